Background: an optimization exercise with open tools, aiming at small area, a short achievable clock period and few clock cycles per item. Do not read the settings as production practice. At most, simulation tests tie the RTL to the original design; equivalence was not proved. Order is by start time. A run may have started before the one above it ended, and the first run may already hold edits. The series may have gaps, and a smaller design here may also do less where the tests do not look. No functional check of the RTL was part of runs 2 to 4.

--- flow/run.sh ---
#!/bin/bash
# synth_recipe.tcl (not shown) runs the flow's synth.tcl, then flattens the netlist and writes it again
# the make line also repeats each setting of config.mk as NAME=value (left out here)
make -C /OpenROAD-flow-scripts/flow DESIGN_CONFIG=/design/flow/config.mk WORK_HOME=/design/flow/orfs CLKGATE_MAP_FILE= SYNTH_SCRIPT=/design/flow/synth_recipe.tcl finish
--- flow/config.mk ---
export PLATFORM = sky130hd
export DESIGN_NAME = datapath
export DESIGN_NICKNAME = datapath
export VERILOG_FILES = /design/flow/design.v
export SDC_FILE = /design/flow/constraint.sdc
export NUM_CORES = 4
export LEC_CHECK = 0
export CAP_MARGIN = 20
export CORE_MARGIN = 2
export CORE_UTILIZATION = 40
export SLEW_MARGIN = 20
--- flow/constraint.sdc ---
create_clock -name core_clock -period 6.2 [get_ports {CLK}]
set_input_delay 1.2400 -clock core_clock [delete_from_list [all_inputs] [get_ports {CLK}]]
set_output_delay 1.2400 -clock core_clock [all_outputs]
set_load 0.01 [all_outputs]
--- flow/design.v ---
`default_nettype none
package mips_isa_pkg;
   typedef logic [4:0]  reg_idx_t;    
   typedef logic [31:0] word_t;       
   typedef enum logic [5:0] {
      OP_RTYPE = 6'h00,    
      OP_ADDIU = 6'h09,
      OP_SLTI  = 6'h0a,
      OP_ANDI  = 6'h0c,
      OP_ORI   = 6'h0d,
      OP_XORI  = 6'h0e,
      OP_LUI   = 6'h0f
   } opcode_t;
   typedef enum logic [5:0] {
      F_SLL  = 6'h00,
      F_SRL  = 6'h02,
      F_ADDU = 6'h21,
      F_SUBU = 6'h23,
      F_AND  = 6'h24,
      F_OR   = 6'h25,
      F_XOR  = 6'h26,
      F_NOR  = 6'h27,
      F_SLT  = 6'h2a,
      F_SLTU = 6'h2b
   } funct_t;
   typedef enum logic [3:0] {
      ALU_ADD, ALU_SUB, ALU_AND, ALU_OR, ALU_XOR, ALU_NOR,
      ALU_SLT, ALU_SLTU, ALU_SLL, ALU_SRL, ALU_LUI
   } alu_op_t;
   typedef struct packed {
      alu_op_t  alu_op;
      reg_idx_t rs;         
      reg_idx_t rt;
      reg_idx_t wsel;       
      word_t    rdat1;
      word_t    rdat2;
      word_t    imm;        
      logic [4:0]             shamt;
      logic                   alu_src;    
      logic                   regwr;
      logic                   illegal;
   } dec_ex_t;
   typedef struct packed {
      reg_idx_t wsel;
      word_t    wdat;
      logic                   regwr;
      logic                   illegal;
   } ex_wb_t;
   typedef struct packed {
      reg_idx_t wsel;
      word_t    wdat;
      logic                   regwr;
      logic                   illegal;    
   } retire_t;
endpackage
`default_nettype wire
`default_nettype none
`timescale 1ns/10ps
module pipe_stage_reg #(
   parameter int W = 32
) (
   input  logic     CLK,
   input  logic     rst_n,
   input  logic     in_valid,
   input  logic [W-1:0] in_data,
   input  logic     advance,
   output logic     out_valid,
   output logic [W-1:0] out_data
);
   always_ff @(posedge CLK) begin
      if (!rst_n) begin
         out_valid <= 1'b0;
      end else if (advance) begin
         out_valid <= in_valid;
      end
   end
   always_ff @(posedge CLK) begin
      if (advance) begin
         out_data <= in_data;    
      end
   end
endmodule
`default_nettype wire
`default_nettype none
`timescale 1ns/10ps
module register_file (
   input  logic                   CLK,
   input  logic                   rst_n,
   input  mips_isa_pkg::reg_idx_t rsel1,
   input  mips_isa_pkg::reg_idx_t rsel2,
   output mips_isa_pkg::word_t    rdat1,
   output mips_isa_pkg::word_t    rdat2,
   input  logic                   wen,
   input  mips_isa_pkg::reg_idx_t wsel,
   input  mips_isa_pkg::word_t    wdat
);
   mips_isa_pkg::word_t regs [32];
   always_ff @(posedge CLK) begin
      if (!rst_n) begin
         for (int i = 0; i < 32; i++) begin
            regs[i] <= '0;
         end
      end else if (wen && (wsel != '0)) begin
         regs[wsel] <= wdat;
      end
   end
   assign rdat1 = (rsel1 == '0)                  ? '0   :
                  (wen && (wsel == rsel1))       ? wdat : regs[rsel1];
   assign rdat2 = (rsel2 == '0)                  ? '0   :
                  (wen && (wsel == rsel2))       ? wdat : regs[rsel2];
endmodule
`default_nettype wire
`default_nettype none
`timescale 1ns/10ps
module alu (
   input  mips_isa_pkg::alu_op_t op,
   input  mips_isa_pkg::word_t   op1,
   input  mips_isa_pkg::word_t   op2,
   input  logic [4:0]            shamt,
   output mips_isa_pkg::word_t   res
);
   always_comb begin
      case (op)
         mips_isa_pkg::ALU_ADD:  res = op1 + op2;    
         mips_isa_pkg::ALU_SUB:  res = op1 - op2;
         mips_isa_pkg::ALU_AND:  res = op1 & op2;
         mips_isa_pkg::ALU_OR:   res = op1 | op2;
         mips_isa_pkg::ALU_XOR:  res = op1 ^ op2;
         mips_isa_pkg::ALU_NOR:  res = ~(op1 | op2);
         mips_isa_pkg::ALU_SLT: begin
            res = {31'b0, $signed(op1) < $signed(op2)};
         end
         mips_isa_pkg::ALU_SLTU: begin
            res = {31'b0, op1 < op2};
         end
         mips_isa_pkg::ALU_SLL:  res = op2 << shamt;
         mips_isa_pkg::ALU_SRL:  res = op2 >> shamt;
         mips_isa_pkg::ALU_LUI:  res = {op2[15:0], 16'b0};
         default:                res = '0;
      endcase
   end
endmodule
`default_nettype wire
`default_nettype none
`timescale 1ns/10ps
module instr_decode #(
   parameter int INSTR_DEPTH = 4
) (
   input  logic                   CLK,
   input  logic                   rst_n,
   input  logic                   instr_valid,
   input  mips_isa_pkg::word_t    instr,
   output logic                   instr_credit,
   input  logic                   ex_ready,
   output mips_isa_pkg::reg_idx_t rsel1,
   output mips_isa_pkg::reg_idx_t rsel2,
   input  mips_isa_pkg::word_t    rdat1,
   input  mips_isa_pkg::word_t    rdat2,
   output logic                   dec_valid,
   output mips_isa_pkg::dec_ex_t      dec
);
   localparam int AW = (INSTR_DEPTH > 1) ? $clog2(INSTR_DEPTH) : 1;
   localparam int CW = $clog2(INSTR_DEPTH + 1);
   mips_isa_pkg::word_t   fifo_mem [INSTR_DEPTH];
   logic [AW-1:0]         wr_ptr;
   logic [AW-1:0]         rd_ptr;
   logic [CW-1:0]         count;
   logic                  full;
   logic                  pop;
   logic                  legal;
   mips_isa_pkg::word_t   head;
   mips_isa_pkg::opcode_t opcode;
   mips_isa_pkg::funct_t  funct;
   logic [15:0]           imm16;
   assign full      = (count == CW'(INSTR_DEPTH));
   assign dec_valid = (count != '0);
   assign pop       = dec_valid && ex_ready;
   assign head      = fifo_mem[rd_ptr];
   always_ff @(posedge CLK) begin
      if (instr_valid) begin
         fifo_mem[wr_ptr] <= instr;
      end
   end
   always_ff @(posedge CLK) begin
      if (!rst_n) begin
         wr_ptr       <= '0;
         rd_ptr       <= '0;
         count        <= '0;
         instr_credit <= 1'b0;
      end else begin
         if (instr_valid) begin
            wr_ptr <= (wr_ptr == AW'(INSTR_DEPTH - 1)) ? '0 : wr_ptr + 1'b1;
         end
         if (pop) begin
            rd_ptr <= (rd_ptr == AW'(INSTR_DEPTH - 1)) ? '0 : rd_ptr + 1'b1;
         end
         count        <= count + CW'(instr_valid) - CW'(pop);
         instr_credit <= pop;    
      end
   end
   assign opcode = mips_isa_pkg::opcode_t'(head[31:26]);
   assign funct  = mips_isa_pkg::funct_t'(head[5:0]);
   assign imm16  = head[15:0];
   assign rsel1  = head[25:21];
   assign rsel2  = head[20:16];
   always_comb begin
      dec         = '0;
      dec.rs      = rsel1;
      dec.rt      = rsel2;
      dec.rdat1   = rdat1;
      dec.rdat2   = rdat2;
      dec.shamt   = head[10:6];
      dec.wsel    = rsel2;              
      dec.alu_src = 1'b1;
      dec.imm     = {16'b0, imm16};     
      dec.alu_op  = mips_isa_pkg::ALU_ADD;
      legal       = 1'b1;
      case (opcode)
         mips_isa_pkg::OP_RTYPE: begin
            dec.wsel    = head[15:11];
            dec.alu_src = 1'b0;
            case (funct)
               mips_isa_pkg::F_ADDU: dec.alu_op = mips_isa_pkg::ALU_ADD;
               mips_isa_pkg::F_SUBU: dec.alu_op = mips_isa_pkg::ALU_SUB;
               mips_isa_pkg::F_AND:  dec.alu_op = mips_isa_pkg::ALU_AND;
               mips_isa_pkg::F_OR:   dec.alu_op = mips_isa_pkg::ALU_OR;
               mips_isa_pkg::F_XOR:  dec.alu_op = mips_isa_pkg::ALU_XOR;
               mips_isa_pkg::F_NOR:  dec.alu_op = mips_isa_pkg::ALU_NOR;
               mips_isa_pkg::F_SLT:  dec.alu_op = mips_isa_pkg::ALU_SLT;
               mips_isa_pkg::F_SLTU: dec.alu_op = mips_isa_pkg::ALU_SLTU;
               mips_isa_pkg::F_SLL:  dec.alu_op = mips_isa_pkg::ALU_SLL;
               mips_isa_pkg::F_SRL:  dec.alu_op = mips_isa_pkg::ALU_SRL;
               default:              legal      = 1'b0;
            endcase
         end
         mips_isa_pkg::OP_ADDIU: dec.imm    = {{16{imm16[15]}}, imm16};
         mips_isa_pkg::OP_SLTI: begin
            dec.alu_op = mips_isa_pkg::ALU_SLT;
            dec.imm    = {{16{imm16[15]}}, imm16};
         end
         mips_isa_pkg::OP_ANDI:  dec.alu_op = mips_isa_pkg::ALU_AND;
         mips_isa_pkg::OP_ORI:   dec.alu_op = mips_isa_pkg::ALU_OR;
         mips_isa_pkg::OP_XORI:  dec.alu_op = mips_isa_pkg::ALU_XOR;
         mips_isa_pkg::OP_LUI:   dec.alu_op = mips_isa_pkg::ALU_LUI;
         default:                legal      = 1'b0;
      endcase
      dec.illegal = !legal;
      dec.regwr   = legal && (dec.wsel != '0);    
   end
endmodule
`default_nettype wire
`default_nettype none
`timescale 1ns/10ps
module instr_execute (
   input  logic              CLK,
   input  logic              rst_n,
   input  logic              dec_valid,
   input  mips_isa_pkg::dec_ex_t dec,
   input  logic              wb_ready,
   output logic              ex_ready,
   input  logic              fwd_valid,
   input  mips_isa_pkg::ex_wb_t  fwd,
   output logic              ex_valid,
   output mips_isa_pkg::ex_wb_t  ex
);
   mips_isa_pkg::dec_ex_t   de;
   logic                de_valid;
   logic                fwd_rs;
   logic                fwd_rt;
   mips_isa_pkg::word_t op_a;
   mips_isa_pkg::word_t rt_val;
   mips_isa_pkg::word_t op_b;
   mips_isa_pkg::word_t alu_res;
   assign ex_ready = !de_valid || wb_ready;
   pipe_stage_reg #(.W($bits(de))) u_dec_ex (
      .CLK       (CLK),
      .rst_n     (rst_n),
      .in_valid  (dec_valid),
      .in_data   (dec),
      .advance   (ex_ready),
      .out_valid (de_valid),
      .out_data  (de)
   );
   assign fwd_rs = fwd_valid && fwd.regwr && (fwd.wsel == de.rs);
   assign fwd_rt = fwd_valid && fwd.regwr && (fwd.wsel == de.rt);
   assign op_a   = fwd_rs ? fwd.wdat : de.rdat1;
   assign rt_val = fwd_rt ? fwd.wdat : de.rdat2;
   assign op_b   = de.alu_src ? de.imm : rt_val;
   alu u_alu (
      .op    (de.alu_op),
      .op1   (op_a),
      .op2   (op_b),
      .shamt (de.shamt),
      .res   (alu_res)
   );
   assign ex_valid = de_valid;
   always_comb begin
      ex.wsel    = de.wsel;
      ex.wdat    = alu_res;
      ex.regwr   = de.regwr;
      ex.illegal = de.illegal;
   end
endmodule
`default_nettype wire
`default_nettype none
`timescale 1ns/10ps
module wb_result #(
   parameter int RES_CREDITS = 2
) (
   input  logic                   CLK,
   input  logic                   rst_n,
   input  logic                   ex_valid,
   input  mips_isa_pkg::ex_wb_t       ex,
   output logic                   wb_ready,
   output logic                   fwd_valid,
   output mips_isa_pkg::ex_wb_t       fwd,
   output logic                   wen,
   output mips_isa_pkg::reg_idx_t wsel,
   output mips_isa_pkg::word_t    wdat,
   output logic                   res_valid,
   output mips_isa_pkg::retire_t      res,
   input  logic                   res_credit
);
   localparam int CW = $clog2(RES_CREDITS + 1);
   mips_isa_pkg::ex_wb_t wb;
   logic             wb_valid;
   logic             retire;
   logic [CW-1:0]    credits;
   pipe_stage_reg #(.W($bits(wb))) u_ex_wb (
      .CLK       (CLK),
      .rst_n     (rst_n),
      .in_valid  (ex_valid),
      .in_data   (ex),
      .advance   (wb_ready),
      .out_valid (wb_valid),
      .out_data  (wb)
   );
   assign retire   = wb_valid && (credits != '0);
   assign wb_ready = !wb_valid || retire;
   always_ff @(posedge CLK) begin
      if (!rst_n) begin
         credits <= CW'(RES_CREDITS);
      end else begin
         credits <= credits - CW'(retire) + CW'(res_credit);
      end
   end
   assign fwd_valid = wb_valid;    
   assign fwd       = wb;
   assign wen       = retire && wb.regwr;
   assign wsel      = wb.wsel;
   assign wdat      = wb.wdat;
   assign res_valid = retire;
   always_comb begin
      res.wsel    = wb.wsel;
      res.wdat    = wb.wdat;
      res.regwr   = wb.regwr;
      res.illegal = wb.illegal;
   end
endmodule
`default_nettype wire
`default_nettype none
`timescale 1ns/10ps
module datapath #(
   parameter int INSTR_DEPTH = 4,    
   parameter int RES_CREDITS = 2
) (
   input  logic                CLK,
   input  logic                rst_n,
   input  logic                instr_valid,
   input  logic [31:0]         instr,
   output logic                instr_credit,
   output logic                res_valid,
   output logic [4:0]          res_wsel,
   output logic [31:0]         res_wdat,
   output logic                res_regwr,
   output logic                res_illegal,
   input  logic                res_credit
);
   mips_isa_pkg::reg_idx_t rsel1;
   mips_isa_pkg::reg_idx_t rsel2;
   mips_isa_pkg::reg_idx_t wsel;
   mips_isa_pkg::word_t    rdat1;
   mips_isa_pkg::word_t    rdat2;
   mips_isa_pkg::word_t    wdat;
   logic                   wen;
   logic                   dec_valid;
   logic                   ex_ready;
   logic                   ex_valid;
   logic                   wb_ready;
   logic                   fwd_valid;
   mips_isa_pkg::dec_ex_t      dec;
   mips_isa_pkg::ex_wb_t       ex;
   mips_isa_pkg::ex_wb_t       fwd;
   mips_isa_pkg::retire_t      res;
   instr_decode #(.INSTR_DEPTH(INSTR_DEPTH)) u_instr_decode (
      .CLK          (CLK),
      .rst_n        (rst_n),
      .instr_valid  (instr_valid),
      .instr        (instr),
      .instr_credit (instr_credit),
      .ex_ready     (ex_ready),
      .rsel1        (rsel1),
      .rsel2        (rsel2),
      .rdat1        (rdat1),
      .rdat2        (rdat2),
      .dec_valid    (dec_valid),
      .dec          (dec)
   );
   register_file u_register_file (
      .CLK   (CLK),
      .rst_n (rst_n),
      .rsel1 (rsel1),
      .rsel2 (rsel2),
      .rdat1 (rdat1),
      .rdat2 (rdat2),
      .wen   (wen),
      .wsel  (wsel),
      .wdat  (wdat)
   );
   instr_execute u_instr_execute (
      .CLK       (CLK),
      .rst_n     (rst_n),
      .dec_valid (dec_valid),
      .dec       (dec),
      .wb_ready  (wb_ready),
      .ex_ready  (ex_ready),
      .fwd_valid (fwd_valid),
      .fwd       (fwd),
      .ex_valid  (ex_valid),
      .ex        (ex)
   );
   wb_result #(.RES_CREDITS(RES_CREDITS)) u_wb_result (
      .CLK        (CLK),
      .rst_n      (rst_n),
      .ex_valid   (ex_valid),
      .ex         (ex),
      .wb_ready   (wb_ready),
      .fwd_valid  (fwd_valid),
      .fwd        (fwd),
      .wen        (wen),
      .wsel       (wsel),
      .wdat       (wdat),
      .res_valid  (res_valid),
      .res        (res),
      .res_credit (res_credit)
   );
   assign res_wsel    = res.wsel;
   assign res_wdat    = res.wdat;
   assign res_regwr   = res.regwr;
   assign res_illegal = res.illegal;
endmodule
`default_nettype wire
==> results.toml, run 1 <==
[cts]
cts_setup_buffers = 0
clock-sinks = 1308
insertion_delay_ps = 830
cts_resized = 0
htree_levels = 4
clk_pin_slew_ps = 60
cts_buffer_depth = 3
root_buffer = "clkbuf_16"
cts_buffers = 147
postCtsHoldBufs = 0
cts_tree = "done"

[route]
dr_total_vias = 53500
ant_nets = 0
drc_errors = 0
vias_per_cell = 6.57
drt-total-wl_um = 279000
wl_per_cell_um = 34.3
drtPass1Iterations = 8
dr.first_iter.drc_count = 7513

[synth]
ys_warn_count = 7
ys_ff_latch = 1308
synth_top_area_share_pct = 52.1
synth.most_common_cell = "edfxtp_1"
synth-edff-count = 1294
synth_area_leaders = "edfxtp_1, mux4_2, and2_1"
synth_area_per_cell_um2 = 13.3
synth_common_cells = "edfxtp_1, mux4_2, and2_1"
synthDistinctLibCells = 85
syn_area_um2 = 74600
syn_inst = 5608
synth_top_area_cell = "edfxtp_1"
ys.flop_type = "edfxtp_1"
async_flop_share_pct = 0
seq_area_frac_synth_pct = 52.4

[floorplan]
rows = 158
initial_core_util_pct = 40.3
die_h_um = 436
die_x_um = 436
dieArea_um2 = 190000
io_pins = 77
core_area_um2 = 185000

[critical_path]
path_max_fanout = 19
cp-startpoint = "u_wb_result.u_ex_wb.out_valid"
worstSetupStartpointType = "flip-flop"
cpMaxStageDelayCell = "a31oi_1"
crit_path_cell_trace = "nand2_1 -> and3b_1 -> nand4_1 -> a31oi_1 -> ha_1 -> a21o_1 -> a221oi_1 -> o21a_1 -> nand4_1 -> a21oi_1 -> or3_1 -> a21oi_1 -> nor4_1 -> or3b_2"
crit_required_ps = 6760
crit_buf_inv = 0
cp.arrival_ps = 6510
end_kind = "flip-flop"
critPathKind = "reg -> reg"
rr_startpoint = "u_wb_result.u_ex_wb.out_valid"
critPathTopFamily = "compound AO/OA/AOI/OAI gates"
slowest_delay_ps = 860

[sta]
maxSlewViolCount = 0
worst_slew_pin_slew_ps = 1180
skew_ps = 53.2
finalHoldWorstSlack_ps = 410
final_hold_viol_count = 0
finalSetupViolCount = 0
fin_setup_tns_ps = 0
timing.final.crit_share_pct = 96.0
post-route-min-period_ps = 5950
rsz0062_at_grt = "false"
slew_headroom_pct = 20.6
fmax_ghz = 0.168
fin_ws_ps = 249

[grt]
grt_max_degree = 86
grt_usage_pct = 28.8
antenna_found_initial = 8
grt_pass1_wl_um = 394000
overflow = 0
grt_pass1_vias = 52500

[placed_design]
hpwlAfterDp_um = 185000
place.gp.congestion = 1.08
dp_slack_ps = 294
io_buffer_count = 76

[flow_run]
drv_cap = 0

[worst_hold_path]
hp-class = "reg -> reg"
min_from = "u_instr_execute.u_dec_ex.out_data[0]"

[cells_and_area]
final_nets = 5689
finish.utilization_pct = 45.3
drive_gt1_share_pct = 20.8
area_growth_pct = 12.4

[outcome]
status = "no timing/DRC/antenna violations"
worst paths after layout:
| kind | endpoint | slack (ps) | depth (start not counted) |
|---|---|---|---|
| worst min register to register | u_wb_result.u_ex_wb.out_data[0] | 410 | 0 |
| worst max-delay path | u_wb_result.u_ex_wb.out_data[31] | 250 | 14 |
| worst max register to register | u_wb_result.u_ex_wb.out_data[31] | 250 | 14 |
| worst min-delay path | u_wb_result.u_ex_wb.out_data[0] | 410 | 0 |
cell families (layout without fill, tap and decap cells):
logic type,Yosys count,after routing,share of synthesized area (%)
adder cells (fa/ha/maj),108,108,1.84
buffers and inverters,715,738,3.76
XOR/XNOR,47,47,0.551
AO/OA/AOI/OAI,877,877,7.92
flip-flops,1308,1308,52.4
AND/OR/NAND/NOR,1667,1667,11.8
other,1,33,0.00502
multiplexers,885,885,21.7
cell usage in the layout (no fill, tap or decap), types with 118 or more instances in the layout:
cell	n
edfxtp_1	1294
and2_1	574
mux4_2	573
nor3_1	467
mux2i_1	267
nor2_1	261
buf_4	238
a21oi_1	236
clkbuf_16	149
nand2_1	138
inv_1	124
o21ai_0	118
layer usage:
| metal | GRT usage (%) | vias to the layer above | part of all wire (%) |
|---|---|---|---|
| li1 | - | 21900 | - |
| met1 | 38.7 | 27700 | 39 |
| met2 | 43.6 | 3281 | 45 |
| met3 | 7.23 | 683 | 11 |
| met4 | 14.1 | 0 | 5.6 |
| met5 | 0 | - | 0 |
state kept, by name, summed over array words and instances (netlist names), named ones only:
register                            flops
u_instr_decode.count                    3
u_instr_decode.fifo_mem               128
u_instr_decode.instr_credit             1
u_instr_decode.rd_ptr                   2
u_instr_decode.wr_ptr                   2
u_instr_execute.u_dec_ex.out_data     103
u_instr_execute.u_dec_ex.out_valid      1
u_register_file.regs                 1024
u_wb_result.credits                     2
u_wb_result.u_ex_wb.out_data           39
u_wb_result.u_ex_wb.out_valid           1
through the flow:
stage,area (µm²),std cells
5_1_grt,83900,8142
4_1_cts,83900,8141
3_3_place_gp,79100,7874
2_1_floorplan,74800,5639
6_report,83900,8143
3_5_place_dp,79100,7875
layout make-up:
cell class	instances	area, µm²
inverters	131	493
diodes	1	2.50
repair buffers	341	3100
flip-flops and latches	1308	39100
well taps	2480	3100
multi-input cells	3616	33300
clock inverters	85	896
clock buffers	181	3880
fillers	16600	102000
Testbench counts, summed over its fixed seeds: cycles 16,024, items 16,000.
Power of run 1 is not shown: the default activity estimate is doubtful for this run.
==> inputs of run 2 (changes only) <==
==> flow/design.v (replaced) <==
`default_nettype none
package mips_isa_pkg;
   typedef logic [4:0]  reg_idx_t;    
   typedef logic [31:0] word_t;       
   localparam logic [5:0] OP_RTYPE = 6'h00;    
   localparam logic [5:0] OP_ADDIU = 6'h09;
   localparam logic [5:0] OP_SLTI  = 6'h0a;
   localparam logic [5:0] OP_ANDI  = 6'h0c;
   localparam logic [5:0] OP_ORI   = 6'h0d;
   localparam logic [5:0] OP_XORI  = 6'h0e;
   localparam logic [5:0] OP_LUI   = 6'h0f;
   localparam logic [5:0] F_SLL  = 6'h00;
   localparam logic [5:0] F_SRL  = 6'h02;
   localparam logic [5:0] F_ADDU = 6'h21;
   localparam logic [5:0] F_SUBU = 6'h23;
   localparam logic [5:0] F_AND  = 6'h24;
   localparam logic [5:0] F_OR   = 6'h25;
   localparam logic [5:0] F_XOR  = 6'h26;
   localparam logic [5:0] F_NOR  = 6'h27;
   localparam logic [5:0] F_SLT  = 6'h2a;
   localparam logic [5:0] F_SLTU = 6'h2b;
   localparam logic [3:0] TT_AND  = 4'b1000;
   localparam logic [3:0] TT_OR   = 4'b1110;
   localparam logic [3:0] TT_XOR  = 4'b0110;
   localparam logic [3:0] TT_NOR  = 4'b0001;
   localparam logic [3:0] TT_PASS = 4'b1010;    
   typedef struct packed {
      logic       sub;         
      logic       sel_add;     
      logic       sel_slt;     
      logic       slt_sgn;     
      logic [3:0] tt;          
      logic       sel_sll;
      logic       sel_srl;
      logic [4:0] shamt;
      logic [4:0] rot;         
   } ctl_t;
endpackage
`default_nettype wire
`default_nettype none
`timescale 1ns/10ps
module pipe_stage_reg (
   input  logic        CLK,
   input  logic        rst_n,
   input  logic        in_valid,
   input  logic [31:0] in_data,
   input  logic        pop,
   output logic        head_valid,
   output logic [31:0] head
);
   logic [31:0] second;
   logic        second_valid;
   logic        head_load;
   assign head_load = pop || !head_valid;
   always_ff @(posedge CLK) begin
      if (head_load) begin
         head <= second_valid ? second : in_data;
      end
      if (in_valid) begin
         second <= in_data;
      end
   end
   always_ff @(posedge CLK) begin
      if (!rst_n) begin
         head_valid   <= 1'b0;
         second_valid <= 1'b0;
      end else begin
         head_valid   <= head_load ? (second_valid || in_valid) : 1'b1;
         second_valid <= head_valid && (pop ? (second_valid && in_valid)
                                            : (second_valid || in_valid));
      end
   end
endmodule
`default_nettype wire
`default_nettype none
`timescale 1ns/10ps
module register_file (
   input  logic        CLK,
   input  logic        clr,         
   input  logic [31:1] rsel1,       
   input  logic [31:1] rsel2,
   output logic [31:0] rdat1,
   output logic [31:0] rdat2,
   input  logic [31:1] wen,         
   input  logic [31:0] wdat
);
   logic [31:0] regs [1:31];
   logic [31:0] wd;
   assign wd = clr ? 32'b0 : wdat;
   always_ff @(posedge CLK) begin
      for (int i = 1; i < 32; i++) begin
         if (wen[i] || clr) begin
            regs[i] <= wd;
         end
      end
   end
   always_comb begin
      rdat1 = '0;
      rdat2 = '0;
      for (int i = 1; i < 32; i++) begin
         rdat1 = rdat1 | ({32{rsel1[i]}} & regs[i]);
         rdat2 = rdat2 | ({32{rsel2[i]}} & regs[i]);
      end
   end
endmodule
`default_nettype wire
`default_nettype none
`timescale 1ns/10ps
module alu_pg (
   input  logic [31:0] a,
   input  logic [31:0] b,
   input  logic        cin,
   output logic [32:0] ng,      
   output logic [32:0] nt,      
   output logic [31:0] x        
);
   assign ng = ~{a & b, cin};
   assign nt = ~{a | b, 1'b0};
   assign x  = a ^ b;
endmodule
module alu_prefix #(
   parameter int S   = 1,
   parameter bit INV = 0
) (
   input  logic [32:0] g_in,
   input  logic [32:0] t_in,
   output logic [32:0] g_out,
   output logic [32:0] t_out
);
   always_comb begin
      for (int p = 0; p < 33; p++) begin
         if (p >= S) begin
            if (INV) begin
               g_out[p] = !(g_in[p] | (t_in[p] & g_in[p-S]));
               t_out[p] = !(t_in[p] & t_in[p-S]);
            end else begin
               g_out[p] = !(g_in[p] & (t_in[p] | g_in[p-S]));
               t_out[p] = !(t_in[p] | t_in[p-S]);
            end
         end else begin
            g_out[p] = !g_in[p];
            t_out[p] = !t_in[p];
         end
      end
   end
endmodule
module alu_out (
   input  mips_isa_pkg::ctl_t ctl,
   input  logic [31:0]        a,
   input  logic [31:0]        b,
   input  logic [31:0]        x,
   input  logic [31:0]        c,        
   input  logic [31:0]        other,    
   output logic [31:0]        res
);
   logic a_msb;
   logic b_msb;
   logic lt;
   assign a_msb = a[31] ^ ctl.slt_sgn;
   assign b_msb = b[31] ^ ctl.slt_sgn;
   assign lt    = !((a_msb & b_msb) | ((a_msb | b_msb) & c[31]));
   assign res = ({32{ctl.sel_add}} & (x ^ c)) | other | {31'b0, ctl.sel_slt & lt};
endmodule
module alu_misc (
   input  mips_isa_pkg::ctl_t ctl,
   input  logic [31:0]        a,
   input  logic [31:0]        b,
   output logic [31:0]        other
);
   logic [31:0] lu;
   logic [31:0] r [0:5];
   logic [31:0] keep;
   always_comb begin
      for (int i = 0; i < 32; i++) begin
         lu[i] = ctl.tt[{a[i], b[i]}];
      end
   end
   always_comb begin
      r[0] = b;
      for (int l = 0; l < 5; l++) begin
         r[l+1] = ctl.rot[l] ? ((r[l] << (1 << l)) | (r[l] >> (32 - (1 << l)))) : r[l];
      end
   end
   always_comb begin
      for (int i = 0; i < 32; i++) begin
         keep[i] = ctl.sel_sll ? (5'(i) >= ctl.shamt) :
                   ctl.sel_srl ? (5'(31 - i) >= ctl.shamt) : 1'b0;
      end
   end
   assign other = lu | (r[5] & keep);
endmodule
module alu (
   input  mips_isa_pkg::ctl_t  ctl,
   input  logic [31:0]         op1,
   input  logic [31:0]         op2,
   output logic [31:0]         res
);
   logic [32:0] g0, t0, g1, t1, g2, t2, g3, t3, g4, t4, g5, t5;
   logic [31:0] x;
   logic [31:0] other;
   alu_pg u_pg (.a(op1), .b(op2), .cin(ctl.sub), .ng(g0), .nt(t0), .x(x));
   alu_prefix #(.S(1),  .INV(0)) u_l1 (.g_in(g0), .t_in(t0), .g_out(g1), .t_out(t1));
   alu_prefix #(.S(2),  .INV(1)) u_l2 (.g_in(g1), .t_in(t1), .g_out(g2), .t_out(t2));
   alu_prefix #(.S(4),  .INV(0)) u_l3 (.g_in(g2), .t_in(t2), .g_out(g3), .t_out(t3));
   alu_prefix #(.S(8),  .INV(1)) u_l4 (.g_in(g3), .t_in(t3), .g_out(g4), .t_out(t4));
   alu_prefix #(.S(16), .INV(0)) u_l5 (.g_in(g4), .t_in(t4), .g_out(g5), .t_out(t5));
   alu_misc u_misc (.ctl(ctl), .a(op1), .b(op2), .other(other));
   alu_out  u_out  (.ctl(ctl), .a(op1), .b(op2), .x(x), .c(g5[31:0]),
                    .other(other), .res(res));
endmodule
`default_nettype wire
`default_nettype none
`timescale 1ns/10ps
module instr_decode (
   input  logic [31:0]        head,
   output logic [31:1]        rsel1,
   output logic [31:1]        rsel2,
   input  logic [31:0]        rdat1,
   input  logic [31:0]        rdat2,
   input  logic               w_wr,       
   input  logic [4:0]         w_sel,
   input  logic [31:0]        w_dat,
   input  logic               e_wr,
   input  logic [4:0]         e_sel,
   output logic [31:0]        op1,
   output logic [31:0]        op2,
   output logic               fwd1,
   output logic               fwd2,
   output mips_isa_pkg::ctl_t ctl,
   output logic [4:0]         wsel,
   output logic               regwr,
   output logic               illegal
);
   logic [5:0]  opcode;
   logic [5:0]  funct;
   logic [4:0]  rs;
   logic [4:0]  rt;
   logic [15:0] imm16;
   logic        rtype;
   logic        legal;
   logic        wf1;
   logic        wf2;
   logic [31:0] imm;
   assign opcode = head[31:26];
   assign funct  = head[5:0];
   assign rs     = head[25:21];
   assign rt     = head[20:16];
   assign imm16  = head[15:0];
   assign rtype  = (opcode == mips_isa_pkg::OP_RTYPE);
   assign wf1 = w_wr && (w_sel == rs);
   assign wf2 = w_wr && (w_sel == rt) && rtype;
   always_comb begin
      for (int i = 1; i < 32; i++) begin
         rsel1[i] = (rs == 5'(i));
         rsel2[i] = (rt == 5'(i));
      end
   end
   always_comb begin
      ctl     = '0;
      imm     = '0;
      legal   = 1'b1;
      wsel    = rt;
      case (opcode)
         mips_isa_pkg::OP_RTYPE: begin
            wsel = head[15:11];
            case (funct)
               mips_isa_pkg::F_ADDU: ctl.sel_add = 1'b1;
               mips_isa_pkg::F_SUBU: begin ctl.sel_add = 1'b1; ctl.sub = 1'b1; end
               mips_isa_pkg::F_AND:  ctl.tt = mips_isa_pkg::TT_AND;
               mips_isa_pkg::F_OR:   ctl.tt = mips_isa_pkg::TT_OR;
               mips_isa_pkg::F_XOR:  ctl.tt = mips_isa_pkg::TT_XOR;
               mips_isa_pkg::F_NOR:  ctl.tt = mips_isa_pkg::TT_NOR;
               mips_isa_pkg::F_SLT:  begin ctl.sel_slt = 1'b1; ctl.sub = 1'b1; ctl.slt_sgn = 1'b1; end
               mips_isa_pkg::F_SLTU: begin ctl.sel_slt = 1'b1; ctl.sub = 1'b1; end
               mips_isa_pkg::F_SLL:  begin
                  ctl.sel_sll = 1'b1; ctl.shamt = head[10:6]; ctl.rot = head[10:6];
               end
               mips_isa_pkg::F_SRL:  begin
                  ctl.sel_srl = 1'b1; ctl.shamt = head[10:6]; ctl.rot = 5'd0 - head[10:6];
               end
               default: legal = 1'b0;
            endcase
         end
         mips_isa_pkg::OP_ADDIU: begin ctl.sel_add = 1'b1; imm = {{16{imm16[15]}}, imm16}; end
         mips_isa_pkg::OP_SLTI:  begin
            ctl.sel_slt = 1'b1; ctl.sub = 1'b1; ctl.slt_sgn = 1'b1;
            imm = {{16{imm16[15]}}, imm16};
         end
         mips_isa_pkg::OP_ANDI:  begin ctl.tt = mips_isa_pkg::TT_AND;  imm = {16'b0, imm16}; end
         mips_isa_pkg::OP_ORI:   begin ctl.tt = mips_isa_pkg::TT_OR;   imm = {16'b0, imm16}; end
         mips_isa_pkg::OP_XORI:  begin ctl.tt = mips_isa_pkg::TT_XOR;  imm = {16'b0, imm16}; end
         mips_isa_pkg::OP_LUI:   begin ctl.tt = mips_isa_pkg::TT_PASS; imm = {imm16, 16'b0}; end
         default:  legal = 1'b0;
      endcase
      regwr   = legal && (wsel != 5'd0);    
      illegal = !legal;
   end
   assign op1  = wf1 ? w_dat : rdat1;
   assign op2  = (wf2 ? w_dat : rtype ? rdat2 : imm) ^ {32{ctl.sub}};
   assign fwd1 = e_wr && (e_sel == rs);
   assign fwd2 = e_wr && (e_sel == rt) && rtype;
endmodule
`default_nettype wire
`default_nettype none
`timescale 1ns/10ps
module instr_execute (
   input  mips_isa_pkg::ctl_t ctl,
   input  logic [31:0]        op1,
   input  logic [31:0]        op2,
   output logic [31:0]        res
);
   alu u_alu (
      .ctl (ctl),
      .op1 (op1),
      .op2 (op2),
      .res (res)
   );
endmodule
`default_nettype wire
`default_nettype none
`timescale 1ns/10ps
module wb_result #(
   parameter int RES_CREDITS = 2
) (
   input  logic CLK,
   input  logic rst_n,
   input  logic de_valid,        
   input  logic res_credit,
   output logic ew_valid,        
   output logic ew_hold,         
   output logic res_valid,       
   output logic instr_credit
);
   localparam int CW = $clog2(RES_CREDITS + 1);
   logic [CW-1:0] credits;
   logic [CW-1:0] credits_nx;
   logic          ew_valid_nx;
   logic          have_nx;
   assign credits_nx  = credits - CW'(res_valid) + CW'(res_credit);
   assign ew_valid_nx = ew_hold || de_valid;
   assign have_nx     = (credits_nx != '0);
   always_ff @(posedge CLK) begin
      if (!rst_n) begin
         credits      <= CW'(RES_CREDITS);
         ew_valid     <= 1'b0;
         ew_hold      <= 1'b0;
         res_valid    <= 1'b0;
         instr_credit <= 1'b0;
      end else begin
         credits      <= credits_nx;
         ew_valid     <= ew_valid_nx;
         ew_hold      <= ew_valid_nx && !have_nx;
         res_valid    <= ew_valid_nx && have_nx;
         instr_credit <= ew_valid_nx && have_nx;    
      end
   end
endmodule
`default_nettype wire
`default_nettype none
`timescale 1ns/10ps
module datapath #(
   parameter int INSTR_DEPTH = 4,    
   parameter int RES_CREDITS = 2
) (
   input  logic                CLK,
   input  logic                rst_n,
   input  logic                instr_valid,
   input  logic [31:0]         instr,
   output logic                instr_credit,
   output logic                res_valid,
   output logic [4:0]          res_wsel,
   output logic [31:0]         res_wdat,
   output logic                res_regwr,
   output logic                res_illegal,
   input  logic                res_credit
);
   logic        clr;
   logic        hv;
   logic [31:0] head;
   logic        pop;
   logic [31:1] rsel1;
   logic [31:1] rsel2;
   logic [31:0] rdat1;
   logic [31:0] rdat2;
   logic [31:1] wen;
   logic [31:0]        d_op1;
   logic [31:0]        d_op2;
   logic               d_fwd1;
   logic               d_fwd2;
   mips_isa_pkg::ctl_t d_ctl;
   logic [4:0]         d_wsel;
   logic               d_regwr;
   logic               d_illegal;
   logic               de_valid;
   logic [31:0]        de_op1;
   logic [31:0]        de_op2;
   mips_isa_pkg::ctl_t de_ctl;
   logic [4:0]         de_wsel;
   logic               de_regwr;
   logic               de_illegal;
   logic               de_load;
   logic [31:0]        alu_res;
   logic               ew_valid;
   logic               ew_hold;
   logic [31:0]        ew_wdat;
   logic [4:0]         ew_wsel;
   logic               ew_regwr;
   logic               ew_illegal;
   always_ff @(posedge CLK) begin
      clr <= !rst_n;
   end
   assign de_load = !de_valid || !ew_hold;
   assign pop     = de_load && hv;
   pipe_stage_reg u_buf (
      .CLK        (CLK),
      .rst_n      (rst_n),
      .in_valid   (instr_valid),
      .in_data    (instr),
      .pop        (pop),
      .head_valid (hv),
      .head       (head)
   );
   register_file u_register_file (
      .CLK   (CLK),
      .clr   (clr),
      .rsel1 (rsel1),
      .rsel2 (rsel2),
      .rdat1 (rdat1),
      .rdat2 (rdat2),
      .wen   (wen),
      .wdat  (ew_wdat)
   );
   instr_decode u_instr_decode (
      .head    (head),
      .rsel1   (rsel1),
      .rsel2   (rsel2),
      .rdat1   (rdat1),
      .rdat2   (rdat2),
      .w_wr    (ew_valid && ew_regwr),
      .w_sel   (ew_wsel),
      .w_dat   (ew_wdat),
      .e_wr    (de_valid && de_regwr),
      .e_sel   (de_wsel),
      .op1     (d_op1),
      .op2     (d_op2),
      .fwd1    (d_fwd1),
      .fwd2    (d_fwd2),
      .ctl     (d_ctl),
      .wsel    (d_wsel),
      .regwr   (d_regwr),
      .illegal (d_illegal)
   );
   always_ff @(posedge CLK) begin
      if (!rst_n) begin
         de_valid <= 1'b0;
      end else if (de_load) begin
         de_valid <= hv;
      end
   end
   always_ff @(posedge CLK) begin
      if (de_load) begin
         de_op1     <= d_fwd1 ? alu_res : d_op1;
         de_op2     <= d_fwd2 ? (alu_res ^ {32{d_ctl.sub}}) : d_op2;
         de_ctl     <= d_ctl;
         de_wsel    <= d_wsel;
         de_regwr   <= d_regwr;
         de_illegal <= d_illegal;
      end
   end
   instr_execute u_instr_execute (
      .ctl  (de_ctl),
      .op1  (de_op1),
      .op2  (de_op2),
      .res  (alu_res)
   );
   always_ff @(posedge CLK) begin
      if (!ew_hold) begin
         ew_wdat    <= alu_res;
         ew_wsel    <= de_wsel;
         ew_regwr   <= de_regwr;
         ew_illegal <= de_illegal;
      end
   end
   wb_result #(.RES_CREDITS(RES_CREDITS)) u_wb_result (
      .CLK          (CLK),
      .rst_n        (rst_n),
      .de_valid     (de_valid),
      .res_credit   (res_credit),
      .ew_valid     (ew_valid),
      .ew_hold      (ew_hold),
      .res_valid    (res_valid),
      .instr_credit (instr_credit)
   );
   always_comb begin
      for (int i = 1; i < 32; i++) begin
         wen[i] = ew_valid && ew_regwr && (ew_wsel == 5'(i));
      end
   end
   assign res_wsel    = ew_wsel;
   assign res_wdat    = ew_wdat;
   assign res_regwr   = ew_regwr;
   assign res_illegal = ew_illegal;
endmodule
`default_nettype wire
--- a/flow/config.mk
+++ b/flow/config.mk
@@ -7,5 +7,7 @@
 export LEC_CHECK = 0
 export CAP_MARGIN = 20
 export CORE_MARGIN = 2
-export CORE_UTILIZATION = 40
+export CORE_UTILIZATION = 45
+export SETUP_SLACK_MARGIN = 2.9
 export SLEW_MARGIN = 20
+export SYNTH_HIERARCHICAL = 1
==> run 2 against run 1 <==
Effect of this change:
- register-to-register slack improved by 2300 ps
- sequential share of layout area rose by 6.2 points
- first-iteration DRC count is 15% higher
- synthesized cell count is 24% lower
- non-clock buffer count up 55
- wire length down 15%
- core utilization grew 7.9 points
- critical path type unchanged
- critical endpoint is now de_op2[12]
- highest routed layer is now met5
==> results.toml, run 2 <==
[outcome]
status = "no timing/DRC/antenna violations"

[route]
dr.first_iter.drc_count = 8650
wl_per_cell_um = 38.0
ant_nets = 0
dr_total_vias = 44500
drtPass1Iterations = 9
drc_errors = 0
drt-total-wl_um = 237000
vias_per_cell = 7.13

[critical_path]
ff2ff_setup_slack_ps = 2560
path_max_fanout = 5
crit_required_ps = 6610
reg2reg_to = "de_op2[12]"
worstSetupStartpointType = "flip-flop"
rr_worst_depth = 14
end_kind = "flip-flop"
critPathKind = "reg -> reg"
rr_startpoint = "u_buf.head[16]"
cp.arrival_ps = 4050

[cts]
clock-sinks = 1195
htree_levels = 3
cts_tree = "done"
cts_buffers = 121
root_buffer = "clkbuf_16"
insertion_delay_ps = 740
clk_pin_slew_ps = 60
cts_buffer_depth = 3

[cells_and_area]
largest_register_ffs = 992
drive_gt1_share_pct = 21.4
nFillCells = 10500
multiInputGateArea_um2 = 21200
layout_commonest_cell = "edfxtp_1"
regMostFlops = "u_register_file.regs"
seq_area_um2 = 35800
design_area_um2 = 67700
final_cell_mix = "edfxtp_1, a22oi_1, buf_4"
area_growth_pct = 17.4
final_nets = 4587

[placed_design]
place.gp.congestion = 1.01
hpwlAfterDp_um = 143000
io_buffer_count = 76
post_dp_cell_area_um2 = 60700

[floorplan]
io_pins = 77
initial_core_util_pct = 45.3
core_area_um2 = 127000
die_h_um = 362
rows = 131
dieArea_um2 = 131000
die_x_um = 362

[sta]
rsz0062_at_grt = "true"
post-route-min-period_ps = 3640
fin_setup_tns_ps = 0
maxSlewViolCount = 0
timing.final.crit_share_pct = 58.7
skew_ps = 25.7
finalSetupViolCount = 0
final_hold_viol_count = 0
fmax_ghz = 0.275
slew_headroom_pct = 17.9
worst_slew_pin_slew_ps = 1230

[grt]
grt_max_degree = 65
antenna_found_initial = 17
grt_pass1_wl_um = 322000
overflow = 0
grt_pass1_vias = 42000
grt_usage_pct = 34.8

[flow_run]
drv_cap = 0

[worst_hold_path]
holdPathEnd = "ew_illegal"
hp-class = "reg -> reg"
min_from = "de_illegal"
hold_depth = 0

[synth]
syn_area_um2 = 57700
ys_warn_count = 19
syn_inst = 4281
synth_area_per_cell_um2 = 13.5
[run 2: repair_timing]
item | in CTS | in global routing
setup buffers | 106 | 65
endpoints found under the setup margin | 70 | 65
gates resized for setup | 158 | 131
endpoints found under the hold margin | 0 | 0
pin swaps | 66 | 105
hold buffers | 0 | 0
cloned | 8 | 6
[run 2: through the flow]
step                worst slack [ps]  instances  utilization (%)  hold slack (ps)
detailed placement              2060       5839             47.6              416
finish                          2560       6246             53.2              427
CTS                             2690       6170             52.1              429
global placement                2050       5839             47.6              412
global route                    2530       6241             53.2              455
floorplan                       3160       4281                -              400
[run 2: layout make-up]
type	count	share of cell area [%]
well taps	1662	3.07
clock buffers	163	5.01
inverters	152	0.842
diodes	5	0.0185
flip-flops and latches	1195	52.8
multi-input cells	2619	31.3
clock inverters	54	0.935
repair buffers	396	5.99
[run 2: worst max-delay path: stages (launching register included)]
cell and delay [ps]:
edfxtp_1 410, buf_6 150, buf_6 110, or3b_4 270, nor2_4 100, buf_12 160, buf_8 120, a22oi_2 160
nand4_1 330, or4_4 660, a22o_1 240, mux2i_1 190, xnor2_1 100, nor2_1 210, a21oi_1 90
[run 2: worst max-delay path by stage]
stage / from / endpoint / slack, ps / cells after the start
CTS: u_buf.head[16] / de_op2[26] / 2690 / 13
floorplan: u_buf.head[19] / de_op2[16] / 3160 / 14
finish: u_buf.head[16] / de_op2[12] / 2560 / 14
global placement: u_buf.head[18] / de_op2[29] / 2050 / 11
global route: u_buf.head[16] / de_op2[24] / 2530 / 14
detailed placement: u_buf.head[18] / de_op2[29] / 2060 / 11
[run 2: metal layers]
metal,up-vias,global-route usage [%],wire length (µm)
met5,-,0,34
met4,6,20.5,15800
met3,791,11.1,33600
met2,3715,51.0,102000
met1,22100,45.3,85400
li1,17900,-,-
Power of run 2 is not shown: the default activity estimate is doubtful for this run.
==> inputs of run 3 (changes only) <==
--- a/flow/config.mk
+++ b/flow/config.mk
@@ -8,6 +8,5 @@
 export CAP_MARGIN = 20
 export CORE_MARGIN = 2
 export CORE_UTILIZATION = 45
-export SETUP_SLACK_MARGIN = 2.9
 export SLEW_MARGIN = 20
 export SYNTH_HIERARCHICAL = 1
==> run 3 against run 2 <==
Effect of this change:
- still clean
- final area down 4.2%
- die area unchanged
- flip-flop and latch count stayed put
- via count fell by 3.2%
- setup slack lost 560 ps
- non-clock buffer count is 183 lower
- first-iteration DRC count is 16% lower
- largest cell class unchanged
==> results.toml, run 3 <==
[outcome]
status = "no timing/DRC/antenna violations"

[cells_and_area]
largest_register_ffs = 992
drive_gt1_share_pct = 15.0
nFillCells = 10700
multiInputGateArea_um2 = 20500
layout.cells.non_filler = 6066
regMostFlops = "u_register_file.regs"
layout_commonest_cell = "edfxtp_1"
final_cell_mix = "edfxtp_1, a22oi_1, inv_1"
area_growth_pct = 12.5
seq_area_um2 = 35800
final_nets = 4401

[critical_path]
crit_path_cell_trace = "nand2b_1 -> nor2_4 -> buf_4 -> a22oi_1 -> nand4_1 -> or4_1 -> a221o_1 -> mux2i_1 -> xnor2_1 -> nor2_1 -> a21oi_1"
end_kind = "flip-flop"
cpMaxStageDelayCell = "nand2b_1"
rr_startpoint = "u_buf.head[18]"
path_max_fanout = 18
worstSetupStartpointType = "flip-flop"
critPathTopFamily = "simple AND/OR/NAND/NOR gates"
critPathKind = "reg -> reg"
cp.arrival_ps = 4640
cp-startpoint = "u_buf.head[18]"
slowest_delay_ps = 700
crit_required_ps = 6640
crit_buf_inv = 1

[synth]
syn_area_um2 = 57700
syn_inst = 4281
synth_area_per_cell_um2 = 13.5
ys_warn_count = 19

[sta]
skew_ps = 40.1
worst_slew_pin_slew_ps = 1260
final_hold_viol_count = 0
fin_setup_tns_ps = 0
fin_ws_ps = 2000
timing.final.crit_share_pct = 67.7
rsz0062_at_grt = "false"
fmax_ghz = 0.238
maxSlewViolCount = 0
slew_headroom_pct = 15.7
post-route-min-period_ps = 4200
finalSetupViolCount = 0

[worst_hold_path]
min_from = "de_illegal"
hp-class = "reg -> reg"

[floorplan]
rows = 131
core_area_um2 = 127000
initial_core_util_pct = 45.3
die_x_um = 362
io_pins = 77
die_h_um = 362
dieArea_um2 = 131000

[cts]
clock-sinks = 1195
cts_resized = 0
clk_pin_slew_ps = 70
cts_buffer_depth = 3
root_buffer = "clkbuf_16"
cts_buffers = 120
cts_tree = "done"
cts_setup_buffers = 0
htree_levels = 3
insertion_delay_ps = 750
postCtsHoldBufs = 0

[route]
drtPass1Iterations = 8
dr.first_iter.drc_count = 7288
ant_nets = 0
drt-total-wl_um = 221000
dr_total_vias = 43100
wl_per_cell_um = 36.5
vias_per_cell = 7.10
drc_errors = 0

[grt]
grt_max_degree = 69
grt_usage_pct = 32.9
antenna_found_initial = 17
overflow = 0
grt_pass1_wl_um = 307000
grt_pass1_vias = 41100

[placed_design]
dp_slack_ps = 2110
place.gp.congestion = 1.00
dp.cells = 5839
io_buffer_count = 76
hpwlAfterDp_um = 139000

[flow_run]
drv_cap = 0
## run 3: changes by cell type in the layout (fill, tap and decap cells not counted), sizes merged
| cell | change |
|---|---|
| buf | -175 |
| clkbuf | -24 |
| bufinv | +7 |
| clkinvlp | +7 |
| inv | +5 |
| clkinv | +4 |
| and4 | -1 |
| bufbuf | -1 |
| diode | -1 |
| nor2b | -1 |
## run 3: routing by layer
layer,track usage [%],share of wire [%]
met1,42.7,37
met2,49.4,43
met3,9.89,13
met4,18.5,6.5
met5,0,0.031
## run 3: worst paths after layout
path,endpoint,slack (ps),depth (start not counted)
setup reg to reg,de_op2[29],2000,11
hold reg to reg,ew_illegal,430,0
setup / recovery,de_op2[29],2000,11
hold / removal,ew_illegal,430,0
## run 3: cell type report
class	instances	area share (%)
multi-input cells	2617	31.5
clock inverters	77	1.49
diodes	4	0.0154
clock buffers	146	4.94
flip-flops and latches	1195	55.2
repair buffers	213	2.78
well taps	1662	3.20
inverters	152	0.879
## run 3: metrics by stage
step	utilization, %	cell area [µm²]	hold slack, ps
after floorplan	-	57700	400
after global placement	47.6	60600	408
after detailed placement	47.6	60600	423
after CTS	50.9	64800	434
after global routing	51.0	64900	435
final	51.0	64900	429
Power of run 3 is not shown: the default activity estimate is doubtful for this run.
==> inputs of run 4 (changes only) <==
--- a/flow/design.v
+++ b/flow/design.v
@@ -146,20 +146,25 @@
 endmodule
 module alu_out (
    input  mips_isa_pkg::ctl_t ctl,
+   input  logic               inv,
    input  logic [31:0]        a,
    input  logic [31:0]        b,
    input  logic [31:0]        x,
    input  logic [31:0]        c,        
    input  logic [31:0]        other,    
-   output logic [31:0]        res
+   output logic [31:0]        res,
+   output logic [31:0]        res_x
 );
-   logic a_msb;
-   logic b_msb;
-   logic lt;
+   logic        a_msb;
+   logic        b_msb;
+   logic        lt;
+   logic [31:0] rest;
    assign a_msb = a[31] ^ ctl.slt_sgn;
    assign b_msb = b[31] ^ ctl.slt_sgn;
    assign lt    = !((a_msb & b_msb) | ((a_msb | b_msb) & c[31]));
-   assign res = ({32{ctl.sel_add}} & (x ^ c)) | other | {31'b0, ctl.sel_slt & lt};
+   assign rest  = other | {31'b0, ctl.sel_slt & lt};
+   assign res   = ctl.sel_add ? (x ^ c) : rest;
+   assign res_x = ctl.sel_add ? ((x ^ {32{inv}}) ^ c) : (rest ^ {32{inv}});
 endmodule
 module alu_misc (
    input  mips_isa_pkg::ctl_t ctl,
@@ -191,9 +196,11 @@
 endmodule
 module alu (
    input  mips_isa_pkg::ctl_t  ctl,
+   input  logic                inv,
    input  logic [31:0]         op1,
    input  logic [31:0]         op2,
-   output logic [31:0]         res
+   output logic [31:0]         res,
+   output logic [31:0]         res_x
 );
    logic [32:0] g0, t0, g1, t1, g2, t2, g3, t3, g4, t4, g5, t5;
    logic [31:0] x;
@@ -205,27 +212,50 @@
    alu_prefix #(.S(8),  .INV(1)) u_l4 (.g_in(g3), .t_in(t3), .g_out(g4), .t_out(t4));
    alu_prefix #(.S(16), .INV(0)) u_l5 (.g_in(g4), .t_in(t4), .g_out(g5), .t_out(t5));
    alu_misc u_misc (.ctl(ctl), .a(op1), .b(op2), .other(other));
-   alu_out  u_out  (.ctl(ctl), .a(op1), .b(op2), .x(x), .c(g5[31:0]),
-                    .other(other), .res(res));
+   alu_out  u_out  (.ctl(ctl), .inv(inv), .a(op1), .b(op2), .x(x), .c(g5[31:0]),
+                    .other(other), .res(res), .res_x(res_x));
 endmodule
 `default_nettype wire
 `default_nettype none
 `timescale 1ns/10ps
+module reg_read (
+   input  logic [31:0] head,
+   output logic [31:1] rsel1,
+   output logic [31:1] rsel2,
+   input  logic [31:0] rdat1,
+   input  logic [31:0] rdat2,
+   input  logic        w_wr,       
+   input  logic [4:0]  w_sel,
+   input  logic [31:0] w_dat,
+   output logic [31:0] rd1,
+   output logic [31:0] rd2
+);
+   logic [4:0] rs;
+   logic [4:0] rt;
+   assign rs = head[25:21];
+   assign rt = head[20:16];
+   always_comb begin
+      for (int i = 1; i < 32; i++) begin
+         rsel1[i] = (rs == 5'(i));
+         rsel2[i] = (rt == 5'(i));
+      end
+   end
+   assign rd1 = (w_wr && (w_sel == rs)) ? w_dat : rdat1;
+   assign rd2 = (w_wr && (w_sel == rt)) ? w_dat : rdat2;
+endmodule
 module instr_decode (
-   input  logic [31:0]        head,
-   output logic [31:1]        rsel1,
-   output logic [31:1]        rsel2,
-   input  logic [31:0]        rdat1,
-   input  logic [31:0]        rdat2,
+   input  logic [31:0]        instr,
+   input  logic [31:0]        rd1,        
+   input  logic [31:0]        rd2,
    input  logic               w_wr,       
    input  logic [4:0]         w_sel,
    input  logic [31:0]        w_dat,
    input  logic               e_wr,
    input  logic [4:0]         e_sel,
    output logic [31:0]        op1,
-   output logic [31:0]        op2,
-   output logic               fwd1,
-   output logic               fwd2,
+   output logic [31:0]        op2,        
+   output logic               fwd1,       
+   output logic               fwd2,       
    output mips_isa_pkg::ctl_t ctl,
    output logic [4:0]         wsel,
    output logic               regwr,
@@ -241,20 +271,12 @@
    logic        wf1;
    logic        wf2;
    logic [31:0] imm;
-   assign opcode = head[31:26];
-   assign funct  = head[5:0];
-   assign rs     = head[25:21];
-   assign rt     = head[20:16];
-   assign imm16  = head[15:0];
+   assign opcode = instr[31:26];
+   assign funct  = instr[5:0];
+   assign rs     = instr[25:21];
+   assign rt     = instr[20:16];
+   assign imm16  = instr[15:0];
    assign rtype  = (opcode == mips_isa_pkg::OP_RTYPE);
-   assign wf1 = w_wr && (w_sel == rs);
-   assign wf2 = w_wr && (w_sel == rt) && rtype;
-   always_comb begin
-      for (int i = 1; i < 32; i++) begin
-         rsel1[i] = (rs == 5'(i));
-         rsel2[i] = (rt == 5'(i));
-      end
-   end
    always_comb begin
       ctl     = '0;
       imm     = '0;
@@ -262,7 +284,7 @@
       wsel    = rt;
       case (opcode)
          mips_isa_pkg::OP_RTYPE: begin
-            wsel = head[15:11];
+            wsel = instr[15:11];
             case (funct)
                mips_isa_pkg::F_ADDU: ctl.sel_add = 1'b1;
                mips_isa_pkg::F_SUBU: begin ctl.sel_add = 1'b1; ctl.sub = 1'b1; end
@@ -273,10 +295,10 @@
                mips_isa_pkg::F_SLT:  begin ctl.sel_slt = 1'b1; ctl.sub = 1'b1; ctl.slt_sgn = 1'b1; end
                mips_isa_pkg::F_SLTU: begin ctl.sel_slt = 1'b1; ctl.sub = 1'b1; end
                mips_isa_pkg::F_SLL:  begin
-                  ctl.sel_sll = 1'b1; ctl.shamt = head[10:6]; ctl.rot = head[10:6];
+                  ctl.sel_sll = 1'b1; ctl.shamt = instr[10:6]; ctl.rot = instr[10:6];
                end
                mips_isa_pkg::F_SRL:  begin
-                  ctl.sel_srl = 1'b1; ctl.shamt = head[10:6]; ctl.rot = 5'd0 - head[10:6];
+                  ctl.sel_srl = 1'b1; ctl.shamt = instr[10:6]; ctl.rot = 5'd0 - instr[10:6];
                end
                default: legal = 1'b0;
             endcase
@@ -295,8 +317,10 @@
       regwr   = legal && (wsel != 5'd0);    
       illegal = !legal;
    end
-   assign op1  = wf1 ? w_dat : rdat1;
-   assign op2  = (wf2 ? w_dat : rtype ? rdat2 : imm) ^ {32{ctl.sub}};
+   assign wf1  = w_wr && (w_sel == rs);
+   assign wf2  = w_wr && (w_sel == rt) && rtype;
+   assign op1  = wf1 ? w_dat : rd1;
+   assign op2  = (wf2 ? w_dat : rtype ? rd2 : imm) ^ {32{ctl.sub}};
    assign fwd1 = e_wr && (e_sel == rs);
    assign fwd2 = e_wr && (e_sel == rt) && rtype;
 endmodule
@@ -305,15 +329,19 @@
 `timescale 1ns/10ps
 module instr_execute (
    input  mips_isa_pkg::ctl_t ctl,
+   input  logic               inv,
    input  logic [31:0]        op1,
    input  logic [31:0]        op2,
-   output logic [31:0]        res
+   output logic [31:0]        res,
+   output logic [31:0]        res_x
 );
    alu u_alu (
-      .ctl (ctl),
-      .op1 (op1),
-      .op2 (op2),
-      .res (res)
+      .ctl   (ctl),
+      .inv   (inv),
+      .op1   (op1),
+      .op2   (op2),
+      .res   (res),
+      .res_x (res_x)
    );
 endmodule
 `default_nettype wire
@@ -325,11 +353,12 @@
    input  logic CLK,
    input  logic rst_n,
    input  logic de_valid,        
+   input  logic de_valid_nx,     
    input  logic res_credit,
    output logic ew_valid,        
    output logic ew_hold,         
    output logic res_valid,       
-   output logic instr_credit
+   output logic instr_credit     
 );
    localparam int CW = $clog2(RES_CREDITS + 1);
    logic [CW-1:0] credits;
@@ -351,7 +380,7 @@
          ew_valid     <= ew_valid_nx;
          ew_hold      <= ew_valid_nx && !have_nx;
          res_valid    <= ew_valid_nx && have_nx;
-         instr_credit <= ew_valid_nx && have_nx;    
+         instr_credit <= de_valid_nx && !(ew_valid_nx && !have_nx);
       end
    end
 endmodule
@@ -383,6 +412,13 @@
    logic [31:0] rdat1;
    logic [31:0] rdat2;
    logic [31:1] wen;
+   logic [31:0] rd1;
+   logic [31:0] rd2;
+   logic               r_valid;
+   logic [31:0]        r_instr;
+   logic [31:0]        r_rd1;
+   logic [31:0]        r_rd2;
+   logic               r_load;
    logic [31:0]        d_op1;
    logic [31:0]        d_op2;
    logic               d_fwd1;
@@ -392,6 +428,7 @@
    logic               d_regwr;
    logic               d_illegal;
    logic               de_valid;
+   logic               de_valid_nx;
    logic [31:0]        de_op1;
    logic [31:0]        de_op2;
    mips_isa_pkg::ctl_t de_ctl;
@@ -400,6 +437,7 @@
    logic               de_illegal;
    logic               de_load;
    logic [31:0]        alu_res;
+   logic [31:0]        alu_res_x;
    logic               ew_valid;
    logic               ew_hold;
    logic [31:0]        ew_wdat;
@@ -409,8 +447,10 @@
    always_ff @(posedge CLK) begin
       clr <= !rst_n;
    end
-   assign de_load = !de_valid || !ew_hold;
-   assign pop     = de_load && hv;
+   assign de_load     = !de_valid || !ew_hold;
+   assign r_load      = !r_valid || de_load;
+   assign pop         = r_load && hv;
+   assign de_valid_nx = de_load ? r_valid : de_valid;
    pipe_stage_reg u_buf (
       .CLK        (CLK),
       .rst_n      (rst_n),
@@ -430,12 +470,36 @@
       .wen   (wen),
       .wdat  (ew_wdat)
    );
+   reg_read u_reg_read (
+      .head  (head),
+      .rsel1 (rsel1),
+      .rsel2 (rsel2),
+      .rdat1 (rdat1),
+      .rdat2 (rdat2),
+      .w_wr  (ew_valid && ew_regwr),
+      .w_sel (ew_wsel),
+      .w_dat (ew_wdat),
+      .rd1   (rd1),
+      .rd2   (rd2)
+   );
+   always_ff @(posedge CLK) begin
+      if (!rst_n) begin
+         r_valid <= 1'b0;
+      end else if (r_load) begin
+         r_valid <= hv;
+      end
+   end
+   always_ff @(posedge CLK) begin
+      if (r_load) begin
+         r_instr <= head;
+         r_rd1   <= rd1;
+         r_rd2   <= rd2;
+      end
+   end
    instr_decode u_instr_decode (
-      .head    (head),
-      .rsel1   (rsel1),
-      .rsel2   (rsel2),
-      .rdat1   (rdat1),
-      .rdat2   (rdat2),
+      .instr   (r_instr),
+      .rd1     (r_rd1),
+      .rd2     (r_rd2),
       .w_wr    (ew_valid && ew_regwr),
       .w_sel   (ew_wsel),
       .w_dat   (ew_wdat),
@@ -453,14 +517,14 @@
    always_ff @(posedge CLK) begin
       if (!rst_n) begin
          de_valid <= 1'b0;
-      end else if (de_load) begin
-         de_valid <= hv;
+      end else begin
+         de_valid <= de_valid_nx;
       end
    end
    always_ff @(posedge CLK) begin
       if (de_load) begin
          de_op1     <= d_fwd1 ? alu_res : d_op1;
-         de_op2     <= d_fwd2 ? (alu_res ^ {32{d_ctl.sub}}) : d_op2;
+         de_op2     <= d_fwd2 ? alu_res_x : d_op2;
          de_ctl     <= d_ctl;
          de_wsel    <= d_wsel;
          de_regwr   <= d_regwr;
@@ -468,10 +532,12 @@
       end
    end
    instr_execute u_instr_execute (
-      .ctl  (de_ctl),
-      .op1  (de_op1),
-      .op2  (de_op2),
-      .res  (alu_res)
+      .ctl   (de_ctl),
+      .inv   (d_ctl.sub),
+      .op1   (de_op1),
+      .op2   (de_op2),
+      .res   (alu_res),
+      .res_x (alu_res_x)
    );
    always_ff @(posedge CLK) begin
       if (!ew_hold) begin
@@ -485,6 +551,7 @@
       .CLK          (CLK),
       .rst_n        (rst_n),
       .de_valid     (de_valid),
+      .de_valid_nx  (de_valid_nx),
       .res_credit   (res_credit),
       .ew_valid     (ew_valid),
       .ew_hold      (ew_hold),
--- a/flow/config.mk
+++ b/flow/config.mk
@@ -7,6 +7,7 @@
 export LEC_CHECK = 0
 export CAP_MARGIN = 20
 export CORE_MARGIN = 2
-export CORE_UTILIZATION = 45
+export CORE_UTILIZATION = 40
+export SETUP_SLACK_MARGIN = 3.2
 export SLEW_MARGIN = 20
 export SYNTH_HIERARCHICAL = 1
==> run 4 against run 3 <==
Effect of this change:
- still clean on timing, DRC and antenna
- clock skew down 6.3 ps
- global-route usage down 3.2 points
- final cell count up 15%
- via count up 8.7%
- critical endpoint is now de_op2[0]
==> results.toml, run 4 <==
[outcome]
status = "no timing/DRC/antenna violations"

[critical_path]
end_kind = "flip-flop"
critPathKind = "reg -> reg"
path_max_fanout = 7
crit_required_ps = 6710
worstSetupStartpointType = "flip-flop"
cp.arrival_ps = 3750

[grt]
grt_max_degree = 62
grt_usage_pct = 29.7
grt_pass1_wl_um = 335000
antenna_found_initial = 11
grt_pass1_vias = 44800
overflow = 0

[floorplan]
die_h_um = 400
dieArea_um2 = 160000
die_x_um = 400
rows = 145
core_area_um2 = 156000
io_pins = 77
initial_core_util_pct = 40.2

[cts]
clk_pin_slew_ps = 60
clock-sinks = 1293
cts_buffer_depth = 3
htree_levels = 4
insertion_delay_ps = 790
root_buffer = "clkbuf_16"
cts_buffers = 140
postCtsHoldBufs = 0
cts_tree = "done"

[sta]
skew_ps = 33.8
maxSlewViolCount = 0
fin_setup_tns_ps = 0
finalSetupViolCount = 0
worst_slew_pin_slew_ps = 1260
rsz0062_at_grt = "true"
post-route-min-period_ps = 3230
fmax_ghz = 0.309
timing.final.crit_share_pct = 52.2
slew_headroom_pct = 16.1
fin_ws_ps = 2970
final_hold_viol_count = 0

[placed_design]
post_dp_cell_area_um2 = 65900
dp_slack_ps = 2320
io_buffer_count = 76
place.gp.congestion = 1.02
hpwlAfterDp_um = 145000

[route]
vias_per_cell = 6.72
dr.first_iter.drc_count = 7501
drtPass1Iterations = 9
drt-total-wl_um = 243000
dr_total_vias = 46800
drc_errors = 0
ant_nets = 0
wl_per_cell_um = 34.9

[synth]
syn_area_um2 = 62600
syn_inst = 4508
synth_area_per_cell_um2 = 13.9
ys_warn_count = 20

[cells_and_area]
largest_register_ffs = 992
final_cell_mix = "edfxtp_1, a22oi_1, buf_4"
area_growth_pct = 19.0
regMostFlops = "u_register_file.regs"
drive_gt1_share_pct = 26.0
final_nets = 4906
layout_commonest_cell = "edfxtp_1"
nFillCells = 13400
design_area_um2 = 74500

[flow_run]
drv_cap = 0

[worst_hold_path]
hp-class = "reg -> reg"
run 4: area by class of cell:
class / instances / area (µm²) / share of cell area (%)
Sequential cell: 1293 / 38700 / 52.0
Multi-Input combinational cell: 2728 / 23700 / 31.8
Timing Repair Buffer: 476 / 4410 / 5.93
Clock buffer: 183 / 3770 / 5.06
Tap cell: 2058 / 2570 / 3.46
Clock inverter: 67 / 658 / 0.884
Inverter: 165 / 619 / 0.832
Antenna cell: 3 / 7.51 / 0.0101
run 4: critical path, cell delays in order (launching register included):
cell	delay [ps]
edfxtp_1	430
buf_6	190
buf_12	130
buf_16	140
mux2_4	340
mux4_2	520
o22ai_1	200
o41ai_2	150
a2111oi_2	390
nand3b_1	150
mux2_1	320
run 4: routing by layer:
metal  part of all wire, %  vias up  GRT usage (%)
met5                 0.040        -              0
met4                   6.6       14           17.1
met3                    13      855           8.91
met2                    44     3525           45.1
met1                    37    23400           37.7
li1                      -    19000              -
run 4: timing repair:
action / CTS / global route
gates resized for setup: 289 / 184
pin swaps: 61 / 98
setup buffers: 194 / 67
setup endpoints to repair: 357 / 296
gates cloned: 7 / 0
run 4: stage by stage:
step	utilization [%]	instances	hold WS, ps
5_1_grt	47.8	6970	423
3_5_place_dp	42.3	6450	405
6_report	47.8	6973	418
2_1_floorplan	-	4508	400
3_3_place_gp	42.2	6449	406
4_1_cts	46.9	6901	418
run 4: worst paths after layout:
path	cells after the start	to	slack [ps]	startpoint
setup / recovery	10	de_op2[0]	2970	de_ctl[1]
hold / removal	0	r_instr[29]	420	u_buf.head[29]
setup reg to reg	10	de_op2[0]	2970	de_ctl[1]
hold reg to reg	0	r_instr[29]	420	u_buf.head[29]
Power of run 4 is not shown: the default activity estimate is doubtful for this run.
==> inputs of run 5 (changes only) <==
--- a/flow/design.v
+++ b/flow/design.v
@@ -33,7 +33,8 @@
       logic       sel_sll;
       logic       sel_srl;
       logic [4:0] shamt;
-      logic [4:0] rot;         
+      logic [3:0] rot_lo;      
+      logic [7:0] rot_hi;      
    } ctl_t;
 endpackage
 `default_nettype wire
@@ -46,15 +47,29 @@
    input  logic [31:0] in_data,
    input  logic        pop,
    output logic        head_valid,
-   output logic [31:0] head
+   output logic [31:0] head,
+   output logic [31:1] head_rs,     
+   output logic [31:1] head_rt      
 );
    logic [31:0] second;
    logic        second_valid;
    logic        head_load;
+   logic [31:0] head_nx;
+   logic [31:1] rs_nx;
+   logic [31:1] rt_nx;
    assign head_load = pop || !head_valid;
+   assign head_nx = second_valid ? second : in_data;
+   always_comb begin
+      for (int i = 1; i < 32; i++) begin
+         rs_nx[i] = (head_nx[25:21] == 5'(i));
+         rt_nx[i] = (head_nx[20:16] == 5'(i));
+      end
+   end
    always_ff @(posedge CLK) begin
       if (head_load) begin
-         head <= second_valid ? second : in_data;
+         head    <= head_nx;
+         head_rs <= rs_nx;
+         head_rt <= rt_nx;
       end
       if (in_valid) begin
          second <= in_data;
@@ -111,12 +126,10 @@
    input  logic [31:0] b,
    input  logic        cin,
    output logic [32:0] ng,      
-   output logic [32:0] nt,      
-   output logic [31:0] x        
+   output logic [32:0] nt       
 );
    assign ng = ~{a & b, cin};
    assign nt = ~{a | b, 1'b0};
-   assign x  = a ^ b;
 endmodule
 module alu_prefix #(
    parameter int S   = 1,
@@ -149,22 +162,51 @@
    input  logic               inv,
    input  logic [31:0]        a,
    input  logic [31:0]        b,
-   input  logic [31:0]        x,
    input  logic [31:0]        c,        
    input  logic [31:0]        other,    
-   output logic [31:0]        res,
-   output logic [31:0]        res_x
+   input  logic               fwd1,     
+   input  logic               fwd2,     
+   input  logic [31:0]        d_op1,
+   input  logic [31:0]        d_op2,
+   output logic [31:0]        px1,      
+   output logic [31:0]        px2,      
+   output logic               fa0,      
+   output logic               fa1,      
+   output logic               fa2,      
+   output logic [31:0]        q0,       
+   output logic [31:0]        q1,
+   output logic [31:0]        q2,
+   output logic               q0_lt,    
+   output logic               q1_lt,    
+   output logic               q2_lt,
+   output logic               slt_g,    
+   output logic               slt_t,    
+   output logic               slt_n     
 );
+   logic        sa;
    logic        a_msb;
    logic        b_msb;
-   logic        lt;
    logic [31:0] rest;
+   logic [31:0] x;
+   assign x = a ^ b;
    assign a_msb = a[31] ^ ctl.slt_sgn;
    assign b_msb = b[31] ^ ctl.slt_sgn;
-   assign lt    = !((a_msb & b_msb) | ((a_msb | b_msb) & c[31]));
-   assign rest  = other | {31'b0, ctl.sel_slt & lt};
-   assign res   = ctl.sel_add ? (x ^ c) : rest;
-   assign res_x = ctl.sel_add ? ((x ^ {32{inv}}) ^ c) : (rest ^ {32{inv}});
+   assign rest  = other;
+   assign sa    = ctl.sel_add;
+   assign px1   = x;
+   assign px2   = x ^ {32{inv}};
+   assign fa0   = sa;
+   assign fa1   = fwd1 & sa;
+   assign fa2   = fwd2 & sa;
+   assign q0    = {32{!sa}} & rest;
+   assign q1    = ({32{fwd1 & !sa}} & rest) | ({32{!fwd1}} & d_op1);
+   assign q2    = ({32{fwd2 & !sa}} & (rest ^ {32{inv}})) | ({32{!fwd2}} & d_op2);
+   assign q0_lt = !sa | q0[0];
+   assign q1_lt = (fwd1 & !sa) | q1[0];
+   assign q2_lt = (fwd2 & !sa) ? !inv : q2[0];
+   assign slt_g = ctl.sel_slt & a_msb & b_msb;
+   assign slt_t = ctl.sel_slt & (a_msb | b_msb);
+   assign slt_n = !ctl.sel_slt;
 endmodule
 module alu_misc (
    input  mips_isa_pkg::ctl_t ctl,
@@ -173,17 +215,27 @@
    output logic [31:0]        other
 );
    logic [31:0] lu;
-   logic [31:0] r [0:5];
+   logic [31:0] r1;
+   logic [31:0] r2;
    logic [31:0] keep;
    always_comb begin
       for (int i = 0; i < 32; i++) begin
-         lu[i] = ctl.tt[{a[i], b[i]}];
+         lu[i] = (ctl.tt[3] & a[i] & b[i]) | (ctl.tt[2] & a[i] & !b[i]) |
+                 (ctl.tt[1] & !a[i] & b[i]) | (ctl.tt[0] & !a[i] & !b[i]);
       end
    end
    always_comb begin
-      r[0] = b;
-      for (int l = 0; l < 5; l++) begin
-         r[l+1] = ctl.rot[l] ? ((r[l] << (1 << l)) | (r[l] >> (32 - (1 << l)))) : r[l];
+      for (int i = 0; i < 32; i++) begin
+         r1[i] = 1'b0;
+         for (int j = 0; j < 4; j++) begin
+            r1[i] = r1[i] | (ctl.rot_lo[j] & b[(i - j) & 31]);
+         end
+      end
+      for (int i = 0; i < 32; i++) begin
+         r2[i] = 1'b0;
+         for (int m = 0; m < 8; m++) begin
+            r2[i] = r2[i] | (ctl.rot_hi[m] & r1[(i - 4 * m) & 31]);
+         end
       end
    end
    always_comb begin
@@ -192,34 +244,78 @@
                    ctl.sel_srl ? (5'(31 - i) >= ctl.shamt) : 1'b0;
       end
    end
-   assign other = lu | (r[5] & keep);
+   assign other = lu | (r2 & keep);
+endmodule
+module alu_fin (
+   input  logic [31:0] c,
+   input  logic [31:0] px1,
+   input  logic [31:0] px2,
+   input  logic        fa0,
+   input  logic        fa1,
+   input  logic        fa2,
+   input  logic [31:0] q0,
+   input  logic [31:0] q1,
+   input  logic [31:0] q2,
+   input  logic        q0_lt,
+   input  logic        q1_lt,
+   input  logic        q2_lt,
+   input  logic        slt_g,
+   input  logic        slt_t,
+   input  logic        slt_n,
+   output logic [31:0] res,
+   output logic [31:0] n_op1,
+   output logic [31:0] n_op2
+);
+   logic lt;    
+   assign lt    = !(slt_n | slt_g | (slt_t & c[31]));
+   assign res   = ({32{fa0}} & (px1 ^ c)) | {q0[31:1], lt ? q0_lt : q0[0]};
+   assign n_op1 = ({32{fa1}} & (px1 ^ c)) | {q1[31:1], lt ? q1_lt : q1[0]};
+   assign n_op2 = ({32{fa2}} & (px2 ^ c)) | {q2[31:1], lt ? q2_lt : q2[0]};
 endmodule
 module alu (
    input  mips_isa_pkg::ctl_t  ctl,
    input  logic                inv,
    input  logic [31:0]         op1,
    input  logic [31:0]         op2,
+   input  logic                fwd1,
+   input  logic                fwd2,
+   input  logic [31:0]         d_op1,
+   input  logic [31:0]         d_op2,
    output logic [31:0]         res,
-   output logic [31:0]         res_x
+   output logic [31:0]         n_op1,
+   output logic [31:0]         n_op2
 );
    logic [32:0] g0, t0, g1, t1, g2, t2, g3, t3, g4, t4, g5, t5;
-   logic [31:0] x;
    logic [31:0] other;
-   alu_pg u_pg (.a(op1), .b(op2), .cin(ctl.sub), .ng(g0), .nt(t0), .x(x));
+   logic [31:0] px1, px2, q0, q1, q2;
+   logic        fa0, fa1, fa2;
+   logic        q0_lt, q1_lt, q2_lt, slt_g, slt_t, slt_n;
+   alu_pg u_pg (.a(op1), .b(op2), .cin(ctl.sub), .ng(g0), .nt(t0));
    alu_prefix #(.S(1),  .INV(0)) u_l1 (.g_in(g0), .t_in(t0), .g_out(g1), .t_out(t1));
    alu_prefix #(.S(2),  .INV(1)) u_l2 (.g_in(g1), .t_in(t1), .g_out(g2), .t_out(t2));
    alu_prefix #(.S(4),  .INV(0)) u_l3 (.g_in(g2), .t_in(t2), .g_out(g3), .t_out(t3));
    alu_prefix #(.S(8),  .INV(1)) u_l4 (.g_in(g3), .t_in(t3), .g_out(g4), .t_out(t4));
    alu_prefix #(.S(16), .INV(0)) u_l5 (.g_in(g4), .t_in(t4), .g_out(g5), .t_out(t5));
    alu_misc u_misc (.ctl(ctl), .a(op1), .b(op2), .other(other));
-   alu_out  u_out  (.ctl(ctl), .inv(inv), .a(op1), .b(op2), .x(x), .c(g5[31:0]),
-                    .other(other), .res(res), .res_x(res_x));
+   alu_out  u_out  (.ctl(ctl), .inv(inv), .a(op1), .b(op2), .c(g5[31:0]),
+                    .other(other), .fwd1(fwd1), .fwd2(fwd2), .d_op1(d_op1),
+                    .d_op2(d_op2), .px1(px1), .px2(px2), .fa0(fa0), .fa1(fa1),
+                    .fa2(fa2), .q0(q0), .q1(q1), .q2(q2), .q0_lt(q0_lt),
+                    .q1_lt(q1_lt), .q2_lt(q2_lt), .slt_g(slt_g), .slt_t(slt_t),
+                    .slt_n(slt_n));
+   alu_fin  u_fin  (.c(g5[31:0]), .px1(px1), .px2(px2), .fa0(fa0), .fa1(fa1),
+                    .fa2(fa2), .q0(q0), .q1(q1), .q2(q2), .q0_lt(q0_lt),
+                    .q1_lt(q1_lt), .q2_lt(q2_lt), .slt_g(slt_g), .slt_t(slt_t),
+                    .slt_n(slt_n), .res(res),
+                    .n_op1(n_op1), .n_op2(n_op2));
 endmodule
 `default_nettype wire
 `default_nettype none
 `timescale 1ns/10ps
 module reg_read (
    input  logic [31:0] head,
+   input  logic [31:1] head_rs,    
+   input  logic [31:1] head_rt,
    output logic [31:1] rsel1,
    output logic [31:1] rsel2,
    input  logic [31:0] rdat1,
@@ -228,30 +324,38 @@
    input  logic [4:0]  w_sel,
    input  logic [31:0] w_dat,
    output logic [31:0] rd1,
-   output logic [31:0] rd2
+   output logic [31:0] rd2,
+   output logic        rtype,      
+   output logic        sub         
 );
    logic [4:0] rs;
    logic [4:0] rt;
+   logic [5:0] opcode;
+   logic [5:0] funct;
+   assign opcode = head[31:26];
+   assign funct  = head[5:0];
+   assign rtype  = (opcode == mips_isa_pkg::OP_RTYPE);
+   assign sub    = rtype ? (funct == mips_isa_pkg::F_SUBU || funct == mips_isa_pkg::F_SLT ||
+                            funct == mips_isa_pkg::F_SLTU)
+                         : (opcode == mips_isa_pkg::OP_SLTI);
    assign rs = head[25:21];
    assign rt = head[20:16];
-   always_comb begin
-      for (int i = 1; i < 32; i++) begin
-         rsel1[i] = (rs == 5'(i));
-         rsel2[i] = (rt == 5'(i));
-      end
-   end
+   assign rsel1 = head_rs;
+   assign rsel2 = head_rt;
    assign rd1 = (w_wr && (w_sel == rs)) ? w_dat : rdat1;
    assign rd2 = (w_wr && (w_sel == rt)) ? w_dat : rdat2;
 endmodule
 module instr_decode (
    input  logic [31:0]        instr,
+   input  logic               rtype,      
+   input  logic               sub,
    input  logic [31:0]        rd1,        
    input  logic [31:0]        rd2,
-   input  logic               w_wr,       
-   input  logic [4:0]         w_sel,
+   input  logic               wf1,
+   input  logic               wf2,
    input  logic [31:0]        w_dat,
-   input  logic               e_wr,
-   input  logic [4:0]         e_sel,
+   input  logic               ef1,
+   input  logic               ef2,
    output logic [31:0]        op1,
    output logic [31:0]        op2,        
    output logic               fwd1,       
@@ -266,17 +370,15 @@
    logic [4:0]  rs;
    logic [4:0]  rt;
    logic [15:0] imm16;
-   logic        rtype;
    logic        legal;
-   logic        wf1;
-   logic        wf2;
    logic [31:0] imm;
+   logic [4:0]  rrot;
+   assign rrot = 5'd0 - instr[10:6];    
    assign opcode = instr[31:26];
    assign funct  = instr[5:0];
    assign rs     = instr[25:21];
    assign rt     = instr[20:16];
    assign imm16  = instr[15:0];
-   assign rtype  = (opcode == mips_isa_pkg::OP_RTYPE);
    always_comb begin
       ctl     = '0;
       imm     = '0;
@@ -295,10 +397,14 @@
                mips_isa_pkg::F_SLT:  begin ctl.sel_slt = 1'b1; ctl.sub = 1'b1; ctl.slt_sgn = 1'b1; end
                mips_isa_pkg::F_SLTU: begin ctl.sel_slt = 1'b1; ctl.sub = 1'b1; end
                mips_isa_pkg::F_SLL:  begin
-                  ctl.sel_sll = 1'b1; ctl.shamt = instr[10:6]; ctl.rot = instr[10:6];
+                  ctl.sel_sll = 1'b1; ctl.shamt = instr[10:6];
+                  ctl.rot_lo = 4'b0001 << instr[7:6];
+                  ctl.rot_hi = 8'b0000_0001 << instr[10:8];
                end
                mips_isa_pkg::F_SRL:  begin
-                  ctl.sel_srl = 1'b1; ctl.shamt = instr[10:6]; ctl.rot = 5'd0 - instr[10:6];
+                  ctl.sel_srl = 1'b1; ctl.shamt = instr[10:6];
+                  ctl.rot_lo = 4'b0001 << rrot[1:0];
+                  ctl.rot_hi = 8'b0000_0001 << rrot[4:2];
                end
                default: legal = 1'b0;
             endcase
@@ -317,12 +423,10 @@
       regwr   = legal && (wsel != 5'd0);    
       illegal = !legal;
    end
-   assign wf1  = w_wr && (w_sel == rs);
-   assign wf2  = w_wr && (w_sel == rt) && rtype;
    assign op1  = wf1 ? w_dat : rd1;
-   assign op2  = (wf2 ? w_dat : rtype ? rd2 : imm) ^ {32{ctl.sub}};
-   assign fwd1 = e_wr && (e_sel == rs);
-   assign fwd2 = e_wr && (e_sel == rt) && rtype;
+   assign op2  = (wf2 ? w_dat : rtype ? rd2 : imm) ^ {32{sub}};
+   assign fwd1 = ef1;
+   assign fwd2 = ef2;
 endmodule
 `default_nettype wire
 `default_nettype none
@@ -332,16 +436,26 @@
    input  logic               inv,
    input  logic [31:0]        op1,
    input  logic [31:0]        op2,
+   input  logic               fwd1,
+   input  logic               fwd2,
+   input  logic [31:0]        d_op1,
+   input  logic [31:0]        d_op2,
    output logic [31:0]        res,
-   output logic [31:0]        res_x
+   output logic [31:0]        n_op1,
+   output logic [31:0]        n_op2
 );
    alu u_alu (
       .ctl   (ctl),
       .inv   (inv),
       .op1   (op1),
       .op2   (op2),
+      .fwd1  (fwd1),
+      .fwd2  (fwd2),
+      .d_op1 (d_op1),
+      .d_op2 (d_op2),
       .res   (res),
-      .res_x (res_x)
+      .n_op1 (n_op1),
+      .n_op2 (n_op2)
    );
 endmodule
 `default_nettype wire
@@ -406,6 +520,8 @@
    logic        clr;
    logic        hv;
    logic [31:0] head;
+   logic [31:1] head_rs;
+   logic [31:1] head_rt;
    logic        pop;
    logic [31:1] rsel1;
    logic [31:1] rsel2;
@@ -418,6 +534,18 @@
    logic [31:0]        r_instr;
    logic [31:0]        r_rd1;
    logic [31:0]        r_rd2;
+   logic               r_rtype;
+   logic               r_sub;
+   logic               r_wf1;      
+   logic               r_wf2;
+   logic               r_ef1;      
+   logic               r_ef2;
+   logic               e_nx_wr;    
+   logic [4:0]         e_nx_sel;   
+   logic               w_nx_wr;    
+   logic [4:0]         w_nx_sel;
+   logic               h_rtype;
+   logic               h_sub;
    logic               r_load;
    logic [31:0]        d_op1;
    logic [31:0]        d_op2;
@@ -437,7 +565,8 @@
    logic               de_illegal;
    logic               de_load;
    logic [31:0]        alu_res;
-   logic [31:0]        alu_res_x;
+   logic [31:0]        n_op1;
+   logic [31:0]        n_op2;
    logic               ew_valid;
    logic               ew_hold;
    logic [31:0]        ew_wdat;
@@ -458,7 +587,9 @@
       .in_data    (instr),
       .pop        (pop),
       .head_valid (hv),
-      .head       (head)
+      .head       (head),
+      .head_rs    (head_rs),
+      .head_rt    (head_rt)
    );
    register_file u_register_file (
       .CLK   (CLK),
@@ -471,7 +602,9 @@
       .wdat  (ew_wdat)
    );
    reg_read u_reg_read (
-      .head  (head),
+      .head    (head),
+      .head_rs (head_rs),
+      .head_rt (head_rt),
       .rsel1 (rsel1),
       .rsel2 (rsel2),
       .rdat1 (rdat1),
@@ -480,7 +613,9 @@
       .w_sel (ew_wsel),
       .w_dat (ew_wdat),
       .rd1   (rd1),
-      .rd2   (rd2)
+      .rd2   (rd2),
+      .rtype (h_rtype),
+      .sub   (h_sub)
    );
    always_ff @(posedge CLK) begin
       if (!rst_n) begin
@@ -489,22 +624,34 @@
          r_valid <= hv;
       end
    end
+   assign e_nx_wr  = de_load ? (r_valid && d_regwr) : (de_valid && de_regwr);
+   assign e_nx_sel = de_load ? d_wsel : de_wsel;
+   assign w_nx_wr  = ew_hold ? (ew_valid && ew_regwr) : (de_valid && de_regwr);
+   assign w_nx_sel = ew_hold ? ew_wsel : de_wsel;
    always_ff @(posedge CLK) begin
       if (r_load) begin
+         r_ef1   <= e_nx_wr && (e_nx_sel == head[25:21]);
+         r_ef2   <= e_nx_wr && (e_nx_sel == head[20:16]) && h_rtype;
+         r_wf1   <= w_nx_wr && (w_nx_sel == head[25:21]);
+         r_wf2   <= w_nx_wr && (w_nx_sel == head[20:16]) && h_rtype;
          r_instr <= head;
          r_rd1   <= rd1;
          r_rd2   <= rd2;
+         r_rtype <= h_rtype;
+         r_sub   <= h_sub;
       end
    end
    instr_decode u_instr_decode (
       .instr   (r_instr),
+      .rtype   (r_rtype),
+      .sub     (r_sub),
       .rd1     (r_rd1),
       .rd2     (r_rd2),
-      .w_wr    (ew_valid && ew_regwr),
-      .w_sel   (ew_wsel),
+      .wf1     (r_wf1),
+      .wf2     (r_wf2),
       .w_dat   (ew_wdat),
-      .e_wr    (de_valid && de_regwr),
-      .e_sel   (de_wsel),
+      .ef1     (r_ef1),
+      .ef2     (r_ef2),
       .op1     (d_op1),
       .op2     (d_op2),
       .fwd1    (d_fwd1),
@@ -523,8 +670,8 @@
    end
    always_ff @(posedge CLK) begin
       if (de_load) begin
-         de_op1     <= d_fwd1 ? alu_res : d_op1;
-         de_op2     <= d_fwd2 ? alu_res_x : d_op2;
+         de_op1     <= n_op1;
+         de_op2     <= n_op2;
          de_ctl     <= d_ctl;
          de_wsel    <= d_wsel;
          de_regwr   <= d_regwr;
@@ -533,11 +680,16 @@
    end
    instr_execute u_instr_execute (
       .ctl   (de_ctl),
-      .inv   (d_ctl.sub),
+      .inv   (r_sub),
       .op1   (de_op1),
       .op2   (de_op2),
+      .fwd1  (d_fwd1),
+      .fwd2  (d_fwd2),
+      .d_op1 (d_op1),
+      .d_op2 (d_op2),
       .res   (alu_res),
-      .res_x (alu_res_x)
+      .n_op1 (n_op1),
+      .n_op2 (n_op2)
    );
    always_ff @(posedge CLK) begin
       if (!ew_hold) begin
--- a/flow/config.mk
+++ b/flow/config.mk
@@ -8,6 +8,6 @@
 export CAP_MARGIN = 20
 export CORE_MARGIN = 2
 export CORE_UTILIZATION = 40
-export SETUP_SLACK_MARGIN = 3.2
+export SETUP_SLACK_MARGIN = 3.5
 export SLEW_MARGIN = 20
 export SYNTH_HIERARCHICAL = 1
==> run 5 against run 4 <==
Effect of this change:
- critical endpoint is now de_op1[4]
- critical path type unchanged
- flip-flop and latch count up 70
- synthesized cell count up 9.3%
- clock-buffer cell count up 10
- fmax up 5.9%
- final cell count up 5.6%
- synthesized area up 6.3%
- via count up 6.3%
- wire length up 5.9%
- clock skew up 14 ps
- critical path depth unchanged
- setup slack better by 180 ps
- first-iteration DRC count up 9.9%
- highest routed layer unchanged
==> results.toml, run 5 <==
[route]
vias_per_cell = 6.77
drt-total-wl_um = 258000
drc_errors = 0
dr_total_vias = 49800
ant_nets = 0
drtPass1Iterations = 10
wl_per_cell_um = 35.0
dr.first_iter.drc_count = 8243

[critical_path]
cpMaxStageDelayCell = "edfxtp_1"
end_kind = "flip-flop"
path_max_fanout = 16
crit_path_cell_trace = "buf_12 -> a22oi_2 -> nand2_2 -> buf_4 -> a22oi_1 -> nand4_1 -> a21o_1 -> nor2b_1 -> mux2_1 -> a21o_1"
critPathTopFamily = "compound AO/OA/AOI/OAI gates"
critical_path.most_common_cell = "a21o_1"
ff2ff_setup_slack_ps = 3150
cp.arrival_ps = 3580
rr_worst_depth = 10
crit_buf_inv = 2
crit_cells = 10
reg2reg_to = "de_op1[4]"
slowest_delay_ps = 430
critPathKind = "reg -> reg"
rr_startpoint = "de_ctl[8]"
crit_required_ps = 6720
worstSetupStartpointType = "flip-flop"

[synth]
ys_warn_count = 18
syn_inst = 4925
syn_area_um2 = 66600
synth_area_per_cell_um2 = 13.5

[sta]
fmax_ghz = 0.328
post-route-min-period_ps = 3050
slew_headroom_pct = 22.8
rsz0062_at_grt = "true"
worst_slew_pin_slew_ps = 1150
final_hold_viol_count = 0
skew_ps = 48.0
timing.final.crit_share_pct = 49.2
maxSlewViolCount = 0
fin_setup_tns_ps = 0
finalSetupViolCount = 0

[worst_hold_path]
hold_depth = 0
min_from = "u_buf.head[14]"
holdPathEnd = "r_instr[14]"
hp-class = "reg -> reg"

[floorplan]
initial_core_util_pct = 40.3
core_area_um2 = 165000
rows = 149
die_h_um = 412
dieArea_um2 = 170000
io_pins = 77
die_x_um = 412

[cts]
htree_levels = 4
cts_buffers = 148
root_buffer = "clkbuf_16"
clk_pin_slew_ps = 60
cts_tree = "done"
cts_buffer_depth = 3
insertion_delay_ps = 800
clock-sinks = 1363
postCtsHoldBufs = 0

[cells_and_area]
nFillCells = 14700
regMostFlops = "u_register_file.regs"
final_nets = 5093
largest_register_ffs = 992
layout_commonest_cell = "edfxtp_1"
multiInputGateArea_um2 = 24400
area_growth_pct = 14.3
drive_gt1_share_pct = 22.5
final_cell_mix = "edfxtp_1, a22oi_1, buf_4"
seq_area_um2 = 40700

[flow_run]
drv_cap = 0

[grt]
overflow = 0
grt_usage_pct = 29.3
grt_max_degree = 96
grt_pass1_vias = 47000
antenna_found_initial = 15
grt_pass1_wl_um = 353000

[placed_design]
io_buffer_count = 76
place.gp.congestion = 0.992
hpwlAfterDp_um = 147000

[outcome]
status = "no timing/DRC/antenna violations"
## run 5: cell types whose count changed in the layout (fill, tap and decap cells not counted), sizes merged, moves of 60 or more
cell / delta
a21o: +109
a22oi: +198
edfxtp: +60
ha: -61
inv: -77
mux2: -60
xor2: +98
## run 5: through the flow
stage               setup slack [ps]  area [µm²]  util [%]  hold slack [ps]  instances
floorplan                       3590       66600         -              400       4925
global placement                2950       69000      41.7              406       6911
detailed placement              2960       69000      41.8              407       6911
CTS                             3260       74500      45.1              429       7267
global route                    3210       76000      46.0              434       7358
finish                          3150       76100      46.0              423       7361
## run 5: area by class of cell
| cell class | instances | share of cell area (%) |
|---|---|---|
| Inverter | 92 | 0.454 |
| Multi-Input combinational cell | 3062 | 32.0 |
| Tap cell | 2189 | 3.60 |
| Antenna cell | 7 | 0.0230 |
| Timing Repair Buffer | 385 | 4.30 |
| Clock buffer | 193 | 5.16 |
| Sequential cell | 1363 | 53.6 |
| Clock inverter | 70 | 0.860 |
## run 5: worst max path at each step
stage,start,end
after global placement,de_op2[31],de_op2[0]
after detailed placement,de_ctl[18],de_op2[11]
after CTS,de_ctl[8],de_op1[12]
final,de_ctl[8],de_op1[4]
after global routing,de_ctl[8],de_op1[4]
after floorplan,u_wb_result.ew_hold,u_buf.head[0]
## run 5: layer usage
metal  up-vias  wire (µm)  GRT usage (%)
met1     24800      94000           36.8
met2      3756     116000           45.4
met3       853      32400           9.20
li1      20300          -              -
met5         -        454          0.876
met4        16      15200           14.8
## run 5: repair_timing
action,4_1_cts,5_1_grt
cloned,0,2
pin swaps,26,66
resized for setup,233,147
endpoints found under the setup margin,308,165
setup buffers,93,79
## run 5: worst register-to-register path: stages, from the launching register on
cell,delay [ps]
edfxtp_1,430
buf_12,180
a22oi_2,390
nand2_2,200
buf_4,200
a22oi_1,140
nand4_1,310
a21o_1,320
nor2b_1,150
mux2_1,310
a21o_1,160
Testbench counts for the RTL of run 5, summed over its fixed seeds: cycles 16,032, items 16,000.
Power of run 5 is not shown: the default activity estimate is doubtful for this run.
==> inputs of run 6 (changes only) <==
--- a/flow/design.v
+++ b/flow/design.v
@@ -47,29 +47,15 @@
    input  logic [31:0] in_data,
    input  logic        pop,
    output logic        head_valid,
-   output logic [31:0] head,
-   output logic [31:1] head_rs,     
-   output logic [31:1] head_rt      
+   output logic [31:0] head
 );
    logic [31:0] second;
    logic        second_valid;
    logic        head_load;
-   logic [31:0] head_nx;
-   logic [31:1] rs_nx;
-   logic [31:1] rt_nx;
    assign head_load = pop || !head_valid;
-   assign head_nx = second_valid ? second : in_data;
-   always_comb begin
-      for (int i = 1; i < 32; i++) begin
-         rs_nx[i] = (head_nx[25:21] == 5'(i));
-         rt_nx[i] = (head_nx[20:16] == 5'(i));
-      end
-   end
    always_ff @(posedge CLK) begin
       if (head_load) begin
-         head    <= head_nx;
-         head_rs <= rs_nx;
-         head_rt <= rt_nx;
+         head <= second_valid ? second : in_data;
       end
       if (in_valid) begin
          second <= in_data;
@@ -314,8 +300,6 @@
 `timescale 1ns/10ps
 module reg_read (
    input  logic [31:0] head,
-   input  logic [31:1] head_rs,    
-   input  logic [31:1] head_rt,
    output logic [31:1] rsel1,
    output logic [31:1] rsel2,
    input  logic [31:0] rdat1,
@@ -340,8 +324,12 @@
                          : (opcode == mips_isa_pkg::OP_SLTI);
    assign rs = head[25:21];
    assign rt = head[20:16];
-   assign rsel1 = head_rs;
-   assign rsel2 = head_rt;
+   always_comb begin
+      for (int i = 1; i < 32; i++) begin
+         rsel1[i] = (rs == 5'(i));
+         rsel2[i] = (rt == 5'(i));
+      end
+   end
    assign rd1 = (w_wr && (w_sel == rs)) ? w_dat : rdat1;
    assign rd2 = (w_wr && (w_sel == rt)) ? w_dat : rdat2;
 endmodule
@@ -351,11 +339,11 @@
    input  logic               sub,
    input  logic [31:0]        rd1,        
    input  logic [31:0]        rd2,
-   input  logic               wf1,
-   input  logic               wf2,
+   input  logic               w_wr,       
+   input  logic [4:0]         w_sel,
    input  logic [31:0]        w_dat,
-   input  logic               ef1,
-   input  logic               ef2,
+   input  logic               e_wr,
+   input  logic [4:0]         e_sel,
    output logic [31:0]        op1,
    output logic [31:0]        op2,        
    output logic               fwd1,       
@@ -371,6 +359,8 @@
    logic [4:0]  rt;
    logic [15:0] imm16;
    logic        legal;
+   logic        wf1;
+   logic        wf2;
    logic [31:0] imm;
    logic [4:0]  rrot;
    assign rrot = 5'd0 - instr[10:6];    
@@ -423,10 +413,12 @@
       regwr   = legal && (wsel != 5'd0);    
       illegal = !legal;
    end
+   assign wf1  = w_wr && (w_sel == rs);
+   assign wf2  = w_wr && (w_sel == rt) && rtype;
    assign op1  = wf1 ? w_dat : rd1;
    assign op2  = (wf2 ? w_dat : rtype ? rd2 : imm) ^ {32{sub}};
-   assign fwd1 = ef1;
-   assign fwd2 = ef2;
+   assign fwd1 = e_wr && (e_sel == rs);
+   assign fwd2 = e_wr && (e_sel == rt) && rtype;
 endmodule
 `default_nettype wire
 `default_nettype none
@@ -520,8 +512,6 @@
    logic        clr;
    logic        hv;
    logic [31:0] head;
-   logic [31:1] head_rs;
-   logic [31:1] head_rt;
    logic        pop;
    logic [31:1] rsel1;
    logic [31:1] rsel2;
@@ -536,14 +526,6 @@
    logic [31:0]        r_rd2;
    logic               r_rtype;
    logic               r_sub;
-   logic               r_wf1;      
-   logic               r_wf2;
-   logic               r_ef1;      
-   logic               r_ef2;
-   logic               e_nx_wr;    
-   logic [4:0]         e_nx_sel;   
-   logic               w_nx_wr;    
-   logic [4:0]         w_nx_sel;
    logic               h_rtype;
    logic               h_sub;
    logic               r_load;
@@ -587,9 +569,7 @@
       .in_data    (instr),
       .pop        (pop),
       .head_valid (hv),
-      .head       (head),
-      .head_rs    (head_rs),
-      .head_rt    (head_rt)
+      .head       (head)
    );
    register_file u_register_file (
       .CLK   (CLK),
@@ -602,9 +582,7 @@
       .wdat  (ew_wdat)
    );
    reg_read u_reg_read (
-      .head    (head),
-      .head_rs (head_rs),
-      .head_rt (head_rt),
+      .head  (head),
       .rsel1 (rsel1),
       .rsel2 (rsel2),
       .rdat1 (rdat1),
@@ -624,16 +602,8 @@
          r_valid <= hv;
       end
    end
-   assign e_nx_wr  = de_load ? (r_valid && d_regwr) : (de_valid && de_regwr);
-   assign e_nx_sel = de_load ? d_wsel : de_wsel;
-   assign w_nx_wr  = ew_hold ? (ew_valid && ew_regwr) : (de_valid && de_regwr);
-   assign w_nx_sel = ew_hold ? ew_wsel : de_wsel;
    always_ff @(posedge CLK) begin
       if (r_load) begin
-         r_ef1   <= e_nx_wr && (e_nx_sel == head[25:21]);
-         r_ef2   <= e_nx_wr && (e_nx_sel == head[20:16]) && h_rtype;
-         r_wf1   <= w_nx_wr && (w_nx_sel == head[25:21]);
-         r_wf2   <= w_nx_wr && (w_nx_sel == head[20:16]) && h_rtype;
          r_instr <= head;
          r_rd1   <= rd1;
          r_rd2   <= rd2;
@@ -647,11 +617,11 @@
       .sub     (r_sub),
       .rd1     (r_rd1),
       .rd2     (r_rd2),
-      .wf1     (r_wf1),
-      .wf2     (r_wf2),
+      .w_wr    (ew_valid && ew_regwr),
+      .w_sel   (ew_wsel),
       .w_dat   (ew_wdat),
-      .ef1     (r_ef1),
-      .ef2     (r_ef2),
+      .e_wr    (de_valid && de_regwr),
+      .e_sel   (de_wsel),
       .op1     (d_op1),
       .op2     (d_op2),
       .fwd1    (d_fwd1),
--- a/flow/config.mk
+++ b/flow/config.mk
@@ -8,6 +8,6 @@
 export CAP_MARGIN = 20
 export CORE_MARGIN = 2
 export CORE_UTILIZATION = 40
-export SETUP_SLACK_MARGIN = 3.5
+export SETUP_SLACK_MARGIN = 3.4
 export SLEW_MARGIN = 20
 export SYNTH_HIERARCHICAL = 1
==> run 6 against run 5 <==
Effect of this change:
- first-iteration DRC count grew 14%
- clock skew is 8.5 ps lower
- synthesized area is 4.2% lower
- global-route usage increased by 0.79 points
- clock-buffer cell count fell by 12
- setup slack better by 130 ps
- fmax is 4.4% higher
- synthesized cell count decreased by 4.7%
- worst hold slack got worse by 12 ps
- critical endpoint is now u_register_file.regs[18][10]
==> results.toml, run 6 <==
[outcome]
status = "no timing/DRC/antenna violations"

[critical_path]
cp.arrival_ps = 3320
critical_path.most_common_cell = "buf_4"
path_max_fanout = 17
crit_buf_inv = 3
critPathTopFamily = "simple AND/OR/NAND/NOR gates"
slowest_delay_ps = 580
cpMaxStageDelayCell = "or4b_1"
ff2ff_setup_slack_ps = 3280
critPathKind = "reg -> reg"
crit_required_ps = 6600
cp-startpoint = "ew_wsel[0]"
rr_startpoint = "ew_wsel[0]"
crit_path_cell_trace = "buf_4 -> buf_4 -> buf_4 -> or4b_1 -> nor2_2 -> or2_4"
worstSetupStartpointType = "flip-flop"
end_kind = "flip-flop"

[sta]
fmax_ghz = 0.342
slew_headroom_pct = 21.2
maxSlewViolCount = 0
rsz0062_at_grt = "true"
worst_slew_pin_slew_ps = 1180
timing.final.crit_share_pct = 47.1
fin_setup_tns_ps = 0
post-route-min-period_ps = 2920
finalSetupViolCount = 0
final_hold_viol_count = 0
skew_ps = 39.5

[floorplan]
rows = 146
core_area_um2 = 158000
io_pins = 77
die_x_um = 403
die_h_um = 403
initial_core_util_pct = 40.3
dieArea_um2 = 163000

[placed_design]
io_buffer_count = 76
post_dp_cell_area_um2 = 66900
hpwlAfterDp_um = 148000
dp.cells = 6637
place.gp.congestion = 0.993

[cells_and_area]
largest_register_ffs = 992
finish.utilization_pct = 47.6
design_area_um2 = 75300
drive_gt1_share_pct = 24.6
area_growth_pct = 18.1
layout_commonest_cell = "edfxtp_1"
nFillCells = 13700
regMostFlops = "u_register_file.regs"
final_cell_mix = "edfxtp_1, a22oi_1, buf_4"
final_nets = 5060
layout.cells.non_filler = 7209

[grt]
grt_usage_pct = 30.1
antenna_found_initial = 19
grt_pass1_wl_um = 348000
grt_pass1_vias = 46600
overflow = 0
grt_max_degree = 98

[route]
ant_nets = 0
dr_total_vias = 49500
drt-total-wl_um = 263000
drc_errors = 0
vias_per_cell = 6.87
wl_per_cell_um = 36.4
drtPass1Iterations = 9
dr.first_iter.drc_count = 9434

[synth]
syn_inst = 4694
synth_area_per_cell_um2 = 13.6
syn_area_um2 = 63800
ys_warn_count = 19

[cts]
cts_buffers = 141
root_buffer = "clkbuf_16"
clock-sinks = 1302
cts_tree = "done"
clk_pin_slew_ps = 60
insertion_delay_ps = 790
cts_buffer_depth = 3
htree_levels = 4

[flow_run]
drv_cap = 0

[worst_hold_path]
hp-class = "reg -> reg"
min_from = "u_buf.head[10]"
run 6: cell count changes in the layout (fill, tap and decap cells not counted), moves of 27 or more:
cell | previous run | this run
a22oi_1 | 875 | 912
a22oi_2 | 99 | 60
buf_12 | 11 | 43
buf_4 | 274 | 302
buf_6 | 32 | 64
edfxtp_1 | 1342 | 1291
mux2_2 | 126 | 92
mux2_4 | 30 | 67
nand2_1 | 130 | 103
nor2_1 | 204 | 116
nor2_4 | 1 | 45
run 6: layer usage:
layer  track usage (%)  up-vias  share of wire [%]
li1                  -    19900                  -
met1              37.0    24600                 35
met2              46.1     4058                 44
met3              10.2      942                 14
met4              17.2       10                6.9
met5             0.714        -              0.076
run 6: layout make-up:
type | count | area [µm²] | share of cell area [%]
diodes | 9 | 22.5 | 0.0299
clock buffers | 181 | 3760 | 4.99
clock inverters | 71 | 544 | 0.722
inverters | 81 | 304 | 0.404
multi-input cells | 2973 | 24000 | 31.9
flip-flops and latches | 1302 | 39000 | 51.8
well taps | 2072 | 2590 | 3.44
repair buffers | 520 | 5080 | 6.75
run 6: worst paths after layout:
kind                                   to  cells past startpoint
max          u_register_file.regs[18][10]                      6
min                           r_instr[10]                      0
min reg2reg                   r_instr[10]                      0
max reg2reg  u_register_file.regs[18][10]                      6
run 6: worst register-to-register path, stage by stage (launching register included):
cell and delay [ps]:
edfxtp_1 390, buf_4 170, buf_4 190, buf_4 200, or4b_1 580, nor2_2 390
or2_4 590
run 6: metrics by stage:
stage                     setup slack, ps  hold WS [ps]
after floorplan                      3410           400
after global placement               2670           405
after detailed placement             2640           405
after CTS                            3260           412
after global routing                 3280           424
final                                3280           411
run 6: timing repair:
action	4_1_cts	5_1_grt
pin swaps	23	120
setup buffers	165	117
hold buffers	0	0
resized for setup	242	198
gates cloned	3	20
setup endpoints to repair	281	330
Testbench counts for the RTL of run 6, summed over its fixed seeds: cycles 16,032, items 16,000.
Power of run 6 is not shown: the default activity estimate is doubtful for this run.
==> inputs of run 7 (changes only) <==
--- a/flow/config.mk
+++ b/flow/config.mk
@@ -8,6 +8,9 @@
 export CAP_MARGIN = 20
 export CORE_MARGIN = 2
 export CORE_UTILIZATION = 40
+export CTS_BUF_LIST = sky130_fd_sc_hd__clkbuf_16
+export CTS_CLUSTER_DIAMETER = 90
+export CTS_CLUSTER_SIZE = 20
 export SETUP_SLACK_MARGIN = 3.4
 export SLEW_MARGIN = 20
 export SYNTH_HIERARCHICAL = 1
==> run 7 against run 6 <==
Effect of this change:
- still clean
- clock-buffer cell count decreased by 104
- final cell count decreased by 1.3%
- critical path depth increased by 6
- synthesized cell count unchanged
- first-iteration DRC count decreased by 1.2%
- die area unchanged
- clock skew increased by 6.5 ps
- core utilization decreased by 0.24 points
- final area decreased by 0.51%
- critical path type unchanged
- critical endpoint is now r_rd2[15]
- largest cell class unchanged
- highest routed layer unchanged
==> results.toml, run 7 <==
[outcome]
status = "no timing/DRC/antenna violations"

[cells_and_area]
seq_area_um2 = 39000
multiInputGateArea_um2 = 24700
final_nets = 5050
largest_register_ffs = 992
layout_commonest_cell = "edfxtp_1"
regMostFlops = "u_register_file.regs"
nFillCells = 13700
final_cell_mix = "edfxtp_1, a22oi_1, buf_4"
area_growth_pct = 17.5
drive_gt1_share_pct = 25.8
finish.utilization_pct = 47.3

[route]
drtPass1Iterations = 10
ant_nets = 0
dr_total_vias = 49600
drc_errors = 0
vias_per_cell = 6.98
dr.first_iter.drc_count = 9320
drt-total-wl_um = 268000
wl_per_cell_um = 37.6

[grt]
grt_pass1_wl_um = 350000
grt_pass1_vias = 46000
grt_max_degree = 98
antenna_found_initial = 15
overflow = 0
grt_usage_pct = 30.3

[cts]
htree_levels = 3
insertion_delay_ps = 740
root_buffer = "clkbuf_16"
cts_buffers = 76
clk_pin_slew_ps = 90
postCtsHoldBufs = 0
clock-sinks = 1302
cts_tree = "done"
cts_buffer_depth = 3

[critical_path]
end_kind = "flip-flop"
cp.arrival_ps = 3540
critPathKind = "reg -> reg"
crit_required_ps = 6700
path_max_fanout = 7
worstSetupStartpointType = "flip-flop"

[floorplan]
core_area_um2 = 158000
initial_core_util_pct = 40.3
io_pins = 77
rows = 146
die_h_um = 403
dieArea_um2 = 163000
die_x_um = 403

[sta]
skew_ps = 46.1
final_hold_viol_count = 0
finalSetupViolCount = 0
worst_slew_pin_slew_ps = 1180
rsz0062_at_grt = "true"
maxSlewViolCount = 0
post-route-min-period_ps = 3040
fin_setup_tns_ps = 0
slew_headroom_pct = 20.7
timing.final.crit_share_pct = 49.1
fmax_ghz = 0.328

[placed_design]
hpwlAfterDp_um = 148000
io_buffer_count = 76
place.gp.congestion = 0.993

[synth]
syn_area_um2 = 63800
synth_area_per_cell_um2 = 13.6
syn_inst = 4694
ys_warn_count = 19

[worst_hold_path]
hp-class = "reg -> reg"

[flow_run]
drv_cap = 0
-- run 7: cell count changes in the layout (fill, tap and decap cells not counted), sizes merged --
cell           previous run  this run
clkinvlp                  5         1
clkdlybuf4s15             8        15
buf                     460       484
and3                     21        22
dlygate4sd2               7        12
dlymetal6s2s              0         1
diode                     9        11
clkinv                   60         6
clkbuf                  191       103
nor2                    177       178
inv                      84        96
bufinv                    3         0
-- run 7: layout make-up --
cell class | count | share of cell area, %
well taps | 2072 | 3.46
flip-flops and latches | 1302 | 52.0
diodes | 11 | 0.0367
clock inverters | 22 | 0.255
repair buffers | 573 | 8.32
clock buffers | 77 | 2.57
inverters | 81 | 0.406
multi-input cells | 2975 | 32.9
-- run 7: path summary, 6_finish.rpt --
kind	from	end	slack, ps	cells after the start
worst max-delay path	u_buf.head[20]	r_rd2[15]	3160	12
worst min-delay path	u_buf.head[10]	r_instr[10]	420	0
worst max register to register	u_buf.head[20]	r_rd2[15]	3160	12
worst min register to register	u_buf.head[10]	r_instr[10]	420	0
-- run 7: repair_timing --
action | 4_1_cts | 5_1_grt
pin swaps | 55 | 232
gates cloned | 16 | 32
resized for setup | 265 | 313
setup buffers | 185 | 126
setup endpoints to repair | 282 | 284
-- run 7: per-stage QoR --
stage	instances	area [µm²]	hold slack (ps)	worst slack [ps]
6_report	7113	74900	422	3160
5_1_grt	7104	74900	432	3120
4_1_cts	6937	71800	419	3200
3_5_place_dp	6637	66900	405	2640
3_3_place_gp	6637	66900	405	2670
2_1_floorplan	4694	63800	400	3410
-- run 7: critical path, stage by stage (launching register included) --
cell	delay, ps
edfxtp_1	520
buf_6	180
buf_6	110
nand3b_1	150
buf_6	160
buf_6	100
nor2_4	80
buf_12	180
buf_12	150
a22oi_1	150
nand4_1	260
or4_1	480
mux2_4	280
-- run 7: per-layer routing --
metal  share of wire, %  wire length (µm)  GRT usage (%)  vias to the layer above
met4                7.3             19600           17.5                        4
met1                 35             92400           37.7                    24700
met3                 14             37600           9.72                     1019
met2                 44            118000           46.4                     4057
li1                   -                 -              -                    19800
met5              0.023                62              0                        -
Power of run 7 is not shown: the default activity estimate is doubtful for this run.
==> inputs of run 8 (changes only) <==
--- a/flow/design.v
+++ b/flow/design.v
@@ -47,15 +47,29 @@
    input  logic [31:0] in_data,
    input  logic        pop,
    output logic        head_valid,
-   output logic [31:0] head
+   output logic [31:0] head,
+   output logic [31:1] head_rs,     
+   output logic [31:1] head_rt      
 );
    logic [31:0] second;
    logic        second_valid;
    logic        head_load;
+   logic [31:0] head_nx;
+   logic [31:1] rs_nx;
+   logic [31:1] rt_nx;
    assign head_load = pop || !head_valid;
+   assign head_nx = second_valid ? second : in_data;
+   always_comb begin
+      for (int i = 1; i < 32; i++) begin
+         rs_nx[i] = (head_nx[25:21] == 5'(i));
+         rt_nx[i] = (head_nx[20:16] == 5'(i));
+      end
+   end
    always_ff @(posedge CLK) begin
       if (head_load) begin
-         head <= second_valid ? second : in_data;
+         head    <= head_nx;
+         head_rs <= rs_nx;
+         head_rt <= rt_nx;
       end
       if (in_valid) begin
          second <= in_data;
@@ -148,8 +162,6 @@
    input  logic               inv,
    input  logic [31:0]        a,
    input  logic [31:0]        b,
-   input  logic [31:0]        c,        
-   input  logic [31:0]        other,    
    input  logic               fwd1,     
    input  logic               fwd2,     
    input  logic [31:0]        d_op1,
@@ -159,40 +171,36 @@
    output logic               fa0,      
    output logic               fa1,      
    output logic               fa2,      
-   output logic [31:0]        q0,       
-   output logic [31:0]        q1,
-   output logic [31:0]        q2,
-   output logic               q0_lt,    
-   output logic               q1_lt,    
-   output logic               q2_lt,
+   output logic               fo0,      
+   output logic               fo1,      
+   output logic               fo2n,     
+   output logic               fo2i,     
+   output logic [31:0]        qd1,      
+   output logic [31:0]        qd2,
    output logic               slt_g,    
    output logic               slt_t,    
    output logic               slt_n     
 );
-   logic        sa;
-   logic        a_msb;
-   logic        b_msb;
-   logic [31:0] rest;
-   logic [31:0] x;
-   assign x = a ^ b;
+   logic sa;
+   logic a_msb;
+   logic b_msb;
    assign a_msb = a[31] ^ ctl.slt_sgn;
    assign b_msb = b[31] ^ ctl.slt_sgn;
-   assign rest  = other;
-   assign sa    = ctl.sel_add;
-   assign px1   = x;
-   assign px2   = x ^ {32{inv}};
-   assign fa0   = sa;
-   assign fa1   = fwd1 & sa;
-   assign fa2   = fwd2 & sa;
-   assign q0    = {32{!sa}} & rest;
-   assign q1    = ({32{fwd1 & !sa}} & rest) | ({32{!fwd1}} & d_op1);
-   assign q2    = ({32{fwd2 & !sa}} & (rest ^ {32{inv}})) | ({32{!fwd2}} & d_op2);
-   assign q0_lt = !sa | q0[0];
-   assign q1_lt = (fwd1 & !sa) | q1[0];
-   assign q2_lt = (fwd2 & !sa) ? !inv : q2[0];
    assign slt_g = ctl.sel_slt & a_msb & b_msb;
    assign slt_t = ctl.sel_slt & (a_msb | b_msb);
    assign slt_n = !ctl.sel_slt;
+   assign sa   = ctl.sel_add;
+   assign px1  = a ^ b;
+   assign px2  = a ^ b ^ {32{inv}};
+   assign fa0  = sa;
+   assign fa1  = fwd1 & sa;
+   assign fa2  = fwd2 & sa;
+   assign fo0  = !sa;
+   assign fo1  = fwd1 & !sa;
+   assign fo2n = fwd2 & !sa & !inv;
+   assign fo2i = fwd2 & !sa & inv;
+   assign qd1  = {32{!fwd1}} & d_op1;
+   assign qd2  = {32{!fwd2}} & d_op2;
 endmodule
 module alu_misc (
    input  mips_isa_pkg::ctl_t ctl,
@@ -234,17 +242,18 @@
 endmodule
 module alu_fin (
    input  logic [31:0] c,
+   input  logic [31:0] other,
    input  logic [31:0] px1,
    input  logic [31:0] px2,
    input  logic        fa0,
    input  logic        fa1,
    input  logic        fa2,
-   input  logic [31:0] q0,
-   input  logic [31:0] q1,
-   input  logic [31:0] q2,
-   input  logic        q0_lt,
-   input  logic        q1_lt,
-   input  logic        q2_lt,
+   input  logic        fo0,
+   input  logic        fo1,
+   input  logic        fo2n,
+   input  logic        fo2i,
+   input  logic [31:0] qd1,
+   input  logic [31:0] qd2,
    input  logic        slt_g,
    input  logic        slt_t,
    input  logic        slt_n,
@@ -252,11 +261,13 @@
    output logic [31:0] n_op1,
    output logic [31:0] n_op2
 );
-   logic lt;    
+   logic        lt;     
+   logic [31:0] oth;
    assign lt    = !(slt_n | slt_g | (slt_t & c[31]));
-   assign res   = ({32{fa0}} & (px1 ^ c)) | {q0[31:1], lt ? q0_lt : q0[0]};
-   assign n_op1 = ({32{fa1}} & (px1 ^ c)) | {q1[31:1], lt ? q1_lt : q1[0]};
-   assign n_op2 = ({32{fa2}} & (px2 ^ c)) | {q2[31:1], lt ? q2_lt : q2[0]};
+   assign oth   = other | {31'b0, lt};
+   assign res   = ({32{fa0}} & (px1 ^ c)) | ({32{fo0}} & oth);
+   assign n_op1 = ({32{fa1}} & (px1 ^ c)) | ({32{fo1}} & oth) | qd1;
+   assign n_op2 = ({32{fa2}} & (px2 ^ c)) | ({32{fo2n}} & oth) | ({32{fo2i}} & ~oth) | qd2;
 endmodule
 module alu (
    input  mips_isa_pkg::ctl_t  ctl,
@@ -273,9 +284,8 @@
 );
    logic [32:0] g0, t0, g1, t1, g2, t2, g3, t3, g4, t4, g5, t5;
    logic [31:0] other;
-   logic [31:0] px1, px2, q0, q1, q2;
-   logic        fa0, fa1, fa2;
-   logic        q0_lt, q1_lt, q2_lt, slt_g, slt_t, slt_n;
+   logic [31:0] px1, px2, qd1, qd2;
+   logic        fa0, fa1, fa2, fo0, fo1, fo2n, fo2i, slt_g, slt_t, slt_n;
    alu_pg u_pg (.a(op1), .b(op2), .cin(ctl.sub), .ng(g0), .nt(t0));
    alu_prefix #(.S(1),  .INV(0)) u_l1 (.g_in(g0), .t_in(t0), .g_out(g1), .t_out(t1));
    alu_prefix #(.S(2),  .INV(1)) u_l2 (.g_in(g1), .t_in(t1), .g_out(g2), .t_out(t2));
@@ -283,16 +293,15 @@
    alu_prefix #(.S(8),  .INV(1)) u_l4 (.g_in(g3), .t_in(t3), .g_out(g4), .t_out(t4));
    alu_prefix #(.S(16), .INV(0)) u_l5 (.g_in(g4), .t_in(t4), .g_out(g5), .t_out(t5));
    alu_misc u_misc (.ctl(ctl), .a(op1), .b(op2), .other(other));
-   alu_out  u_out  (.ctl(ctl), .inv(inv), .a(op1), .b(op2), .c(g5[31:0]),
-                    .other(other), .fwd1(fwd1), .fwd2(fwd2), .d_op1(d_op1),
-                    .d_op2(d_op2), .px1(px1), .px2(px2), .fa0(fa0), .fa1(fa1),
-                    .fa2(fa2), .q0(q0), .q1(q1), .q2(q2), .q0_lt(q0_lt),
-                    .q1_lt(q1_lt), .q2_lt(q2_lt), .slt_g(slt_g), .slt_t(slt_t),
-                    .slt_n(slt_n));
-   alu_fin  u_fin  (.c(g5[31:0]), .px1(px1), .px2(px2), .fa0(fa0), .fa1(fa1),
-                    .fa2(fa2), .q0(q0), .q1(q1), .q2(q2), .q0_lt(q0_lt),
-                    .q1_lt(q1_lt), .q2_lt(q2_lt), .slt_g(slt_g), .slt_t(slt_t),
-                    .slt_n(slt_n), .res(res),
+   alu_out  u_out  (.ctl(ctl), .inv(inv), .a(op1), .b(op2), .fwd1(fwd1),
+                    .fwd2(fwd2), .d_op1(d_op1), .d_op2(d_op2), .px1(px1),
+                    .px2(px2), .fa0(fa0), .fa1(fa1), .fa2(fa2), .fo0(fo0),
+                    .fo1(fo1), .fo2n(fo2n), .fo2i(fo2i), .qd1(qd1), .qd2(qd2),
+                    .slt_g(slt_g), .slt_t(slt_t), .slt_n(slt_n));
+   alu_fin  u_fin  (.c(g5[31:0]), .other(other), .px1(px1), .px2(px2),
+                    .fa0(fa0), .fa1(fa1), .fa2(fa2), .fo0(fo0), .fo1(fo1),
+                    .fo2n(fo2n), .fo2i(fo2i), .qd1(qd1), .qd2(qd2),
+                    .slt_g(slt_g), .slt_t(slt_t), .slt_n(slt_n), .res(res),
                     .n_op1(n_op1), .n_op2(n_op2));
 endmodule
 `default_nettype wire
@@ -300,6 +309,8 @@
 `timescale 1ns/10ps
 module reg_read (
    input  logic [31:0] head,
+   input  logic [31:1] head_rs,    
+   input  logic [31:1] head_rt,
    output logic [31:1] rsel1,
    output logic [31:1] rsel2,
    input  logic [31:0] rdat1,
@@ -310,7 +321,9 @@
    output logic [31:0] rd1,
    output logic [31:0] rd2,
    output logic        rtype,      
-   output logic        sub         
+   output logic        sub,        
+   output logic        isx,        
+   output logic        ilui        
 );
    logic [4:0] rs;
    logic [4:0] rt;
@@ -319,17 +332,15 @@
    assign opcode = head[31:26];
    assign funct  = head[5:0];
    assign rtype  = (opcode == mips_isa_pkg::OP_RTYPE);
+   assign isx    = (opcode == mips_isa_pkg::OP_ADDIU) || (opcode == mips_isa_pkg::OP_SLTI);
+   assign ilui   = (opcode == mips_isa_pkg::OP_LUI);
    assign sub    = rtype ? (funct == mips_isa_pkg::F_SUBU || funct == mips_isa_pkg::F_SLT ||
                             funct == mips_isa_pkg::F_SLTU)
                          : (opcode == mips_isa_pkg::OP_SLTI);
    assign rs = head[25:21];
    assign rt = head[20:16];
-   always_comb begin
-      for (int i = 1; i < 32; i++) begin
-         rsel1[i] = (rs == 5'(i));
-         rsel2[i] = (rt == 5'(i));
-      end
-   end
+   assign rsel1 = head_rs;
+   assign rsel2 = head_rt;
    assign rd1 = (w_wr && (w_sel == rs)) ? w_dat : rdat1;
    assign rd2 = (w_wr && (w_sel == rt)) ? w_dat : rdat2;
 endmodule
@@ -337,13 +348,15 @@
    input  logic [31:0]        instr,
    input  logic               rtype,      
    input  logic               sub,
+   input  logic               isx,
+   input  logic               ilui,
    input  logic [31:0]        rd1,        
    input  logic [31:0]        rd2,
-   input  logic               w_wr,       
-   input  logic [4:0]         w_sel,
+   input  logic               wf1,
+   input  logic               wf2,
    input  logic [31:0]        w_dat,
-   input  logic               e_wr,
-   input  logic [4:0]         e_sel,
+   input  logic               ef1,
+   input  logic               ef2,
    output logic [31:0]        op1,
    output logic [31:0]        op2,        
    output logic               fwd1,       
@@ -359,8 +372,6 @@
    logic [4:0]  rt;
    logic [15:0] imm16;
    logic        legal;
-   logic        wf1;
-   logic        wf2;
    logic [31:0] imm;
    logic [4:0]  rrot;
    assign rrot = 5'd0 - instr[10:6];    
@@ -371,7 +382,6 @@
    assign imm16  = instr[15:0];
    always_comb begin
       ctl     = '0;
-      imm     = '0;
       legal   = 1'b1;
       wsel    = rt;
       case (opcode)
@@ -399,26 +409,24 @@
                default: legal = 1'b0;
             endcase
          end
-         mips_isa_pkg::OP_ADDIU: begin ctl.sel_add = 1'b1; imm = {{16{imm16[15]}}, imm16}; end
+         mips_isa_pkg::OP_ADDIU: ctl.sel_add = 1'b1;
          mips_isa_pkg::OP_SLTI:  begin
             ctl.sel_slt = 1'b1; ctl.sub = 1'b1; ctl.slt_sgn = 1'b1;
-            imm = {{16{imm16[15]}}, imm16};
          end
-         mips_isa_pkg::OP_ANDI:  begin ctl.tt = mips_isa_pkg::TT_AND;  imm = {16'b0, imm16}; end
-         mips_isa_pkg::OP_ORI:   begin ctl.tt = mips_isa_pkg::TT_OR;   imm = {16'b0, imm16}; end
-         mips_isa_pkg::OP_XORI:  begin ctl.tt = mips_isa_pkg::TT_XOR;  imm = {16'b0, imm16}; end
-         mips_isa_pkg::OP_LUI:   begin ctl.tt = mips_isa_pkg::TT_PASS; imm = {imm16, 16'b0}; end
+         mips_isa_pkg::OP_ANDI:  ctl.tt = mips_isa_pkg::TT_AND;
+         mips_isa_pkg::OP_ORI:   ctl.tt = mips_isa_pkg::TT_OR;
+         mips_isa_pkg::OP_XORI:  ctl.tt = mips_isa_pkg::TT_XOR;
+         mips_isa_pkg::OP_LUI:   ctl.tt = mips_isa_pkg::TT_PASS;
          default:  legal = 1'b0;
       endcase
       regwr   = legal && (wsel != 5'd0);    
       illegal = !legal;
    end
-   assign wf1  = w_wr && (w_sel == rs);
-   assign wf2  = w_wr && (w_sel == rt) && rtype;
+   assign imm  = ilui ? {imm16, 16'b0} : {{16{isx & imm16[15]}}, imm16};
    assign op1  = wf1 ? w_dat : rd1;
    assign op2  = (wf2 ? w_dat : rtype ? rd2 : imm) ^ {32{sub}};
-   assign fwd1 = e_wr && (e_sel == rs);
-   assign fwd2 = e_wr && (e_sel == rt) && rtype;
+   assign fwd1 = ef1;
+   assign fwd2 = ef2;
 endmodule
 `default_nettype wire
 `default_nettype none
@@ -512,6 +520,8 @@
    logic        clr;
    logic        hv;
    logic [31:0] head;
+   logic [31:1] head_rs;
+   logic [31:1] head_rt;
    logic        pop;
    logic [31:1] rsel1;
    logic [31:1] rsel2;
@@ -526,8 +536,20 @@
    logic [31:0]        r_rd2;
    logic               r_rtype;
    logic               r_sub;
+   logic               r_wf1;      
+   logic               r_wf2;
+   logic               r_ef1;      
+   logic               r_ef2;
+   logic               e_nx_wr;    
+   logic [4:0]         e_nx_sel;   
+   logic               w_nx_wr;    
+   logic [4:0]         w_nx_sel;
    logic               h_rtype;
    logic               h_sub;
+   logic               h_isx;
+   logic               h_ilui;
+   logic               r_isx;
+   logic               r_ilui;
    logic               r_load;
    logic [31:0]        d_op1;
    logic [31:0]        d_op2;
@@ -569,7 +591,9 @@
       .in_data    (instr),
       .pop        (pop),
       .head_valid (hv),
-      .head       (head)
+      .head       (head),
+      .head_rs    (head_rs),
+      .head_rt    (head_rt)
    );
    register_file u_register_file (
       .CLK   (CLK),
@@ -582,7 +606,9 @@
       .wdat  (ew_wdat)
    );
    reg_read u_reg_read (
-      .head  (head),
+      .head    (head),
+      .head_rs (head_rs),
+      .head_rt (head_rt),
       .rsel1 (rsel1),
       .rsel2 (rsel2),
       .rdat1 (rdat1),
@@ -593,7 +619,9 @@
       .rd1   (rd1),
       .rd2   (rd2),
       .rtype (h_rtype),
-      .sub   (h_sub)
+      .sub   (h_sub),
+      .isx   (h_isx),
+      .ilui  (h_ilui)
    );
    always_ff @(posedge CLK) begin
       if (!rst_n) begin
@@ -602,26 +630,38 @@
          r_valid <= hv;
       end
    end
+   assign e_nx_wr  = de_load ? (r_valid && d_regwr) : (de_valid && de_regwr);
+   assign e_nx_sel = de_load ? d_wsel : de_wsel;
+   assign w_nx_wr  = ew_hold ? (ew_valid && ew_regwr) : (de_valid && de_regwr);
+   assign w_nx_sel = ew_hold ? ew_wsel : de_wsel;
    always_ff @(posedge CLK) begin
       if (r_load) begin
+         r_ef1   <= e_nx_wr && (e_nx_sel == head[25:21]);
+         r_ef2   <= e_nx_wr && (e_nx_sel == head[20:16]) && h_rtype;
+         r_wf1   <= w_nx_wr && (w_nx_sel == head[25:21]);
+         r_wf2   <= w_nx_wr && (w_nx_sel == head[20:16]) && h_rtype;
          r_instr <= head;
          r_rd1   <= rd1;
          r_rd2   <= rd2;
          r_rtype <= h_rtype;
          r_sub   <= h_sub;
+         r_isx   <= h_isx;
+         r_ilui  <= h_ilui;
       end
    end
    instr_decode u_instr_decode (
       .instr   (r_instr),
       .rtype   (r_rtype),
       .sub     (r_sub),
+      .isx     (r_isx),
+      .ilui    (r_ilui),
       .rd1     (r_rd1),
       .rd2     (r_rd2),
-      .w_wr    (ew_valid && ew_regwr),
-      .w_sel   (ew_wsel),
+      .wf1     (r_wf1),
+      .wf2     (r_wf2),
       .w_dat   (ew_wdat),
-      .e_wr    (de_valid && de_regwr),
-      .e_sel   (de_wsel),
+      .ef1     (r_ef1),
+      .ef2     (r_ef2),
       .op1     (d_op1),
       .op2     (d_op2),
       .fwd1    (d_fwd1),
--- a/flow/config.mk
+++ b/flow/config.mk
@@ -8,9 +8,6 @@
 export CAP_MARGIN = 20
 export CORE_MARGIN = 2
 export CORE_UTILIZATION = 40
-export CTS_BUF_LIST = sky130_fd_sc_hd__clkbuf_16
-export CTS_CLUSTER_DIAMETER = 90
-export CTS_CLUSTER_SIZE = 20
-export SETUP_SLACK_MARGIN = 3.4
+export SETUP_SLACK_MARGIN = 3.5
 export SLEW_MARGIN = 20
 export SYNTH_HIERARCHICAL = 1
==> run 8 against run 7 <==
Effect of this change:
- global-route usage decreased by 1.3 points
- core utilization decreased by 1.6 points
- critical path type unchanged
- register-to-register slack improved by 260 ps
- still clean on timing, DRC and antenna
- clock skew decreased by 14 ps
==> results.toml, run 8 <==
[cts]
cts_tree = "done"
clock-sinks = 1365
cts_buffer_depth = 3
insertion_delay_ps = 800
root_buffer = "clkbuf_16"
cts_buffers = 148
htree_levels = 4
clk_pin_slew_ps = 60

[sta]
fin_ws_ps = 3420
maxSlewViolCount = 0
timing.final.crit_share_pct = 44.9
rsz0062_at_grt = "true"
slew_headroom_pct = 23.9
final_hold_viol_count = 0
worst_slew_pin_slew_ps = 1140
fmax_ghz = 0.359
post-route-min-period_ps = 2780
finalSetupViolCount = 0
fin_setup_tns_ps = 0
skew_ps = 31.9
finalHoldWorstSlack_ps = 408

[critical_path]
critPathKind = "reg -> reg"
end_kind = "flip-flop"
rr_worst_depth = 7
path_max_fanout = 5
worstSetupStartpointType = "flip-flop"
rr_startpoint = "r_instr[28]"
ff2ff_setup_slack_ps = 3420
reg2reg_to = "r_ef2"
cp.arrival_ps = 3390
critPathCapture = "r_ef2"
cp-startpoint = "r_instr[28]"
crit_required_ps = 6810

[route]
topRoutingLayerUsed = "met5"
drc_errors = 0
met1_length_um = 93800
dr_total_vias = 49700
wl_met3_um = 34000
wl_met2_um = 113000
wl_per_cell_um = 34.2
drt-total-wl_um = 253000
drtPass1Iterations = 9
ant_nets = 0
dr.first_iter.drc_count = 9105
vias_per_cell = 6.73

[synth]
ys_warn_count = 18
synth_area_per_cell_um2 = 13.4
syn_area_um2 = 66100
syn_inst = 4935

[grt]
overflow = 0
grt_max_degree = 96
grt_usage_pct = 29.0
antenna_found_initial = 15
grt_pass1_wl_um = 350000
grt_pass1_vias = 47000

[flow_run]
drv_cap = 0

[worst_hold_path]
hp-class = "reg -> reg"

[cells_and_area]
largest_register_ffs = 992
drive_gt1_share_pct = 19.8
final_nets = 5118
regMostFlops = "u_register_file.regs"
layout_commonest_cell = "edfxtp_1"
final_cell_mix = "edfxtp_1, a22oi_1, buf_4"
area_growth_pct = 13.9

[floorplan]
core_area_um2 = 164000
dieArea_um2 = 168000
initial_core_util_pct = 40.2
die_x_um = 410
die_h_um = 410
rows = 149
io_pins = 77

[placed_design]
hpwlAfterDp_um = 149000
dp_slack_ps = 3140
place.gp.congestion = 0.923
io_buffer_count = 76

[outcome]
status = "no timing/DRC/antenna violations"
## run 8: worst min path at each step
stage / cells past startpoint / slack, ps / startpoint / to
2_1_floorplan: 0 / 400 / de_illegal / ew_illegal
3_3_place_gp: 0 / 410 / u_buf.head[10] / r_instr[10]
3_5_place_dp: 0 / 410 / u_buf.head[9] / r_instr[9]
4_1_cts: 0 / 410 / u_buf.head[9] / r_instr[9]
5_1_grt: 0 / 430 / u_buf.head[10] / r_instr[10]
6_report: 0 / 410 / u_buf.head[9] / r_instr[9]
## run 8: cell type report
type	instances	area [µm²]
tap	2189	2740
antenna	3	7.51
clock buffer	182	3980
inverter	95	357
clock inverter	88	708
multi-input combinational	3075	23300
sequential	1365	40800
fill	14700	89200
timing repair buffer	392	3310
## run 8: stage by stage
step / instances / util (%) / instance area, µm²
floorplan: 4935 / - / 66100
global placement: 6937 / 41.7 / 68600
detailed placement: 6938 / 41.7 / 68600
CTS: 7291 / 45.1 / 74100
global route: 7386 / 45.7 / 75200
finish: 7389 / 45.7 / 75200
## run 8: repair_timing
item,in CTS,in global routing
setup endpoints to repair,266,95
setup buffers,82,92
resized for setup,227,52
pin swaps,7,28
gates cloned,1,3
hold buffers,0,0
## run 8: metal layers
layer	up-vias	track usage (%)
li1	20400	-
met1	24700	37.6
met2	3826	44.4
met3	758	9.36
met4	16	12.8
met5	-	0
## run 8: critical path: stages, from the launching register on
cell      delay (ps)
edfxtp_1         390
or4_4            550
or3_4            380
a311o_2          400
a221oi_4         310
and3_4           250
a31oi_4           80
nor4_2           250
Testbench counts for the RTL of run 8, summed over its fixed seeds: cycles 16,032, items 16,000.
Power of run 8 is not shown: the default activity estimate is doubtful for this run.
==> inputs of run 9 (changes only) <==
==> flow/design.v: back to that of run 6 <==
--- a/flow/config.mk
+++ b/flow/config.mk
@@ -8,6 +8,7 @@
 export CAP_MARGIN = 20
 export CORE_MARGIN = 2
 export CORE_UTILIZATION = 40
-export SETUP_SLACK_MARGIN = 3.5
+export SETUP_SLACK_MARGIN = 3.4
 export SLEW_MARGIN = 20
 export SYNTH_HIERARCHICAL = 1
+export TNS_END_PERCENT = 10
==> run 9 against run 8 <==
Effect of this change:
- flip-flop and latch count decreased by 63
- setup slack got worse by 200 ps
- synthesized cell count decreased by 4.9%
- final area decreased by 1.7%
- first-iteration DRC count decreased by 2.3%
- clock-buffer cell count decreased by 1
- critical path type unchanged
- largest cell class unchanged
==> results.toml, run 9 <==
[critical_path]
cp.arrival_ps = 3500
path_max_fanout = 22
rr_worst_depth = 8
worstSetupStartpointType = "flip-flop"
end_kind = "flip-flop"
critPathKind = "reg -> reg"
crit_required_ps = 6720

[placed_design]
hpwlAfterDp_um = 148000
io_buffer_count = 76
dp.cells = 6636
place.gp.congestion = 0.956

[cells_and_area]
final_cell_mix = "edfxtp_1, a22oi_1, buf_4"
largest_register_ffs = 992
seq_area_um2 = 39000
layout_commonest_cell = "edfxtp_1"
multiInputGateArea_um2 = 23700
drive_gt1_share_pct = 21.6
layout.cells.non_filler = 7090
nFillCells = 13600
area_growth_pct = 16.0
final_nets = 4943
regMostFlops = "u_register_file.regs"

[route]
drc_errors = 0
dr.first_iter.drc_count = 8897
dr_total_vias = 48700
wl_per_cell_um = 35.8
drt-total-wl_um = 254000
ant_nets = 0
drtPass1Iterations = 12
vias_per_cell = 6.87

[sta]
maxSlewViolCount = 0
rsz0062_at_grt = "true"
fin_setup_tns_ps = 0
slew_headroom_pct = 23.1
post-route-min-period_ps = 2980
finalSetupViolCount = 0
skew_ps = 34.2
final_hold_viol_count = 0
timing.final.crit_share_pct = 48.1
worst_slew_pin_slew_ps = 1150
finalHoldWorstSlack_ps = 417
fmax_ghz = 0.335

[synth]
syn_area_um2 = 63800
syn_inst = 4694
synth_area_per_cell_um2 = 13.6
ys_warn_count = 19

[grt]
grt_pass1_wl_um = 350000
overflow = 0
grt_usage_pct = 30.3
grt_pass1_vias = 46700
grt_max_degree = 98
antenna_found_initial = 19

[floorplan]
initial_core_util_pct = 40.3
io_pins = 77
core_area_um2 = 158000
dieArea_um2 = 163000
die_x_um = 403
rows = 146
die_h_um = 403

[cts]
postCtsHoldBufs = 0
cts_buffer_depth = 3
clk_pin_slew_ps = 70
cts_tree = "done"
root_buffer = "clkbuf_16"
htree_levels = 4
cts_buffers = 141
insertion_delay_ps = 800
clock-sinks = 1302

[flow_run]
drv_cap = 0

[worst_hold_path]
hp-class = "reg -> reg"
hold_depth = 0

[outcome]
status = "no timing/DRC/antenna violations"
[run 9: cell count changes in the layout (fill, tap and decap cells not counted), moves of 29 or more]
cell / before / now
a21o_1: 15 / 109
nand2_1: 192 / 107
nor2_4: 0 / 44
xnor2_1: 34 / 69
nor2_1: 201 / 125
mux2_4: 30 / 60
buf_4: 284 / 237
edfxtp_1: 1344 / 1291
o2111ai_1: 33 / 0
o22ai_2: 0 / 30
a221o_1: 33 / 3
and2b_1: 29 / 0
[run 9: what timing repair did]
| item | in CTS | in global routing |
|---|---|---|
| endpoints found under the hold margin | 0 | 0 |
| endpoints found under the setup margin | 1062 | 594 |
| gates resized for setup | 238 | 31 |
| cloned | 11 | 3 |
| setup buffers | 147 | 24 |
| pin swaps | 42 | 14 |
[run 9: final cells by class]
| class | count | share of cell area (%) |
|---|---|---|
| Multi-Input combinational cell | 2967 | 32.0 |
| Timing Repair Buffer | 409 | 5.32 |
| Sequential cell | 1302 | 52.7 |
| Tap cell | 2072 | 3.51 |
| Clock buffer | 181 | 5.12 |
| Inverter | 81 | 0.411 |
| Antenna cell | 4 | 0.0135 |
| Clock inverter | 74 | 0.903 |
[run 9: worst paths after layout]
check	start	end	slack, ps
max	u_buf.head[24]	r_rd1[4]	3220
min	u_buf.head[13]	r_instr[13]	420
max reg2reg	u_buf.head[24]	r_rd1[4]	3220
min reg2reg	u_buf.head[13]	r_instr[13]	420
[run 9: routing by layer]
layer,GRT usage (%),share of wire (%),vias up
met5,0,0.022,-
met4,17.7,6.6,10
met3,10.1,13,929
met2,46.6,45,3901
met1,37.2,35,24200
li1,-,-,19700
[run 9: worst max-delay path, cell delays in order (launching register included)]
cell      delay (ps)
edfxtp_1         480
buf_4            190
nand2_4           90
nor3_2            80
buf_4            280
a222oi_1         510
nand3_1          110
or4_1            610
mux2_4           310
[run 9: stage by stage]
step,instance area (µm²),setup WS [ps],utilization (%)
final,74000,3220,46.7
after floorplan,63800,3220,-
after CTS,73400,3220,46.3
after global routing,73900,3200,46.7
after detailed placement,66900,2640,42.3
after global placement,66900,2630,42.3
Testbench counts for the RTL of run 9, summed over its fixed seeds: cycles 16,032, items 16,000.
Power of run 9 is not shown: the default activity estimate is doubtful for this run.
==> inputs of run 10 (changes only) <==
--- a/flow/design.v
+++ b/flow/design.v
@@ -47,15 +47,29 @@
    input  logic [31:0] in_data,
    input  logic        pop,
    output logic        head_valid,
-   output logic [31:0] head
+   output logic [31:0] head,
+   output logic [31:1] head_rs,     
+   output logic [31:1] head_rt      
 );
    logic [31:0] second;
    logic        second_valid;
    logic        head_load;
+   logic [31:0] head_nx;
+   logic [31:1] rs_nx;
+   logic [31:1] rt_nx;
    assign head_load = pop || !head_valid;
+   assign head_nx = second_valid ? second : in_data;
+   always_comb begin
+      for (int i = 1; i < 32; i++) begin
+         rs_nx[i] = (head_nx[25:21] == 5'(i));
+         rt_nx[i] = (head_nx[20:16] == 5'(i));
+      end
+   end
    always_ff @(posedge CLK) begin
       if (head_load) begin
-         head <= second_valid ? second : in_data;
+         head    <= head_nx;
+         head_rs <= rs_nx;
+         head_rt <= rt_nx;
       end
       if (in_valid) begin
          second <= in_data;
@@ -148,8 +162,6 @@
    input  logic               inv,
    input  logic [31:0]        a,
    input  logic [31:0]        b,
-   input  logic [31:0]        c,        
-   input  logic [31:0]        other,    
    input  logic               fwd1,     
    input  logic               fwd2,     
    input  logic [31:0]        d_op1,
@@ -159,40 +171,36 @@
    output logic               fa0,      
    output logic               fa1,      
    output logic               fa2,      
-   output logic [31:0]        q0,       
-   output logic [31:0]        q1,
-   output logic [31:0]        q2,
-   output logic               q0_lt,    
-   output logic               q1_lt,    
-   output logic               q2_lt,
+   output logic               fo0,      
+   output logic               fo1,      
+   output logic               fo2n,     
+   output logic               fo2i,     
+   output logic [31:0]        qd1,      
+   output logic [31:0]        qd2,
    output logic               slt_g,    
    output logic               slt_t,    
    output logic               slt_n     
 );
-   logic        sa;
-   logic        a_msb;
-   logic        b_msb;
-   logic [31:0] rest;
-   logic [31:0] x;
-   assign x = a ^ b;
+   logic sa;
+   logic a_msb;
+   logic b_msb;
    assign a_msb = a[31] ^ ctl.slt_sgn;
    assign b_msb = b[31] ^ ctl.slt_sgn;
-   assign rest  = other;
-   assign sa    = ctl.sel_add;
-   assign px1   = x;
-   assign px2   = x ^ {32{inv}};
-   assign fa0   = sa;
-   assign fa1   = fwd1 & sa;
-   assign fa2   = fwd2 & sa;
-   assign q0    = {32{!sa}} & rest;
-   assign q1    = ({32{fwd1 & !sa}} & rest) | ({32{!fwd1}} & d_op1);
-   assign q2    = ({32{fwd2 & !sa}} & (rest ^ {32{inv}})) | ({32{!fwd2}} & d_op2);
-   assign q0_lt = !sa | q0[0];
-   assign q1_lt = (fwd1 & !sa) | q1[0];
-   assign q2_lt = (fwd2 & !sa) ? !inv : q2[0];
    assign slt_g = ctl.sel_slt & a_msb & b_msb;
    assign slt_t = ctl.sel_slt & (a_msb | b_msb);
    assign slt_n = !ctl.sel_slt;
+   assign sa   = ctl.sel_add;
+   assign px1  = a ^ b;
+   assign px2  = a ^ b ^ {32{inv}};
+   assign fa0  = sa;
+   assign fa1  = fwd1 & sa;
+   assign fa2  = fwd2 & sa;
+   assign fo0  = !sa;
+   assign fo1  = fwd1 & !sa;
+   assign fo2n = fwd2 & !sa & !inv;
+   assign fo2i = fwd2 & !sa & inv;
+   assign qd1  = {32{!fwd1}} & d_op1;
+   assign qd2  = {32{!fwd2}} & d_op2;
 endmodule
 module alu_misc (
    input  mips_isa_pkg::ctl_t ctl,
@@ -234,17 +242,18 @@
 endmodule
 module alu_fin (
    input  logic [31:0] c,
+   input  logic [31:0] other,
    input  logic [31:0] px1,
    input  logic [31:0] px2,
    input  logic        fa0,
    input  logic        fa1,
    input  logic        fa2,
-   input  logic [31:0] q0,
-   input  logic [31:0] q1,
-   input  logic [31:0] q2,
-   input  logic        q0_lt,
-   input  logic        q1_lt,
-   input  logic        q2_lt,
+   input  logic        fo0,
+   input  logic        fo1,
+   input  logic        fo2n,
+   input  logic        fo2i,
+   input  logic [31:0] qd1,
+   input  logic [31:0] qd2,
    input  logic        slt_g,
    input  logic        slt_t,
    input  logic        slt_n,
@@ -252,11 +261,13 @@
    output logic [31:0] n_op1,
    output logic [31:0] n_op2
 );
-   logic lt;    
+   logic        lt;     
+   logic [31:0] oth;
    assign lt    = !(slt_n | slt_g | (slt_t & c[31]));
-   assign res   = ({32{fa0}} & (px1 ^ c)) | {q0[31:1], lt ? q0_lt : q0[0]};
-   assign n_op1 = ({32{fa1}} & (px1 ^ c)) | {q1[31:1], lt ? q1_lt : q1[0]};
-   assign n_op2 = ({32{fa2}} & (px2 ^ c)) | {q2[31:1], lt ? q2_lt : q2[0]};
+   assign oth   = other | {31'b0, lt};
+   assign res   = ({32{fa0}} & (px1 ^ c)) | ({32{fo0}} & oth);
+   assign n_op1 = ({32{fa1}} & (px1 ^ c)) | ({32{fo1}} & oth) | qd1;
+   assign n_op2 = ({32{fa2}} & (px2 ^ c)) | ({32{fo2n}} & oth) | ({32{fo2i}} & ~oth) | qd2;
 endmodule
 module alu (
    input  mips_isa_pkg::ctl_t  ctl,
@@ -273,9 +284,8 @@
 );
    logic [32:0] g0, t0, g1, t1, g2, t2, g3, t3, g4, t4, g5, t5;
    logic [31:0] other;
-   logic [31:0] px1, px2, q0, q1, q2;
-   logic        fa0, fa1, fa2;
-   logic        q0_lt, q1_lt, q2_lt, slt_g, slt_t, slt_n;
+   logic [31:0] px1, px2, qd1, qd2;
+   logic        fa0, fa1, fa2, fo0, fo1, fo2n, fo2i, slt_g, slt_t, slt_n;
    alu_pg u_pg (.a(op1), .b(op2), .cin(ctl.sub), .ng(g0), .nt(t0));
    alu_prefix #(.S(1),  .INV(0)) u_l1 (.g_in(g0), .t_in(t0), .g_out(g1), .t_out(t1));
    alu_prefix #(.S(2),  .INV(1)) u_l2 (.g_in(g1), .t_in(t1), .g_out(g2), .t_out(t2));
@@ -283,16 +293,15 @@
    alu_prefix #(.S(8),  .INV(1)) u_l4 (.g_in(g3), .t_in(t3), .g_out(g4), .t_out(t4));
    alu_prefix #(.S(16), .INV(0)) u_l5 (.g_in(g4), .t_in(t4), .g_out(g5), .t_out(t5));
    alu_misc u_misc (.ctl(ctl), .a(op1), .b(op2), .other(other));
-   alu_out  u_out  (.ctl(ctl), .inv(inv), .a(op1), .b(op2), .c(g5[31:0]),
-                    .other(other), .fwd1(fwd1), .fwd2(fwd2), .d_op1(d_op1),
-                    .d_op2(d_op2), .px1(px1), .px2(px2), .fa0(fa0), .fa1(fa1),
-                    .fa2(fa2), .q0(q0), .q1(q1), .q2(q2), .q0_lt(q0_lt),
-                    .q1_lt(q1_lt), .q2_lt(q2_lt), .slt_g(slt_g), .slt_t(slt_t),
-                    .slt_n(slt_n));
-   alu_fin  u_fin  (.c(g5[31:0]), .px1(px1), .px2(px2), .fa0(fa0), .fa1(fa1),
-                    .fa2(fa2), .q0(q0), .q1(q1), .q2(q2), .q0_lt(q0_lt),
-                    .q1_lt(q1_lt), .q2_lt(q2_lt), .slt_g(slt_g), .slt_t(slt_t),
-                    .slt_n(slt_n), .res(res),
+   alu_out  u_out  (.ctl(ctl), .inv(inv), .a(op1), .b(op2), .fwd1(fwd1),
+                    .fwd2(fwd2), .d_op1(d_op1), .d_op2(d_op2), .px1(px1),
+                    .px2(px2), .fa0(fa0), .fa1(fa1), .fa2(fa2), .fo0(fo0),
+                    .fo1(fo1), .fo2n(fo2n), .fo2i(fo2i), .qd1(qd1), .qd2(qd2),
+                    .slt_g(slt_g), .slt_t(slt_t), .slt_n(slt_n));
+   alu_fin  u_fin  (.c(g5[31:0]), .other(other), .px1(px1), .px2(px2),
+                    .fa0(fa0), .fa1(fa1), .fa2(fa2), .fo0(fo0), .fo1(fo1),
+                    .fo2n(fo2n), .fo2i(fo2i), .qd1(qd1), .qd2(qd2),
+                    .slt_g(slt_g), .slt_t(slt_t), .slt_n(slt_n), .res(res),
                     .n_op1(n_op1), .n_op2(n_op2));
 endmodule
 `default_nettype wire
@@ -300,6 +309,8 @@
 `timescale 1ns/10ps
 module reg_read (
    input  logic [31:0] head,
+   input  logic [31:1] head_rs,    
+   input  logic [31:1] head_rt,
    output logic [31:1] rsel1,
    output logic [31:1] rsel2,
    input  logic [31:0] rdat1,
@@ -310,7 +321,9 @@
    output logic [31:0] rd1,
    output logic [31:0] rd2,
    output logic        rtype,      
-   output logic        sub         
+   output logic        sub,        
+   output logic        isx,        
+   output logic        ilui        
 );
    logic [4:0] rs;
    logic [4:0] rt;
@@ -319,48 +332,71 @@
    assign opcode = head[31:26];
    assign funct  = head[5:0];
    assign rtype  = (opcode == mips_isa_pkg::OP_RTYPE);
+   assign isx    = (opcode == mips_isa_pkg::OP_ADDIU) || (opcode == mips_isa_pkg::OP_SLTI);
+   assign ilui   = (opcode == mips_isa_pkg::OP_LUI);
    assign sub    = rtype ? (funct == mips_isa_pkg::F_SUBU || funct == mips_isa_pkg::F_SLT ||
                             funct == mips_isa_pkg::F_SLTU)
                          : (opcode == mips_isa_pkg::OP_SLTI);
    assign rs = head[25:21];
    assign rt = head[20:16];
+   assign rsel1 = head_rs;
+   assign rsel2 = head_rt;
+   assign rd1 = (w_wr && (w_sel == rs)) ? w_dat : rdat1;
+   assign rd2 = (w_wr && (w_sel == rt)) ? w_dat : rdat2;
+endmodule
+module instr_dest (
+   input  logic [31:0] instr,
+   output logic [4:0]  wsel,
+   output logic        regwr,
+   output logic        illegal
+);
+   logic [5:0] opcode;
+   logic [5:0] funct;
+   logic       legal;
+   assign opcode = instr[31:26];
+   assign funct  = instr[5:0];
    always_comb begin
-      for (int i = 1; i < 32; i++) begin
-         rsel1[i] = (rs == 5'(i));
-         rsel2[i] = (rt == 5'(i));
+      if (opcode == mips_isa_pkg::OP_RTYPE) begin
+         wsel  = instr[15:11];
+         legal = (funct == mips_isa_pkg::F_ADDU) || (funct == mips_isa_pkg::F_SUBU) ||
+                 (funct == mips_isa_pkg::F_AND)  || (funct == mips_isa_pkg::F_OR)   ||
+                 (funct == mips_isa_pkg::F_XOR)  || (funct == mips_isa_pkg::F_NOR)  ||
+                 (funct == mips_isa_pkg::F_SLT)  || (funct == mips_isa_pkg::F_SLTU) ||
+                 (funct == mips_isa_pkg::F_SLL)  || (funct == mips_isa_pkg::F_SRL);
+      end else begin
+         wsel  = instr[20:16];
+         legal = (opcode == mips_isa_pkg::OP_ADDIU) || (opcode == mips_isa_pkg::OP_SLTI) ||
+                 (opcode == mips_isa_pkg::OP_ANDI)  || (opcode == mips_isa_pkg::OP_ORI)  ||
+                 (opcode == mips_isa_pkg::OP_XORI)  || (opcode == mips_isa_pkg::OP_LUI);
       end
+      regwr   = legal && (wsel != 5'd0);    
+      illegal = !legal;
    end
-   assign rd1 = (w_wr && (w_sel == rs)) ? w_dat : rdat1;
-   assign rd2 = (w_wr && (w_sel == rt)) ? w_dat : rdat2;
 endmodule
 module instr_decode (
    input  logic [31:0]        instr,
    input  logic               rtype,      
    input  logic               sub,
+   input  logic               isx,
+   input  logic               ilui,
    input  logic [31:0]        rd1,        
    input  logic [31:0]        rd2,
-   input  logic               w_wr,       
-   input  logic [4:0]         w_sel,
+   input  logic               wf1,
+   input  logic               wf2,
    input  logic [31:0]        w_dat,
-   input  logic               e_wr,
-   input  logic [4:0]         e_sel,
+   input  logic               ef1,
+   input  logic               ef2,
    output logic [31:0]        op1,
    output logic [31:0]        op2,        
    output logic               fwd1,       
    output logic               fwd2,       
-   output mips_isa_pkg::ctl_t ctl,
-   output logic [4:0]         wsel,
-   output logic               regwr,
-   output logic               illegal
+   output mips_isa_pkg::ctl_t ctl
 );
    logic [5:0]  opcode;
    logic [5:0]  funct;
    logic [4:0]  rs;
    logic [4:0]  rt;
    logic [15:0] imm16;
-   logic        legal;
-   logic        wf1;
-   logic        wf2;
    logic [31:0] imm;
    logic [4:0]  rrot;
    assign rrot = 5'd0 - instr[10:6];    
@@ -371,12 +407,8 @@
    assign imm16  = instr[15:0];
    always_comb begin
       ctl     = '0;
-      imm     = '0;
-      legal   = 1'b1;
-      wsel    = rt;
       case (opcode)
          mips_isa_pkg::OP_RTYPE: begin
-            wsel = instr[15:11];
             case (funct)
                mips_isa_pkg::F_ADDU: ctl.sel_add = 1'b1;
                mips_isa_pkg::F_SUBU: begin ctl.sel_add = 1'b1; ctl.sub = 1'b1; end
@@ -396,29 +428,25 @@
                   ctl.rot_lo = 4'b0001 << rrot[1:0];
                   ctl.rot_hi = 8'b0000_0001 << rrot[4:2];
                end
-               default: legal = 1'b0;
+               default: ;
             endcase
          end
-         mips_isa_pkg::OP_ADDIU: begin ctl.sel_add = 1'b1; imm = {{16{imm16[15]}}, imm16}; end
+         mips_isa_pkg::OP_ADDIU: ctl.sel_add = 1'b1;
          mips_isa_pkg::OP_SLTI:  begin
             ctl.sel_slt = 1'b1; ctl.sub = 1'b1; ctl.slt_sgn = 1'b1;
-            imm = {{16{imm16[15]}}, imm16};
          end
-         mips_isa_pkg::OP_ANDI:  begin ctl.tt = mips_isa_pkg::TT_AND;  imm = {16'b0, imm16}; end
-         mips_isa_pkg::OP_ORI:   begin ctl.tt = mips_isa_pkg::TT_OR;   imm = {16'b0, imm16}; end
-         mips_isa_pkg::OP_XORI:  begin ctl.tt = mips_isa_pkg::TT_XOR;  imm = {16'b0, imm16}; end
-         mips_isa_pkg::OP_LUI:   begin ctl.tt = mips_isa_pkg::TT_PASS; imm = {imm16, 16'b0}; end
-         default:  legal = 1'b0;
+         mips_isa_pkg::OP_ANDI:  ctl.tt = mips_isa_pkg::TT_AND;
+         mips_isa_pkg::OP_ORI:   ctl.tt = mips_isa_pkg::TT_OR;
+         mips_isa_pkg::OP_XORI:  ctl.tt = mips_isa_pkg::TT_XOR;
+         mips_isa_pkg::OP_LUI:   ctl.tt = mips_isa_pkg::TT_PASS;
+         default: ;
       endcase
-      regwr   = legal && (wsel != 5'd0);    
-      illegal = !legal;
    end
-   assign wf1  = w_wr && (w_sel == rs);
-   assign wf2  = w_wr && (w_sel == rt) && rtype;
+   assign imm  = ilui ? {imm16, 16'b0} : {{16{isx & imm16[15]}}, imm16};
    assign op1  = wf1 ? w_dat : rd1;
    assign op2  = (wf2 ? w_dat : rtype ? rd2 : imm) ^ {32{sub}};
-   assign fwd1 = e_wr && (e_sel == rs);
-   assign fwd2 = e_wr && (e_sel == rt) && rtype;
+   assign fwd1 = ef1;
+   assign fwd2 = ef2;
 endmodule
 `default_nettype wire
 `default_nettype none
@@ -512,6 +540,8 @@
    logic        clr;
    logic        hv;
    logic [31:0] head;
+   logic [31:1] head_rs;
+   logic [31:1] head_rt;
    logic        pop;
    logic [31:1] rsel1;
    logic [31:1] rsel2;
@@ -521,13 +551,31 @@
    logic [31:0] rd1;
    logic [31:0] rd2;
    logic               r_valid;
+   logic [4:0]         r_wsel;
+   logic               r_regwr;
+   logic               r_illegal;
    logic [31:0]        r_instr;
    logic [31:0]        r_rd1;
    logic [31:0]        r_rd2;
    logic               r_rtype;
    logic               r_sub;
+   logic               r_wf1;      
+   logic               r_wf2;
+   logic               r_ef1;      
+   logic               r_ef2;
+   logic               e_nx_wr;    
+   logic [4:0]         e_nx_sel;   
+   logic               w_nx_wr;    
+   logic [4:0]         w_nx_sel;
    logic               h_rtype;
    logic               h_sub;
+   logic               h_isx;
+   logic               h_ilui;
+   logic               r_isx;
+   logic               r_ilui;
+   logic [4:0]         h_wsel;
+   logic               h_regwr;
+   logic               h_illegal;
    logic               r_load;
    logic [31:0]        d_op1;
    logic [31:0]        d_op2;
@@ -569,7 +617,9 @@
       .in_data    (instr),
       .pop        (pop),
       .head_valid (hv),
-      .head       (head)
+      .head       (head),
+      .head_rs    (head_rs),
+      .head_rt    (head_rt)
    );
    register_file u_register_file (
       .CLK   (CLK),
@@ -582,7 +632,9 @@
       .wdat  (ew_wdat)
    );
    reg_read u_reg_read (
-      .head  (head),
+      .head    (head),
+      .head_rs (head_rs),
+      .head_rt (head_rt),
       .rsel1 (rsel1),
       .rsel2 (rsel2),
       .rdat1 (rdat1),
@@ -593,7 +645,15 @@
       .rd1   (rd1),
       .rd2   (rd2),
       .rtype (h_rtype),
-      .sub   (h_sub)
+      .sub   (h_sub),
+      .isx   (h_isx),
+      .ilui  (h_ilui)
+   );
+   instr_dest u_instr_dest (
+      .instr   (head),
+      .wsel    (h_wsel),
+      .regwr   (h_regwr),
+      .illegal (h_illegal)
    );
    always_ff @(posedge CLK) begin
       if (!rst_n) begin
@@ -602,35 +662,50 @@
          r_valid <= hv;
       end
    end
+   assign e_nx_wr  = de_load ? (r_valid && r_regwr) : (de_valid && de_regwr);
+   assign e_nx_sel = de_load ? r_wsel : de_wsel;
+   assign w_nx_wr  = ew_hold ? (ew_valid && ew_regwr) : (de_valid && de_regwr);
+   assign w_nx_sel = ew_hold ? ew_wsel : de_wsel;
    always_ff @(posedge CLK) begin
       if (r_load) begin
+         r_ef1   <= e_nx_wr && (e_nx_sel == head[25:21]);
+         r_ef2   <= e_nx_wr && (e_nx_sel == head[20:16]) && h_rtype;
+         r_wf1   <= w_nx_wr && (w_nx_sel == head[25:21]);
+         r_wf2   <= w_nx_wr && (w_nx_sel == head[20:16]) && h_rtype;
          r_instr <= head;
          r_rd1   <= rd1;
          r_rd2   <= rd2;
          r_rtype <= h_rtype;
          r_sub   <= h_sub;
+         r_isx   <= h_isx;
+         r_wsel    <= h_wsel;
+         r_regwr   <= h_regwr;
+         r_illegal <= h_illegal;
+         r_ilui  <= h_ilui;
       end
    end
    instr_decode u_instr_decode (
       .instr   (r_instr),
       .rtype   (r_rtype),
       .sub     (r_sub),
+      .isx     (r_isx),
+      .ilui    (r_ilui),
       .rd1     (r_rd1),
       .rd2     (r_rd2),
-      .w_wr    (ew_valid && ew_regwr),
-      .w_sel   (ew_wsel),
+      .wf1     (r_wf1),
+      .wf2     (r_wf2),
       .w_dat   (ew_wdat),
-      .e_wr    (de_valid && de_regwr),
-      .e_sel   (de_wsel),
+      .ef1     (r_ef1),
+      .ef2     (r_ef2),
       .op1     (d_op1),
       .op2     (d_op2),
       .fwd1    (d_fwd1),
       .fwd2    (d_fwd2),
-      .ctl     (d_ctl),
-      .wsel    (d_wsel),
-      .regwr   (d_regwr),
-      .illegal (d_illegal)
+      .ctl     (d_ctl)
    );
+   assign d_wsel    = r_wsel;
+   assign d_regwr   = r_regwr;
+   assign d_illegal = r_illegal;
    always_ff @(posedge CLK) begin
       if (!rst_n) begin
          de_valid <= 1'b0;
--- a/flow/config.mk
+++ b/flow/config.mk
@@ -8,7 +8,6 @@
 export CAP_MARGIN = 20
 export CORE_MARGIN = 2
 export CORE_UTILIZATION = 40
-export SETUP_SLACK_MARGIN = 3.4
+export SETUP_SLACK_MARGIN = 3.5
 export SLEW_MARGIN = 20
 export SYNTH_HIERARCHICAL = 1
-export TNS_END_PERCENT = 10
==> run 10 against run 9 <==
Effect of this change:
- sequential share of layout area is 2.2 points higher
- worst hold slack better by 2.2 ps
- non-clock buffer count down 75
- via count decreased by 0.68%
- wire length fell by 7.2%
- clock-buffer cell count decreased by 3
- critical path depth shrank 7
- highest routed layer unchanged
- first-iteration DRC count fell by 12%
- clock skew fell by 7.2 ps
==> results.toml, run 10 <==
[sta]
fin_ws_ps = 3450
finalSetupViolCount = 0
maxSlewViolCount = 0
rsz0062_at_grt = "true"
fin_setup_tns_ps = 0
post-route-min-period_ps = 2750
worst_slew_pin_slew_ps = 1110
fmax_ghz = 0.364
timing.final.crit_share_pct = 44.4
final_hold_viol_count = 0
slew_headroom_pct = 26.2
skew_ps = 27.0

[outcome]
status = "no timing/DRC/antenna violations"

[floorplan]
dieArea_um2 = 168000
die_x_um = 410
initial_core_util_pct = 40.4
core_area_um2 = 163000
io_pins = 77
rows = 148
die_h_um = 410

[cells_and_area]
design_area_um2 = 74400
area_growth_pct = 12.9
layout_commonest_cell = "edfxtp_1"
largest_register_ffs = 992
layout.cells.non_filler = 7317
drive_gt1_share_pct = 17.6
final_nets = 5070
regMostFlops = "u_register_file.regs"
final_cell_mix = "edfxtp_1, a22oi_1, buf_4"

[route]
drc_errors = 0
wl_per_cell_um = 32.2
drt-total-wl_um = 236000
ant_nets = 0
vias_per_cell = 6.61
dr.first_iter.drc_count = 7833
dr_total_vias = 48400
drtPass1Iterations = 10

[critical_path]
crit_buf_inv = 1
slowest_delay_ps = 510
crit_cells = 1
rr_worst_depth = 6
critPathTopFamily = "flip-flops"
path_max_fanout = 2
crit_path_cell_trace = "buf_2"
critPathKind = "reg -> out"
end_kind = "output port"
worstSetupStartpointType = "flip-flop"
cp.arrival_ps = 1510
cpMaxStageDelayCell = "edfxtp_1"
crit_required_ps = 4960

[synth]
syn_area_um2 = 65900
syn_inst = 4944
ys_warn_count = 19
synth_area_per_cell_um2 = 13.3

[grt]
antenna_found_initial = 12
grt_pass1_vias = 46000
overflow = 0
grt_pass1_wl_um = 332000
grt_max_degree = 96
grt_usage_pct = 27.2

[placed_design]
dp.cells = 6920
io_buffer_count = 76
hpwlAfterDp_um = 146000
post_dp_cell_area_um2 = 68400
dp_slack_ps = 3340
place.gp.congestion = 0.956

[cts]
clock-sinks = 1367
root_buffer = "clkbuf_16"
insertion_delay_ps = 800
htree_levels = 4
cts_buffers = 147
clk_pin_slew_ps = 60
cts_tree = "done"
cts_buffer_depth = 3

[worst_hold_path]
hold_depth = 0
hp-class = "reg -> reg"

[flow_run]
drv_cap = 0
-- run 10: worst reg2reg max path, stage by stage (launching register included) --
cell	delay, ps
edfxtp_1	360
buf_4	300
a22o_1	340
a221oi_2	180
nand3_1	290
or4_1	680
mux2_4	300
-- run 10: worst paths after layout --
check | slack, ps | endpoint | start
min reg2reg | 420 | r_instr[8] | u_buf.head[8]
max reg2reg | 3510 | r_rd2[15] | u_buf.head_rt[2]
max | 3450 | res_wdat[1] | ew_wdat[1]
min | 420 | r_instr[8] | u_buf.head[8]
-- run 10: what timing repair did --
item,4_1_cts,5_1_grt
resized for setup,198,32
pin swaps,1,4
endpoints found under the setup margin,164,214
cloned,0,1
hold buffers,0,0
setup buffers,57,74
-- run 10: routing by layer --
metal / part of all wire (%) / vias up / GRT usage, %
li1: - / 20300 / -
met3: 12 / 641 / 8.02
met2: 45 / 3164 / 41.9
met4: 4.6 / 6 / 11.9
met1: 38 / 24300 / 35.5
met5: 0.018 / - / 0
-- run 10: layout make-up --
type                    count  area (µm²)
fillers                 14500       88700
flip-flops and latches   1367       40900
multi-input cells        3084       23100
clock buffers             178        3840
repair buffers            334        2770
well taps                2175        2720
clock inverters            82         778
inverters                  95         357
diodes                      2        5.00
-- run 10: metrics by stage --
stage / utilization, % / hold WS [ps]
final: 45.6 / 419
after global placement: 41.9 / 402
after global routing: 45.6 / 437
after floorplan: - / 400
after CTS: 45.1 / 420
after detailed placement: 41.9 / 406
Testbench counts for the RTL of run 10, summed over its fixed seeds: cycles 16,032, items 16,000.
Power of run 10 is not shown: the default activity estimate is doubtful for this run.
==> inputs of run 11 (changes only) <==
--- a/flow/config.mk
+++ b/flow/config.mk
@@ -8,6 +8,6 @@
 export CAP_MARGIN = 20
 export CORE_MARGIN = 2
 export CORE_UTILIZATION = 40
-export SETUP_SLACK_MARGIN = 3.5
+export SETUP_SLACK_MARGIN = 3.7
 export SLEW_MARGIN = 20
 export SYNTH_HIERARCHICAL = 1
==> run 11 against run 10 <==
Effect of this change:
- still clean on timing, DRC and antenna
- worst hold slack hardly changed
- global-route usage is 0.87 points higher
- clock skew is 5.3 ps higher
- flip-flop and latch count stayed put
- final area is 2.8% higher
- final cell count is 1.1% higher
- sequential share of layout area is 1.5 points lower
- core utilization is 1.3 points higher
- largest cell class unchanged
==> results.toml, run 11 <==
[outcome]
status = "no timing/DRC/antenna violations"

[cells_and_area]
layout.cells.non_filler = 7396
drive_gt1_share_pct = 23.1
regMostFlops = "u_register_file.regs"
final_nets = 5149
layout_commonest_cell = "edfxtp_1"
largest_register_ffs = 992
final_cell_mix = "edfxtp_1, a22oi_1, buf_4"
area_growth_pct = 16.0

[sta]
worst_slew_pin_slew_ps = 1020
final_hold_viol_count = 0
rsz0062_at_grt = "true"
skew_ps = 32.3
fin_setup_tns_ps = 0
slew_headroom_pct = 32.0
maxSlewViolCount = 0
timing.final.crit_share_pct = 44.5
post-route-min-period_ps = 2760
finalSetupViolCount = 0
fmax_ghz = 0.362

[critical_path]
reg2reg_to = "r_rd1[4]"
end_kind = "output port"
cp.arrival_ps = 1520
cpMaxStageDelayCell = "edfxtp_1"
rr_startpoint = "u_buf.head_rs[2]"
rr_worst_depth = 7
crit_required_ps = 4960
ff2ff_setup_slack_ps = 3630
slowest_delay_ps = 540
worstSetupStartpointType = "flip-flop"
crit_buf_inv = 1
critPathTopFamily = "flip-flops"
crit_path_cell_trace = "buf_6"
critPathKind = "reg -> out"
path_max_fanout = 2

[synth]
synth_area_per_cell_um2 = 13.3
syn_area_um2 = 65900
ys_warn_count = 19
syn_inst = 4944

[placed_design]
io_buffer_count = 76
dp.cells = 6923
hpwlAfterDp_um = 146000
place.gp.congestion = 0.975

[floorplan]
dieArea_um2 = 168000
core_area_um2 = 163000
die_h_um = 410
rows = 148
die_x_um = 410
initial_core_util_pct = 40.4
io_pins = 77

[route]
drtPass1Iterations = 10
wl_per_cell_um = 33.3
dr_total_vias = 49300
drt-total-wl_um = 247000
ant_nets = 0
drc_errors = 0
dr.first_iter.drc_count = 7995
vias_per_cell = 6.66

[cts]
clock-sinks = 1367
cts_tree = "done"
htree_levels = 4
cts_buffer_depth = 3
postCtsHoldBufs = 0
root_buffer = "clkbuf_16"
clk_pin_slew_ps = 60
cts_buffers = 147
insertion_delay_ps = 810

[worst_hold_path]
hold_depth = 0
holdPathEnd = "de_illegal"
hp-class = "reg -> reg"
min_from = "r_illegal"

[grt]
antenna_found_initial = 6
overflow = 0
grt_max_degree = 96
grt_pass1_wl_um = 342000
grt_pass1_vias = 46700
grt_usage_pct = 28.0

[flow_run]
drv_cap = 0
[run 11: layer usage]
metal  vias to the layer above  global-route usage, %  wire [µm]
met2                      3434                   43.1     111000
met5                         -                      0         61
li1                      20400                      -          -
met4                         8                   11.9      11700
met3                       670                   8.40      30800
met1                     24700                   36.9      93000
[run 11: how the worst max path moves through the flow]
stage | from | end | cells after the start | slack (ps)
6_report | ew_wdat[1] | res_wdat[1] | 1 | 3440
3_5_place_dp | de_ctl[10] | de_op1[0] | 7 | 3320
2_1_floorplan | u_wb_result.ew_hold | u_buf.head[0] | 5 | 3730
5_1_grt | ew_wdat[17] | res_wdat[17] | 1 | 3420
3_3_place_gp | de_ctl[16] | de_op2[10] | 5 | 3300
4_1_cts | ew_wdat[17] | res_wdat[17] | 1 | 3410
[run 11: layout make-up]
class	count	area [µm²]
inverters	95	363
flip-flops and latches	1367	40900
well taps	2175	2720
clock inverters	78	683
diodes	2	5.00
fillers	14200	86600
repair buffers	412	3830
clock buffers	182	3920
multi-input cells	3085	24100
[run 11: through the flow]
stage	hold WS (ps)	util (%)	instance area [µm²]	setup WS, ps
final	419	46.9	76500	3440
after global routing	434	46.9	76500	3420
after CTS	420	45.7	74500	3410
after detailed placement	406	42.0	68500	3320
after global placement	402	41.9	68400	3300
after floorplan	400	-	66000	3730
[run 11: timing repair]
action / 4_1_cts / 5_1_grt
endpoints found under the setup margin: 592 / 711
gates cloned: 0 / 8
pin swaps: 9 / 170
setup buffers: 124 / 78
resized for setup: 320 / 274
Power of run 11 is not shown: the default activity estimate is doubtful for this run.
==> inputs of run 12 (changes only) <==
--- a/flow/config.mk
+++ b/flow/config.mk
@@ -7,7 +7,10 @@
 export LEC_CHECK = 0
 export CAP_MARGIN = 20
 export CORE_MARGIN = 2
-export CORE_UTILIZATION = 40
-export SETUP_SLACK_MARGIN = 3.7
+export CORE_UTILIZATION = 45
+export CTS_BUF_LIST = sky130_fd_sc_hd__clkbuf_16
+export CTS_CLUSTER_DIAMETER = 90
+export CTS_CLUSTER_SIZE = 20
+export SETUP_SLACK_MARGIN = 3.5
 export SLEW_MARGIN = 20
 export SYNTH_HIERARCHICAL = 1
==> run 12 against run 11 <==
Effect of this change:
- critical path depth did not move
- sequential share of layout area rose by 3.8 points
- final area fell by 6.7%
- critical path type unchanged
- synthesized area did not move
- final cell count fell by 7.1%
- clock-buffer cell count fell by 101
- synthesized cell count did not move
- worst hold slack improved by 3.2 ps
- fmax rose by 1.6%
- still clean on timing, DRC and antenna
- non-clock buffer count fell by 112
==> results.toml, run 12 <==
[worst_hold_path]
hp-class = "reg -> reg"

[cells_and_area]
regMostFlops = "u_register_file.regs"
final_nets = 4967
nFillCells = 12500
layout_commonest_cell = "edfxtp_1"
drive_gt1_share_pct = 15.5
area_growth_pct = 8.26
final_cell_mix = "edfxtp_1, a22oi_1, nor2_1"
largest_register_ffs = 992

[critical_path]
end_kind = "output port"
worstSetupStartpointType = "flip-flop"
critPathKind = "reg -> out"
crit_buf_inv = 1
slowest_delay_ps = 530
critPathTopFamily = "flip-flops"
path_max_fanout = 2
cp.arrival_ps = 1480
crit_required_ps = 4960
cpMaxStageDelayCell = "edfxtp_1"
crit_path_cell_trace = "buf_2"

[grt]
grt_pass1_vias = 46500
overflow = 0
grt_max_degree = 96
grt_pass1_wl_um = 345000
grt_usage_pct = 32.1
antenna_found_initial = 16

[floorplan]
rows = 140
initial_core_util_pct = 45.3
dieArea_um2 = 150000
core_area_um2 = 146000
die_x_um = 387
die_h_um = 387
io_pins = 77

[synth]
ys_warn_count = 19
syn_area_um2 = 65900
syn_inst = 4944
synth_area_per_cell_um2 = 13.3

[outcome]
status = "no timing/DRC/antenna violations"

[route]
drtPass1Iterations = 10
ant_nets = 0
vias_per_cell = 7.07
drc_errors = 0
dr.first_iter.drc_count = 8717
dr_total_vias = 48600
drt-total-wl_um = 248000
wl_per_cell_um = 36.1

[sta]
final_hold_viol_count = 0
slew_headroom_pct = 27.6
fmax_ghz = 0.368
worst_slew_pin_slew_ps = 1090
rsz0062_at_grt = "true"
maxSlewViolCount = 0
post-route-min-period_ps = 2720
timing.final.crit_share_pct = 43.8
finalSetupViolCount = 0
fin_setup_tns_ps = 0
skew_ps = 36.9

[flow_run]
drv_cap = 0

[cts]
cts_tree = "done"
htree_levels = 3
root_buffer = "clkbuf_16"
clock-sinks = 1367
cts_buffers = 79
clk_pin_slew_ps = 90
insertion_delay_ps = 740
cts_buffer_depth = 3

[placed_design]
io_buffer_count = 76
hpwlAfterDp_um = 149000
place.gp.congestion = 0.963
## run 12: cell type report
| class | instances | area [µm²] | area share [%] |
|---|---|---|---|
| diodes | 5 | 12.5 | 0.0175 |
| flip-flops and latches | 1367 | 40900 | 57.3 |
| repair buffers | 300 | 2440 | 3.42 |
| well taps | 1917 | 2400 | 3.36 |
| clock buffers | 81 | 2030 | 2.84 |
| multi-input cells | 3083 | 23100 | 32.3 |
| clock inverters | 21 | 189 | 0.265 |
| inverters | 95 | 360 | 0.505 |
## run 12: what timing repair did
item,4_1_cts,5_1_grt
hold endpoints to repair,0,0
hold buffers,0,0
resized for setup,166,46
pin swaps,0,1
setup buffers,53,29
setup endpoints to repair,165,212
## run 12: per-stage QoR
stage | instances | hold slack, ps | utilization (%) | cell area (µm²) | worst slack [ps]
6_report | 6869 | 422 | 49.0 | 71400 | 3480
5_1_grt | 6866 | 432 | 49.0 | 71400 | 3450
4_1_cts | 6829 | 423 | 48.6 | 70800 | 3320
3_5_place_dp | 6674 | 405 | 46.9 | 68200 | 3270
3_3_place_gp | 6674 | 403 | 46.8 | 68200 | 3270
2_1_floorplan | 4944 | 400 | - | 66000 | 3550
## run 12: routing by layer
layer | vias up | part of all wire, % | global-route usage [%]
li1 | 20000 | - | -
met1 | 24400 | 37 | 41.4
met2 | 3554 | 45 | 49.0
met3 | 685 | 13 | 9.46
met4 | 14 | 5.7 | 16.7
met5 | - | 0.039 | 0
## run 12: final timing paths
kind                                  startpoint            to  slack, ps  depth (start not counted)
worst max-delay path                 ew_wdat[24]  res_wdat[24]       3480                          1
worst min-delay path               u_buf.head[9]    r_instr[9]        420                          0
worst max register to register  u_buf.head_rt[7]      r_rd2[8]       3500                          6
worst min register to register     u_buf.head[9]    r_instr[9]        420                          0
Power of run 12 is not shown: the default activity estimate is doubtful for this run.
==> inputs of run 13 (changes only) <==
--- a/flow/config.mk
+++ b/flow/config.mk
@@ -7,7 +7,7 @@
 export LEC_CHECK = 0
 export CAP_MARGIN = 20
 export CORE_MARGIN = 2
-export CORE_UTILIZATION = 45
+export CORE_UTILIZATION = 40
 export CTS_BUF_LIST = sky130_fd_sc_hd__clkbuf_16
 export CTS_CLUSTER_DIAMETER = 90
 export CTS_CLUSTER_SIZE = 20
==> run 13 against run 12 <==
Effect of this change:
- worst hold slack gained 5.7 ps
- sequential share of layout area shrank 0.37 points
- via count shrank 2.0%
- register-to-register slack gained 20 ps
- setup slack gained 30 ps
- core utilization shrank 5.0 points
- final cell count grew 4.0%
- synthesized cell count is the same
- global-route usage shrank 5.2 points
==> results.toml, run 13 <==
[sta]
post-route-min-period_ps = 2690
skew_ps = 22.1
worst_slew_pin_slew_ps = 1090
maxSlewViolCount = 0
slew_headroom_pct = 27.2
fmax_ghz = 0.372
finalSetupViolCount = 0
timing.final.crit_share_pct = 43.3
final_hold_viol_count = 0
fin_setup_tns_ps = 0
rsz0062_at_grt = "true"

[cts]
clk_pin_slew_ps = 80
cts_tree = "done"
root_buffer = "clkbuf_16"
cts_buffers = 79
clock-sinks = 1367
htree_levels = 3
insertion_delay_ps = 720
cts_buffer_depth = 3

[cells_and_area]
final_cell_mix = "edfxtp_1, a22oi_1, buf_4"
regMostFlops = "u_register_file.regs"
seq_area_um2 = 40900
largest_register_ffs = 992
layout_commonest_cell = "edfxtp_1"
final_nets = 4989
area_growth_pct = 8.96
drive_gt1_share_pct = 15.6
multiInputGateArea_um2 = 23100
nFillCells = 14700
design_area_um2 = 71800

[critical_path]
rr_worst_depth = 5
slowest_delay_ps = 470
crit_path_cell_trace = "clkdlybuf4s15_1"
crit_buf_inv = 1
worstSetupStartpointType = "flip-flop"
path_max_fanout = 2
rr_startpoint = "u_buf.head_rs[14]"
crit_required_ps = 4960
critPathTopFamily = "flip-flops"
reg2reg_to = "r_rd1[2]"
critPathKind = "reg -> out"
ff2ff_setup_slack_ps = 3520
end_kind = "output port"
cpMaxStageDelayCell = "edfxtp_1"
cp.arrival_ps = 1450

[worst_hold_path]
holdPathEnd = "r_instr[9]"
min_from = "u_buf.head[9]"
hp-class = "reg -> reg"
hold_depth = 0

[grt]
overflow = 0
grt_pass1_vias = 45100
grt_max_degree = 96
antenna_found_initial = 13
grt_pass1_wl_um = 329000
grt_usage_pct = 26.9

[placed_design]
hpwlAfterDp_um = 146000
post_dp_cell_area_um2 = 68400
place.gp.congestion = 0.956
io_buffer_count = 76

[floorplan]
rows = 148
dieArea_um2 = 168000
io_pins = 77
die_h_um = 410
die_x_um = 410
core_area_um2 = 163000
initial_core_util_pct = 40.4

[synth]
ys_warn_count = 19
syn_inst = 4944
syn_area_um2 = 65900
synth_area_per_cell_um2 = 13.3

[route]
wl_per_cell_um = 32.7
dr.first_iter.drc_count = 7999
drt-total-wl_um = 234000
vias_per_cell = 6.67
ant_nets = 0
drc_errors = 0
dr_total_vias = 47600
drtPass1Iterations = 8

[outcome]
status = "no timing/DRC/antenna violations"

[flow_run]
drv_cap = 0
-- run 13: layout make-up --
| class | count | share of cell area, % |
|---|---|---|
| multi-input combinational | 3084 | 32.2 |
| clock buffer | 83 | 2.89 |
| sequential | 1367 | 56.9 |
| timing repair buffer | 321 | 3.63 |
| tap | 2175 | 3.79 |
| antenna | 5 | 0.0174 |
| inverter | 95 | 0.496 |
| clock inverter | 16 | 0.134 |
-- run 13: worst reg2reg max path: stages (launching register included) --
cell,delay [ps]
edfxtp_1,360
buf_4,290
a222oi_1,550
nand3_1,210
or4_1,700
mux2_2,320
-- run 13: how the worst max path moves through the flow --
| stage | startpoint | to | slack [ps] | cells past startpoint |
|---|---|---|---|---|
| finish | ew_wdat[0] | res_wdat[0] | 3510 | 1 |
| global route | de_op2[25] | de_op1[0] | 3430 | 9 |
| CTS | ew_wdat[7] | res_wdat[7] | 3330 | 2 |
| detailed placement | u_wb_result.ew_hold | u_buf.head_rs[3] | 3340 | 4 |
| global placement | de_op2[0] | de_op1[0] | 3340 | 9 |
| floorplan | u_wb_result.ew_hold | u_buf.head[0] | 3550 | 5 |
-- run 13: timing repair --
action                                  in CTS  in global routing
resized for setup                          150                 41
setup buffers                               56                 62
pin swaps                                    1                  2
endpoints found under the setup margin     161                219
hold buffers                                 0                  0
gates cloned                                 0                  1
-- run 13: through the flow --
stage	cells	worst slack, ps	util [%]	hold slack [ps]
after global placement	6917	3340	41.9	402
after CTS	7075	3330	43.5	426
after floorplan	4944	3550	-	400
after global routing	7141	3430	44.0	443
final	7146	3510	44.0	428
after detailed placement	6920	3340	41.9	406
-- run 13: per-layer routing --
metal | vias up | part of all wire (%) | GRT usage, %
met5 | - | 0.027 | 0
met4 | 10 | 4.5 | 11.3
met3 | 621 | 12 | 7.32
met2 | 3067 | 45 | 41.8
met1 | 23900 | 38 | 35.4
li1 | 20000 | - | -
Power of run 13 is not shown: the default activity estimate is doubtful for this run.
==> inputs of run 14 (changes only) <==
--- a/flow/config.mk
+++ b/flow/config.mk
@@ -7,7 +7,7 @@
 export LEC_CHECK = 0
 export CAP_MARGIN = 20
 export CORE_MARGIN = 2
-export CORE_UTILIZATION = 40
+export CORE_UTILIZATION = 50
 export CTS_BUF_LIST = sky130_fd_sc_hd__clkbuf_16
 export CTS_CLUSTER_DIAMETER = 90
 export CTS_CLUSTER_SIZE = 20
==> run 14 against run 13 <==
Effect of this change:
- still clean on timing, DRC and antenna
- synthesized area stayed put
- wire length is 3.7% higher
- flip-flop and latch count stayed put
- first-iteration DRC count is 2.1% lower
- final cell count is 5.8% lower
- core utilization is 10 points higher
- final area is 0.61% lower
- critical path type is now reg -> reg
- highest routed layer unchanged
==> results.toml, run 14 <==
[floorplan]
io_pins = 77
core_area_um2 = 131000
dieArea_um2 = 135000
die_h_um = 367
initial_core_util_pct = 50.3
rows = 133
die_x_um = 367

[cells_and_area]
final_nets = 4998
largest_register_ffs = 992
layout_commonest_cell = "edfxtp_1"
regMostFlops = "u_register_file.regs"
seq_area_um2 = 40900
drive_gt1_share_pct = 16.3
nFillCells = 11000
final_cell_mix = "edfxtp_1, a22oi_1, buf_4"
area_growth_pct = 8.29
multiInputGateArea_um2 = 23200

[sta]
post-route-min-period_ps = 2790
skew_ps = 37.5
fin_setup_tns_ps = 0
maxSlewViolCount = 0
timing.final.crit_share_pct = 45.0
worst_slew_pin_slew_ps = 1010
rsz0062_at_grt = "true"
final_hold_viol_count = 0
fmax_ghz = 0.358
slew_headroom_pct = 32.3
finalSetupViolCount = 0

[route]
wl_per_cell_um = 36.0
vias_per_cell = 7.17
drtPass1Iterations = 10
ant_nets = 0
drt-total-wl_um = 242000
drc_errors = 0
dr.first_iter.drc_count = 7828
dr_total_vias = 48300

[outcome]
status = "no timing/DRC/antenna violations"

[grt]
grt_usage_pct = 34.9
grt_pass1_wl_um = 338000
grt_max_degree = 96
antenna_found_initial = 13
overflow = 0
grt_pass1_vias = 45800

[cts]
cts_buffers = 79
cts_tree = "done"
htree_levels = 3
clk_pin_slew_ps = 90
insertion_delay_ps = 720
root_buffer = "clkbuf_16"
cts_buffer_depth = 3
clock-sinks = 1367
postCtsHoldBufs = 0

[critical_path]
crit_required_ps = 6670
worstSetupStartpointType = "flip-flop"
cp.arrival_ps = 3260
end_kind = "flip-flop"
critPathKind = "reg -> reg"
path_max_fanout = 32

[worst_hold_path]
hp-class = "reg -> reg"

[placed_design]
io_buffer_count = 76
hpwlAfterDp_um = 147000
place.gp.congestion = 1.03

[synth]
syn_inst = 4944
ys_warn_count = 19
synth_area_per_cell_um2 = 13.3
syn_area_um2 = 65900

[flow_run]
drv_cap = 0
==> run 14: final timing paths <==
check	depth (start not counted)	start	endpoint	slack, ps
min	0	u_buf.head[7]	r_instr[7]	420
max	5	u_buf.head_rt[14]	r_rd2[8]	3410
min reg2reg	0	u_buf.head[7]	r_instr[7]	420
max reg2reg	5	u_buf.head_rt[14]	r_rd2[8]	3410
==> run 14: critical path, stage by stage (launching register included) <==
cell and delay [ps]:
edfxtp_1 420, buf_6 260, a222oi_1 520, nand3_1 280
or4_1 690, mux2_4 340
==> run 14: per-layer routing <==
metal	vias up	track usage (%)	part of all wire (%)
met3	604	9.11	12
li1	20000	-	-
met4	8	16.6	5.1
met5	-	0.249	0.034
met2	3376	53.5	45
met1	24300	46.3	38
==> run 14: cell type report <==
| type | count | area share, % |
|---|---|---|
| antenna | 2 | 0.00701 |
| clock buffer | 82 | 2.87 |
| clock inverter | 17 | 0.191 |
| inverter | 95 | 0.499 |
| multi-input combinational | 3084 | 32.5 |
| sequential | 1367 | 57.2 |
| tap | 1755 | 3.08 |
| timing repair buffer | 330 | 3.65 |
==> run 14: what timing repair did <==
item,4_1_cts,5_1_grt
gates cloned,1,0
resized for setup,170,56
setup endpoints to repair,189,105
pin swaps,3,14
setup buffers,54,61
endpoints found under the hold margin,0,0
==> run 14: per-stage QoR <==
step                      hold WS [ps]  instance area, µm²  cells  setup WS (ps)  util, %
after global placement             403               68000   6515           3250     51.8
final                              423               71400   6732           3410     54.4
after floorplan                    400               66000   4944           3550        -
after detailed placement           405               68000   6515           3230     51.9
after global routing               441               71400   6730           3480     54.4
after CTS                          426               70600   6669           3360     53.9
Power of run 14 is not shown: the default activity estimate is doubtful for this run.
==> inputs of run 15 (changes only) <==
--- a/flow/config.mk
+++ b/flow/config.mk
@@ -7,10 +7,10 @@
 export LEC_CHECK = 0
 export CAP_MARGIN = 20
 export CORE_MARGIN = 2
-export CORE_UTILIZATION = 50
+export CORE_UTILIZATION = 40
 export CTS_BUF_LIST = sky130_fd_sc_hd__clkbuf_16
-export CTS_CLUSTER_DIAMETER = 90
-export CTS_CLUSTER_SIZE = 20
+export CTS_CLUSTER_DIAMETER = 100
+export CTS_CLUSTER_SIZE = 22
 export SETUP_SLACK_MARGIN = 3.5
 export SLEW_MARGIN = 20
 export SYNTH_HIERARCHICAL = 1
==> run 15 against run 14 <==
Effect of this change:
- wire length is 3.5% lower
- clock skew is 2.1 ps higher
- non-clock buffer count is 3 higher
- sequential share of layout area is 0.30 points lower
- fmax is 3.6% higher
- flip-flop and latch count stayed put
- clock-buffer cell count is 7 lower
- final area is 0.52% higher
- critical path depth is 1 higher
- register-to-register slack better by 98 ps
- first-iteration DRC count is 3.7% higher
==> results.toml, run 15 <==
[flow_run]
drv_cap = 0

[sta]
skew_ps = 39.6
post-route-min-period_ps = 2690
slew_headroom_pct = 26.2
fin_setup_tns_ps = 0
fmax_ghz = 0.371
rsz0062_at_grt = "true"
maxSlewViolCount = 0
final_hold_viol_count = 0
fin_ws_ps = 3510
worst_slew_pin_slew_ps = 1110
finalSetupViolCount = 0
timing.final.crit_share_pct = 43.4

[route]
drt-total-wl_um = 234000
topRoutingLayerUsed = "met5"
drtPass1Iterations = 10
dr.first_iter.drc_count = 8117
drc_errors = 0
wl_per_cell_um = 32.7
ant_nets = 0
met1_length_um = 89900
wl_met3_um = 27800
wl_met2_um = 105000
vias_per_cell = 6.69
dr_total_vias = 47800

[cells_and_area]
drive_gt1_share_pct = 15.7
area_growth_pct = 8.85
layout_commonest_cell = "edfxtp_1"
final_nets = 4995
design_area_um2 = 71800
regMostFlops = "u_register_file.regs"
largest_register_ffs = 992
final_cell_mix = "edfxtp_1, a22oi_1, buf_4"

[critical_path]
slowest_delay_ps = 650
crit_path_cell_trace = "buf_4 -> a22o_1 -> a221oi_2 -> nand3_1 -> or4_1 -> mux2_4"
rr_worst_depth = 6
crit_required_ps = 6650
cp.arrival_ps = 3140
critPathKind = "reg -> reg"
end_kind = "flip-flop"
cpMaxStageDelayCell = "or4_1"
worstSetupStartpointType = "flip-flop"
path_max_fanout = 32

[grt]
grt_max_degree = 96
grt_usage_pct = 26.8
grt_pass1_vias = 45000
overflow = 0
antenna_found_initial = 14
grt_pass1_wl_um = 328000

[placed_design]
place.gp.congestion = 0.956
post_dp_cell_area_um2 = 68400
hpwlAfterDp_um = 146000
dp_slack_ps = 3340
io_buffer_count = 76

[cts]
clock-sinks = 1367
cts_buffers = 73
root_buffer = "clkbuf_16"
htree_levels = 3
cts_tree = "done"
postCtsHoldBufs = 0
cts_buffer_depth = 3
insertion_delay_ps = 710
clk_pin_slew_ps = 90

[outcome]
status = "no timing/DRC/antenna violations"

[floorplan]
die_h_um = 410
initial_core_util_pct = 40.4
io_pins = 77
rows = 148
die_x_um = 410
core_area_um2 = 163000
dieArea_um2 = 168000

[worst_hold_path]
hp-class = "reg -> reg"
hold_depth = 0

[synth]
syn_inst = 4944
syn_area_um2 = 65900
ys_warn_count = 19
synth_area_per_cell_um2 = 13.3
[run 15: critical path, delay by kind of cell, from the launching register on]
| family | cells | cell delay [ps] |
|---|---|---|
| mux | 1 | 280 |
| flops | 1 | 370 |
| buf+inv | 1 | 290 |
| simple gates | 2 | 990 |
| compound gates | 2 | 460 |
[run 15: worst paths after layout]
check | startpoint | end | slack, ps
min reg2reg | u_buf.head[9] | r_instr[9] | 430
max | u_buf.head_rt[2] | r_rd2[1] | 3510
min | u_buf.head[9] | r_instr[9] | 430
max reg2reg | u_buf.head_rt[2] | r_rd2[1] | 3510
[run 15: routing by layer]
layer	vias to the layer above	global-route usage [%]
met5	-	0
met4	12	11.4
met3	625	7.05
met2	3097	41.6
met1	24100	35.6
li1	20000	-
[run 15: metrics by stage]
stage	hold WS (ps)	utilization, %	instances
after global routing	444	44.0	7141
after floorplan	400	-	4944
after CTS	428	43.4	7065
final	425	44.0	7144
after detailed placement	406	41.9	6920
after global placement	402	41.9	6917
[run 15: area by class of cell]
| class | count | area, µm² |
|---|---|---|
| clock buffers | 75 | 1880 |
| clock inverters | 12 | 124 |
| inverters | 95 | 357 |
| multi-input cells | 3084 | 23100 |
| well taps | 2175 | 2720 |
| fillers | 14700 | 91400 |
| flip-flops and latches | 1367 | 40900 |
| repair buffers | 333 | 2710 |
| diodes | 3 | 7.51 |
[run 15: repair_timing]
action	4_1_cts	5_1_grt
pin swaps	1	4
resized for setup	149	39
setup endpoints to repair	164	196
cloned	0	1
setup buffers	58	72
Power of run 15 is not shown: the default activity estimate is doubtful for this run.

-- separate check: timing with driven ports --
No port has a modelled driver above. Below, the same layouts with a new extraction and two added sets of constraints. Step 1 sets driving cells, clkbuf_16 on the clock port and buf_2 on the other inputs (assumed; they add their load-dependent delay and slew). Step 2, shift: input delay + t, output delay - t, t = (earliest + latest rising clock arrival at the registers) / 2. This alone moves slack from input paths to output paths. Three values: ideal, step 1, step 2; two values: the first two.
run	t (ns)	slack for setup (ns)	hold slack, ns
run 1	0.900	0.249 / 0.249 / 0.249	0.410 / 0.410 / 0.410
run 2	0.797	2.560 / 2.560 / 2.560	0.427 / 0.427 / 0.427
run 3	0.806	2.000 / 2.000 / 2.000	0.429 / 0.429 / 0.429
run 4	0.849	2.966 / 2.966 / 2.966	0.418 / 0.418 / 0.418
run 5	0.857	3.147 / 3.147 / 3.029	0.423 / 0.423 / 0.423
run 6	0.857	3.277 / 3.246 / 3.277	0.411 / 0.411 / 0.411
run 7	0.804	3.155 / 3.155 / 3.155	0.422 / 0.422 / 0.422
run 8	0.865	3.416 / 3.359 / 3.178	0.408 / 0.408 / 0.408
run 9	0.867	3.218 / 3.176 / 3.218	0.417 / 0.417 / 0.417
run 10	0.867	3.450 / 3.377 / 3.282	0.419 / 0.419 / 0.419
run 11	0.877	3.440 / 3.353 / 3.317	0.419 / 0.419 / 0.419
run 12	0.800	3.483 / 3.403 / 3.329	0.422 / 0.422 / 0.422
run 13	0.782	3.513 / 3.434 / 3.286	0.428 / 0.428 / 0.428
run 14	0.785	3.409 / 3.409 / 3.223	0.423 / 0.423 / 0.423
run 15	0.776	3.507 / 3.442 / 3.279	0.425 / 0.425 / 0.425
After both steps every run listed still meets setup and hold. The setup slack of run 8, which loses most, moves by -0.057 ns with the drivers and by -0.238 ns with both steps.
